Source: an optimization exercise on an open RTL-to-GDS flow (aim: small area). Production flows keep margins and buffers that such runs may drop. In this exercise RTL edits were held to simulation tests only and were not proved equivalent to the original. The runs stand in the order in which they began. Some may have run side by side, so a run need not build on the results above it, and the first need not be the original design. Some runs may be left out. An edit can pass the tests and still lose a function that they never use.

==> design/flow/design.v <==
package multi_channel_system_timer_pkg;
  localparam int MST_ADDR_W = 8;
  localparam logic [MST_ADDR_W-1:0] MST_MTIME_L = 8'd0;
  localparam logic [MST_ADDR_W-1:0] MST_MTIME_H = 8'd1;
  localparam logic [MST_ADDR_W-1:0] MST_CTRL    = 8'd2;
  localparam logic [MST_ADDR_W-1:0] MST_STATUS  = 8'd3;
  localparam int         MST_CH_BASE   = 4;
  localparam logic [1:0] MST_CH_CMP_L  = 2'd0;
  localparam logic [1:0] MST_CH_CMP_H  = 2'd1;
  localparam logic [1:0] MST_CH_PERIOD = 2'd2;
  localparam logic [1:0] MST_CH_CTRL   = 2'd3;
  localparam logic [63:0] MST_CMP_RESET = 64'hFFFF_FFFF_FFFF_FFFF;
  typedef struct packed {
    logic [MST_ADDR_W-1:0] raddr;
    logic [MST_ADDR_W-1:0] waddr;
    logic [31:0]           wdata;
  } sys_peripheral_t;
  typedef struct packed {
    logic ren;
    logic wen;
  } sel_t;
  typedef struct packed {
    logic [23:0] prescale;
    logic [6:0]  rsvd;
    logic        en;
  } mst_ctrl_t;
  typedef struct packed {
    logic [28:0] rsvd;
    logic        inten;
    logic        periodic;
    logic        en;
  } mst_chctrl_t;
  function automatic logic [MST_ADDR_W-3:0] mst_ch_block(input int k);
    mst_ch_block = MST_CH_BASE / 4 + k;
  endfunction
endpackage
import multi_channel_system_timer_pkg::*;
module mst_cmp_channel
(
  input  logic        hb_clk,
  input  logic        rst,
  input  logic [63:0] mtime,
  input  logic [3:0]  wr,        
  input  logic [31:0] wdata,
  input  logic        clr,       
  output logic [63:0] cmp,
  output logic [31:0] period,
  output multi_channel_system_timer_pkg::mst_chctrl_t chctrl,
  output logic        pending,
  output logic        irq
);
  logic        hit;
  logic        advance;
  logic        cmp_wr;
  logic [63:0] cmp_next;
  assign hit      = chctrl.en & (mtime >= cmp);
  assign advance  = hit & chctrl.periodic & (period != 32'd0);
  assign cmp_wr   = wr[MST_CH_CMP_L] | wr[MST_CH_CMP_H];
  assign cmp_next = cmp + {32'd0, period};
  always_ff @(posedge hb_clk) begin
    if (rst) begin
      cmp <= MST_CMP_RESET;
    end else if (wr[MST_CH_CMP_L]) begin
      cmp[31:0] <= wdata;
    end else if (wr[MST_CH_CMP_H]) begin
      cmp[63:32] <= wdata;
    end else if (advance) begin
      cmp <= cmp_next;
    end
  end
  always_ff @(posedge hb_clk) begin
    if (rst) begin
      period <= 32'd0;
      chctrl <= '0;
    end else begin
      if (wr[MST_CH_PERIOD]) period <= wdata;
      if (wr[MST_CH_CTRL])   chctrl <= {29'd0, wdata[2], wdata[1], wdata[0]};
    end
  end
  always_ff @(posedge hb_clk) begin
    if (rst)         pending <= 1'b0;
    else if (cmp_wr) pending <= 1'b0;
    else if (hit)    pending <= 1'b1;
    else if (clr)    pending <= 1'b0;
  end
  always_ff @(posedge hb_clk) begin
    if (rst) irq <= 1'b0;
    else     irq <= pending & chctrl.inten;
  end
endmodule
import multi_channel_system_timer_pkg::*;
module multi_channel_system_timer
#(
  parameter int NUM_CMP    = 8,
  parameter int PRESCALE_W = 8
) (
  input  logic                       hb_clk,
  input  logic                       rst,
  input  logic                       tick_src,
  input  logic [MST_ADDR_W-1:0]      bus_raddr,
  input  logic [MST_ADDR_W-1:0]      bus_waddr,
  input  logic [31:0]                bus_wdata,
  input  logic                       bus_ren,
  input  logic                       bus_wen,
  output logic [31:0]                bus_rdata,
  output logic [NUM_CMP-1:0]         irq,
  output logic                       mtimer_int
);
  logic                  tick_q;
  logic                  tick;
  logic                  inc;
  logic [PRESCALE_W-1:0] cnt;
  logic [63:0]           mtime;
  multi_channel_system_timer_pkg::mst_ctrl_t ctrl;
  logic                  wen;
  logic [MST_ADDR_W-1:0] waddr;
  logic [MST_ADDR_W-1:0] raddr;
  logic [31:0]           wdata;
  logic                  wr_mtime_l, wr_mtime_h, wr_ctrl, wr_status;
  logic [63:0]           ch_cmp    [NUM_CMP];
  logic [31:0]           ch_period [NUM_CMP];
  logic [31:0]           ch_ctrl   [NUM_CMP];
  logic [NUM_CMP-1:0]    pending;
  logic [31:0]           rd_val;
  assign wen   = bus_wen;
  assign waddr = bus_waddr;
  assign raddr = bus_raddr;
  assign wdata = bus_wdata;
  assign wr_mtime_l = wen & (waddr == MST_MTIME_L);
  assign wr_mtime_h = wen & (waddr == MST_MTIME_H);
  assign wr_ctrl    = wen & (waddr == MST_CTRL);
  assign wr_status  = wen & (waddr == MST_STATUS);
  assign tick = tick_src & ~tick_q;
  assign inc  = ctrl.en & tick & (cnt == ctrl.prescale[PRESCALE_W-1:0]);
  always_ff @(posedge hb_clk) begin
    if (rst) begin
      tick_q <= 1'b0;
      cnt    <= '0;
    end else begin
      tick_q <= tick_src;
      if (wr_ctrl)               cnt <= '0;
      else if (ctrl.en && tick)  cnt <= inc ? '0 : cnt + 1'b1;
    end
  end
  always_ff @(posedge hb_clk) begin
    if (rst)          ctrl <= '0;
    else if (wr_ctrl) ctrl <= {{(24-PRESCALE_W){1'b0}}, wdata[8 +: PRESCALE_W], 7'd0, wdata[0]};
  end
  always_ff @(posedge hb_clk) begin
    if (rst)             mtime <= 64'd0;
    else if (wr_mtime_l) mtime[31:0]  <= wdata;
    else if (wr_mtime_h) mtime[63:32] <= wdata;
    else if (inc)        mtime <= mtime + 64'd1;
  end
  for (genvar k = 0; k < NUM_CMP; k++) begin : g_ch
    logic       ch_wsel;
    logic [3:0] ch_wr;
    assign ch_wsel = wen & (waddr[MST_ADDR_W-1:2] == MST_CH_BASE / 4 + k);
    assign ch_wr   = ch_wsel ? (4'b0001 << waddr[1:0]) : 4'b0000;
    mst_cmp_channel u_ch (
      .hb_clk  (hb_clk),
      .rst     (rst),
      .mtime   (mtime),
      .wr      (ch_wr),
      .wdata   (wdata),
      .clr     (wr_status & wdata[k]),
      .cmp     (ch_cmp[k]),
      .period  (ch_period[k]),
      .chctrl  (ch_ctrl[k]),
      .pending (pending[k]),
      .irq     (irq[k])
    );
  end
  assign mtimer_int = irq[0];
  always_comb begin
    rd_val = 32'd0;
    case (raddr)
      MST_MTIME_L: rd_val = mtime[31:0];
      MST_MTIME_H: rd_val = mtime[63:32];
      MST_CTRL:    rd_val = ctrl;
      MST_STATUS:  rd_val = {{(32-NUM_CMP){1'b0}}, pending};
      default:     rd_val = 32'd0;
    endcase
    for (int k = 0; k < NUM_CMP; k++) begin
      if (raddr[MST_ADDR_W-1:2] == MST_CH_BASE / 4 + k) begin
        case (raddr[1:0])
          MST_CH_CMP_L:  rd_val = ch_cmp[k][31:0];
          MST_CH_CMP_H:  rd_val = ch_cmp[k][63:32];
          MST_CH_PERIOD: rd_val = ch_period[k];
          default:       rd_val = ch_ctrl[k];
        endcase
      end
    end
  end
  always_ff @(posedge hb_clk) begin
    if (rst)          bus_rdata <= 32'd0;
    else if (bus_ren) bus_rdata <= rd_val;
  end
endmodule
==> design/flow/run.sh <==
#!/bin/bash
# synth_recipe.tcl (not shown) runs the flow's synth.tcl, then flattens the netlist and writes it again
# the make line also repeats each setting of config.mk as NAME=value (left out here)
make -C /OpenROAD-flow-scripts/flow DESIGN_CONFIG=/design/flow/config.mk WORK_HOME=/design/flow/orfs CLKGATE_MAP_FILE= SYNTH_SCRIPT=/design/flow/synth_recipe.tcl finish
==> design/flow/config.mk <==
export PLATFORM = sky130hd
export DESIGN_NAME = multi_channel_system_timer
export DESIGN_NICKNAME = multi_channel_system_timer
export VERILOG_FILES = /design/flow/design.v
export SDC_FILE = /design/flow/constraint.sdc
export NUM_CORES = 4
export LEC_CHECK = 0
export CAP_MARGIN = 20
export CORE_MARGIN = 2
export CORE_UTILIZATION = 30
export PLACE_DENSITY = 0.45
export SLEW_MARGIN = 20
==> design/flow/constraint.sdc <==
create_clock -name core_clock -period 5.0 [get_ports {hb_clk}]
set_input_delay 1.0000 -clock core_clock [delete_from_list [all_inputs] [get_ports {hb_clk}]]
set_output_delay 1.0000 -clock core_clock [all_outputs]
set_load 0.01 [all_outputs]
==> notes.md, run 1 <==
Finish:
- Relative to the synthesized area, the layout overhead comes to 14.83%.
- The library cell used most frequently in the layout, excluding fill and tap cells, is sky130_fd_sc_hd__nand2_1.
- The multi-input combinational cells in the finished layout cover a total of 0.05203 sq mm.
- The filler-free cell count of the finished design is 13730.
- In the final layout, flip-flops and latches occupy 0.01846 sq mm.
- The core utilization of the finished layout is 34.70%.
- At the end of the flow, the number of nets in the layout was 11100.
- The fill cell total of the finished layout is 26700.
- The ratio of cells with drive above 1 in the final layout is 8.506%.
- The top cell types in the final layout, fill and taps aside, are 1381 x sky130_fd_sc_hd__nand2_1, 1167 x sky130_fd_sc_hd__a21oi_1, 918 x sky130_fd_sc_hd__dfxtp_1.

Timing:
- The setup clock skew after layout is 0.03936 ns.
- The post-route clock period utilization is 93.91%.
- The worst path needs 4.695 ns of the cycle, external delays included.
- The final hold violation count came to 0.
- Setup repair after global routing left no endpoint under its margin.
- The number of endpoints failing setup at the final stage is 0.
- The slew at the pin with the worst max-slew slack is 1.329 ns.
- Across all setup checks in the final design, the least slack found is 0.3046 ns.
- For this run, the top clock speed supported by timing is 0.2130 GHz.
- The worst slew margin relative to its limit is 11.28%.
- The final-report max-slew violation count is 0.
- The post-route setup TNS is 0 ns.

Drt:
- After detailed routing, the average wire length per cell comes to 33.08 um.
- The post-route antenna net violation count is 0.
- After detailed routing, the wire length on met1 is 186.2 mm.
- The highest layer used for signal routing is met5.
- The final routed DRC violation total is 0.
- Wire segments on met3 add up to 44.88 mm in the final route.
- The count of routing violations after the opening detailed-route iteration is 11180.
- The routed wire length is 454.0 mm.
- The final route contains 85250 vias.
- The detailed-routed wire length on met2 is 183.8 mm.
- The mean number of vias per cell is 6.211.
- The length of the first detailed-routing pass in iterations is 10.

GRT:
- The total overflow left after global routing is 0.
- The wire length of the first global-routing pass is 623.9 mm.
- The initial antenna violation count is 49.
- Global routing used 34.12% of the available tracks across all layers.
- Entering global routing, the biggest net connects 167 pins.
- The via count of the first global-routing pass is 77850.

Synthesis:
- The fraction of the yosys area taken by sequential cells is 24.52%.
- Summing the areas of all and, or, nand and nor instances in the mapped netlist gives 20.54% of the synthesized area.
- The mapped netlist covers 0.07527 sq mm.
- Synthesis produced a netlist with a net count of 11080.
- The async set-or-reset flop fraction in the synthesized netlist is 0%.
- The adder-cell area share of the yosys netlist is 13.01%.
- The proportion of synthesized area in mux cells is 4.500%.
- The count of warnings emitted by yosys is 5.
- After synthesis, the largest family of logic cells by area is compound AO/OA/AOI/OAI gates.
- After synthesis, the mean cell area works out to 7.346 sq um.
- Synthesis handed over a netlist of 10250 instances.
- The post-synthesis compound-gate area fraction is 27.95%.
- After Yosys synthesis, XOR and XNOR cells account for 2.874% of the synthesized area.
- The synthesized design contains 922 register bits.
- The most used flip-flop cell after synthesis is sky130_fd_sc_hd__dfxtp_1.
- The number of enable-type register cells in the synthesized netlist is 0.
- After synthesis, the netlist uses 101 different library cells.

Worst setup path:
- The cell that appears most often on the critical path is sky130_fd_sc_hd__buf_4.
- At the worst endpoint, the required time is 5.72 ns.
- The type of the worst setup path is flip-flop to flip-flop.
- The slowest stage cell on the critical path is sky130_fd_sc_hd__dfxtp_1.
- The worst setup path is launched from a flip-flop.
- The arrival time of the worst setup path is 5.42 ns.
- The signal on the critical path passes through buf_4 -> ha_1 -> nand2_1 -> o21ai_0 -> a221oi_1 -> o32ai_1 -> a211oi_1 -> buf_4 -> a2bb2oi_4 -> buf_4 -> buf_4 -> and2_0 -> buf_4 -> o21ai_0 -> o311ai_0.
- The worst setup path is captured at a flip-flop.
- Of all nets on the critical path, the largest fanout is 12.
- On the worst path, the slowest cell contributes a delay of 1.07 ns.

Floorplanning:
- The core box area is 0.2491 sq mm.
- The width of the die is 504.9 um.
- The floorplan step defined a die boundary enclosing 0.2549 sq mm.
- The floorplan row count is 183.
- In this run the count of I/O pins placed on the die edge is 94.
- The die is 504.9 um tall.
- The initial utilization of the core area, before any placement, comes to 30.22%.

Clock network:
- The clock-pin slew on the worst setup and hold paths is 0.06 ns.
- The later-pin clock latency in the skew report is 0.84 ns.
- The clock sink total is 922.
- TritonCTS created 133 clock buffers.
- The clock tree from TritonCTS is done.
- Once the clock tree was built, the setup fixing pass inserted 0 buffers.
- The number of hold-repair buffers added at the cts stage is 0.
- The clock passes through at most 3 buffers.
- The clock root buffer master is sky130_fd_sc_hd__clkbuf_16.
- In this run the number of H-tree levels came out at 4.
- The post-cts repair resize count is 0.

Run status:
- The run finished with no timing, DRC or antenna violations.

Hold path:
- The path type of the worst min-delay path is flip-flop to flip-flop.

Run:
- The max-capacitance violation count is 0.

Placed design:
- The cell total after placement is 13460.
- At the end of routability-driven placement, the weighted congestion stood at 1.048.
- The minimum setup slack after placement is 0.3660 ns.
- Detailed placement finished with a half-perimeter wire length of 336.1 mm.
- The count of buffers from port buffering is 93.
-- stage by stage --
stage	hold slack [ns]	instance area, sq um
2_1_floorplan	0.4476	75270
3_5_place_dp	0.4728	81830
6_report	0.4796	86440
3_3_place_gp	0.4718	81820
4_1_cts	0.4810	86350
5_1_grt	0.4865	86390
-- registers in the layout, indices dropped and copies added (netlist names) --
signal and flops:
g_ch.u_ch.irq 8, g_ch.u_ch.period 256, cnt 8, ctrl 9
tick_q 1, mtime 64, g_ch.u_ch.cmp 512, bus_rdata 32
g_ch.u_ch.pending 8, g_ch.u_ch.chctrl 24
-- Yosys cell counts (all sizes together) (18+ instances only) --
master   number  area share, %
o21bai       39           0.39
xnor2       131            1.5
nand4       220            1.9
buf          93           0.57
o31ai        41           0.43
nor2b        52           0.43
or4          19           0.19
dfxtp       922             25
o22ai        85           0.71
and4         36           0.42
a21oi      1171            7.8
xor2        116            1.3
and2         48           0.40
ha          770             13
a41oi        25           0.30
mux2i       272            3.6
nand2      1384            6.9
or2          18           0.15
nor2        726            3.6
inv         615            3.1
a211o        29           0.34
nor3        214            1.4
nand3       279            1.9
a22oi        37           0.37
o21ai       673            4.5
or3          37           0.31
a2111oi      51           0.61
a31oi       134            1.1
o31a         30           0.35
a221o        18           0.24
and3        102           0.85
a211oi      129            1.3
o211ai      159            1.6
o311ai       92            1.1
a311oi       27           0.31
mux4         25           0.75
nand2b       43           0.36
a21o        202            2.0
a221oi      163            1.9
nor4        139            1.3
clkbuf      592            3.0
o21a         61           0.61
-- worst max-delay path, delay by kind of cell, from the launching register on --
kind	cells	cell delay, ns
AOI/OAI and AO/OA	7	1.95
DFF	1	1.07
buffers and inverters	5	1.06
adders and majority gates	1	0.26
and+or+nand+nor	2	0.24
-- logic make-up after synthesis --
family / count (synthesis)
AOI/OAI and AO/OA: 3333
muxes: 306
and+or+nand+nor: 3360
xor gates and xnor gates: 247
DFF: 922
adders and majority gates: 778
buffers and inverters: 1301
-- per-layer routing --
layer	vias up	track usage [%]
met4	32	25.44
met5	-	0
met2	4776	48.56
li1	37680	-
met1	41560	44.27
met3	1203	8.363
-- path summary, 6_finish.rpt --
check	from	end	depth (start not counted)	slack [ns]
min reg2reg	bus_rdata[19]	bus_rdata[19]	2	0.48
max	mtime[26]	g_ch[7].u_ch.cmp[34]	15	0.30
max reg2reg	mtime[26]	g_ch[7].u_ch.cmp[34]	15	0.30
min	bus_rdata[19]	bus_rdata[19]	2	0.48
-- layout make-up --
| type | instances | area share, % |
|---|---|---|
| inverters | 616 | 2.684 |
| repair buffers | 573 | 5.626 |
| multi-input cells | 8024 | 60.20 |
| flip-flops and latches | 922 | 21.36 |
| diodes | 26 | 0.07527 |
| clock inverters | 42 | 0.7107 |
| well taps | 3330 | 4.820 |
| clock buffers | 192 | 4.526 |
Power of run 1 is not shown: the default activity estimate is doubtful for this run.
==> run 2: changes to the inputs <==
==> design/flow/design.v (replaced) <==
package multi_channel_system_timer_pkg;
  localparam int MST_ADDR_W = 8;
  localparam logic [MST_ADDR_W-1:0] MST_MTIME_L = 8'd0;
  localparam logic [MST_ADDR_W-1:0] MST_MTIME_H = 8'd1;
  localparam logic [MST_ADDR_W-1:0] MST_CTRL    = 8'd2;
  localparam logic [MST_ADDR_W-1:0] MST_STATUS  = 8'd3;
  localparam int         MST_CH_BASE   = 4;
  localparam logic [1:0] MST_CH_CMP_L  = 2'd0;
  localparam logic [1:0] MST_CH_CMP_H  = 2'd1;
  localparam logic [1:0] MST_CH_PERIOD = 2'd2;
  localparam logic [1:0] MST_CH_CTRL   = 2'd3;
  localparam logic [63:0] MST_CMP_RESET = 64'hFFFF_FFFF_FFFF_FFFF;
  typedef struct packed {
    logic [MST_ADDR_W-1:0] raddr;
    logic [MST_ADDR_W-1:0] waddr;
    logic [31:0]           wdata;
  } sys_peripheral_t;
  typedef struct packed {
    logic ren;
    logic wen;
  } sel_t;
  typedef struct packed {
    logic [23:0] prescale;
    logic [6:0]  rsvd;
    logic        en;
  } mst_ctrl_t;
  typedef struct packed {
    logic [28:0] rsvd;
    logic        inten;
    logic        periodic;
    logic        en;
  } mst_chctrl_t;
  function automatic logic [MST_ADDR_W-3:0] mst_ch_block(input int k);
    mst_ch_block = MST_CH_BASE / 4 + k;
  endfunction
endpackage
module mst_cmp_channel
(
  input  logic        hb_clk,
  input  logic        rst,
  input  logic [63:0] mtime,
  input  logic        sel_lo,    
  input  logic        sel_hi,    
  input  logic        sel_per,   
  input  logic        sel_ctl,   
  input  logic        cmp_wr,    
  input  logic [31:0] wd_z,      
  input  logic [31:0] wd_nz,     
  input  logic [31:0] wd_no,     
  input  logic        wd_nz0,    
  input  logic        clr,       
  output logic [63:0] ncmp,
  output logic [31:0] nper,
  output logic [2:0]  chctrl,    
  output logic        pending,
  output logic        irq
);
  logic        ge;
  logic        hit;
  logic        upd;
  logic        pnz;   
  logic [31:0] t;    
  logic        cy;   
  logic [31:0] z;    
  logic [31:0] lo_nxt;
  logic [31:0] hi_nxt;
  mst_ge64 u_ge (.a(mtime), .nb(ncmp), .ge(ge));
  assign hit = chctrl[0] & ge;
  assign upd = hit & chctrl[1] & pnz & ~cmp_wr;
  mst_addcy u_cy (.nq(ncmp), .np(nper), .t(t), .cy(cy), .z(z));
  assign lo_nxt = ncmp[31:0]  ^ ({32{upd}} & t);
  assign hi_nxt = ncmp[63:32] ^ ({32{upd & ~cy}} & z);
  always_ff @(posedge hb_clk) begin
    ncmp[31:0]  <= sel_lo  ? wd_nz : lo_nxt;
    ncmp[63:32] <= sel_hi  ? wd_nz : hi_nxt;
    if (sel_per) begin
      nper <= wd_no;
      pnz  <= wd_nz0;
    end
    if (sel_ctl) chctrl <= wd_z[2:0];
  end
  always_ff @(posedge hb_clk) begin
    pending <= ~rst & ~cmp_wr & (hit | (~clr & pending));
    irq     <= ~rst & pending & chctrl[2];
  end
endmodule
module mst_ge64
(
  input  logic [63:0] a,
  input  logic [63:0] nb,
  output logic        ge
);
  logic [7:0] gt_g, ge_g;
  logic [3:0] gt1, ge1;
  logic [1:0] gt2, ge2;
  always_comb begin
    for (int j = 0; j < 8; j++) begin
      gt_g[j] = 1'b0;
      ge_g[j] = 1'b1;
      for (int i = 0; i < 8; i++) begin
        gt_g[j] = (a[8*j+i] & nb[8*j+i]) | ((a[8*j+i] | nb[8*j+i]) & gt_g[j]);
        ge_g[j] = (a[8*j+i] & nb[8*j+i]) | ((a[8*j+i] | nb[8*j+i]) & ge_g[j]);
      end
    end
    for (int j = 0; j < 4; j++) begin
      gt1[j] = gt_g[2*j+1] | (ge_g[2*j+1] & gt_g[2*j]);
      ge1[j] = gt_g[2*j+1] | (ge_g[2*j+1] & ge_g[2*j]);
    end
    for (int j = 0; j < 2; j++) begin
      gt2[j] = gt1[2*j+1] | (ge1[2*j+1] & gt1[2*j]);
      ge2[j] = gt1[2*j+1] | (ge1[2*j+1] & ge1[2*j]);
    end
    ge = gt2[1] | (ge2[1] & ge2[0]);
  end
endmodule
module mst_addcy
(
  input  logic [63:0] nq,
  input  logic [31:0] np,
  output logic [31:0] t,
  output logic        cy,
  output logic [31:0] z
);
  logic [31:0] g, p, zp;
  always_comb begin
    for (int i = 0; i < 32; i++) begin
      g[i] = nq[i] & np[i];
      p[i] = nq[i] | np[i];
    end
    g[0] = p[0];    
    for (int l = 0; l < 5; l++)
      for (int i = (2 << l) - 1; i < 32; i += (2 << l)) begin
        g[i] = g[i] | (p[i] & g[i - (1 << l)]);
        p[i] = p[i] & p[i - (1 << l)];
      end
    for (int l = 3; l >= 0; l--)
      for (int i = 3 * (1 << l) - 1; i < 32; i += (2 << l)) begin
        g[i] = g[i] | (p[i] & g[i - (1 << l)]);
        p[i] = p[i] & p[i - (1 << l)];
      end
    zp = ~nq[63:32];
    for (int l = 0; l < 5; l++)
      for (int i = (2 << l) - 1; i < 32; i += (2 << l))
        zp[i] = zp[i] & zp[i - (1 << l)];
    for (int l = 3; l >= 0; l--)
      for (int i = 3 * (1 << l) - 1; i < 32; i += (2 << l))
        zp[i] = zp[i] & zp[i - (1 << l)];
  end
  assign t  = np ^ {g[30:0], 1'b1};
  assign cy = g[31];
  assign z  = {zp[30:0], 1'b1};
endmodule
import multi_channel_system_timer_pkg::*;
module multi_channel_system_timer
#(
  parameter int NUM_CMP    = 8,
  parameter int PRESCALE_W = 8
) (
  input  logic                       hb_clk,
  input  logic                       rst,
  input  logic                       tick_src,
  input  logic [MST_ADDR_W-1:0]      bus_raddr,
  input  logic [MST_ADDR_W-1:0]      bus_waddr,
  input  logic [31:0]                bus_wdata,
  input  logic                       bus_ren,
  input  logic                       bus_wen,
  output logic [31:0]                bus_rdata,
  output logic [NUM_CMP-1:0]         irq,
  output logic                       mtimer_int
);
  logic                  tick_q;
  logic                  tick;
  logic                  inc;
  logic                  upd;
  logic [PRESCALE_W-1:0] cnt;
  logic [63:0]           mtime;
  logic [63:0]           mt_a;    
  logic                  ctrl_en;
  logic [PRESCALE_W-1:0] prescale;
  logic [31:0]           wd_z, wd_nz, wd_no;
  logic                  wr_mtime_l, wr_mtime_h, wr_ctrl, wr_status;
  logic [63:0]           ch_ncmp   [NUM_CMP];
  logic [31:0]           ch_nper   [NUM_CMP];
  logic [2:0]            ch_ctrl   [NUM_CMP];
  logic [NUM_CMP-1:0]    pending;
  logic [31:0]           rd_val;
  assign wd_z  = bus_wdata & {32{~rst}};
  assign wd_no = ~wd_z;
  assign wd_nz = ~(bus_wdata | {32{rst}});
  assign wr_mtime_l = bus_wen & (bus_waddr == MST_MTIME_L);
  assign wr_mtime_h = bus_wen & (bus_waddr == MST_MTIME_H);
  assign wr_ctrl    = bus_wen & (bus_waddr == MST_CTRL);
  assign wr_status  = bus_wen & (bus_waddr == MST_STATUS);
  assign tick = tick_src & ~tick_q;
  assign inc  = ctrl_en & tick & (cnt == prescale);
  always_ff @(posedge hb_clk) begin
    tick_q <= tick_src & ~rst;
    if (rst | wr_ctrl)         cnt <= '0;
    else if (ctrl_en && tick)  cnt <= inc ? '0 : cnt + 1'b1;
    if (rst | wr_ctrl) begin
      ctrl_en  <= wd_z[0];
      prescale <= wd_z[8 +: PRESCALE_W];
    end
  end
  assign upd = inc & ~wr_mtime_l & ~wr_mtime_h;
  mst_pre64 u_pre (.q(mtime), .p(mt_a));
  always_ff @(posedge hb_clk) begin
    mtime[31:0]  <= (rst | wr_mtime_l) ? wd_z : mtime[31:0]  ^ ({32{upd}} & mt_a[31:0]);
    mtime[63:32] <= (rst | wr_mtime_h) ? wd_z : mtime[63:32] ^ ({32{upd}} & mt_a[63:32]);
  end
  for (genvar k = 0; k < NUM_CMP; k++) begin : g_ch
    logic       ch_wsel;
    assign ch_wsel = bus_wen & (bus_waddr[MST_ADDR_W-1:2] == MST_CH_BASE / 4 + k);
    mst_cmp_channel u_ch (
      .hb_clk  (hb_clk),
      .rst     (rst),
      .mtime   (mtime),
      .sel_lo  (rst | (ch_wsel & (bus_waddr[1:0] == MST_CH_CMP_L))),
      .sel_hi  (rst | (ch_wsel & (bus_waddr[1:0] == MST_CH_CMP_H))),
      .sel_per (rst | (ch_wsel & (bus_waddr[1:0] == MST_CH_PERIOD))),
      .sel_ctl (rst | (ch_wsel & (bus_waddr[1:0] == MST_CH_CTRL))),
      .cmp_wr  (ch_wsel & ~bus_waddr[1]),
      .wd_z    (wd_z),
      .wd_nz   (wd_nz),
      .wd_no   (wd_no),
      .wd_nz0  (|wd_z),
      .clr     (wr_status & bus_wdata[k]),
      .ncmp    (ch_ncmp[k]),
      .nper    (ch_nper[k]),
      .chctrl  (ch_ctrl[k]),
      .pending (pending[k]),
      .irq     (irq[k])
    );
  end
  assign mtimer_int = irq[0];
  logic [35:0] rsel;
  logic [31:0] rterm [36];
  logic [31:0] rl1 [18];
  logic [31:0] rl2 [9];
  logic [31:0] rl3 [5];
  logic [31:0] rl4 [3];
  always_comb begin
    for (int k = 0; k < 36; k++)
      rsel[k] = ~rst & (bus_raddr == 8'(k));
    rterm[0] = mtime[31:0];
    rterm[1] = mtime[63:32];
    rterm[2] = {16'd0, prescale, 7'd0, ctrl_en};
    rterm[3] = {24'd0, pending};
    for (int k = 0; k < NUM_CMP; k++) begin
      rterm[MST_CH_BASE + 4*k + 0] = ~ch_ncmp[k][31:0];
      rterm[MST_CH_BASE + 4*k + 1] = ~ch_ncmp[k][63:32];
      rterm[MST_CH_BASE + 4*k + 2] = ~ch_nper[k];
      rterm[MST_CH_BASE + 4*k + 3] = {29'd0, ch_ctrl[k]};
    end
    for (int k = 0; k < 36; k++)
      rterm[k] = rterm[k] & {32{rsel[k]}};
    for (int k = 0; k < 18; k++) rl1[k] = rterm[2*k] | rterm[2*k+1];
    for (int k = 0; k < 9; k++)  rl2[k] = rl1[2*k] | rl1[2*k+1];
    for (int k = 0; k < 4; k++)  rl3[k] = rl2[2*k] | rl2[2*k+1];
    rl3[4] = rl2[8];
    for (int k = 0; k < 2; k++)  rl4[k] = rl3[2*k] | rl3[2*k+1];
    rl4[2] = rl3[4];
    rd_val = (rl4[0] | rl4[1]) | rl4[2];
  end
  always_ff @(posedge hb_clk) begin
    if (bus_ren | rst) bus_rdata <= rd_val;
  end
endmodule
module mst_pre64
(
  input  logic [63:0] q,
  output logic [63:0] p
);
  logic [63:0] a;
  always_comb begin
    a = q;
    for (int l = 0; l < 6; l++)
      for (int i = (2 << l) - 1; i < 64; i += (2 << l))
        a[i] = a[i] & a[i - (1 << l)];
    for (int l = 4; l >= 0; l--)
      for (int i = 3 * (1 << l) - 1; i < 64; i += (2 << l))
        a[i] = a[i] & a[i - (1 << l)];
  end
  assign p = {a[62:0], 1'b1};
endmodule
==> design/flow/flow/run.sh (new file) <==
#!/bin/bash
# Own layout flow: the standard ORFS flow (standard.sh) with these changes.
#  1. Synthesis is the standard script (synth_recipe.tcl sourcing ORFS synth.tcl)
#     with only the ABC mapping step changed: the adder-carry module
#     mst_addcy is kept as its own module until the final flatten and mapped
#     with flow/abc_keep.script (which keeps its prefix structure), and the
#     rest is mapped with flow/abc.script (area-oriented, no re-balancing).
#     All passes before ABC are unchanged, so the registers are the standard
#     synthesis's, with the same names and cells.
#  2. CTS runs without dummy loads, with small sink clusters.
# Logs: make's output in run.log here; each ORFS step's log under orfs/logs/.
set -euo pipefail
W=$(pwd)
F=$W/flow

python3 - "$FLOW_HOME/scripts/synth.tcl" "$W/orfs_synth_own.tcl" "$F" <<'PY'
import sys
src, dst, f = sys.argv[1:]
s = open(src).read()
old = "  log_cmd abc {*}$abc_args\n"
assert s.count(old) == 1
new = ("  set abc_rest [lrange $abc_args 2 end]\n"
       "  log_cmd abc -script " + f + "/abc_keep.script {*}$abc_rest mst_addcy\n"
       "  log_cmd abc -script " + f + "/abc.script {*}$abc_rest $::env(DESIGN_NAME)\n")
open(dst, "w").write(s.replace(old, new))
PY
sed "s#\$::env(SCRIPTS_DIR)/synth.tcl#$W/orfs_synth_own.tcl#" "$W/synth_recipe.tcl" > "$W/own_synth.tcl"
grep -q "orfs_synth_own.tcl" "$W/own_synth.tcl"

bash "$W/standard.sh" \
  "SYNTH_SCRIPT=$W/own_synth.tcl" \
  "SYNTH_KEEP_MODULES=mst_addcy" \
  "CTS_ARGS=-sink_clustering_enable -repair_clock_nets -dont_use_dummy_load -buf_list sky130_fd_sc_hd__clkbuf_16 -sink_clustering_size 20 -sink_clustering_max_diameter 60" \
  finish > "$W/run.log" 2>&1
==> design/flow/flow/abc.script (new file) <==
strash
&get -n
&st
&dch
&nf
&put
buffer -c
topo
stime -c
upsize -c
dnsize -c
==> design/flow/flow/abc_keep.script (new file) <==
strash
&get -n
&st
&nf
&put
topo
stime -c
==> design/flow/standard.sh (new file) <==
#!/bin/bash
# synth_recipe.tcl (not shown) runs the flow's synth.tcl, then flattens the netlist and writes it again
# the make line also repeats each setting of config.mk as NAME=value (left out here)
make -C /OpenROAD-flow-scripts/flow DESIGN_CONFIG=/design/flow/config.mk WORK_HOME=/design/flow/orfs CLKGATE_MAP_FILE= SYNTH_SCRIPT=/design/flow/synth_recipe.tcl "${@:-finish}"
--- a/design/flow/config.mk
+++ b/design/flow/config.mk
@@ -7,6 +7,8 @@
 export LEC_CHECK = 0
 export CAP_MARGIN = 20
 export CORE_MARGIN = 2
-export CORE_UTILIZATION = 30
-export PLACE_DENSITY = 0.45
+export CORE_UTILIZATION = 40
+export GPL_TIMING_DRIVEN = 0
+export PLACE_DENSITY = 0.5
+export SETUP_SLACK_MARGIN = 0.3
 export SLEW_MARGIN = 20
removed: design/flow/run.sh
==> run 2 against run 1 <==
Effect of this change:
- the layout now fails its checks (setup timing)
- first-iteration DRC count grew 22%
- largest cell class unchanged
- sequential cell count grew 8
- critical path depth shrank 3
- via count shrank 16%
- clock-buffer cell count shrank 75
- synthesized cell count shrank 26%
- non-clock buffer count grew 126
- utilization grew 12 points
- routed wire length shrank 12%
- cell count shrank 28%
==> notes.md, run 2 <==
Clock network:
- The later-pin clock latency in the skew report is 0.79 ns.
- CTS saw 930 sinks.
- The clock root buffer master is sky130_fd_sc_hd__clkbuf_16.
- The clock-pin slew on the worst setup and hold paths is 0.06 ns.
- The clock tree from TritonCTS is done.
- The CTS buffer count is 117.
- For this design, the CTS-stage hold fixing added 0 buffers.
- The H-tree depth reported by CTS is 3.
- The maximum root-to-sink buffer count is 3.

Synthesis:
- The post-synthesis compound-gate area fraction is 30.22%.
- After synthesis, flip-flops and latches occupy 37.26% of the total area.
- The cell area after synthesis is 0.05881 sq mm.
- By area the synthesized netlist is led by sky130_fd_sc_hd__dfxtp_1 20%, sky130_fd_sc_hd__edfxtp_1 17%, sky130_fd_sc_hd__o22ai_1 7.9%.
- The simple-gate area share of the yosys netlist is 20.62%.
- The average instance in the mapped netlist occupies 7.762 sq um.
- The cell count after synthesis came out at 7577.
- The synthesized design devotes to its leading area cell type 20.46% of total area.
- The synthesized netlist devotes 1.149% of its cell area to adder and majority cells.
- The number of flip-flops and latches in the synthesized netlist is 930.
- Of all flip-flops after synthesis, the portion carrying an async set or reset was 0%.
- In the synthesized netlist the dominant register cell turns out to be sky130_fd_sc_hd__dfxtp_1.
- sky130_fd_sc_hd__dfxtp_1 takes more of the synthesized area than any other cell.
- The commonest cells after synthesis are 949 x sky130_fd_sc_hd__nand2_1, 744 x sky130_fd_sc_hd__o22ai_1, 684 x sky130_fd_sc_hd__nor2_1, 660 x sky130_fd_sc_hd__o21ai_0, 638 x sky130_fd_sc_hd__a21oi_1.
- During synthesis, Yosys emitted a total of 18 warnings.
- The synthesized design contains 329 enable-type register cells.
- The synthesized netlist devotes 5.912% of its cell area to XOR and XNOR gates.
- The combinational family with the most area after synthesis is compound AO/OA/AOI/OAI gates.
- The total nets after synthesis is 7632.
- Among all cell types in the netlist, the one instantiated most often is sky130_fd_sc_hd__nand2_1.
- After synthesis, the netlist uses 82 different library cells.
- Measured against the total synthesized area, the mux share comes to 0.4766%.

Finish:
- In the final layout, the registers with the most flip-flops are g_ch.u_ch.ncmp x512, g_ch.u_ch.nper x256, mtime x64.
- The ratio of cells with drive above 1 in the final layout is 8.287%.
- The register containing the most flip-flops in the final layout is g_ch.u_ch.ncmp.
- The total number of nets in the final design is 7925.
- In the layout the commonest cells are 946 x sky130_fd_sc_hd__nand2_1, 744 x sky130_fd_sc_hd__o22ai_1, 677 x sky130_fd_sc_hd__nor2_1.
- The area added between synthesis and finish is 14.83%.
- The filler-free cell count of the finished design is 9825.
- The register with the most flip-flops in the layout has 512 of them.
- The most frequent standard cell in the layout excluding fill and tap cells is sky130_fd_sc_hd__nand2_1.

Worst setup path:
- Counting cells, the worst reg-to-reg path comes to 15.
- The type of the worst setup path is input port to flip-flop.
- The worst flop-to-flop path startpoint is mtime[50].
- The critical path launch point type is an input port.
- Data on the critical path is required at its endpoint by 5.39 ns.
- The worst register-to-register path ends at g_ch[5].u_ch.ncmp[29].
- Along the worst path, the maximum fanout reaches 10.
- STA classifies the critical path endpoint as a flip-flop.
- Data on the critical path arrives at its endpoint at 5.60 ns.
- The reg-to-reg setup timing slack is 0.16 ns.

Drt:
- The mean number of vias per cell is 7.288.
- Before antenna repair, the detailed router went through 9 iterations.
- The detailed router placed 71610 vias in this run.
- In this run, the number of DRC markers left after iteration 0 of detailed routing was 13590.
- The count of nets left with antenna violations once routing finished came out at 0.
- The final routed DRC violation total is 0.
- After detailed routing, the total wire length is 399.4 mm.
- The mean routed wirelength per cell is 40.65 um.

Timing:
- Setup violations remaining at the end of the flow were counted as 6.
- The worst path uses 104.3% of the clock period.
- Hold timing on the final database bottoms out at a slack of 0.4881 ns.
- Headroom to the max-slew limit came out at 7.449%.
- The smallest clock period supported by the final layout is computed as 5.217 ns.
- On the final layout, the worst clock skew is 0.07405 ns.
- The final hold violation count was 0.
- In the post-route analysis, the smallest setup slack over all paths is -0.2165 ns.
- The maximum operating frequency is 0.1917 GHz.
- Setup repair after global routing could not meet its margin everywhere.
- The slew at the pin with the worst max-slew slack is 1.388 ns.
- The final-report max-slew violation count was 0.

Hold path:
- The worst hold path belongs to the class flip-flop to flip-flop.
- The worst hold path begins at g_ch[0].u_ch.pending.
- The hold-critical path depth is 2.
- The end of the worst hold path is g_ch[0].u_ch.pending.

Floorplanning:
- From bottom edge to top edge, the die measures 387.4 um.
- The initial utilization of the core area, before any placement, comes to 40.35%.
- The width of the die is 387.4 um.
- Pin placement for this block handled 94 I/O pins.
- The floorplan has 140 rows.
- The die covers 0.1501 sq mm.
- The core box area is 0.1457 sq mm.

GRT:
- The all-layer global routing usage is 50.66%.
- The initial antenna violation count came to 46.
- Entering global routing, the biggest net connects 28 pins.
- The wire length of the first global-routing pass is 523.9 mm.
- The via count of the first global-routing pass came to 61470.
- For this run the aggregate overflow at the end of global routing stands at 0.

Placed design:
- Port buffering added 89 buffers.
- Summed over all nets, the half-perimeter wirelength after detailed placement is 309.5 mm.
- The cell total after placement is 9633.
- The final weighted congestion in routability-driven placement is 1.132.

Run status:
- A clean result was blocked by setup timing.
- The flow ran to the end, but the layout failed its checks.

Run:
- The max-capacitance violation count is 0.
[run 2: cell count changes in the layout (fill, tap and decap cells not counted), moves of 244 or more]
cell                       delta
sky130_fd_sc_hd__a21oi_1    -539
sky130_fd_sc_hd__edfxtp_1   +329
sky130_fd_sc_hd__inv_1      -592
sky130_fd_sc_hd__dfxtp_1    -319
sky130_fd_sc_hd__ha_1       -768
sky130_fd_sc_hd__o22ai_1    +659
sky130_fd_sc_hd__buf_4      -385
sky130_fd_sc_hd__nand2_1    -435
sky130_fd_sc_hd__mux2i_1    -244
[run 2: how the worst max path moves through the flow]
stage	start	end	slack [ns]	depth (start not counted)
5_1_grt	bus_raddr[1]	bus_rdata[13]	0.01	12
2_1_floorplan	bus_waddr[5]	g_ch[2].u_ch.nper[0]	1.05	3
4_1_cts	rst	bus_rdata[16]	0.10	9
3_3_place_gp	rst	bus_rdata[10]	-2.33	10
6_report	bus_raddr[1]	bus_rdata[13]	-0.22	12
3_5_place_dp	rst	g_ch[2].u_ch.pnz	-2.06	8
[run 2: modules after synthesis (local to each module, per instance)]
module | area, sq um | flops+latches | copies in the design
mst_addcy | 1187 | 0 | 8
multi_channel_system_timer | 49310 | 930 | 1
[run 2: cell families after synthesis]
family / after synthesis
AND/OR/NAND/NOR: 2659
adder cells (fa/ha/maj): 67
AO/OA/AOI/OAI: 2861
multiplexers: 28
XOR/XNOR: 397
other: 8
buffers and inverters: 627
flip-flops: 930
[run 2: stage by stage]
| step | worst slack (ns) | util [%] | cell area [sq um] | setup TNS, ns |
|---|---|---|---|---|
| after floorplan | 1.048 | - | 58810 | 0 |
| after global placement | -2.334 | 42.61 | 62100 | -1198.44 |
| after detailed placement | -2.056 | 43.52 | 63430 | -442.08 |
| after CTS | 0.1036 | 45.98 | 67010 | 0 |
| after global routing | 0.01222 | 46.28 | 67450 | 0 |
| final | -0.2165 | 46.34 | 67530 | -0.3857 |
[run 2: critical path, cell delays in order]
cell and delay [ns]:
sky130_fd_sc_hd__clkdlybuf4s50_1 0.58, sky130_fd_sc_hd__clkbuf_1 0.35, sky130_fd_sc_hd__nand2b_1 0.24, sky130_fd_sc_hd__nor3_1 0.14, sky130_fd_sc_hd__nand2_1 0.52, sky130_fd_sc_hd__buf_2 0.50, sky130_fd_sc_hd__clkbuf_4 0.46, sky130_fd_sc_hd__o22ai_1 0.14
sky130_fd_sc_hd__nor2_1 0.42, sky130_fd_sc_hd__nand2_1 0.18, sky130_fd_sc_hd__nor3_4 0.61, sky130_fd_sc_hd__nand3_1 0.39
[run 2: timing repair]
| action | 4_1_cts | 5_1_grt |
|---|---|---|
| endpoints found under the setup margin | 704 | 454 |
| gates resized for setup | 162 | 128 |
| pin swaps | 12 | 12 |
| setup buffers | 20 | 13 |
[run 2: layout make-up]
cell class                 instances  area [sq um]
sequential                       930         21910
antenna                           40         100.1
buffer                           523          2477
inverter                         102         382.9
tap                             1917          2399
clock buffer                     117          2928
fill                           14610         78210
timing repair buffer             176          2196
multi-input combinational       6020         35130
[run 2: layer usage]
layer  GRT usage, %  vias up  part of all wire [%]
met5         0.5104        -                 0.098
met4          38.37       30                   9.4
met3          20.46     1625                    15
met2          68.61     6452                    38
met1          63.72    34390                    37
li1               -    29110                     -
Power of run 2 is not shown: the default activity estimate is doubtful for this run.
==> run 3: changes to the inputs <==
==> design/flow/flow/abc.script (replaced) <==
strash
&get -n
&st
&dch
&nf
&put
topo
stime -c
==> run 3 against run 2 <==
Effect of this change:
- now clean on timing, DRC and antenna
- synthesized cell count is 6.7% lower
- clock skew is 0.012 ns higher
- utilization is 0.97 points higher
- worst setup slack better by 0.41 ns
- sequential share of layout area is 0.50 points higher
- critical path depth is 1 higher
- critical endpoint is now g_ch[3].u_ch.ncmp[22]
- largest cell class unchanged
- highest routed layer unchanged
==> notes.md, run 3 <==
Run status:
- The run finished with no timing, DRC or antenna violations.

GRT:
- The wire length of the first global-routing pass is 416.0 mm.
- The via count of the first global-routing pass is 57160.
- The global-route congestion overflow total is 0.
- The initial antenna violation count is 9.
- The all-layer global routing usage is 39.56%.
- The maximum number of pins on one net before global-route repair is 85.

Synthesis:
- The simple-gate area share of the yosys netlist is 21.22%.
- Of the total synthesized cell area, the portion taken by XOR and XNOR cells is 6.138%.
- Summed over all instances, the cell type with the most area after synthesis is sky130_fd_sc_hd__dfxtp_1.
- Synthesis handed over a netlist of 7068 instances.
- Of the post-synthesis cell area, the part taken by muxes is 0.4947%.
- Among all cell types in the netlist, the one instantiated most often is sky130_fd_sc_hd__nand2_1.
- Summing the areas of all compound-gate instances in the mapped netlist gives 31.34% of the synthesized area.
- After synthesis, the share of flip-flops with an asynchronous set or reset is 0%.
- Counting flops and latches in the post-synthesis netlist gives 930.
- The combinational family with the most area after synthesis is compound AO/OA/AOI/OAI gates.
- The total nets after synthesis is 7123.
- The most used flip-flop cell after synthesis is sky130_fd_sc_hd__dfxtp_1.
- The number of different library cells in the post-synthesis netlist is 63.
- Counting instances in the post-synthesis netlist gives the leading cell types as 949 x sky130_fd_sc_hd__nand2_1, 744 x sky130_fd_sc_hd__o22ai_1, 691 x sky130_fd_sc_hd__o21ai_0, 687 x sky130_fd_sc_hd__nor2_1, 638 x sky130_fd_sc_hd__a21oi_1.
- The cell area after synthesis is 0.05665 sq mm.
- The adder-cell area share of the yosys netlist is 1.193%.
- Yosys mapped a number of flops with a built-in enable equal to 329.
- The average instance area after synthesis is 8.015 sq um.
- The count of warnings emitted by yosys is 18.
- The top cell type by area accounts for 21.24% of the synthesized area.
- Sequential cells were found to cover 38.68% of the synthesized design area.
- By area the synthesized netlist is led by sky130_fd_sc_hd__dfxtp_1 21%, sky130_fd_sc_hd__edfxtp_1 17%, sky130_fd_sc_hd__o22ai_1 8.2%.

Finish:
- The sequential standard cell area is 0.02199 sq mm.
- Relative to the synthesized area, the layout overhead comes to 17.79%.
- In the final layout, the registers with the most flip-flops are g_ch.u_ch.ncmp x512, g_ch.u_ch.nper x256, mtime x64.
- g_ch.u_ch.ncmp holds more flip-flops than any other register.
- The library cell used most frequently in the layout, excluding fill and tap cells, is sky130_fd_sc_hd__nand2_1.
- The fill cell total of the finished layout is 13760.
- The filler-free cell count of the finished design is 9351.
- The net count of the finished layout is 7516.
- The ratio of cells with drive above 1 in the final layout is 6.744%.
- Leaving out fill and tap cells, the most frequent cells in the layout are 925 x sky130_fd_sc_hd__nand2_1, 744 x sky130_fd_sc_hd__o22ai_1, 674 x sky130_fd_sc_hd__o21ai_0.
- The flip-flop count of the largest register after layout is 512.
- In the final layout, the multi-input gates occupy 0.03532 sq mm.

Drt:
- The first detailed-routing pass took 8 iterations.
- The routed design has 298.4 mm of wire.
- Dividing the detail-routed wire length by the instance count gives 31.91 um.
- The mean number of vias per cell is 6.776.
- The total vias in the final route is 63360.
- Once detail routing completed, the nets flagged for antenna violations numbered 0.
- The final routed DRC violation total is 0.
- The count of routing violations after the opening detailed-route iteration is 7471.

Timing:
- The number of endpoints failing setup at the final stage is 0.
- Between clock sinks in the finished design, the worst skew comes to 0.08613 ns.
- The shortest period the worst path allows is 4.806 ns.
- Headroom to the max-slew limit came out at 17.61%.
- The post-route setup TNS is 0 ns.
- Setup repair after global routing left no endpoint under its margin.
- Static timing analysis puts the maximum clock frequency at 0.2081 GHz.
- The final-report max-slew violation count is 0.
- For the pin with the worst max-slew slack, the measured transition is 1.236 ns.
- The final hold violation count is 0.
- After layout, the worst path uses 96.11% of the clock period.

Worst setup path:
- The worst setup path is launched from a flip-flop.
- The maximum net fanout on the critical path is 20.
- The arrival time of the worst setup path is 5.41 ns.
- The reg-to-reg setup timing slack is 0.19 ns.
- The kind of capture point of the worst setup path is a flip-flop.
- The required time of the critical path is 5.60 ns.
- The type of the worst setup path is flip-flop to flip-flop.

Floorplanning:
- The total I/O pin count is 94.
- Once the floorplan was initialized, standard cells occupied 40.16% of the core.
- The die area is 0.1447 sq mm.
- The core box area is 0.1411 sq mm.
- The width of the die is 380.3 um.
- In this run the vertical extent of the chip is 380.3 um.
- The floorplan has 138 rows.

Clock network:
- Counting every sink on the clock net gives 930.
- The number of hold-repair buffers added at the cts stage is 0.
- The CTS buffer count is 111.
- Clock-pin slew was measured on the worst setup and hold paths at 0.06 ns.
- The longest clock path from root to sink contains 3 buffers.
- The clock root buffer master is sky130_fd_sc_hd__clkbuf_16.
- The clock tree from TritonCTS is done.
- The H-tree depth reported by CTS is 3.
- The later-pin clock latency in the skew report is 0.78 ns.

Hold path:
- The path type of the worst min-delay path is flip-flop to flip-flop.

Run:
- The max-capacitance violation count is 0.

Placed design:
- In this run, placement finished with an instance count of 9205.
- The congestion estimate from routability-driven global placement came to 1.006.
- The placed wire-length estimate is 217.3 mm.
- The count of buffers from port buffering is 93.
## run 3: logic make-up (layout without fill, tap and decap cells)
family,count (synthesis),in the layout
buf+inv,118,508
other cells,8,10
fa+ha+maj,67,67
compound gates,2861,2861
mux,28,28
flops,930,930
simple gates,2659,2660
xor+xnor,397,397
## run 3: final timing paths
kind | from | endpoint | cells past startpoint
max reg2reg | mtime[7] | g_ch[3].u_ch.ncmp[22] | 13
min | cnt[7] | cnt[7] | 1
min reg2reg | cnt[7] | cnt[7] | 1
max | mtime[7] | g_ch[3].u_ch.ncmp[22] | 13
## run 3: repair_timing
item	CTS	global route
endpoints found under the setup margin	501	182
hold endpoints to repair	0	0
cloned	1	0
pin swaps	15	3
gates resized for setup	64	38
setup buffers	28	3
## run 3: cell type report
class / count / area share [%]
multi-input cells: 6021 / 52.93
well taps: 1890 / 3.544
clock buffers: 111 / 4.163
inverters: 102 / 0.5738
flip-flops and latches: 930 / 32.95
plain buffers: 16 / 0.1800
repair buffers: 279 / 5.651
diodes: 2 / 0.007500
## run 3: metal layers
layer | routed length, um | track usage (%)
met1 | 110500 | 46.91
met3 | 26790 | 7.869
met4 | 27650 | 30.42
met5 | 27 | 0
met2 | 133400 | 62.99
## run 3: metrics by stage
| step | instance area (sq um) | utilization, % | hold slack [ns] | setup WS (ns) |
|---|---|---|---|---|
| final | 66730 | 47.30 | 0.5164 | 0.1944 |
| after global placement | 60050 | 42.57 | 0.4837 | -7.554 |
| after CTS | 66580 | 47.20 | 0.5059 | 0.3061 |
| after global routing | 66720 | 47.30 | 0.5353 | 0.3151 |
| after detailed placement | 63430 | 44.96 | 0.4940 | -1.765 |
| after floorplan | 56760 | - | 0.4224 | -0.4234 |
## run 3: Yosys stat by module (local to each module, per instance)
module | flip-flops and latches | area, sq um | cells | copies in the design
multi_channel_system_timer | 930 | 47150 | 5452 | 1
mst_addcy | 0 | 1187 | 202 | 8
## run 3: critical path, cell delays in order, from the launching register on
cell and delay (ns):
sky130_fd_sc_hd__dfxtp_1 0.95, sky130_fd_sc_hd__nor2_1 0.32, sky130_fd_sc_hd__nor3_1 0.67, sky130_fd_sc_hd__a21oi_2 0.29
sky130_fd_sc_hd__o211ai_1 0.68, sky130_fd_sc_hd__a21oi_2 0.29, sky130_fd_sc_hd__nor3_4 0.41, sky130_fd_sc_hd__buf_6 0.21
sky130_fd_sc_hd__buf_4 0.20, sky130_fd_sc_hd__buf_4 0.23, sky130_fd_sc_hd__nand2_1 0.09, sky130_fd_sc_hd__xnor2_1 0.12
sky130_fd_sc_hd__nand2_1 0.07, sky130_fd_sc_hd__o21ai_0 0.07
Power of run 3 is not shown: the default activity estimate is doubtful for this run.
==> run 4: changes to the inputs <==
--- a/design/flow/flow/run.sh
+++ b/design/flow/flow/run.sh
@@ -30,5 +30,5 @@
 bash "$W/standard.sh" \
   "SYNTH_SCRIPT=$W/own_synth.tcl" \
   "SYNTH_KEEP_MODULES=mst_addcy" \
-  "CTS_ARGS=-sink_clustering_enable -repair_clock_nets -dont_use_dummy_load -buf_list sky130_fd_sc_hd__clkbuf_16 -sink_clustering_size 20 -sink_clustering_max_diameter 60" \
+  "CTS_ARGS=-sink_clustering_enable -repair_clock_nets -dont_use_dummy_load -buf_list sky130_fd_sc_hd__clkbuf_8 -sink_clustering_size 14 -sink_clustering_max_diameter 60" \
   finish > "$W/run.log" 2>&1
--- a/design/flow/config.mk
+++ b/design/flow/config.mk
@@ -5,10 +5,10 @@
 export SDC_FILE = /design/flow/constraint.sdc
 export NUM_CORES = 4
 export LEC_CHECK = 0
-export CAP_MARGIN = 20
+export CAP_MARGIN = 10
 export CORE_MARGIN = 2
 export CORE_UTILIZATION = 40
 export GPL_TIMING_DRIVEN = 0
 export PLACE_DENSITY = 0.5
 export SETUP_SLACK_MARGIN = 0.3
-export SLEW_MARGIN = 20
+export SLEW_MARGIN = 10
==> run 4 against run 3 <==
Effect of this change:
- register-to-register slack better by 0.10 ns
- sequential share of layout area grew 0.51 points
- critical path type unchanged
- largest cell class unchanged
- fmax rose by 2.2%
- cell count rose by 0.19%
- final area fell by 1.5%
- global-route usage about the same
- clock-buffer cell count rose by 4
- via count fell by 0.24%
- synthesized cell count stayed put
- critical endpoint is now g_ch[0].u_ch.ncmp[42]
- first-iteration DRC count fell by 4.5%
- synthesized area is the same
- clock skew decreased by 0.0034 ns
==> notes.md, run 4 <==
Run status:
- The run finished with no timing, DRC or antenna violations.

Drt:
- The detailed router finished its first iteration with 7135 violations.
- The mean routed wirelength per cell is 31.87 um.
- The post-route antenna net violation count is 0.
- The length of the first detailed-routing pass in iterations is 9.
- The routed design has 298.6 mm of wire.
- The routed layout has 63210 vias.
- In the routed layout, each cell is associated on average with a via count of 6.747.
- After detailed routing, the number of remaining DRC violations is 0.

Synthesis:
- Averaged over all synthesized cells, the footprint is 8.015 sq um.
- The cell with the most instances after synthesis is sky130_fd_sc_hd__nand2_1.
- The post-synthesis cell count is 7068.
- Of all cell types, the one taking the most synthesized area is sky130_fd_sc_hd__dfxtp_1.
- Yosys printed 18 warnings.
- The dominant synthesized flop cell is sky130_fd_sc_hd__dfxtp_1.
- The number of different library cells used by synthesis comes to 63.
- After synthesis, the share of flip-flops with an asynchronous set or reset is 0%.
- Counting flops with a built-in enable in the synthesized netlist gives 329.
- The share of synthesized area in the top cell type comes to 21.24%.
- The number of flip-flops and latches in the synthesized netlist is 930.
- After synthesis the cells add up to 0.05665 sq mm.
- After synthesis, the most frequently instantiated cells are 949 x sky130_fd_sc_hd__nand2_1, 744 x sky130_fd_sc_hd__o22ai_1, 691 x sky130_fd_sc_hd__o21ai_0, 687 x sky130_fd_sc_hd__nor2_1, 638 x sky130_fd_sc_hd__a21oi_1.
- Of the synthesized area, sequential elements account for 38.68%.
- The total nets after synthesis is 7123.
- After synthesis, the cell types taking the most area are sky130_fd_sc_hd__dfxtp_1 21%, sky130_fd_sc_hd__edfxtp_1 17%, sky130_fd_sc_hd__o22ai_1 8.2%.

Timing:
- The final hold violation count was 0.
- The number of endpoints failing setup at the final stage is 0.
- The final-report max-slew violation count is 0.
- The worst slew margin relative to its limit is 13.18%.
- The setup clock skew after layout is 0.08268 ns.
- Hold is met by 0.5146 ns.
- At the pin with the least slew margin, the transition time is 1.302 ns.
- Derived from the worst setup path, the maximum achievable clock frequency is 0.2127 GHz.
- Dividing the final minimum period by the clock period gives 94.02%.
- Setup repair after global routing left no endpoint under its margin.
- The routed design could run at a clock period as short as 4.701 ns.
- Setup slack on the critical path of the routed design comes to 0.2990 ns.

Floorplanning:
- The width of the die is 380.3 um.
- The floorplan step defined a die boundary enclosing 0.1447 sq mm.
- The floorplan row count is 138.
- In this run the vertical extent of the chip is 380.3 um.
- The starting utilization of the core area is 40.16%.
- 94 I/O pins were placed.
- The total area inside the core boundary comes to 0.1411 sq mm.

Hold path:
- The worst hold path terminates at g_ch[2].u_ch.irq.
- The worst hold path belongs to the class flip-flop to flip-flop.
- Counting instances, the worst hold path has a depth of 2.
- The worst hold path begins at g_ch[2].u_ch.pending.

Worst setup path:
- For this run, the slowest stage of the critical path takes 0.77 ns.
- In this run the critical register-to-register path is launched from mtime[57].
- The number of buffers and inverters on the critical path is 3.
- The type of the worst setup path is flip-flop to flip-flop.
- Of all nets on the critical path, the largest fanout is 29.
- The required time of the critical path is 5.80 ns.
- For flop-to-flop paths, the worst setup slack is 0.30 ns.
- The logic depth of the worst path, buffers included is 15.
- Among all stages on the critical path, the largest delay is contributed by sky130_fd_sc_hd__o21ai_0.
- For the worst setup path, the data arrival time is 5.50 ns.
- The critical path launch point type is a flip-flop.
- The worst reg2reg path depth is 15.
- The kind of capture point of the worst setup path is a flip-flop.
- The kind of cell adding the most delay to the critical path is compound AO/OA/AOI/OAI gates.
- In this run the critical register-to-register path is captured at g_ch[0].u_ch.ncmp[42].
- Walking the worst path, the cells encountered are o22ai_1 -> o21ai_0 -> a21oi_1 -> o21ai_0 -> o21a_1 -> a21oi_1 -> o21ai_1 -> o2111ai_1 -> nor3_4 -> buf_4 -> buf_16 -> buf_8 -> a21oi_1 -> nand3b_1 -> o21ai_0.

Finish:
- The library cell used most frequently in the layout, excluding fill and tap cells, is sky130_fd_sc_hd__nand2_1.
- The area growth from synthesis to layout is 16.08%.
- The register containing the most flip-flops in the final layout is g_ch.u_ch.ncmp.
- The largest registers in the layout are g_ch.u_ch.ncmp x512, g_ch.u_ch.nper x256, mtime x64.
- The flip-flop count of the largest register after layout is 512.
- Of the cells placed in the final design, the portion with a size suffix greater than 1 is 6.640%.
- The core utilization of the finished layout is 46.62%.
- The top cell types in the final layout, fill and taps aside, are 925 x sky130_fd_sc_hd__nand2_1, 744 x sky130_fd_sc_hd__o22ai_1, 675 x sky130_fd_sc_hd__o21ai_0.
- The net count of the finished layout is 7527.
- The final standard cell area without fillers is 0.06576 sq mm.

Clock network:
- Hold repair after CTS inserted 0 buffers.
- The clock tree from TritonCTS is done.
- The clock tree synthesis step divided the H-tree into 3 levels.
- The clock sink total is 930.
- The longest clock path from root to sink contains 3 buffers.
- The clock-pin slew on the worst setup and hold paths is 0.09 ns.
- The clock root buffer master is sky130_fd_sc_hd__clkbuf_8.
- Buffers inserted during clock tree synthesis total 115.
- Clock latency on the worst-skew pair, taken at its later pin, is 0.91 ns.

Placed design:
- The count of buffers added on input and output ports is 93.
- At the end of routability-driven placement, the weighted congestion stood at 1.006.
- Summing all placed instances gives a cell area of 0.06366 sq mm.
- The minimum setup slack after placement is -2.159 ns.
- Detailed placement ended at an HPWL of 224.0 mm.

GRT:
- The via count of the first global-routing pass is 57160.
- The maximum number of pins on one net before global-route repair is 84.
- The initial antenna violation count came to 14.
- The wire length of the first global-routing pass is 416.3 mm.
- Global routing used 39.59% of the available tracks across all layers.
- Global routing finished with a remaining overflow of 0.

Run:
- Across the run, the number of max-cap violations was 0.
-- run 4: cell counts after synthesis --
No cell type changed its count.
-- run 4: how the worst max path moves through the flow --
stage                             to            startpoint
6_report       g_ch[0].u_ch.ncmp[42]             mtime[57]
5_1_grt        g_ch[5].u_ch.ncmp[61]             mtime[52]
4_1_cts        g_ch[6].u_ch.ncmp[14]              mtime[1]
3_5_place_dp               mtime[63]          bus_waddr[1]
3_3_place_gp   g_ch[2].u_ch.ncmp[38]  g_ch[2].u_ch.nper[0]
2_1_floorplan  g_ch[2].u_ch.ncmp[49]  g_ch[2].u_ch.nper[0]
-- run 4: final cells by class --
class	count	area, sq um
fillers	13910	75310
multi-input cells	6021	35140
flip-flops and latches	930	22000
repair buffers	286	4141
well taps	1890	2365
clock buffers	115	1583
inverters	102	382.9
plain buffers	16	120.1
diodes	9	22.52
-- run 4: cells by family after synthesis --
| family | synth area share [%] |
|---|---|
| AOI/OAI and AO/OA | 31.34 |
| and+or+nand+nor | 21.22 |
| DFF | 38.68 |
| xor gates and xnor gates | 6.138 |
| buffers and inverters | 0.8879 |
| adders and majority gates | 1.193 |
| muxes | 0.4947 |
| other | 0.05301 |
-- run 4: modules after synthesis (local to each module, per instance) --
module / cells inside / flip-flops and latches
mst_addcy: 202 / 0
multi_channel_system_timer: 5452 / 930
-- run 4: routing by layer --
metal | global-route usage [%] | share of wire [%] | vias to the layer above
li1 | - | - | 28260
met1 | 46.73 | 37 | 30520
met2 | 63.54 | 45 | 3452
met3 | 7.927 | 9.1 | 966
met4 | 29.90 | 9.0 | 6
met5 | 0 | 0.012 | -
-- run 4: tightest hold or removal path: cells and delay by family (launching register included) --
| kind | cells | cell delay [ns] |
|---|---|---|
| simple gates | 2 | 0.13 |
| flops | 1 | 0.39 |
-- run 4: stage by stage --
stage	setup TNS, ns	cells
floorplan	-9.344	7068
global placement	-4803.89	9051
detailed placement	-230.13	9221
CTS	0	9352
global route	0	9362
finish	0	9369
-- run 4: repair_timing --
item / CTS / global route
resized for setup: 68 / 40
gates cloned: 0 / 1
setup buffers: 16 / 7
setup endpoints to repair: 511 / 215
pin swaps: 13 / 6
Power of run 4 is not shown: the default activity estimate is doubtful for this run.
==> run 5: changes to the inputs <==
--- a/design/flow/config.mk
+++ b/design/flow/config.mk
@@ -5,10 +5,10 @@
 export SDC_FILE = /design/flow/constraint.sdc
 export NUM_CORES = 4
 export LEC_CHECK = 0
-export CAP_MARGIN = 10
+export CAP_MARGIN = 20
 export CORE_MARGIN = 2
 export CORE_UTILIZATION = 40
 export GPL_TIMING_DRIVEN = 0
 export PLACE_DENSITY = 0.5
 export SETUP_SLACK_MARGIN = 0.3
-export SLEW_MARGIN = 10
+export SLEW_MARGIN = 20
==> run 5 against run 4 <==
Effect of this change:
- critical path depth stayed put
- global-route usage hardly changed
- synthesized area stayed put
- sequential cell count stayed put
- still clean
- worst hold slack better by 0.0056 ns
- via count is 0.14% higher
- routed wire length hardly changed
- utilization is 0.18 points lower
- fmax is 0.14% higher
- critical endpoint is now g_ch[6].u_ch.ncmp[54]
- critical path type unchanged
- sequential share of layout area is 0.12 points higher
- clock-buffer cell count is 3 lower
==> notes.md, run 5 <==
Timing:
- Summed over all failing endpoints, the final setup total negative slack is 0 ns.
- Dividing the final minimum period by the clock period gives 93.88%.
- Setup violations remaining at the end of the flow were counted as 0.
- The setup clock skew after layout is 0.08955 ns.
- The shortest period the worst path allows is 4.694 ns.
- The worst pin sits at a relative slew slack of 17.27%.
- Setup repair after global routing could not meet its margin everywhere.
- At the pin with the least slew margin, the transition time is 1.241 ns.
- The final hold violation count is 0.
- The final-report max-slew violation count came to 0.
- Static timing analysis puts the maximum clock frequency at 0.2130 GHz.

Synthesis:
- Synthesis inferred 930 register bits.
- Yosys attributes the largest share of cell area to sky130_fd_sc_hd__dfxtp_1 21%, sky130_fd_sc_hd__edfxtp_1 17%, sky130_fd_sc_hd__o22ai_1 8.2%.
- The dominant synthesized flop cell is sky130_fd_sc_hd__dfxtp_1.
- The number of different library cells in the post-synthesis netlist is 63.
- The number of nets handed over by synthesis was 7123.
- The cell area after synthesis is 0.05665 sq mm.
- In the synthesized netlist, the cells that appear most often are 949 x sky130_fd_sc_hd__nand2_1, 744 x sky130_fd_sc_hd__o22ai_1, 691 x sky130_fd_sc_hd__o21ai_0, 687 x sky130_fd_sc_hd__nor2_1, 638 x sky130_fd_sc_hd__a21oi_1.
- Averaged over all synthesized cells, the footprint is 8.015 sq um.
- The count of warnings emitted by yosys is 18.
- For this run, asynchronously set or reset flops after synthesis account for 0%.
- In the synthesized netlist, the number of instances is 7068.
- The biggest area contributor in the post-synthesis netlist is sky130_fd_sc_hd__dfxtp_1.
- The fraction of the yosys area taken by sequential cells is 38.68%.
- The most common cell in the synthesized netlist is sky130_fd_sc_hd__nand2_1.
- The fraction of synthesized cell area taken by the top area cell type is 21.24%.
- Counting flops with a built-in enable in the synthesized netlist gives 329.

Worst setup path:
- The critical path ends at g_ch[6].u_ch.ncmp[54].
- The worst register-to-register path has a depth of 15.
- The reg-to-reg endpoint is g_ch[6].u_ch.ncmp[54].
- The worst setup path is captured at a flip-flop.
- STA puts the critical path data required time at 5.73 ns.
- The worst flop-to-flop path startpoint is mtime[1].
- The setup path with the least slack is of type flip-flop to flip-flop.
- At the worst endpoint, the arrival time is 5.42 ns.
- In this run the worst setup path begins at mtime[1].
- In this run the worst path has a maximum fanout of 19.
- The reg-to-reg setup timing slack is 0.31 ns.
- The critical path launch point type is a flip-flop.

Finish:
- The final standard cell area without fillers is 0.06550 sq mm.
- The core utilization of the finished layout is 46.43%.
- After the last flow step, the layout net total stands at 7513.
- Leaving out fill and tap cells, the most frequent cells in the layout are 925 x sky130_fd_sc_hd__nand2_1, 744 x sky130_fd_sc_hd__o22ai_1, 674 x sky130_fd_sc_hd__o21ai_0.
- The register containing the most flip-flops in the final layout is g_ch.u_ch.ncmp.
- The ratio of cells with drive above 1 in the final layout is 6.679%.
- The register with the most flip-flops in the layout has 512 of them.
- The library cell used most frequently in the layout, excluding fill and tap cells, is sky130_fd_sc_hd__nand2_1.
- In the final layout, the registers with the most flip-flops are g_ch.u_ch.ncmp x512, g_ch.u_ch.nper x256, mtime x64.
- From synthesis to final layout, the design area changed by 15.63%.
- The fill cell total of the finished layout is 13900.

GRT:
- The first global-routing pass estimated 415.7 mm of wire.
- The global-route congestion overflow total is 0.
- The all-layer global routing usage is 39.56%.
- The initial antenna violation count is 10.
- The via count of the first global-routing pass came to 57090.
- Entering global routing, the biggest net connects 85 pins.

Drt:
- The length of the first detailed-routing pass in iterations is 6.
- The routed wire length is 298.7 mm.
- After detailed routing, the number of remaining DRC violations is 0.
- The post-route antenna net violation count is 0.
- The total vias in the final route is 63290.
- After detailed routing, the number of vias per cell comes to 6.768.
- The count of routing violations after the opening detailed-route iteration is 7582.
- The mean routed wirelength per cell is 31.93 um.

Placed design:
- The final weighted congestion in routability-driven placement is 1.006.
- In this run the cell area measured after placement is 0.06343 sq mm.
- The placed wire-length estimate is 217.3 mm.
- In this run the tool buffered the top-level ports with 93 buffer cells.

Floorplanning:
- Once the floorplan was initialized, standard cells occupied 40.16% of the core.
- The core box area is 0.1411 sq mm.
- The floorplan row count is 138.
- Measured along the x axis, the die boundary spans 380.3 um.
- 94 I/O pins were placed.
- The vertical die dimension is 380.3 um.
- The floorplan step defined a die boundary enclosing 0.1447 sq mm.

Clock network:
- CTS placed an instance of sky130_fd_sc_hd__clkbuf_8 at the clock tree root.
- The H-tree generated during clock tree synthesis spans 3 levels.
- In this run, CTS created clock tree buffers numbering 112.
- The number of hold-repair buffers added at the cts stage is 0.
- After clock tree synthesis, the clock-pin slew on the worst setup and hold paths is 0.08 ns.
- Counting along the longest clock path gives a buffer depth of 3.
- TritonCTS built the clock tree.
- For this design, the sink count on the clock tree is 930.
- The later-pin clock latency in the skew report is 0.91 ns.

Run:
- The max-capacitance violation count is 0.

Run status:
- The flow ran to the end and the layout has no timing, DRC or antenna violations.

Hold path:
- The path type of the worst min-delay path is flip-flop to flip-flop.
==> run 5: cell counts after synthesis <==
Identical to the previous run, type by type.
==> run 5: routing by layer <==
layer  wire length, um  part of all wire, %  global-route usage, %  up-vias
li1                  -                    -                      -    28270
met1            111000                   37                  46.91    30720
met2            134300                   45                  62.97     3390
met3             26770                  9.0                  8.065      917
met5                13               0.0044                      0        -
met4             26560                  8.9                  30.14        2
==> run 5: how the worst min path moves through the flow <==
stage,cells after the start,start,end,slack (ns)
finish,1,cnt[7],cnt[7],0.52
global route,2,g_ch[5].u_ch.pending,g_ch[5].u_ch.pending,0.54
floorplan,2,g_ch[3].u_ch.pending,g_ch[3].u_ch.irq,0.42
global placement,2,g_ch[5].u_ch.pending,g_ch[5].u_ch.pending,0.48
detailed placement,2,g_ch[5].u_ch.pending,g_ch[5].u_ch.pending,0.49
CTS,2,g_ch[5].u_ch.pending,g_ch[5].u_ch.pending,0.51
==> run 5: through the flow <==
step	hold slack, ns	worst slack, ns	cells
3_3_place_gp	0.4837	-7.554	9051
3_5_place_dp	0.4940	-1.765	9205
4_1_cts	0.5083	0.3043	9344
6_report	0.5202	0.3058	9352
5_1_grt	0.5382	0.2847	9347
2_1_floorplan	0.4224	-0.4234	7068
==> run 5: cell families (layout without fill, tap and decap cells) <==
logic type | count (synthesis) | after routing | share of synthesized area, %
and+or+nand+nor | 2659 | 2660 | 21.22
buffers and inverters | 118 | 505 | 0.8879
xor gates and xnor gates | 397 | 397 | 6.138
muxes | 28 | 28 | 0.4947
other | 8 | 14 | 0.05301
adders and majority gates | 67 | 67 | 1.193
AOI/OAI and AO/OA | 2861 | 2861 | 31.34
DFF | 930 | 930 | 38.68
==> run 5: final cells by class <==
| cell class | count | area [sq um] | area share (%) |
|---|---|---|---|
| clock buffer | 112 | 1541 | 2.353 |
| antenna | 6 | 15.01 | 0.02292 |
| sequential | 930 | 21990 | 33.58 |
| buffer | 16 | 120.1 | 0.1834 |
| inverter | 102 | 382.9 | 0.5845 |
| tap | 1890 | 2365 | 3.610 |
| timing repair buffer | 275 | 3775 | 5.763 |
| multi-input combinational | 6021 | 35310 | 53.91 |
==> run 5: Yosys stat by module, one instance, submodules excluded <==
module	area, sq um	flops+latches	cells inside	copies in the design
multi_channel_system_timer	47150	930	5452	1
mst_addcy	1187	0	202	8
==> run 5: worst max-delay path, cell delays in order, from the launching register on <==
cell and delay, ns:
sky130_fd_sc_hd__dfxtp_4 0.44, sky130_fd_sc_hd__a211oi_1 0.28, sky130_fd_sc_hd__o311ai_2 0.19, sky130_fd_sc_hd__a222oi_1 0.48, sky130_fd_sc_hd__o31ai_1 0.18, sky130_fd_sc_hd__maj3_1 0.50, sky130_fd_sc_hd__a21oi_2 0.64, sky130_fd_sc_hd__o21ai_2 0.31
sky130_fd_sc_hd__a21oi_2 0.47, sky130_fd_sc_hd__nor4_4 0.10, sky130_fd_sc_hd__buf_4 0.19, sky130_fd_sc_hd__buf_4 0.20, sky130_fd_sc_hd__buf_4 0.21, sky130_fd_sc_hd__a21o_1 0.19, sky130_fd_sc_hd__nand3_1 0.07, sky130_fd_sc_hd__o21ai_0 0.07
==> run 5: what timing repair did <==
| item | CTS | global route |
|---|---|---|
| endpoints found under the setup margin | 492 | 177 |
| endpoints found under the hold margin | 0 | 0 |
| resized for setup | 63 | 39 |
| pin swaps | 15 | 3 |
| setup buffers | 26 | 2 |
| cloned | 1 | 0 |
Power of run 5 is not shown: the default activity estimate is doubtful for this run.
==> run 6: changes to the inputs <==
--- a/design/flow/config.mk
+++ b/design/flow/config.mk
@@ -7,8 +7,8 @@
 export LEC_CHECK = 0
 export CAP_MARGIN = 20
 export CORE_MARGIN = 2
-export CORE_UTILIZATION = 40
+export CORE_UTILIZATION = 52
 export GPL_TIMING_DRIVEN = 0
-export PLACE_DENSITY = 0.5
+export PLACE_DENSITY = 0.62
 export SETUP_SLACK_MARGIN = 0.3
 export SLEW_MARGIN = 20
==> run 6 against run 5 <==
Effect of this change:
- clock-buffer cell count is 10 lower
- utilization grew 13 points
- die area is 23% lower
- largest cell class unchanged
- sequential share of layout area increased by 0.33 points
- clock skew down 0.0032 ns
- synthesized cell count unchanged
- critical path depth is 1 lower
- fmax is 3.0% lower
- still clean on timing, DRC and antenna
- worst hold slack got worse by 0.0057 ns
- global-route usage rose by 8.1 points
==> notes.md, run 6 <==
Run status:
- The run finished with no timing, DRC or antenna violations.

Finish:
- The register containing the most flip-flops in the final layout is g_ch.u_ch.ncmp.
- The top cell types in the final layout, fill and taps aside, are 925 x sky130_fd_sc_hd__nand2_1, 744 x sky130_fd_sc_hd__o22ai_1, 681 x sky130_fd_sc_hd__o21ai_0.
- Compared with the post-synthesis result, the final layout area differs by 14.43%.
- For this run, the post-layout net count is 7510.
- In the final layout, the registers with the most flip-flops are g_ch.u_ch.ncmp x512, g_ch.u_ch.nper x256, mtime x64.
- Leaving out fill and tap cells, the most frequent cell in the layout is sky130_fd_sc_hd__nand2_1.
- The flip-flop count of the largest register after layout is 512.
- The post-route netlist has 6.333% of its cells at a drive strength greater than 1.

Floorplanning:
- The die covers 0.1116 sq mm.
- The starting utilization of the core area is 52.26%.
- The vertical die dimension is 334.1 um.
- The total I/O pin count is 94.
- The core box area is 0.1084 sq mm.
- The floorplan row count is 121.
- The width of the die is 334.1 um.

Drt:
- After detailed routing, the wire length on met1 is 94.34 mm.
- The highest layer touched by signal routing is met5.
- The routed wire length is 276.3 mm.
- In this run, the number of DRC markers left after iteration 0 of detailed routing was 9848.
- The mean routed wirelength per cell is 31.13 um.
- Summed over all nets, wire length on met3 after detailed routing comes to 32.28 mm.
- The length of the first detailed-routing pass in iterations is 14.
- In the detailed route, the total length drawn on met2 is 118.7 mm.
- Once detail routing completed, the nets flagged for antenna violations numbered 0.
- The total vias in the final route is 64540.
- After detailed routing, the number of vias per cell comes to 7.272.
- In the routed design, unresolved DRC markers number 0.

Worst setup path:
- The maximum net fanout on the critical path is 21.
- The slowest stage cell on the critical path is sky130_fd_sc_hd__nor3b_2.
- The critical path's largest stage delay is 0.61 ns.
- The critical path goes through nor2_1 -> o311ai_1 -> a21oi_1 -> o21ai_0 -> a31oi_1 -> o21ai_1 -> a21oi_1 -> nor3b_2 -> buf_4 -> buf_4 -> nand2_1 -> xnor2_1 -> nand2_1 -> o21ai_0.
- In this design, the largest share of critical-path delay is due to compound AO/OA/AOI/OAI gates.
- The required time of the critical path is 5.69 ns.
- The worst setup path is launched from a flip-flop.
- The critical path in this run is classified as flip-flop to flip-flop.
- The kind of capture point of the worst setup path is a flip-flop.
- The reg-to-reg setup timing slack is 0.16 ns.
- The count of buffer and inverter cells on the critical path is 2.
- At the worst endpoint, the arrival time is 5.53 ns.

Placed design:
- Routability-driven placement finished with a final weighted congestion of 1.021.
- The count of buffers from port buffering is 93.
- Detailed placement finished with a half-perimeter wire length of 201.9 mm.
- The minimum setup slack after placement is -1.600 ns.

GRT:
- The first global-routing pass estimated 389.9 mm of wire.
- The via count of the first global-routing pass was 57740.
- Global routing finished with a remaining overflow of 0.
- The maximum number of pins on one net before global-route repair is 77.
- Global routing used 47.61% of the available tracks across all layers.
- The initial antenna violation count is 10.

Timing:
- The slew at the pin with the worst max-slew slack is 1.276 ns.
- The worst-case setup margin in the final layout is 0.1591 ns.
- The final-report max-slew violation count was 0.
- Setup repair after global routing left no endpoint under its margin.
- The final hold violation count is 0.
- Hold timing on the final database bottoms out at a slack of 0.5145 ns.
- The worst slew margin relative to its limit is 14.87%.
- The maximum operating frequency is 0.2066 GHz.
- The post-route clock period utilization is 96.82%.
- Setup violations remaining at the end of the flow were counted as 0.
- The setup clock skew after layout is 0.08631 ns.
- The worst path in the final design needs a cycle of 4.841 ns, including I/O delays and setup.

Clock network:
- CTS saw 930 sinks.
- Counting the buffers created by CTS gives 102.
- TritonCTS built the clock tree.
- Clock-pin slew was measured on the worst setup and hold paths at 0.09 ns.
- In this run the number of H-tree levels came out at 3.
- The maximum root-to-sink buffer count is 3.
- The clock root buffer master is sky130_fd_sc_hd__clkbuf_8.
- The number of hold-repair buffers added at the cts stage is 0.
- At the later pin of the worst-skew pair, clock insertion delay measures 0.88 ns.

Run:
- Max-cap violations in this run came to 0.

Synthesis:
- The synthesized design spends more area on one cell type than any other, namely sky130_fd_sc_hd__dfxtp_1.
- Sequential elements use 38.68% of the synthesized area.
- The dominant synthesized flop cell is sky130_fd_sc_hd__dfxtp_1.
- The fraction of synthesized cell area taken by the top area cell type is 21.24%.
- Yosys mapped the design onto 63 distinct sky130hd cell types.
- The cell area after synthesis is 0.05665 sq mm.
- The post-synthesis cell count is 7068.
- Yosys printed 18 warnings.
- The async set-or-reset flop fraction in the synthesized netlist is 0%.
- The number of enable-type register cells in the synthesized netlist is 329.
- The average instance area after synthesis is 8.015 sq um.
- The number of flip-flops and latches in the synthesized netlist is 930.
- The total nets after synthesis is 7123.
- The cell with the most instances after synthesis is sky130_fd_sc_hd__nand2_1.
- After synthesis, the cell types taking the most area are sky130_fd_sc_hd__dfxtp_1 21%, sky130_fd_sc_hd__edfxtp_1 17%, sky130_fd_sc_hd__o22ai_1 8.2%.
- The commonest cells after synthesis are 949 x sky130_fd_sc_hd__nand2_1, 744 x sky130_fd_sc_hd__o22ai_1, 691 x sky130_fd_sc_hd__o21ai_0, 687 x sky130_fd_sc_hd__nor2_1, 638 x sky130_fd_sc_hd__a21oi_1.

Hold path:
- The tightest min-delay check is of the flip-flop to flip-flop type.
## run 6: cell counts after synthesis
No cell type changed its count.
## run 6: area by class of cell
cell class / count / area [sq um]
Antenna cell: 8 / 20.02
Buffer: 16 / 120.1
Clock buffer: 102 / 1404
Fill cell: 9808 / 43570
Inverter: 102 / 382.9
Multi-Input combinational cell: 6020 / 35180
Sequential cell: 930 / 21980
Tap cell: 1414 / 1769
Timing Repair Buffer: 283 / 3973
## run 6: cell families (layout without fill, tap and decap cells)
family	count (synthesis)	count (layout)	share of synthesized area [%]
buffers and inverters	118	503	0.8879
flip-flops	930	930	38.68
AND/OR/NAND/NOR	2659	2659	21.22
adder cells (fa/ha/maj)	67	67	1.193
XOR/XNOR	397	397	6.138
AO/OA/AOI/OAI	2861	2861	31.34
other	8	16	0.05301
multiplexers	28	28	0.4947
## run 6: per-layer routing
layer	GRT usage, %	vias to the layer above
met5	0	-
met4	43.35	14
met3	12.57	1365
met2	73.03	4489
met1	54.41	30440
li1	-	28230
## run 6: what timing repair did
item,4_1_cts,5_1_grt
cloned,0,0
resized for setup,47,38
endpoints found under the setup margin,463,216
setup buffers,16,10
pin swaps,10,7
## run 6: worst paths after layout
path / startpoint / cells after the start / end
hold / removal: cnt[7] / 1 / cnt[7]
hold reg to reg: cnt[7] / 1 / cnt[7]
setup / recovery: mtime[2] / 14 / g_ch[4].u_ch.ncmp[12]
setup reg to reg: mtime[2] / 14 / g_ch[4].u_ch.ncmp[12]
## run 6: through the flow
stage                     utilization (%)  area (sq um)  cells  setup TNS (ns)
after CTS                           59.63         64640   8857               0
after global placement              54.85         59460   8575        -4163.40
after floorplan                         -         56760   7068          -9.344
after detailed placement            58.11         62990   8739         -134.38
final                               59.81         64830   8875               0
after global routing                59.79         64810   8868               0
## run 6: modules after synthesis (local to each module, per instance)
| module | copies in the design | cells inside | area, sq um |
|---|---|---|---|
| mst_addcy | 8 | 202 | 1187 |
| multi_channel_system_timer | 1 | 5452 | 47150 |
Power of run 6 is not shown: the default activity estimate is doubtful for this run.
==> run 7: changes to the inputs <==
==> design/flow/flow/abc.script (replaced) <==
strash
&get -n
&st
&dch
&nf -p -R 20
&put
topo
stime -c
--- a/design/flow/config.mk
+++ b/design/flow/config.mk
@@ -7,8 +7,8 @@
 export LEC_CHECK = 0
 export CAP_MARGIN = 20
 export CORE_MARGIN = 2
-export CORE_UTILIZATION = 52
+export CORE_UTILIZATION = 40
 export GPL_TIMING_DRIVEN = 0
-export PLACE_DENSITY = 0.62
+export PLACE_DENSITY = 0.5
 export SETUP_SLACK_MARGIN = 0.3
 export SLEW_MARGIN = 20
==> run 7 against run 6 <==
Effect of this change:
- critical path depth up 1
- final area up 1.5%
- still clean on timing, DRC and antenna
- non-clock buffer count up 4
- die area up 29%
- highest routed layer unchanged
- sequential share of layout area down 0.41 points
- first-iteration DRC count down 21%
- synthesized cell count up 0.47%
- sequential cell count unchanged
- synthesized area down 0.31%
- fmax up 0.22%
- utilization down 13 points
==> notes.md, run 7 <==
Drt:
- The mean number of vias per cell is 6.779.
- The count of routing violations after the opening detailed-route iteration is 7745.
- The routed design has 301.3 mm of wire.
- The total vias in the final route is 63680.
- For this run, design rule violations remaining after detail routing come to 0.
- The count of nets left with antenna violations once routing finished came out at 0.
- The mean routed wirelength per cell is 32.08 um.
- Before antenna repair, the detailed router went through 8 iterations.

Finish:
- The largest registers in the layout are g_ch.u_ch.ncmp x512, g_ch.u_ch.nper x256, mtime x64.
- The most frequent standard cell in the layout excluding fill and tap cells is sky130_fd_sc_hd__nand2_1.
- The library cells used most frequently in the layout, excluding fill and tap cells, are 1117 x sky130_fd_sc_hd__nand2_1, 778 x sky130_fd_sc_hd__o22ai_1, 663 x sky130_fd_sc_hd__nor2_1.
- Relative to the synthesized area, the layout overhead comes to 16.54%.
- More flip-flops sit in one register than any other, and that register is g_ch.u_ch.ncmp.
- The total number of nets in the final design is 7568.
- The fill cell total of the finished layout is 13820.
- The final standard cell area without fillers is 0.06582 sq mm.
- Cells with a size suffix above 1 make up 7.096% of the layout.
- The core utilization of the finished layout is 47.05%.
- The register with the most flip-flops in the layout has 512 of them.

GRT:
- After global routing the overflow that remains totals 0.
- The initial antenna violation count is 13.
- The via count of the first global-routing pass was 57250.
- Entering global routing, the biggest net connects 83 pins.
- Global routing used 39.57% of the available tracks.
- The wire length of the first global-routing pass is 415.3 mm.

Timing:
- The clock arrives with 0.09598 ns of skew.
- The number of endpoints failing setup at the final stage is 0.
- The worst slew margin relative to its limit is 18.70%.
- The shortest period the worst path allows is 4.830 ns.
- In the final timing run, aggregate negative setup slack is 0 ns.
- The post-route clock period utilization is 96.61%.
- Setup repair after global routing could not meet its margin everywhere.
- At the pin with the least slew margin, the transition time is 1.207 ns.
- For this run, the top clock speed supported by timing is 0.2070 GHz.
- The final-report max-slew violation count is 0.
- Across all hold checks on the routed design, the worst slack comes to 0.4042 ns.
- The final hold violation count is 0.

Floorplanning:
- Once the floorplan was initialized, standard cells occupied 40.38% of the core.
- The die covers 0.1442 sq mm.
- The total I/O pin count is 94.
- The floorplan row count is 137.
- The width of the die is 379.8 um.
- Measured along the y axis, the die boundary spans 379.8 um.
- The core box area is 0.1399 sq mm.

Worst setup path:
- The kind of capture point of the worst setup path is a flip-flop.
- The arrival time of the worst setup path is 5.54 ns.
- On the critical path, the stage with the largest delay is an instance of sky130_fd_sc_hd__and4_2.
- The worst reg2reg path depth is 15.
- The startpoint identified for the worst register-to-register timing path is mtime[24].
- The launching element of the worst setup path is mtime[24].
- The critical path ends at g_ch[3].u_ch.ncmp[5].
- The type of the worst setup path is flip-flop to flip-flop.
- The critical path's largest stage delay is 0.91 ns.
- The cell that appears most often on the critical path is sky130_fd_sc_hd__nand2_1.
- The reg-to-reg endpoint is g_ch[3].u_ch.ncmp[5].
- STA puts the critical path data required time at 5.71 ns.
- The reg-to-reg setup timing slack is 0.17 ns.
- Of all nets on the critical path, the largest fanout is 17.
- Traced cell by cell, the critical path runs through buf_4 -> buf_12 -> a211oi_1 -> o21a_1 -> o311ai_1 -> a311o_1 -> nand3_1 -> o211ai_1 -> nor3b_4 -> o21a_2 -> and4_2 -> nand2_1 -> xnor2_1 -> nand2_1 -> o21ai_0.
- The critical path launch point type is a flip-flop.

Placed design:
- The count of buffers from port buffering is 93.
- After legalization and detailed placement, the total HPWL measured 212.1 mm.
- The congestion estimate from routability-driven global placement came to 0.9707.
- The cell area after placement is 0.06304 sq mm.

Synthesis:
- The async set-or-reset flop fraction in the synthesized netlist is 0%.
- By area the synthesized netlist is led by sky130_fd_sc_hd__dfxtp_1 21%, sky130_fd_sc_hd__edfxtp_1 17%, sky130_fd_sc_hd__o22ai_1 8.6%.
- The number of flip-flops and latches in the synthesized netlist is 930.
- The simple-gate area share of the yosys netlist is 21.33%.
- After Yosys synthesis, full adders, half adders and majority gates account for 1.196% of the synthesized area.
- Of the post-synthesis cell area, the dominant cell type holds 21.30%.
- The average instance area after synthesis is 7.953 sq um.
- Yosys instantiated no cell more often than sky130_fd_sc_hd__nand2_1.
- In the synthesized netlist, the cells that appear most often are 1141 x sky130_fd_sc_hd__nand2_1, 779 x sky130_fd_sc_hd__o22ai_1, 681 x sky130_fd_sc_hd__nor2_1, 660 x sky130_fd_sc_hd__o21ai_0, 601 x sky130_fd_sc_hd__dfxtp_1.
- The dominant cell type by area after synthesis is sky130_fd_sc_hd__dfxtp_1.
- The dominant synthesized flop cell is sky130_fd_sc_hd__dfxtp_1.
- The number of different library cells in the post-synthesis netlist is 61.
- After synthesis the cells add up to 0.05648 sq mm.
- Counting flops with a built-in enable in the synthesized netlist gives 329.
- By area, the combinational part of the netlist is dominated by compound AO/OA/AOI/OAI gates.
- Synthesis produced a netlist whose cell count is 7101.
- The proportion of synthesized area in mux cells is 0.07089%.
- Synthesis produced a netlist with a net count of 7156.
- The XOR/XNOR share of the synthesized area is 7.180%.
- The fraction of the yosys area taken by sequential cells is 38.80%.
- The post-synthesis compound-gate area fraction is 30.53%.
- The count of warnings emitted by yosys is 18.

Clock network:
- The H-tree was split into 3 levels.
- The clock-pin slew on the worst setup and hold paths is 0.08 ns.
- The clock passes through at most 3 buffers.
- At the later pin of the worst-skew pair, clock insertion delay measures 0.92 ns.
- TritonCTS built the clock tree.
- CTS saw 930 sinks.
- The cell sitting at the root of the clock tree is a sky130_fd_sc_hd__clkbuf_8.
- The CTS buffer count is 117.

Run:
- Max-cap violations in this run came to 0.

Hold path:
- The path type of the worst min-delay path is input port to flip-flop.

Run status:
- The run finished with no timing, DRC or antenna violations.
==> run 7: cell count changes after synthesis, moves of 11 or more <==
cell	delta
sky130_fd_sc_hd__a21oi_1	-60
sky130_fd_sc_hd__a311o_1	-22
sky130_fd_sc_hd__mux2i_1	-24
sky130_fd_sc_hd__nand2_1	+192
sky130_fd_sc_hd__nand3_1	-42
sky130_fd_sc_hd__nand3b_1	-65
sky130_fd_sc_hd__nor2b_1	+11
sky130_fd_sc_hd__o21ai_0	-31
sky130_fd_sc_hd__o22ai_1	+35
sky130_fd_sc_hd__xnor2_1	+95
sky130_fd_sc_hd__xor2_1	-29
==> run 7: layer usage <==
layer | track usage (%) | share of wire (%) | vias to the layer above
li1 | - | - | 28120
met1 | 46.40 | 36 | 30750
met2 | 64.00 | 45 | 3687
met3 | 6.994 | 9.0 | 1123
met4 | 31.13 | 9.6 | 10
met5 | 0 | 0.021 | -
==> run 7: cells by family (layout without fill, tap and decap cells) <==
kind of cell             Yosys count  after routing
flip-flops                       930            930
AND/OR/NAND/NOR                 2740           2746
multiplexers                       4              4
XOR/XNOR                         463            463
other                              8             15
buffers and inverters            111            515
adder cells (fa/ha/maj)           67             67
AO/OA/AOI/OAI                   2778           2778
==> run 7: through the flow <==
stage | setup slack [ns] | instances
3_3_place_gp | -7.196 | 9070
3_5_place_dp | -2.166 | 9201
6_report | 0.1696 | 9394
2_1_floorplan | -0.2900 | 7101
4_1_cts | 0.005306 | 9359
5_1_grt | 0.08100 | 9388
==> run 7: modules after synthesis (local to each module, per instance) <==
module	cells	copies in the design	area, sq um
mst_addcy	202	8	1187
multi_channel_system_timer	5485	1	46980
==> run 7: worst max-delay path: cells and delay by family (launching register included) <==
kind / cells / cell delay, ns
AOI/OAI and AO/OA: 7 / 2.09
xor gates and xnor gates: 1 / 0.16
buffers and inverters: 2 / 0.29
DFF: 1 / 0.42
and+or+nand+nor: 5 / 1.64
==> run 7: layout make-up <==
cell class              count  area (sq um)  area share (%)
multi-input cells        6066         35270           53.59
clock buffers             117          1610           2.447
repair buffers            287          4040           6.139
diodes                      7         17.52         0.02661
plain buffers              16         120.1          0.1825
inverters                  95         356.6          0.5418
well taps                1876          2347           3.566
flip-flops and latches    930         22050           33.50
==> run 7: how the worst min path moves through the flow <==
stage,end,slack [ns],from,depth (start not counted)
2_1_floorplan,g_ch[3].u_ch.irq,0.42,g_ch[3].u_ch.pending,2
3_3_place_gp,g_ch[5].u_ch.irq,0.47,g_ch[5].u_ch.pending,2
3_5_place_dp,g_ch[5].u_ch.irq,0.47,g_ch[5].u_ch.pending,2
4_1_cts,tick_q,0.46,rst,2
5_1_grt,tick_q,0.44,tick_src,2
6_report,tick_q,0.40,tick_src,2
==> run 7: what timing repair did <==
action / CTS / global route
gates resized for setup: 110 / 45
endpoints found under the setup margin: 482 / 208
hold buffers: 0 / 0
pin swaps: 21 / 16
gates cloned: 5 / 1
setup buffers: 36 / 27
Power of run 7 is not shown: the default activity estimate is doubtful for this run.
==> run 8: changes to the inputs <==
==> design/flow/flow/abc.script (replaced) <==
strash
&get -n
&st
&dch
&nf
&put
topo
stime -c
--- a/design/flow/config.mk
+++ b/design/flow/config.mk
@@ -8,7 +8,7 @@
 export CAP_MARGIN = 20
 export CORE_MARGIN = 2
 export CORE_UTILIZATION = 40
-export GPL_TIMING_DRIVEN = 0
+export GPL_TIMING_DRIVEN = 1
 export PLACE_DENSITY = 0.5
 export SETUP_SLACK_MARGIN = 0.3
 export SLEW_MARGIN = 20
==> run 8 against run 7 <==
Effect of this change:
- worst setup slack improved by 0.18 ns
- clock skew is 0.0014 ns lower
- global-route usage is 2.6 points higher
- highest routed layer unchanged
- synthesized area increased by 0.31%
- die area rose by 0.31%
- final area down 0.15%
- largest cell class unchanged
- sequential cell count is the same
- register-to-register slack better by 0.18 ns
- first-iteration DRC count grew 11%
- still clean
- cell count grew 1.8%
- via count up 1.8%
- clock-buffer cell count increased by 3
==> notes.md, run 8 <==
Finish:
- The fill cell total of the finished layout is 14150.
- The post-route netlist has 7.978% of its cells at a drive strength greater than 1.
- The multi-input combinational cell area is 0.03479 sq mm.
- The count of cells in the finished layout, fillers not included, comes to 9564.
- The flip-flop count of the largest register after layout is 512.
- The net count of the finished layout is 7728.
- The area added between synthesis and finish is 16.00%.
- The library cells used most frequently in the layout, excluding fill and tap cells, are 925 x sky130_fd_sc_hd__nand2_1, 744 x sky130_fd_sc_hd__o22ai_1, 690 x sky130_fd_sc_hd__o21ai_0.
- The most frequent standard cell in the layout excluding fill and tap cells is sky130_fd_sc_hd__nand2_1.
- Counting flops per register, the top entry is g_ch.u_ch.ncmp.
- The largest registers in the layout are g_ch.u_ch.ncmp x512, g_ch.u_ch.nper x256, mtime x64.
- The core utilization of the finished layout is 46.58%.
- In the final layout, flip-flops and latches occupy 0.02191 sq mm.

Synthesis:
- After synthesis, the largest area contributor takes up 21.24% of total cell area.
- The cell area after synthesis is 0.05665 sq mm.
- The async set-or-reset flop fraction in the synthesized netlist is 0%.
- The proportion of synthesized area in mux cells is 0.4947%.
- Summed over all instances, the cell type with the most area after synthesis is sky130_fd_sc_hd__dfxtp_1.
- Yosys instantiated no cell more often than sky130_fd_sc_hd__nand2_1.
- The Yosys step of the flow raised 18 warnings.
- The synthesized netlist devotes 31.34% of its cell area to compound gates.
- Summing the areas of all and, or, nand and nor instances in the mapped netlist gives 21.22% of the synthesized area.
- The number of nets in the synthesized netlist is 7123.
- The dominant synthesized flop cell is sky130_fd_sc_hd__dfxtp_1.
- By count the netlist is led by 949 x sky130_fd_sc_hd__nand2_1, 744 x sky130_fd_sc_hd__o22ai_1, 691 x sky130_fd_sc_hd__o21ai_0, 687 x sky130_fd_sc_hd__nor2_1, 638 x sky130_fd_sc_hd__a21oi_1.
- Yosys mapped a number of flops with a built-in enable equal to 329.
- For this run, the register share of the synthesized area comes to 38.68%.
- The post-synthesis cell count is 7068.
- The adder-cell area share of the yosys netlist is 1.193%.
- A synthesized cell averages 8.015 sq um.
- The combinational family with the most area after synthesis is compound AO/OA/AOI/OAI gates.
- The synthesized netlist contains 63 unique library cells.
- Yosys attributes the largest share of cell area to sky130_fd_sc_hd__dfxtp_1 21%, sky130_fd_sc_hd__edfxtp_1 17%, sky130_fd_sc_hd__o22ai_1 8.2%.
- Of the total synthesized cell area, the portion taken by XOR and XNOR cells is 6.138%.
- The number of flip-flops and latches in the synthesized netlist is 930.

Placed design:
- The minimum setup slack after placement is -0.1347 ns.
- In this run the tool buffered the top-level ports with 93 buffer cells.
- Routability-driven placement finished with a final weighted congestion of 1.027.
- Detailed placement ended at an HPWL of 234.6 mm.
- The cell total after placement is 9441.

Timing:
- The final-report max-slew violation count is 0.
- The worst slew margin relative to its limit is 16.46%.
- Subtracting the final worst setup slack from the clock period gives 4.654 ns.
- Final hold analysis gives a worst-case slack of 0.5243 ns.
- The worst-case setup margin in the final layout is 0.3462 ns.
- Setup repair after global routing left no endpoint under its margin.
- For the pin with the worst max-slew slack, the measured transition is 1.253 ns.
- The maximum operating frequency is 0.2149 GHz.
- Across the routed clock network, the largest skew measured is 0.09461 ns.
- The final hold violation count is 0.
- The post-route clock period utilization is 93.08%.
- The number of endpoints failing setup at the final stage is 0.

Worst setup path:
- The worst reg2reg path depth is 14.
- The required time of the critical path is 5.74 ns.
- Across all register-to-register paths, the minimum setup slack is 0.35 ns.
- The worst flop-to-flop path startpoint is mtime[2].
- The type of the worst setup path is flip-flop to flip-flop.
- Along the worst path, the maximum fanout reaches 26.
- The worst setup path is captured at a flip-flop.
- STA classifies the critical path startpoint as a flip-flop.
- The reg-to-reg endpoint is g_ch[2].u_ch.ncmp[49].
- The arrival time of the worst setup path is 5.39 ns.

GRT:
- For this run, global-route usage on met2 was measured as 63.60%.
- The first global-routing pass estimated 436.5 mm of wire.
- The global routing usage on met3 is 8.189%.
- The all-layer global routing usage is 42.15%.
- The layer flagged by global routing as most heavily used is met2.
- The maximum number of pins on one net before global-route repair is 85.
- The global routing usage on met1 is 51.70%.
- The initial antenna violation count is 14.
- The total overflow left after global routing is 0.
- The via count of the first global-routing pass is 56880.

Hold path:
- The hold path startpoint is cnt[1].
- The worst hold path belongs to the class flip-flop to flip-flop.
- The hold-critical path depth is 2.
- The path with the worst hold slack has its endpoint at cnt[1].

Drt:
- The mean number of vias per cell is 6.777.
- Dividing the detail-routed wire length by the instance count gives 33.32 um.
- The post-route antenna net violation count is 0.
- The total vias in the final route is 64820.
- After the first detailed-routing iteration, the DRC count stood at 8617.
- The routed wire length is 318.7 mm.
- The first TritonRoute pass finished after 8 iterations.
- The final routed DRC violation total is 0.

Clock network:
- CTS built an H-tree with a depth of 3.
- The clock sink total is 930.
- The CTS buffer count is 120.
- For this design, the CTS-stage hold fixing added 0 buffers.
- The longest clock path from root to sink contains 3 buffers.
- Clock latency on the worst-skew pair, taken at its later pin, is 0.91 ns.
- The clock root buffer master is sky130_fd_sc_hd__clkbuf_8.
- The clock-pin slew on the worst setup and hold paths is 0.07 ns.
- TritonCTS built the clock tree.

Floorplanning:
- The floorplan step set the die height to 380.3 um.
- The die covers 0.1447 sq mm.
- The die is 380.3 um wide.
- The total I/O pin count is 94.
- The starting utilization of the core area is 40.16%.
- Row generation in the floorplan step produced 138 rows.
- The core region is 0.1411 sq mm.

Run status:
- The flow ran to the end and the layout has no timing, DRC or antenna violations.

Run:
- Max-cap violations in this run came to 0.
-- run 8: cell count changes after synthesis, sizes merged, moves of 11 or more --
cell,delta
xor2,+29
o22ai,-35
o21ai,+31
nand3b,+65
mux2i,+24
nor2b,-11
nand2,-192
a311o,+22
xnor2,-95
nand3,+42
a21oi,+60
-- run 8: timing repair --
item,in CTS,in global routing
endpoints found under the setup margin,0,11
setup buffers,0,0
gates resized for setup,0,5
-- run 8: layer usage --
layer / vias to the layer above / wire, um
li1: 28680 / -
met1: 31250 / 118700
met2: 3887 / 136200
met3: 995 / 31090
met4: 4 / 32640
met5: - / 31
-- run 8: Yosys stat by module (local to each module, per instance) --
module                      times used  area [sq um]  cells inside  flops+latches
mst_addcy                            8          1187           202              0
multi_channel_system_timer           1         47150          5452            930
-- run 8: per-stage QoR --
step                setup TNS [ns]  cell area (sq um)
floorplan                   -9.344              56760
global placement           -0.1230              64010
detailed placement         -0.1994              64030
CTS                              0              65680
global route                     0              65710
finish                           0              65720
-- run 8: logic make-up (layout without fill, tap and decap cells) --
| group | Yosys count | in the layout |
|---|---|---|
| xor+xnor | 397 | 397 |
| fa+ha+maj | 67 | 67 |
| buf+inv | 118 | 721 |
| mux | 28 | 28 |
| compound gates | 2861 | 2861 |
| simple gates | 2659 | 2659 |
| flops | 930 | 930 |
| other cells | 8 | 11 |
-- run 8: how the worst max path moves through the flow --
| stage | start | slack, ns | end |
|---|---|---|---|
| after floorplan | g_ch[2].u_ch.nper[0] | -0.42 | g_ch[2].u_ch.ncmp[49] |
| after global placement | bus_waddr[5] | -0.09 | mtime[42] |
| after detailed placement | bus_waddr[5] | -0.13 | mtime[42] |
| after CTS | g_ch[1].u_ch.ncmp[0] | 0.44 | g_ch[1].u_ch.ncmp[31] |
| after global routing | g_ch[1].u_ch.nper[0] | 0.32 | g_ch[1].u_ch.ncmp[31] |
| final | mtime[2] | 0.35 | g_ch[2].u_ch.ncmp[49] |
-- run 8: area by class of cell --
type                            instances  share of cell area, %
Antenna cell                            3                0.01142
Clock buffer                          120                  2.513
Inverter                              102                 0.5826
Multi-Input combinational cell       6020                  52.94
Sequential cell                       930                  33.34
Tap cell                             1890                  3.598
Timing Repair Buffer                  499                  7.008
-- run 8: critical path: stages, from the launching register on --
cell,delay [ns]
sky130_fd_sc_hd__dfxtp_1,0.45
sky130_fd_sc_hd__buf_4,0.33
sky130_fd_sc_hd__nor2_1,0.08
sky130_fd_sc_hd__o311a_1,0.36
sky130_fd_sc_hd__o311a_1,0.33
sky130_fd_sc_hd__o21ai_0,0.49
sky130_fd_sc_hd__a21oi_1,0.43
sky130_fd_sc_hd__o211a_1,0.40
sky130_fd_sc_hd__o31a_1,0.42
sky130_fd_sc_hd__nor4b_4,0.55
sky130_fd_sc_hd__buf_12,0.27
sky130_fd_sc_hd__nand2_1,0.09
sky130_fd_sc_hd__xnor2_1,0.12
sky130_fd_sc_hd__nand2_1,0.07
sky130_fd_sc_hd__o21ai_0,0.08
Power of run 8 is not shown: the default activity estimate is doubtful for this run.
==> run 9: changes to the inputs <==
--- a/design/flow/flow/run.sh
+++ b/design/flow/flow/run.sh
@@ -30,5 +30,5 @@
 bash "$W/standard.sh" \
   "SYNTH_SCRIPT=$W/own_synth.tcl" \
   "SYNTH_KEEP_MODULES=mst_addcy" \
-  "CTS_ARGS=-sink_clustering_enable -repair_clock_nets -dont_use_dummy_load -buf_list sky130_fd_sc_hd__clkbuf_8 -sink_clustering_size 14 -sink_clustering_max_diameter 60" \
+  "CTS_ARGS=-sink_clustering_enable -repair_clock_nets -dont_use_dummy_load -buf_list sky130_fd_sc_hd__clkbuf_8 -sink_clustering_size 16 -sink_clustering_max_diameter 75" \
   finish > "$W/run.log" 2>&1
--- a/design/flow/config.mk
+++ b/design/flow/config.mk
@@ -8,7 +8,7 @@
 export CAP_MARGIN = 20
 export CORE_MARGIN = 2
 export CORE_UTILIZATION = 40
-export GPL_TIMING_DRIVEN = 1
+export GPL_TIMING_DRIVEN = 0
 export PLACE_DENSITY = 0.5
-export SETUP_SLACK_MARGIN = 0.3
+export SETUP_SLACK_MARGIN = 0.2
 export SLEW_MARGIN = 20
==> run 9 against run 8 <==
Effect of this change:
- synthesized area did not move
- register-to-register slack got worse by 0.23 ns
- clock-buffer cell count is 29 lower
- worst setup slack got worse by 0.23 ns
- critical path type unchanged
- worst hold slack got worse by 0.0064 ns
- synthesized cell count did not move
- critical path depth is the same
==> notes.md, run 9 <==
Floorplanning:
- The starting utilization of the core area is 40.16%.
- The total area inside the core boundary comes to 0.1411 sq mm.
- 94 I/O pins were placed.
- The floorplan has 138 rows.
- The width of the die is 380.3 um.
- The vertical die dimension is 380.3 um.
- The die covers 0.1447 sq mm.

Timing:
- Adding up every negative setup slack in the final design gives 0 ns.
- The post-route clock period utilization is 97.75%.
- The clock period could shrink to 4.887 ns.
- The final-report max-slew violation count is 0.
- Setup repair after global routing left no endpoint under its margin.
- The setup clock skew after layout is 0.08729 ns.
- For this run, the top clock speed supported by timing is 0.2046 GHz.
- The final hold violation count is 0.
- The worst slew margin relative to its limit is 18.15%.
- The slew at the pin with the worst max-slew slack is 1.227 ns.
- The number of endpoints failing setup at the final stage is 0.

Finish:
- The total number of nets in the final design is 7494.
- Counting the fill cells in the layout gives 13900.
- The flip-flop count of the largest register after layout is 512.
- The ratio of cells with drive above 1 in the final layout is 6.427%.
- Once layout is done, the placed cells without fillers occupy 0.06518 sq mm.
- The most frequent standard cell in the layout excluding fill and tap cells is sky130_fd_sc_hd__nand2_1.
- Compared with the post-synthesis result, the final layout area differs by 15.05%.
- The register with the most flip-flops in the final layout is g_ch.u_ch.ncmp.
- The largest registers in the layout are g_ch.u_ch.ncmp x512, g_ch.u_ch.nper x256, mtime x64.
- Leaving out fill and tap cells, the most frequent cells in the layout are 925 x sky130_fd_sc_hd__nand2_1, 744 x sky130_fd_sc_hd__o22ai_1, 675 x sky130_fd_sc_hd__o21ai_0.

GRT:
- The all-layer global routing usage is 39.50%.
- The initial antenna violation count was 9.
- Global routing finished with a remaining overflow of 0.
- Entering global routing, the biggest net connects 85 pins.
- The first global-routing pass estimated 415.2 mm of wire.
- The via count of the first global-routing pass is 57010.

Clock network:
- The root buffer cell chosen for the clock tree is sky130_fd_sc_hd__clkbuf_8.
- The clock passes through at most 3 buffers.
- Clock-pin slew was measured on the worst setup and hold paths at 0.11 ns.
- The number of hold buffers added after CTS was 0.
- The CTS buffer count is 91.
- The clock sink total is 930.
- The clock tree from TritonCTS is done.
- The clock tree synthesis step divided the H-tree into 3 levels.
- The later-pin clock latency in the skew report is 0.89 ns.

Worst setup path:
- The cell repeated most along the worst path is sky130_fd_sc_hd__o21ai_0.
- The worst setup path is of the flip-flop to flip-flop kind.
- The kind of cell adding the most delay to the critical path is compound AO/OA/AOI/OAI gates.
- Counting cells, the worst reg-to-reg path comes to 14.
- The number of buffers and inverters on the critical path is 2.
- On the worst path, the slowest cell contributes a delay of 0.62 ns.
- The worst setup path is launched from a flip-flop.
- The critical path crosses 14 cells after its start point.
- Among all stages on the critical path, the largest delay is contributed by sky130_fd_sc_hd__a211oi_2.
- Data on the critical path arrives at its endpoint at 5.65 ns.
- Across all register-to-register paths, the minimum setup slack is 0.11 ns.
- STA classifies the critical path endpoint as a flip-flop.
- The critical path goes through o22ai_1 -> a311o_1 -> a31oi_1 -> o21ai_0 -> a211oi_2 -> o21ai_0 -> a41oi_2 -> o2111ai_1 -> nor3_4 -> buf_8 -> buf_8 -> a21oi_1 -> a311o_1 -> o21ai_0.
- The maximum net fanout on the critical path is 18.
- For the worst setup path, the data required time is 5.76 ns.

Synthesis:
- The dominant cell type by area after synthesis is sky130_fd_sc_hd__dfxtp_1.
- The commonest cells after synthesis are 949 x sky130_fd_sc_hd__nand2_1, 744 x sky130_fd_sc_hd__o22ai_1, 691 x sky130_fd_sc_hd__o21ai_0, 687 x sky130_fd_sc_hd__nor2_1, 638 x sky130_fd_sc_hd__a21oi_1.
- The average instance area after synthesis is 8.015 sq um.
- By instance count, the leading cell after synthesis is sky130_fd_sc_hd__nand2_1.
- The async set-or-reset flop fraction in the synthesized netlist is 0%.
- Synthesis inferred 930 register bits.
- Yosys mapped a number of flops with a built-in enable equal to 329.
- Yosys attributes the largest share of cell area to sky130_fd_sc_hd__dfxtp_1 21%, sky130_fd_sc_hd__edfxtp_1 17%, sky130_fd_sc_hd__o22ai_1 8.2%.
- The total nets after synthesis is 7123.
- The number of different library cells in the post-synthesis netlist is 63.
- The post-synthesis cell count is 7068.
- The count of warnings emitted by yosys is 18.
- The fraction of synthesized cell area taken by the top area cell type is 21.24%.
- Of the synthesized area, sequential elements account for 38.68%.
- The cell area after synthesis is 0.05665 sq mm.
- Among all flip-flop cells after synthesis, the most frequent one is sky130_fd_sc_hd__dfxtp_1.

Drt:
- The length of the first detailed-routing pass in iterations is 8.
- The count of routing violations after the opening detailed-route iteration is 7556.
- After detailed routing, the total wire length is 297.9 mm.
- The mean number of vias per cell is 6.754.
- The count of nets left with antenna violations once routing finished came out at 0.
- Detailed routing inserted a total of 63030 vias.
- After detailed routing, the number of remaining DRC violations is 0.
- The mean routed wirelength per cell is 31.93 um.

Hold path:
- Counting instances, the worst hold path has a depth of 2.
- The path type of the worst min-delay path is flip-flop to flip-flop.

Placed design:
- Detailed placement finished with a half-perimeter wire length of 217.3 mm.
- The cell area after placement is 0.06343 sq mm.
- The count of buffers from port buffering is 93.
- At the end of routability-driven placement, the weighted congestion stood at 1.006.

Run:
- Across the run, the number of max-cap violations was 0.

Run status:
- The run finished with no timing, DRC or antenna violations.
==> run 9: cell types whose count changed in the layout (fill, tap and decap cells not counted), moves of 27 or more <==
cell                       previous run  this run
sky130_fd_sc_hd__buf_4              356        70
sky130_fd_sc_hd__buf_16               0        27
sky130_fd_sc_hd__dfxtp_2              1        42
sky130_fd_sc_hd__clkbuf_8           120        91
sky130_fd_sc_hd__buf_8                0        40
sky130_fd_sc_hd__dfxtp_1            600       552
==> run 9: Yosys stat by module, one instance, submodules excluded <==
module                      copies in the design  area (sq um)  cells  flops+latches
multi_channel_system_timer                     1         47150   5452            930
mst_addcy                                      8          1187    202              0
==> run 9: cells by family (layout without fill, tap and decap cells) <==
| family | count (synthesis) | after routing | synth area share [%] |
|---|---|---|---|
| other | 8 | 13 | 0.05301 |
| buffers and inverters | 118 | 486 | 0.8879 |
| multiplexers | 28 | 28 | 0.4947 |
| AO/OA/AOI/OAI | 2861 | 2861 | 31.34 |
| adder cells (fa/ha/maj) | 67 | 67 | 1.193 |
| flip-flops | 930 | 930 | 38.68 |
| AND/OR/NAND/NOR | 2659 | 2660 | 21.22 |
| XOR/XNOR | 397 | 397 | 6.138 |
==> run 9: area by class of cell <==
class / instances / area (sq um) / area share, %
Timing Repair Buffer: 277 / 3765 / 5.776
Multi-Input combinational cell: 6021 / 35290 / 54.14
Buffer: 16 / 120.1 / 0.1843
Clock buffer: 91 / 1252 / 1.922
Tap cell: 1890 / 2365 / 3.628
Antenna cell: 5 / 12.51 / 0.01920
Inverter: 102 / 382.9 / 0.5874
Sequential cell: 930 / 21990 / 33.74
==> run 9: worst min-delay path, stage by stage (launching register included) <==
cell and delay [ns]:
sky130_fd_sc_hd__dfxtp_1 0.35, sky130_fd_sc_hd__nand2_1 0.06, sky130_fd_sc_hd__a211oi_1 0.06
==> run 9: stage by stage <==
stage	util [%]	worst slack (ns)	hold slack, ns	std cells
6_report	46.20	0.1127	0.5180	9332
3_5_place_dp	44.96	-1.765	0.4940	9205
4_1_cts	46.07	0.2032	0.5136	9318
3_3_place_gp	42.57	-7.554	0.4837	9051
2_1_floorplan	-	-0.4234	0.4224	7068
5_1_grt	46.20	0.2079	0.5444	9329
==> run 9: path summary, 6_finish.rpt <==
kind | startpoint | to
worst max-delay path | mtime[0] | g_ch[1].u_ch.ncmp[41]
worst min-delay path | g_ch[5].u_ch.pending | g_ch[5].u_ch.pending
worst max register to register | mtime[0] | g_ch[1].u_ch.ncmp[41]
worst min register to register | g_ch[5].u_ch.pending | g_ch[5].u_ch.pending
==> run 9: layer usage <==
metal / routed length, um / track usage [%]
met5: 0 / 0
met4: 27530 / 30.45
met3: 27620 / 7.945
met2: 133200 / 62.86
met1: 109600 / 46.80
==> run 9: repair_timing <==
action | CTS | global route
gates cloned | 1 | 0
setup buffers | 21 | 9
gates resized for setup | 55 | 39
pin swaps | 13 | 6
endpoints found under the setup margin | 464 | 230
Power of run 9 is not shown: the default activity estimate is doubtful for this run.
==> run 10: changes to the inputs <==
--- a/design/flow/flow/run.sh
+++ b/design/flow/flow/run.sh
@@ -8,6 +8,7 @@
 #     All passes before ABC are unchanged, so the registers are the standard
 #     synthesis's, with the same names and cells.
 #  2. CTS runs without dummy loads, with small sink clusters.
+#  3. Port buffers are buf_2 cells instead of the default delay buffers.
 # Logs: make's output in run.log here; each ORFS step's log under orfs/logs/.
 set -euo pipefail
 W=$(pwd)
@@ -30,5 +31,6 @@
 bash "$W/standard.sh" \
   "SYNTH_SCRIPT=$W/own_synth.tcl" \
   "SYNTH_KEEP_MODULES=mst_addcy" \
-  "CTS_ARGS=-sink_clustering_enable -repair_clock_nets -dont_use_dummy_load -buf_list sky130_fd_sc_hd__clkbuf_8 -sink_clustering_size 16 -sink_clustering_max_diameter 75" \
+  "BUFFER_PORTS_ARGS=-buffer_cell sky130_fd_sc_hd__buf_2" \
+  "CTS_ARGS=-sink_clustering_enable -repair_clock_nets -dont_use_dummy_load -buf_list sky130_fd_sc_hd__clkbuf_8 -sink_clustering_size 14 -sink_clustering_max_diameter 60" \
   finish > "$W/run.log" 2>&1
--- a/design/flow/config.mk
+++ b/design/flow/config.mk
@@ -10,5 +10,5 @@
 export CORE_UTILIZATION = 40
 export GPL_TIMING_DRIVEN = 0
 export PLACE_DENSITY = 0.5
-export SETUP_SLACK_MARGIN = 0.2
+export SETUP_SLACK_MARGIN = 0.3
 export SLEW_MARGIN = 20
==> run 10 against run 9 <==
Effect of this change:
- critical path depth increased by 1
- highest routed layer is now met5
- clock-buffer cell count increased by 26
- fmax increased by 1.7%
- cell count increased by 0.18%
- synthesized area unchanged
- global-route usage decreased by 0.33 points
- largest cell class unchanged
- clock skew decreased by 0.016 ns
- sequential share of layout area increased by 0.095 points
- worst hold slack got worse by 0.18 ns
- sequential cell count unchanged
==> notes.md, run 10 <==
Hold path:
- The hold path startpoint is tick_src.
- The hold-critical path depth is 2.
- The min-delay analysis places its worst path in the category input port to flip-flop.

Timing:
- The final critical path takes up 96.09% of the cycle.
- The final-report max-slew violation count is 0.
- Hold timing on the final database bottoms out at a slack of 0.3391 ns.
- At the pin with the least slew margin, the transition time is 1.273 ns.
- The maximum operating frequency is 0.2081 GHz.
- The routed design could run at a clock period as short as 4.804 ns.
- In this run the tightest slew margin relative to its limit is 15.11%.
- The setup clock skew after layout is 0.07105 ns.
- Setup repair after global routing could not meet its margin everywhere.
- The final hold violation count came to 0.
- The number of endpoints failing setup at the final stage is 0.

Worst setup path:
- The worst flop-to-flop path startpoint is mtime[2].
- Tracing the worst setup path back leads to its startpoint at mtime[2].
- Counting cells, the worst reg-to-reg path comes to 15.
- The maximum net fanout on the critical path is 21.
- The type of the worst setup path is flip-flop to flip-flop.
- Data arrives at the worst endpoint at 5.54 ns.
- The critical path launch point type is a flip-flop.
- The worst setup path is captured at a flip-flop.
- At the worst endpoint, the required time is 5.73 ns.

Clock network:
- The CTS buffer count is 117.
- No sink is reached through more buffers than the 3 on the longest clock path.
- CTS built an H-tree with a depth of 3.
- The clock-pin slew on the worst setup and hold paths is 0.09 ns.
- The clock root buffer master is sky130_fd_sc_hd__clkbuf_8.
- The later-pin clock latency in the skew report is 0.91 ns.
- The number of hold-repair buffers added at the cts stage is 0.
- The clock sink total is 930.
- The clock tree from TritonCTS is done.

Floorplanning:
- From left edge to right edge, the die measures 380.3 um.
- For this configuration, the core starts out at a cell density of 40.16%.
- Row generation in the floorplan step produced 138 rows.
- The floorplan step set the die height to 380.3 um.
- The core region is 0.1411 sq mm.
- The die area is 0.1447 sq mm.
- During I/O placement, the number of pins put on the boundary was 94.

Synthesis:
- The synthesized netlist devotes 1.193% of its cell area to adder and majority cells.
- The synthesized netlist devotes 6.138% of its cell area to XOR and XNOR gates.
- The simple-gate area share of the yosys netlist is 21.22%.
- In the synthesized netlist the dominant register cell turns out to be sky130_fd_sc_hd__dfxtp_1.
- After synthesis, the largest family of logic cells by area is compound AO/OA/AOI/OAI gates.
- Sorting the synthesized cells by how often they occur yields 949 x sky130_fd_sc_hd__nand2_1, 744 x sky130_fd_sc_hd__o22ai_1, 691 x sky130_fd_sc_hd__o21ai_0, 687 x sky130_fd_sc_hd__nor2_1, 638 x sky130_fd_sc_hd__a21oi_1.
- In the post-synthesis netlist, the biggest area contributors are sky130_fd_sc_hd__dfxtp_1 21%, sky130_fd_sc_hd__edfxtp_1 17%, sky130_fd_sc_hd__o22ai_1 8.2%.
- The post-synthesis compound-gate area fraction is 31.34%.
- The fraction of the yosys area taken by sequential cells is 38.68%.
- The count of warnings emitted by yosys is 18.
- The cell area after synthesis is 0.05665 sq mm.
- Synthesis produced 7068 cells.
- The dominant cell type by area after synthesis is sky130_fd_sc_hd__dfxtp_1.
- After synthesis, the share of cell area in mux cells is 0.4947%.
- By instance count, the leading cell after synthesis is sky130_fd_sc_hd__nand2_1.
- The async set-or-reset flop fraction in the synthesized netlist is 0%.
- The total nets after synthesis is 7123.
- A synthesized cell averages 8.015 sq um.
- In this run the biggest area consumer among cell types represents 21.24% of the synthesized area.
- Yosys mapped a number of flops with a built-in enable equal to 329.
- The number of flip-flops and latches in the synthesized netlist is 930.
- The synthesized netlist contains 63 unique library cells.

Finish:
- The largest registers in the layout are g_ch.u_ch.ncmp x512, g_ch.u_ch.nper x256, mtime x64.
- The total number of nets in the final design is 7509.
- The most frequent standard cell in the layout excluding fill and tap cells is sky130_fd_sc_hd__nand2_1.
- In the layout the commonest cells are 925 x sky130_fd_sc_hd__nand2_1, 744 x sky130_fd_sc_hd__o22ai_1, 676 x sky130_fd_sc_hd__o21ai_0.
- Summing all non-filler instances in the final layout gives an area of 0.06499 sq mm.
- The flip-flop count of the largest register after layout is 512.
- The area added between synthesis and finish is 14.72%.
- The register with the most flip-flops in the final layout is g_ch.u_ch.ncmp.
- The ratio of cells with drive above 1 in the final layout is 7.890%.
- The core utilization of the finished layout is 46.07%.

GRT:
- The first global-routing pass estimated 412.6 mm of wire.
- The initial antenna violation count is 12.
- After global routing the overflow that remains totals 0.
- The all-layer global routing usage is 39.18%.
- Entering global routing, the biggest net connects 85 pins.
- The via count of the first global-routing pass is 57190.

Drt:
- In the routed design, unresolved DRC markers number 0.
- Dividing the detail-routed wire length by the instance count gives 31.58 um.
- The total vias in the final route is 63100.
- The routed design has 295.2 mm of wire.
- The post-route antenna net violation count is 0.
- Before antenna repair, the detailed router went through 7 iterations.
- In the routed layout, each cell is associated on average with a via count of 6.749.
- The count of routing violations after the opening detailed-route iteration is 7481.

Run:
- The max-capacitance violation count is 0.

Placed design:
- The final weighted congestion in routability-driven placement is 0.9698.
- The cell area after placement is 0.06289 sq mm.
- The count of buffers from port buffering is 93.
- The placed wire-length estimate is 215.5 mm.

Run status:
- The run finished with no timing, DRC or antenna violations.
[run 10: cell counts after synthesis]
Identical to the previous run, type by type.
[run 10: cell families after synthesis]
| logic type | after synthesis |
|---|---|
| compound gates | 2861 |
| xor+xnor | 397 |
| fa+ha+maj | 67 |
| buf+inv | 118 |
| flops | 930 |
| mux | 28 |
| other cells | 8 |
| simple gates | 2659 |
[run 10: per-layer routing]
layer  GRT usage [%]  vias to the layer above  part of all wire, %
li1                -                    28220                    -
met2           62.48                     3526                   45
met1           46.91                    30400                   37
met4           29.04                        2                  8.9
met3           7.603                      951                  9.2
met5               0                        -               0.0030
[run 10: final timing paths]
kind / endpoint / slack [ns]
min: tick_q / 0.34
max reg2reg: g_ch[3].u_ch.ncmp[22] / 0.20
max: g_ch[3].u_ch.ncmp[22] / 0.20
min reg2reg: cnt[7] / 0.52
[run 10: critical path, cell delays in order, from the launching register on]
cell and delay (ns):
sky130_fd_sc_hd__dfxtp_4 0.56, sky130_fd_sc_hd__nor2_1 0.09, sky130_fd_sc_hd__o311ai_1 0.55, sky130_fd_sc_hd__a222oi_1 0.26, sky130_fd_sc_hd__o311ai_2 0.38, sky130_fd_sc_hd__a21oi_2 0.23, sky130_fd_sc_hd__o211ai_1 0.70, sky130_fd_sc_hd__a21oi_2 0.30
sky130_fd_sc_hd__nor3_2 0.45, sky130_fd_sc_hd__buf_4 0.28, sky130_fd_sc_hd__buf_4 0.22, sky130_fd_sc_hd__buf_4 0.23, sky130_fd_sc_hd__nand2_1 0.09, sky130_fd_sc_hd__xnor2_1 0.12, sky130_fd_sc_hd__nand2_1 0.07, sky130_fd_sc_hd__o21ai_0 0.07
[run 10: layout make-up]
cell class	instances	area, sq um
well taps	1890	2365
repair buffers	267	3194
plain buffers	16	120.1
flip-flops and latches	930	21990
diodes	7	17.52
clock buffers	117	1610
inverters	102	382.9
fillers	14120	76070
multi-input cells	6020	35310
[run 10: repair_timing]
action                                  CTS  global route
pin swaps                                 9             5
hold endpoints to repair                  0             0
resized for setup                        64            34
setup buffers                            19             4
endpoints found under the setup margin  475           186
[run 10: per-stage QoR]
step / TNS (ns) / worst slack [ns] / cells
floorplan: -9.344 / -0.4234 / 7068
global placement: -2790.45 / -7.522 / 9051
detailed placement: -240.59 / -1.644 / 9202
CTS: 0 / 0.3275 / 9338
global route: 0 / 0.2747 / 9345
finish: 0 / 0.1957 / 9349
[run 10: modules after synthesis, one instance, submodules excluded]
module,cell area (sq um),flops+latches,cells inside,times used
mst_addcy,1187,0,202,8
multi_channel_system_timer,47150,930,5452,1
Power of run 10 is not shown: the default activity estimate is doubtful for this run.
==> run 11: changes to the inputs <==
--- a/design/flow/flow/run.sh
+++ b/design/flow/flow/run.sh
@@ -9,6 +9,8 @@
 #     synthesis's, with the same names and cells.
 #  2. CTS runs without dummy loads, with small sink clusters.
 #  3. Port buffers are buf_2 cells instead of the default delay buffers.
+#  4. The post-placement repair_design uses gain-based buffering
+#     (flow/pre_resize.tcl).
 # Logs: make's output in run.log here; each ORFS step's log under orfs/logs/.
 set -euo pipefail
 W=$(pwd)
@@ -32,5 +34,6 @@
   "SYNTH_SCRIPT=$W/own_synth.tcl" \
   "SYNTH_KEEP_MODULES=mst_addcy" \
   "BUFFER_PORTS_ARGS=-buffer_cell sky130_fd_sc_hd__buf_2" \
+  "PRE_RESIZE_TCL=$F/pre_resize.tcl" \
   "CTS_ARGS=-sink_clustering_enable -repair_clock_nets -dont_use_dummy_load -buf_list sky130_fd_sc_hd__clkbuf_8 -sink_clustering_size 14 -sink_clustering_max_diameter 60" \
   finish > "$W/run.log" 2>&1
==> design/flow/flow/pre_resize.tcl (new file) <==
# Sourced by ORFS before the post-placement repair_design: the same call as
# ORFS's repair_design_helper, with gain-based buffering added.
proc repair_design_helper { } {
  puts "Perform buffer insertion and gate resizing (gain-based buffering)..."
  set additional_args "-verbose -buffer_gain 4.0"
  append_env_var additional_args CAP_MARGIN -cap_margin 1
  append_env_var additional_args SLEW_MARGIN -slew_margin 1
  append_env_var additional_args MATCH_CELL_FOOTPRINT -match_cell_footprint 0
  log_cmd repair_design {*}$additional_args
}
==> run 11 against run 10 <==
Effect of this change:
- the run now fails in placement repair
- synthesized area unchanged
- synthesized cell count unchanged
==> notes.md, run 11 <==
Synthesis:
- When the netlist entered floorplanning its net count stood at 7123.
- In the synthesized netlist the dominant register cell turns out to be sky130_fd_sc_hd__dfxtp_1.
- The dominant cell type by area after synthesis is sky130_fd_sc_hd__dfxtp_1.
- After synthesis, the cell types taking the most area are sky130_fd_sc_hd__dfxtp_1 21%, sky130_fd_sc_hd__edfxtp_1 17%, sky130_fd_sc_hd__o22ai_1 8.2%.
- The async set-or-reset flop fraction in the synthesized netlist is 0%.
- The cell area after synthesis is 0.05665 sq mm.
- After synthesis, the most frequently instantiated cells are 949 x sky130_fd_sc_hd__nand2_1, 744 x sky130_fd_sc_hd__o22ai_1, 691 x sky130_fd_sc_hd__o21ai_0, 687 x sky130_fd_sc_hd__nor2_1, 638 x sky130_fd_sc_hd__a21oi_1.
- In the synthesized netlist, the number of instances is 7068.
- In this run the biggest area consumer among cell types represents 21.24% of the synthesized area.
- The number of enable-type register cells in the synthesized netlist is 329.
- The count of warnings emitted by yosys is 18.
- Among all cell types in the netlist, the one instantiated most often is sky130_fd_sc_hd__nand2_1.
- The synthesized netlist contains 63 unique library cells.
- Synthesis inferred 930 register bits.
- Of the synthesized area, sequential elements account for 38.68%.
- A synthesized cell averages 8.015 sq um.

Floorplanning:
- During I/O placement, the number of pins put on the boundary was 94.
- The floorplan row count is 138.
- The width of the die is 380.3 um.
- The die is 380.3 um tall.
- Once the floorplan was initialized, standard cells occupied 40.16% of the core.

Run status:
- The first error in the log reads "[ERROR EST-0104] inconsistent parasitics state".
- The stopping stage is placement repair.
- The run stopped with a tool error.

Placed design:
- The congestion estimate from routability-driven global placement came to 0.9698.
- The count of buffers from port buffering is 93.
run 11: modules after synthesis (local to each module, per instance):
module,flip-flops and latches,copies in the design,cell area (sq um),cells
multi_channel_system_timer,930,1,47150,5452
mst_addcy,0,8,1187,202
run 11: cell families after synthesis:
group / count (synthesis) / synth area share, %
fa+ha+maj: 67 / 1.193
flops: 930 / 38.68
other cells: 8 / 0.05301
simple gates: 2659 / 21.22
xor+xnor: 397 / 6.138
mux: 28 / 0.4947
compound gates: 2861 / 31.34
buf+inv: 118 / 0.8879
run 11: worst min-delay path by stage:
| stage | startpoint | end | cells past startpoint |
|---|---|---|---|
| floorplan | g_ch[3].u_ch.pending | g_ch[3].u_ch.irq | 2 |
| global placement | g_ch[5].u_ch.pending | g_ch[5].u_ch.pending | 2 |
run 11: through the flow:
step              area (sq um)   TNS, ns  hold slack, ns  cells
floorplan                56760    -9.344          0.4224   7068
global placement         59590  -2790.45          0.4886   9051
==> run 12: changes to the inputs <==
--- a/design/flow/flow/run.sh
+++ b/design/flow/flow/run.sh
@@ -9,8 +9,6 @@
 #     synthesis's, with the same names and cells.
 #  2. CTS runs without dummy loads, with small sink clusters.
 #  3. Port buffers are buf_2 cells instead of the default delay buffers.
-#  4. The post-placement repair_design uses gain-based buffering
-#     (flow/pre_resize.tcl).
 # Logs: make's output in run.log here; each ORFS step's log under orfs/logs/.
 set -euo pipefail
 W=$(pwd)
@@ -34,6 +32,5 @@
   "SYNTH_SCRIPT=$W/own_synth.tcl" \
   "SYNTH_KEEP_MODULES=mst_addcy" \
   "BUFFER_PORTS_ARGS=-buffer_cell sky130_fd_sc_hd__buf_2" \
-  "PRE_RESIZE_TCL=$F/pre_resize.tcl" \
-  "CTS_ARGS=-sink_clustering_enable -repair_clock_nets -dont_use_dummy_load -buf_list sky130_fd_sc_hd__clkbuf_8 -sink_clustering_size 14 -sink_clustering_max_diameter 60" \
+  "CTS_ARGS=-sink_clustering_enable -repair_clock_nets -dont_use_dummy_load -buf_list sky130_fd_sc_hd__clkbuf_8 -sink_clustering_size 16 -sink_clustering_max_diameter 75" \
   finish > "$W/run.log" 2>&1
removed: design/flow/flow/pre_resize.tcl
==> run 12 against run 11 <==
Effect of this change:
- the run now finishes clean
- synthesized area is the same
- synthesized cell count is the same
==> notes.md, run 12 <==
Finish:
- In the final layout, the share of cells above drive strength 1 is 7.531%.
- The area added between synthesis and finish is 14.01%.
- The most frequent standard cell in the layout excluding fill and tap cells is sky130_fd_sc_hd__nand2_1.
- In the layout the commonest cells are 925 x sky130_fd_sc_hd__nand2_1, 744 x sky130_fd_sc_hd__o22ai_1, 676 x sky130_fd_sc_hd__o21ai_0.
- In the final layout, the registers with the most flip-flops are g_ch.u_ch.ncmp x512, g_ch.u_ch.nper x256, mtime x64.
- The finished cells cover 0.06459 sq mm.
- The register containing the most flip-flops in the final layout is g_ch.u_ch.ncmp.
- The total number of nets in the final design is 7480.
- Fill cells in the final layout number 14090.
- The register with the most flip-flops in the layout has 512 of them.
- Measured on the finished design, the core utilization comes to 45.78%.

Synthesis:
- The cell area after synthesis is 0.05665 sq mm.
- The async set-or-reset flop fraction in the synthesized netlist is 0%.
- Counting distinct cell types in the post-synthesis netlist gives 63.
- Counting flops with a built-in enable in the synthesized netlist gives 329.
- The Yosys step of the flow raised 18 warnings.
- When the netlist entered floorplanning its net count stood at 7123.
- For this run, the leading register cell type out of synthesis is sky130_fd_sc_hd__dfxtp_1.
- sky130_fd_sc_hd__dfxtp_1 takes more of the synthesized area than any other cell.
- The share of synthesized area in the top cell type comes to 21.24%.
- The number of flip-flops and latches in the synthesized netlist is 930.
- Counting instances in the post-synthesis netlist gives the leading cell types as 949 x sky130_fd_sc_hd__nand2_1, 744 x sky130_fd_sc_hd__o22ai_1, 691 x sky130_fd_sc_hd__o21ai_0, 687 x sky130_fd_sc_hd__nor2_1, 638 x sky130_fd_sc_hd__a21oi_1.
- Sequential cells were found to cover 38.68% of the synthesized design area.
- By area the synthesized netlist is led by sky130_fd_sc_hd__dfxtp_1 21%, sky130_fd_sc_hd__edfxtp_1 17%, sky130_fd_sc_hd__o22ai_1 8.2%.
- The average instance area after synthesis is 8.015 sq um.
- In the post-synthesis netlist, the cell with the most instances is sky130_fd_sc_hd__nand2_1.
- The cell count after synthesis came out at 7068.

Timing:
- The slew at the pin with the worst max-slew slack is 1.304 ns.
- The final-report max-slew violation count is 0.
- Setup repair after global routing could not meet its margin everywhere.
- The post-route worst hold slack is 0.3828 ns.
- The final hold violation count was 0.
- The setup clock skew after layout is 0.09237 ns.
- The maximum operating frequency is 0.2110 GHz.
- The number of endpoints failing setup at the final stage is 0.
- The worst slew margin relative to its limit is 13.07%.
- Dividing the final minimum period by the clock period gives 94.78%.
- The smallest clock period supported by the final layout is computed as 4.739 ns.
- Once routing completed, OpenROAD measured the worst setup slack at 0.2611 ns.

Worst setup path:
- STA classifies the critical path endpoint as a flip-flop.
- The kind of cell adding the most delay to the critical path is compound AO/OA/AOI/OAI gates.
- The type of the worst setup path is flip-flop to flip-flop.
- The arrival time of the worst setup path is 5.46 ns.
- For the worst setup path, the data required time is 5.72 ns.
- The maximum net fanout on the critical path is 29.
- The worst setup path is launched from a flip-flop.
- In this run the critical register-to-register path is captured at g_ch[5].u_ch.ncmp[24].
- The slowest stage of the critical path is the sky130_fd_sc_hd__dfxtp_1 cell.
- The signal on the critical path passes through a22o_1 -> a21oi_1 -> o21ai_0 -> a22oi_1 -> nor3_2 -> o311a_1 -> o2111ai_2 -> nor2_4 -> buf_16 -> buf_12 -> nand2_1 -> xor2_1 -> mux2i_1.
- The number of buffers and inverters on the critical path is 2.
- The critical path's largest stage delay is 0.89 ns.
- The setup check on the worst reg-to-reg path leaves a slack of 0.26 ns.
- The worst reg2reg path depth is 13.
- The startpoint identified for the worst register-to-register timing path is mtime[16].

Drt:
- The post-route antenna net violation count is 0.
- For this run, design rule violations remaining after detail routing come to 0.
- The total vias in the final route is 63030.
- After the first detailed-routing iteration, the DRC count stood at 7254.
- The mean routed wirelength per cell is 31.63 um.
- In the routed layout, each cell is associated on average with a via count of 6.764.
- The routed wire length is 294.7 mm.
- The first detailed-routing pass ran for 8 iterations.

Placed design:
- The cell area after placement is 0.06289 sq mm.
- The final weighted congestion in routability-driven placement is 0.9698.
- The count of buffers from port buffering is 93.
- Summed over all nets, the half-perimeter wirelength after detailed placement is 215.5 mm.
- The minimum setup slack after placement is -1.644 ns.

GRT:
- The all-layer global routing usage is 39.17%.
- The first global-routing pass estimated 412.5 mm of wire.
- Entering global routing, the biggest net connects 85 pins.
- The initial antenna violation count came to 14.
- For this run the aggregate overflow at the end of global routing stands at 0.
- The via count of the first global-routing pass is 56910.

Hold path:
- The worst hold path was traced through 2 stages.
- The end of the worst hold path is tick_q.
- The path type of the worst min-delay path is input port to flip-flop.
- The hold path startpoint is tick_src.

Clock network:
- The H-tree depth reported by CTS is 3.
- The clock-pin slew on the worst setup and hold paths is 0.10 ns.
- The clock sink total is 930.
- TritonCTS created 90 clock buffers.
- TritonCTS built the clock tree.
- The maximum root-to-sink buffer count is 3.
- The clock root buffer master is sky130_fd_sc_hd__clkbuf_8.
- The later-pin clock latency in the skew report is 0.89 ns.

Floorplanning:
- The starting utilization of the core area is 40.16%.
- The die covers 0.1447 sq mm.
- The floorplan step set the die height to 380.3 um.
- The width of the die is 380.3 um.
- The floorplan has 138 rows.
- The core box area is 0.1411 sq mm.
- Pin placement for this block handled 94 I/O pins.

Run status:
- The flow ran to the end and the layout has no timing, DRC or antenna violations.

Run:
- The max-capacitance violation count is 0.
-- run 12: cell counts after synthesis --
No cell type changed its count.
-- run 12: logic make-up (layout without fill, tap and decap cells) --
logic type      count (synthesis)  count (layout)  share of synthesized area (%)
compound gates               2861            2861                          31.34
simple gates                 2659            2659                          21.22
flops                         930             930                          38.68
xor+xnor                      397             397                          6.138
buf+inv                       118             473                         0.8879
fa+ha+maj                      67              67                          1.193
mux                            28              28                         0.4947
other cells                     8              14                        0.05301
-- run 12: cell type report --
type	count	area [sq um]	share of cell area, %
inverters	102	382.9	0.5928
well taps	1890	2365	3.661
flip-flops and latches	930	21990	34.05
diodes	6	15.01	0.02325
repair buffers	265	3167	4.903
plain buffers	16	120.1	0.1860
multi-input cells	6020	35310	54.67
clock buffers	90	1239	1.918
-- run 12: how the worst max path moves through the flow --
stage / startpoint / to / slack [ns] / cells after the start
after global placement: g_ch[2].u_ch.nper[0] / g_ch[2].u_ch.ncmp[49] / -7.52 / 11
after global routing: mtime[40] / g_ch[1].u_ch.ncmp[40] / 0.28 / 14
after floorplan: g_ch[2].u_ch.nper[0] / g_ch[2].u_ch.ncmp[49] / -0.42 / 11
after detailed placement: mtime[2] / g_ch[6].u_ch.ncmp[54] / -1.64 / 16
after CTS: mtime[2] / g_ch[6].u_ch.ncmp[53] / 0.31 / 16
final: mtime[16] / g_ch[5].u_ch.ncmp[24] / 0.26 / 13
-- run 12: metrics by stage --
stage	instances	TNS, ns
after floorplan	7068	-9.344
after global placement	9051	-2790.45
after detailed placement	9202	-240.59
after CTS	9310	0
after global routing	9317	0
final	9319	0
-- run 12: per-module statistics from Yosys, one instance, submodules excluded --
module,area (sq um),times used,flip-flops and latches,cells
mst_addcy,1187,8,0,202
multi_channel_system_timer,47150,1,930,5452
-- run 12: timing repair --
action,CTS,global route
hold buffers,0,0
pin swaps,9,4
gates resized for setup,60,38
endpoints found under the setup margin,476,197
setup buffers,18,3
-- run 12: per-layer routing --
| layer | global-route usage, % | share of wire, % | vias to the layer above |
|---|---|---|---|
| met3 | 7.638 | 9.3 | 894 |
| met4 | 27.75 | 8.6 | 4 |
| met1 | 46.92 | 37 | 30600 |
| met2 | 63.00 | 45 | 3370 |
| li1 | - | - | 28170 |
| met5 | 0 | 0.0092 | - |
Power of run 12 is not shown: the default activity estimate is doubtful for this run.
==> run 13: changes to the inputs <==
--- a/design/flow/flow/run.sh
+++ b/design/flow/flow/run.sh
@@ -32,5 +32,5 @@
   "SYNTH_SCRIPT=$W/own_synth.tcl" \
   "SYNTH_KEEP_MODULES=mst_addcy" \
   "BUFFER_PORTS_ARGS=-buffer_cell sky130_fd_sc_hd__buf_2" \
-  "CTS_ARGS=-sink_clustering_enable -repair_clock_nets -dont_use_dummy_load -buf_list sky130_fd_sc_hd__clkbuf_8 -sink_clustering_size 16 -sink_clustering_max_diameter 75" \
+  "CTS_ARGS=-sink_clustering_enable -repair_clock_nets -dont_use_dummy_load -buf_list sky130_fd_sc_hd__clkbuf_8 -sink_clustering_size 14 -sink_clustering_max_diameter 60" \
   finish > "$W/run.log" 2>&1
==> design/flow/flow/abc.script (replaced) <==
strash
&get -n
&st
&dch
&nf
&st
&dch
&nf
&put
topo
stime -c
==> run 13 against run 12 <==
Effect of this change:
- still clean on timing, DRC and antenna
- clock skew is 0.027 ns higher
- clock-buffer cell count is 27 higher
- synthesized cell count is 6.7% lower
- synthesized area is 2.0% lower
- cell count is 5.2% lower
- worst setup slack worse by 0.15 ns
- register-to-register slack worse by 0.15 ns
- fmax is 3.1% lower
- global-route usage is 3.2 points higher
- first-iteration DRC count is 20% higher
- sequential share of layout area is 0.075 points lower
- largest cell class unchanged
- highest routed layer unchanged
==> notes.md, run 13 <==
GRT:
- The all-layer global routing usage is 42.33%.
- The via count of the first global-routing pass is 55740.
- The wire length of the first global-routing pass is 426.8 mm.
- Summed over all layers, the global routing overflow is 0.
- Entering global routing, the biggest net connects 88 pins.
- The initial antenna violation count was 13.

Synthesis:
- The mapped netlist covers 0.05552 sq mm.
- In this run, synthesis produced a sequential element count of 930.
- The average instance area after synthesis is 8.419 sq um.
- The number of different library cells in the post-synthesis netlist is 58.
- The biggest area contributor in the post-synthesis netlist is sky130_fd_sc_hd__dfxtp_1.
- Synthesis produced a netlist with a net count of 6650.
- In the synthesized netlist, the cells that appear most often are 973 x sky130_fd_sc_hd__o22ai_1, 838 x sky130_fd_sc_hd__nand2_1, 601 x sky130_fd_sc_hd__dfxtp_1, 598 x sky130_fd_sc_hd__nor2_1, 578 x sky130_fd_sc_hd__xor2_1.
- The cell with the most instances after synthesis is sky130_fd_sc_hd__o22ai_1.
- By area the synthesized netlist is led by sky130_fd_sc_hd__dfxtp_1 22%, sky130_fd_sc_hd__edfxtp_1 18%, sky130_fd_sc_hd__o22ai_1 11%.
- The async set-or-reset flop fraction in the synthesized netlist is 0%.
- The fraction of the yosys area taken by sequential cells is 39.46%.
- For this run, the leading register cell type out of synthesis is sky130_fd_sc_hd__dfxtp_1.
- After synthesis, the largest area contributor takes up 21.67% of total cell area.
- For this run, the number of Yosys warnings is 18.
- Counting flops with a built-in enable in the synthesized netlist gives 329.
- The post-synthesis cell count is 6595.

Worst setup path:
- The critical path launch point type is a flip-flop.
- The maximum net fanout on the critical path is 8.
- The reg-to-reg endpoint is g_ch[0].u_ch.ncmp[42].
- The required time of the critical path is 5.68 ns.
- The worst setup path is of the flip-flop to flip-flop kind.
- The worst flop-to-flop path startpoint is mtime[1].
- Measured in cells, the most critical reg-to-reg path has a length of 19.
- The kind of capture point of the worst setup path is a flip-flop.
- The arrival time of the worst setup path is 5.57 ns.
- The reg-to-reg setup timing slack is 0.11 ns.

Floorplanning:
- The floorplan row count is 136.
- The initial utilization of the core area, before any placement, comes to 40.33%.
- For this design the top-level I/O count stands at 94.
- The vertical die dimension is 376.6 um.
- In this run the horizontal extent of the chip is 376.6 um.
- The core box area is 0.1377 sq mm.
- The die area is 0.1418 sq mm.

Clock network:
- In this run, CTS created clock tree buffers numbering 117.
- For this design, the sink count on the clock tree is 930.
- The H-tree depth reported by CTS is 3.
- The later pin in the worst-skew pair is clocked with a latency of 0.93 ns.
- The clock-pin slew on the worst setup and hold paths is 0.09 ns.
- The maximum root-to-sink buffer count is 3.
- TritonCTS built the clock tree.
- The clock root buffer master is sky130_fd_sc_hd__clkbuf_8.

Hold path:
- The worst hold path was traced through 2 stages.
- The end of the worst hold path is tick_q.
- The worst hold path begins at tick_src.
- The path type of the worst min-delay path is input port to flip-flop.

Finish:
- The flip-flop count of the largest register after layout is 512.
- The most frequent standard cell in the layout excluding fill and tap cells is sky130_fd_sc_hd__o22ai_1.
- Counting the fill cells in the layout gives 13400.
- The net count of the finished layout is 7092.
- The sequential standard cell area is 0.02203 sq mm.
- In the layout the commonest cells are 972 x sky130_fd_sc_hd__o22ai_1, 803 x sky130_fd_sc_hd__nand2_1, 592 x sky130_fd_sc_hd__nor2_1.
- The post-route netlist has 10.33% of its cells at a drive strength greater than 1.
- The multi-input combinational cells in the finished layout cover a total of 0.03472 sq mm.
- The largest registers in the layout are g_ch.u_ch.ncmp x512, g_ch.u_ch.nper x256, mtime x64.
- The finished layout holds 8835 standard cells, fillers aside.
- The area added between synthesis and finish is 16.79%.
- The register containing the most flip-flops in the final layout is g_ch.u_ch.ncmp.

Timing:
- The number of endpoints failing setup at the final stage is 0.
- The final critical path takes up 97.79% of the cycle.
- Setup repair after global routing could not meet its margin everywhere.
- The final-report max-slew violation count is 0.
- Once routing completed, OpenROAD measured the worst setup slack at 0.1105 ns.
- The final hold violation count came to 0.
- Static timing analysis puts the maximum clock frequency at 0.2045 GHz.
- The slew at the pin with the worst max-slew slack is 1.341 ns.
- Between clock sinks in the finished design, the worst skew comes to 0.1190 ns.
- Final hold analysis gives a worst-case slack of 0.4043 ns.
- The shortest period the worst path allows is 4.890 ns.
- In the final timing run, aggregate negative setup slack is 0 ns.
- The worst slew margin relative to its limit is 10.60%.

Drt:
- Across all layers, the routed design uses 61880 vias.
- Dividing the detail-routed wire length by the instance count gives 35.25 um.
- The final routed DRC violation total is 0.
- In this run the remaining antenna-violating nets after routing total 0.
- Dividing the detail-routed via count by the number of cells gives 7.004.
- The final layout contains routed wiring with a total length of 311.4 mm.
- The length of the first detailed-routing pass in iterations is 8.
- The detailed router finished its first iteration with 8683 violations.

Placed design:
- Detailed placement ended at an HPWL of 227.1 mm.
- The minimum setup slack after placement is -1.762 ns.
- Buffers placed on the I/O ports in this run total 93.
- The final weighted congestion in routability-driven placement is 0.9806.
- The cell total after placement is 8654.

Run:
- The max-capacitance violation count is 0.

Run status:
- The flow ran to the end and the layout has no timing, DRC or antenna violations.
run 13: cell count changes in the layout (fill, tap and decap cells not counted), sizes merged, moves of 57 or more:
cell,delta
nand3,-228
o22ai,+229
o21ai,-200
nand3b,-70
a21oi,-297
nand2,-111
buf,+57
xnor2,-81
xor2,+358
nor2,-89
run 13: cell type report:
cell class,count,area share [%]
diodes,6,0.02315
multi-input cells,5543,53.54
well taps,1794,3.461
repair buffers,323,5.719
flip-flops and latches,930,33.97
plain buffers,16,0.1852
inverters,106,0.6136
clock buffers,117,2.483
run 13: worst max-delay path by stage:
stage                         start                    end  slack (ns)  depth (start not counted)
6_report                   mtime[1]  g_ch[0].u_ch.ncmp[42]        0.11                         19
5_1_grt                    mtime[1]  g_ch[0].u_ch.ncmp[50]        0.07                         20
4_1_cts                    mtime[1]  g_ch[0].u_ch.ncmp[42]        0.17                         19
3_5_place_dp               tick_src              mtime[62]       -1.76                         16
3_3_place_gp   g_ch[5].u_ch.nper[0]  g_ch[5].u_ch.ncmp[63]       -5.95                         10
2_1_floorplan              mtime[2]  g_ch[6].u_ch.ncmp[63]        0.33                         14
run 13: kinds of logic after synthesis:
kind of cell | Yosys count | synth area share, %
AO/OA/AOI/OAI | 2605 | 30.12
other | 8 | 0.05408
AND/OR/NAND/NOR | 2190 | 17.60
adder cells (fa/ha/maj) | 66 | 1.199
XOR/XNOR | 674 | 10.63
flip-flops | 930 | 39.46
buffers and inverters | 122 | 0.9329
run 13: routing by layer:
layer	vias up	GRT usage, %	share of wire, %
met5	-	0	0.0083
met4	4	31.41	8.8
met3	1053	10.44	11
met2	4095	64.34	43
met1	30200	51.93	37
li1	26530	-	-
run 13: modules after synthesis, one instance, submodules excluded:
| module | times used | cell area, sq um | flops+latches |
|---|---|---|---|
| mst_addcy | 8 | 1187 | 0 |
| multi_channel_system_timer | 1 | 46030 | 930 |
run 13: what timing repair did:
action	4_1_cts	5_1_grt
hold buffers	0	0
gates cloned	2	1
pin swaps	42	43
resized for setup	157	96
setup buffers	38	17
setup endpoints to repair	534	241
run 13: per-stage QoR:
step	utilization, %	cell area [sq um]
floorplan	-	55650
global placement	42.40	58360
detailed placement	44.88	61780
CTS	46.69	64270
global route	47.10	64840
finish	47.11	64850
run 13: critical path: stages, from the launching register on:
cell	delay [ns]
sky130_fd_sc_hd__dfxtp_4	0.40
sky130_fd_sc_hd__buf_8	0.14
sky130_fd_sc_hd__nor2_2	0.05
sky130_fd_sc_hd__o31a_1	0.35
sky130_fd_sc_hd__o21ai_2	0.16
sky130_fd_sc_hd__a222oi_1	0.19
sky130_fd_sc_hd__o21a_2	0.33
sky130_fd_sc_hd__o21ai_4	0.35
sky130_fd_sc_hd__nand4_1	0.42
sky130_fd_sc_hd__a211oi_2	0.37
sky130_fd_sc_hd__o311ai_4	0.23
sky130_fd_sc_hd__a2111oi_4	0.44
sky130_fd_sc_hd__buf_6	0.24
sky130_fd_sc_hd__buf_8	0.11
sky130_fd_sc_hd__nor2b_4	0.14
sky130_fd_sc_hd__buf_12	0.16
sky130_fd_sc_hd__buf_16	0.18
sky130_fd_sc_hd__nand2_2	0.07
sky130_fd_sc_hd__xor2_1	0.14
sky130_fd_sc_hd__o22ai_1	0.08
Power of run 13 is not shown: the default activity estimate is doubtful for this run.
==> run 14: changes to the inputs <==
==> design/flow/flow/abc.script (replaced) <==
strash
&get -n
&st
&dch
&nf
&put
topo
stime -c
--- a/design/flow/config.mk
+++ b/design/flow/config.mk
@@ -8,6 +8,7 @@
 export CAP_MARGIN = 20
 export CORE_MARGIN = 2
 export CORE_UTILIZATION = 40
+export GPL_ROUTABILITY_DRIVEN = 0
 export GPL_TIMING_DRIVEN = 0
 export PLACE_DENSITY = 0.5
 export SETUP_SLACK_MARGIN = 0.3
==> run 14 against run 13 <==
Effect of this change:
- still clean
- synthesized cell count is 7.2% higher
- critical path depth is 4 lower
- clock skew is 0.034 ns lower
- final area is 0.34% higher
- routed wire length is 5.2% lower
- clock-buffer cell count is 3 higher
- register-to-register slack better by 0.09 ns
- sequential share of layout area is 0.19 points lower
==> notes.md, run 14 <==
Run status:
- The flow ran to the end and the layout has no timing, DRC or antenna violations.

Drt:
- After detailed routing, the number of vias per cell comes to 6.798.
- The total vias in the final route is 63540.
- The length of the first detailed-routing pass in iterations is 6.
- After detailed routing, the number of remaining DRC violations is 0.
- The mean routed wirelength per cell is 31.59 um.
- The count of routing violations after the opening detailed-route iteration is 7557.
- For this block, the routed nets add up to 295.2 mm of wire.
- The post-route antenna net violation count is 0.

GRT:
- The global-route congestion overflow total is 0.
- The all-layer global routing usage is 39.03%.
- The maximum number of pins on one net before global-route repair is 85.
- The via count of the first global-routing pass is 56820.
- The initial antenna violation count is 16.
- The first global-routing pass estimated 410.4 mm of wire.

Timing:
- The number of endpoints failing setup at the final stage is 0.
- The final hold violation count was 0.
- Timing would allow up to 0.2083 GHz.
- The final-report max-slew violation count is 0.
- Setup slack closes at 0.1995 ns.
- Setup repair after global routing left no endpoint under its margin.
- For the finished layout, the period the worst path requires is 4.800 ns.
- The post-route clock period utilization is 96.01%.
- The setup clock skew after layout is 0.08516 ns.
- For the pin with the worst max-slew slack, the measured transition is 1.218 ns.
- In this run the tightest slew margin relative to its limit is 18.82%.

Finish:
- The filler-free cell count of the finished design is 9347.
- Cells with a size suffix above 1 make up 7.902% of the layout.
- The flip-flop count of the largest register after layout is 512.
- The register containing the most flip-flops in the final layout is g_ch.u_ch.ncmp.
- In the layout the commonest cells are 925 x sky130_fd_sc_hd__nand2_1, 744 x sky130_fd_sc_hd__o22ai_1, 678 x sky130_fd_sc_hd__o21ai_0.
- Compared with the post-synthesis result, the final layout area differs by 14.85%.
- The total number of nets in the final design is 7511.
- The largest registers in the layout are g_ch.u_ch.ncmp x512, g_ch.u_ch.nper x256, mtime x64.
- Leaving out fill and tap cells, the most frequent cell in the layout is sky130_fd_sc_hd__nand2_1.

Clock network:
- CTS saw 930 sinks.
- The H-tree depth reported by CTS is 3.
- The clock root buffer master is sky130_fd_sc_hd__clkbuf_8.
- Clock-pin slew was measured on the worst setup and hold paths at 0.08 ns.
- The clock tree from TritonCTS is done.
- Counting the buffers created by CTS gives 120.
- Clock latency on the worst-skew pair, taken at its later pin, is 0.91 ns.
- Counting along the longest clock path gives a buffer depth of 3.

Synthesis:
- The cell with the most instances after synthesis is sky130_fd_sc_hd__nand2_1.
- For this run, the number of Yosys warnings is 18.
- After Yosys synthesis, XOR and XNOR cells account for 6.138% of the synthesized area.
- After synthesis, the share of cell area in mux cells is 0.4947%.
- The average instance area after synthesis is 8.015 sq um.
- The dominant synthesized flop cell is sky130_fd_sc_hd__dfxtp_1.
- Synthesis produced a netlist with a net count of 7123.
- The fraction of the yosys area taken by sequential cells is 38.68%.
- The number of different library cells in the post-synthesis netlist is 63.
- The fraction of synthesized cell area taken by the top area cell type is 21.24%.
- After synthesis, the cell types taking the most area are sky130_fd_sc_hd__dfxtp_1 21%, sky130_fd_sc_hd__edfxtp_1 17%, sky130_fd_sc_hd__o22ai_1 8.2%.
- The number of enable-type register cells in the synthesized netlist is 329.
- The simple-gate area share of the yosys netlist is 21.22%.
- Sorting the synthesized cells by how often they occur yields 949 x sky130_fd_sc_hd__nand2_1, 744 x sky130_fd_sc_hd__o22ai_1, 691 x sky130_fd_sc_hd__o21ai_0, 687 x sky130_fd_sc_hd__nor2_1, 638 x sky130_fd_sc_hd__a21oi_1.
- The post-synthesis cell count is 7068.
- The dominant cell type by area after synthesis is sky130_fd_sc_hd__dfxtp_1.
- The cell area that synthesis handed to floorplanning was 0.05665 sq mm.
- After synthesis, the largest family of logic cells by area is compound AO/OA/AOI/OAI gates.
- The adder-cell area share of the yosys netlist is 1.193%.
- The number of flip-flops and latches in the synthesized netlist is 930.
- For this run, asynchronously set or reset flops after synthesis account for 0%.
- Summing the areas of all compound-gate instances in the mapped netlist gives 31.34% of the synthesized area.

Worst setup path:
- The type of the worst setup path is flip-flop to flip-flop.
- The critical path launch point type is a flip-flop.
- The kind of capture point of the worst setup path is a flip-flop.
- The critical path starts at mtime[10].
- The destination of the critical timing path is g_ch[3].u_ch.ncmp[20].
- The startpoint identified for the worst register-to-register timing path is mtime[10].
- The arrival time of the worst setup path is 5.52 ns.
- In this run the worst path has a maximum fanout of 19.
- The count of buffer and inverter cells on the critical path is 3.
- The reg-to-reg setup timing slack is 0.20 ns.
- The reg-to-reg endpoint is g_ch[3].u_ch.ncmp[20].
- The logic depth of the worst path, buffers included is 15.
- The slowest stage cell on the critical path is sky130_fd_sc_hd__o211ai_1.
- For the worst setup path, the data required time is 5.72 ns.
- The worst reg2reg path depth is 15.
- The kind of cell adding the most delay to the critical path is compound AO/OA/AOI/OAI gates.
- On the worst path, the slowest cell contributes a delay of 0.74 ns.
- The critical path goes through o22ai_1 -> o21ai_0 -> a21oi_1 -> o21ai_0 -> a21oi_2 -> o211ai_1 -> a21oi_2 -> nor3_2 -> buf_4 -> buf_4 -> buf_4 -> nand2_1 -> xnor2_1 -> nand2_1 -> o21ai_0.

Placed design:
- The placed wire-length estimate is 216.2 mm.
- The minimum setup slack after placement is -1.729 ns.
- Input and output buffers added on the ports amount to 93.
- Counting tap cells, the placed design contains a total of 9208 instances.

Hold path:
- The path type of the worst min-delay path is input port to flip-flop.

Run:
- The max-capacitance violation count is 0.

Floorplanning:
- The core box area is 0.1411 sq mm.
- 94 I/O pins were placed.
- The die is 380.3 um tall.
- The die area is 0.1447 sq mm.
- The floorplan row count is 138.
- The width of the die is 380.3 um.
- The initial utilization of the core area, before any placement, comes to 40.16%.
run 14: cell types whose count changed after synthesis, moves of 70 or more:
cell and delta:
sky130_fd_sc_hd__o22ai_1 -229, sky130_fd_sc_hd__a21oi_1 +297, sky130_fd_sc_hd__nand3_1 +228, sky130_fd_sc_hd__nand2_1 +111
sky130_fd_sc_hd__xnor2_1 +81, sky130_fd_sc_hd__o21ai_0 +200, sky130_fd_sc_hd__nor2_1 +89, sky130_fd_sc_hd__nand3b_1 +70
sky130_fd_sc_hd__xor2_1 -358
run 14: final cells by class:
cell class                      count  area (sq um)
Antenna cell                        3         7.507
Clock buffer                      120          1652
Timing Repair Buffer              266          3267
Sequential cell                   930         21980
Tap cell                         1890          2365
Fill cell                       14070         76000
Buffer                             16         120.1
Multi-Input combinational cell   6020         35290
Inverter                          102         382.9
run 14: kinds of logic (layout without fill, tap and decap cells):
kind of cell	after synthesis	in the layout
compound gates	2861	2861
simple gates	2659	2659
flops	930	930
xor+xnor	397	397
buf+inv	118	504
fa+ha+maj	67	67
mux	28	28
other cells	8	11
run 14: timing repair:
item | CTS | global route
endpoints found under the setup margin | 422 | 203
setup buffers | 11 | 5
hold buffers | 0 | 0
resized for setup | 53 | 36
pin swaps | 8 | 5
run 14: through the flow:
step                      util [%]  hold WS (ns)  area [sq um]  setup TNS, ns
after floorplan                  -        0.4224         56760         -9.344
after global placement       42.24        0.4812         59590       -2786.33
after detailed placement     44.66        0.4955         63010        -217.09
after CTS                    46.00        0.2993         64890              0
after global routing         46.12        0.3289         65060              0
final                        46.12        0.3494         65070              0
run 14: worst min-delay path by stage:
stage / start / end / slack (ns) / depth (start not counted)
after floorplan: g_ch[3].u_ch.pending / g_ch[3].u_ch.irq / 0.42 / 2
after global placement: g_ch[5].u_ch.pending / g_ch[5].u_ch.pending / 0.48 / 2
after detailed placement: g_ch[5].u_ch.pending / g_ch[5].u_ch.pending / 0.50 / 2
after CTS: tick_src / tick_q / 0.30 / 2
after global routing: tick_src / tick_q / 0.33 / 2
final: tick_src / tick_q / 0.35 / 2
run 14: metal layers:
layer	global-route usage (%)	share of wire, %
met3	6.950	9.0
met2	62.71	45
met1	46.75	37
met5	0	0.018
met4	28.92	8.8
run 14: per-module statistics from Yosys, one instance, submodules excluded:
module	flip-flops and latches	cells
mst_addcy	0	202
multi_channel_system_timer	930	5452
Power of run 14 is not shown: the default activity estimate is doubtful for this run.
==> run 15: changes to the inputs <==
--- a/design/flow/config.mk
+++ b/design/flow/config.mk
@@ -8,8 +8,7 @@
 export CAP_MARGIN = 20
 export CORE_MARGIN = 2
 export CORE_UTILIZATION = 40
-export GPL_ROUTABILITY_DRIVEN = 0
 export GPL_TIMING_DRIVEN = 0
 export PLACE_DENSITY = 0.5
-export SETUP_SLACK_MARGIN = 0.3
+export SETUP_SLACK_MARGIN = 0.15
 export SLEW_MARGIN = 20
==> run 15 against run 14 <==
Effect of this change:
- still clean on timing, DRC and antenna
- cell count is essentially flat
- critical path depth stayed put
- worst setup slack lost 0.057 ns
- synthesized area unchanged
- die area stayed put
- utilization shrank 0.15 points
- critical endpoint unchanged
==> notes.md, run 15 <==
Run status:
- The flow ran to the end and the layout has no timing, DRC or antenna violations.

GRT:
- The maximum number of pins on one net before global-route repair is 77.
- Summed over all layers, the global routing overflow is 0.
- The initial antenna violation count is 11.
- The wire length of the first global-routing pass is 411.4 mm.
- The via count of the first global-routing pass is 56300.
- The all-layer global routing usage is 39.16%.

Drt:
- For this run, design rule violations remaining after detail routing come to 0.
- The total vias in the final route is 63580.
- The mean number of vias per cell is 6.804.
- Summed over all layers, the routed wires come to 296.9 mm.
- The post-route antenna net violation count is 0.
- After detailed routing, the average wire length per cell comes to 31.78 um.
- For this run, the detailed router's first-pass iteration total came to 8.
- The count of routing violations after the opening detailed-route iteration is 7742.

Finish:
- The flip-flop count of the largest register after layout is 512.
- In the layout the commonest cells are 925 x sky130_fd_sc_hd__nand2_1, 744 x sky130_fd_sc_hd__o22ai_1, 680 x sky130_fd_sc_hd__o21ai_0.
- After filler insertion, the fill cell instance count of the layout stands at 14030.
- The ratio of cells with drive above 1 in the final layout is 7.705%.
- The area added between synthesis and finish is 14.49%.
- In the final design database the tool counted 7507 nets.
- The largest registers in the layout are g_ch.u_ch.ncmp x512, g_ch.u_ch.nper x256, mtime x64.
- Ranked by flip-flop count, first place goes to g_ch.u_ch.ncmp.
- The most frequent standard cell in the layout excluding fill and tap cells is sky130_fd_sc_hd__nand2_1.
- The filler-free cell count of the finished design is 9345.

Floorplanning:
- Measured along the x axis, the die boundary spans 380.3 um.
- The floorplan row count is 138.
- For this configuration, the core starts out at a cell density of 40.16%.
- The die covers 0.1447 sq mm.
- The floorplan step set the die height to 380.3 um.
- 94 I/O pins were placed.
- The core box area is 0.1411 sq mm.

Hold path:
- The end of the worst hold path is tick_q.
- The hold path startpoint is tick_src.
- The path type of the worst min-delay path is input port to flip-flop.
- The hold-critical path depth is 2.

Clock network:
- No sink is reached through more buffers than the 3 on the longest clock path.
- The clock reaches the later pin of the worst-skew pair after 0.90 ns.
- Clock tree synthesis found a total of 930 sinks.
- The CTS buffer count is 115.
- TritonCTS built the clock tree.
- The clock root buffer master is sky130_fd_sc_hd__clkbuf_8.
- The clock-pin slew on the worst setup and hold paths is 0.10 ns.
- In this run the number of H-tree levels came out at 3.

Synthesis:
- In this run the mean area of a mapped cell was 8.015 sq um.
- The count of warnings emitted by yosys is 18.
- The cell area after synthesis is 0.05665 sq mm.
- The async set-or-reset flop fraction in the synthesized netlist is 0%.
- The dominant cell type by area after synthesis is sky130_fd_sc_hd__dfxtp_1.
- The commonest cells after synthesis are 949 x sky130_fd_sc_hd__nand2_1, 744 x sky130_fd_sc_hd__o22ai_1, 691 x sky130_fd_sc_hd__o21ai_0, 687 x sky130_fd_sc_hd__nor2_1, 638 x sky130_fd_sc_hd__a21oi_1.
- By instance count, the leading cell after synthesis is sky130_fd_sc_hd__nand2_1.
- In this run, synthesis produced a sequential element count of 930.
- The fraction of synthesized cell area taken by the top area cell type is 21.24%.
- The fraction of the yosys area taken by sequential cells is 38.68%.
- The synthesized design contains 329 enable-type register cells.
- By area the synthesized netlist is led by sky130_fd_sc_hd__dfxtp_1 21%, sky130_fd_sc_hd__edfxtp_1 17%, sky130_fd_sc_hd__o22ai_1 8.2%.
- Synthesis handed over a netlist of 7068 instances.
- When the netlist entered floorplanning its net count stood at 7123.
- The number of different library cells in the post-synthesis netlist is 63.
- For this run, the leading register cell type out of synthesis is sky130_fd_sc_hd__dfxtp_1.

Timing:
- The maximum operating frequency is 0.2059 GHz.
- Setup repair after global routing left no endpoint under its margin.
- The worst-case setup margin in the final layout is 0.1430 ns.
- The final hold violation count is 0.
- The worst slew margin relative to its limit is 14.38%.
- The shortest period the worst path allows is 4.857 ns.
- Summed over all failing endpoints, the final setup total negative slack is 0 ns.
- The final-report max-slew violation count is 0.
- The number of endpoints failing setup at the final stage is 0.
- Between clock sinks in the finished design, the worst skew comes to 0.07093 ns.
- In the finished design, the share of the clock period the worst path needs comes to 97.14%.
- For the pin with the worst max-slew slack, the measured transition is 1.284 ns.

Worst setup path:
- Along the worst path, the maximum fanout reaches 11.
- The setup path with the least slack is of type flip-flop to flip-flop.
- Measured in cells, the most critical reg-to-reg path has a length of 15.
- The setup check on the worst reg-to-reg path leaves a slack of 0.14 ns.
- The required time of the critical path is 5.74 ns.
- STA classifies the critical path endpoint as a flip-flop.
- The arrival time of the worst setup path is 5.60 ns.
- The worst flop-to-flop path startpoint is mtime[0].
- The reg-to-reg endpoint is g_ch[3].u_ch.ncmp[20].
- The critical path launch point type is a flip-flop.

Placed design:
- The HPWL after detailed placement is 215.5 mm.
- The final weighted congestion in routability-driven placement is 0.9982.
- The count of buffers from port buffering is 93.
- The minimum setup slack after placement is -1.622 ns.
- The cell total after placement is 9203.

Run:
- Max-cap violations in this run came to 0.
## run 15: per-layer routing
metal	track usage, %	wire length (um)	up-vias
met5	0	13	-
met4	29.34	26810	2
met3	7.718	28620	981
met2	62.52	132600	3729
met1	46.66	108900	30640
li1	-	-	28230
## run 15: timing repair
item                                    CTS  global route
pin swaps                                10             4
resized for setup                        38            30
endpoints found under the setup margin  431           192
hold buffers                              0             0
setup buffers                            16             5
## run 15: layout make-up
type / instances / area (sq um) / share of cell area, %
Multi-Input combinational cell: 6020 / 35240 / 54.34
Sequential cell: 930 / 21970 / 33.88
Timing Repair Buffer: 267 / 3179 / 4.902
Tap cell: 1890 / 2365 / 3.646
Clock buffer: 115 / 1583 / 2.440
Inverter: 102 / 382.9 / 0.5903
Buffer: 16 / 120.1 / 0.1852
Antenna cell: 5 / 12.51 / 0.01929
## run 15: modules after synthesis, one instance, submodules excluded
module / area, sq um / cells / flops+latches
multi_channel_system_timer: 47150 / 5452 / 930
mst_addcy: 1187 / 202 / 0
## run 15: worst max-delay path by stage
stage               slack (ns)                  from                     to
detailed placement       -1.62              mtime[2]  g_ch[6].u_ch.ncmp[49]
global route              0.16             mtime[57]  g_ch[4].u_ch.ncmp[54]
finish                    0.14              mtime[0]  g_ch[3].u_ch.ncmp[20]
floorplan                -0.60  g_ch[6].u_ch.nper[0]  g_ch[6].u_ch.ncmp[57]
global placement         -7.54  g_ch[6].u_ch.nper[0]  g_ch[6].u_ch.ncmp[57]
CTS                       0.10              mtime[1]  g_ch[6].u_ch.ncmp[49]
## run 15: stage by stage
| step | hold WS, ns | area [sq um] | utilization [%] |
|---|---|---|---|
| 3_5_place_dp | 0.5043 | 62900 | 44.59 |
| 3_3_place_gp | 0.5012 | 59580 | 42.24 |
| 2_1_floorplan | 0.4224 | 56750 | - |
| 5_1_grt | 0.3988 | 64850 | 45.97 |
| 4_1_cts | 0.3164 | 64710 | 45.87 |
| 6_report | 0.3701 | 64860 | 45.98 |
## run 15: cell families after synthesis
logic type / share of synthesized area [%]
adders and majority gates: 1.193
buffers and inverters: 0.8879
AOI/OAI and AO/OA: 31.34
other: 0.05301
and+or+nand+nor: 21.22
DFF: 38.68
xor gates and xnor gates: 6.138
muxes: 0.4947
## run 15: worst max-delay path: stages, from the launching register on
cell and delay (ns):
sky130_fd_sc_hd__dfxtp_2 0.57, sky130_fd_sc_hd__a211oi_1 0.11, sky130_fd_sc_hd__o311ai_1 0.51, sky130_fd_sc_hd__a222oi_1 0.26, sky130_fd_sc_hd__o311ai_0 0.44, sky130_fd_sc_hd__a21oi_1 0.36
sky130_fd_sc_hd__o211ai_1 0.70, sky130_fd_sc_hd__a21oi_2 0.31, sky130_fd_sc_hd__nor3_2 0.35, sky130_fd_sc_hd__buf_4 0.27, sky130_fd_sc_hd__buf_4 0.22, sky130_fd_sc_hd__buf_4 0.21
sky130_fd_sc_hd__nand2_1 0.08, sky130_fd_sc_hd__xnor2_1 0.12, sky130_fd_sc_hd__nand2_1 0.07, sky130_fd_sc_hd__o21ai_0 0.07
Power of run 15 is not shown: the default activity estimate is doubtful for this run.
==> run 16: changes to the inputs <==
--- a/design/flow/flow/run.sh
+++ b/design/flow/flow/run.sh
@@ -8,7 +8,7 @@
 #     All passes before ABC are unchanged, so the registers are the standard
 #     synthesis's, with the same names and cells.
 #  2. CTS runs without dummy loads, with small sink clusters.
-#  3. Port buffers are buf_2 cells instead of the default delay buffers.
+#  3. Port buffers are buf_1 cells instead of the default delay buffers.
 # Logs: make's output in run.log here; each ORFS step's log under orfs/logs/.
 set -euo pipefail
 W=$(pwd)
@@ -31,6 +31,6 @@
 bash "$W/standard.sh" \
   "SYNTH_SCRIPT=$W/own_synth.tcl" \
   "SYNTH_KEEP_MODULES=mst_addcy" \
-  "BUFFER_PORTS_ARGS=-buffer_cell sky130_fd_sc_hd__buf_2" \
-  "CTS_ARGS=-sink_clustering_enable -repair_clock_nets -dont_use_dummy_load -buf_list sky130_fd_sc_hd__clkbuf_8 -sink_clustering_size 14 -sink_clustering_max_diameter 60" \
+  "BUFFER_PORTS_ARGS=-buffer_cell sky130_fd_sc_hd__buf_1" \
+  "CTS_ARGS=-sink_clustering_enable -repair_clock_nets -dont_use_dummy_load -buf_list sky130_fd_sc_hd__clkbuf_8 -sink_clustering_size 15 -sink_clustering_max_diameter 65" \
   finish > "$W/run.log" 2>&1
--- a/design/flow/config.mk
+++ b/design/flow/config.mk
@@ -10,5 +10,5 @@
 export CORE_UTILIZATION = 40
 export GPL_TIMING_DRIVEN = 0
 export PLACE_DENSITY = 0.5
-export SETUP_SLACK_MARGIN = 0.15
+export SETUP_SLACK_MARGIN = 0.3
 export SLEW_MARGIN = 20
==> run 16 against run 15 <==
Effect of this change:
- utilization about the same
- cell count about the same
- first-iteration DRC count decreased by 4.0%
- global-route usage up 0.32 points
- non-clock buffer count up 6
- worst setup slack better by 0.045 ns
- critical path depth is 3 lower
- sequential cell count unchanged
- worst hold slack lost 0.047 ns
- fmax increased by 0.93%
- critical endpoint is now bus_rdata[8]
- largest cell class unchanged
==> notes.md, run 16 <==
Clock network:
- The clock tree from TritonCTS is done.
- In this run, post-CTS hold repair placed 0 buffers.
- The maximum root-to-sink buffer count is 3.
- For the worst-skew pair, the clock arrives at the later sink with an insertion delay of 0.93 ns.
- The H-tree depth reported by CTS is 3.
- Clock-pin slew was measured on the worst setup and hold paths at 0.09 ns.
- The cell sitting at the root of the clock tree is a sky130_fd_sc_hd__clkbuf_8.
- The clock sink total is 930.
- The CTS buffer count is 104.

Worst setup path:
- The critical path launch point type is an input port.
- The kind of capture point of the worst setup path is a flip-flop.
- In this run the worst path has a maximum fanout of 32.
- The worst flop-to-flop path startpoint is mtime[2].
- The worst reg2reg path depth is 15.
- The reg-to-reg endpoint is g_ch[3].u_ch.ncmp[20].
- The type of the worst setup path is input port to flip-flop.
- The reg-to-reg setup timing slack is 0.21 ns.
- The arrival time of the worst setup path is 5.40 ns.
- The required time of the critical path is 5.59 ns.

Synthesis:
- The async set-or-reset flop fraction in the synthesized netlist is 0%.
- During synthesis, Yosys emitted a total of 18 warnings.
- The average instance area after synthesis is 8.015 sq um.
- Sequential cells were found to cover 38.68% of the synthesized design area.
- The number of flip-flops and latches in the synthesized netlist is 930.
- The dominant cell type by area after synthesis is sky130_fd_sc_hd__dfxtp_1.
- The number of nets in the synthesized netlist is 7123.
- The dominant synthesized flop cell is sky130_fd_sc_hd__dfxtp_1.
- Counting instances in the post-synthesis netlist gives the leading cell types as 949 x sky130_fd_sc_hd__nand2_1, 744 x sky130_fd_sc_hd__o22ai_1, 691 x sky130_fd_sc_hd__o21ai_0, 687 x sky130_fd_sc_hd__nor2_1, 638 x sky130_fd_sc_hd__a21oi_1.
- The number of different library cells used by synthesis comes to 63.
- The number of enable-type register cells in the synthesized netlist is 329.
- The cell area after synthesis is 0.05665 sq mm.
- The post-synthesis cell count is 7068.
- Summed over its instances, the top area cell type makes up 21.24% of the synthesized netlist area.
- By area the synthesized netlist is led by sky130_fd_sc_hd__dfxtp_1 21%, sky130_fd_sc_hd__edfxtp_1 17%, sky130_fd_sc_hd__o22ai_1 8.2%.
- The cell with the most instances after synthesis is sky130_fd_sc_hd__nand2_1.

Placed design:
- The placed wire-length estimate is 215.1 mm.
- The final weighted congestion in routability-driven placement is 0.9842.
- The count of buffers from port buffering is 93.
- Summing all placed instances gives a cell area of 0.06284 sq mm.

Floorplanning:
- The floorplan row count is 138.
- The core box area is 0.1411 sq mm.
- The width of the die is 380.3 um.
- The die is 380.3 um tall.
- The floorplan step defined a die boundary enclosing 0.1447 sq mm.
- Once the floorplan was initialized, standard cells occupied 40.16% of the core.
- The total I/O pin count is 94.

Timing:
- At the pin with the least slew margin, the transition time is 1.235 ns.
- Setup repair after global routing could not meet its margin everywhere.
- Setup violations remaining at the end of the flow were counted as 0.
- The final hold violation count is 0.
- For this run, the top clock speed supported by timing is 0.2078 GHz.
- The post-route worst hold slack is 0.3232 ns.
- The shortest period the worst path allows is 4.812 ns.
- The final-report max-slew violation count was 0.
- For the final routed database, the setup TNS stands at 0 ns.
- The post-route clock period utilization is 96.25%.
- In this run the tightest slew margin relative to its limit is 17.67%.
- The setup clock skew after layout is 0.09940 ns.

GRT:
- The all-layer global routing usage is 39.49%.
- The first global-routing pass estimated 414.2 mm of wire.
- The maximum number of pins on one net before global-route repair is 33.
- The via count of the first global-routing pass came to 56560.
- The initial antenna violation count is 16.
- The global-route congestion overflow total is 0.

Finish:
- The top cell types in the final layout, fill and taps aside, are 925 x sky130_fd_sc_hd__nand2_1, 744 x sky130_fd_sc_hd__o22ai_1, 674 x sky130_fd_sc_hd__o21ai_0.
- The register containing the most flip-flops in the final layout is g_ch.u_ch.ncmp.
- The final layout contains 7506 nets.
- The filler cells instantiated in the layout total 14130.
- The library cell used most frequently in the layout, excluding fill and tap cells, is sky130_fd_sc_hd__nand2_1.
- In the final layout, the registers with the most flip-flops are g_ch.u_ch.ncmp x512, g_ch.u_ch.nper x256, mtime x64.
- The final standard cell area without fillers is 0.06487 sq mm.
- The flip-flop count of the largest register after layout is 512.
- From synthesis to final layout, the design area changed by 14.50%.
- Cells with a size suffix above 1 make up 6.699% of the layout.
- The core utilization of the finished layout is 45.98%.

Hold path:
- The end of the worst hold path is tick_q.
- In this run the worst hold path is classified as input port to flip-flop.
- Counting instances, the worst hold path has a depth of 2.
- The worst hold path begins at tick_src.

Drt:
- Before antenna repair, the detailed router went through 9 iterations.
- The final routed DRC violation total is 0.
- The mean routed wirelength per cell is 31.86 um.
- The total vias in the final route is 63180.
- The post-route antenna net violation count is 0.
- The mean number of vias per cell is 6.763.
- After the first detailed-routing iteration, the DRC count stood at 7436.
- Summed over all layers, the routed wires come to 297.6 mm.

Run:
- Across the run, the number of max-cap violations was 0.

Run status:
- The run finished with no timing, DRC or antenna violations.
-- run 16: cell types whose count changed in the layout (fill, tap and decap cells not counted), sizes merged --
cell | before | now
clkbuf | 116 | 106
nand2 | 949 | 953
buf | 282 | 287
diode | 5 | 3
-- run 16: Yosys stat by module, one instance, submodules excluded --
module,area [sq um],times used
mst_addcy,1187,8
multi_channel_system_timer,47150,1
-- run 16: cell type report --
cell class / count / area [sq um] / share of cell area (%)
buffer: 16 / 120.1 / 0.1852
clock buffer: 104 / 1431 / 2.207
tap: 1890 / 2365 / 3.645
multi-input combinational: 6024 / 35440 / 54.63
inverter: 102 / 382.9 / 0.5902
sequential: 930 / 21980 / 33.89
antenna: 3 / 7.507 / 0.01157
timing repair buffer: 273 / 3141 / 4.841
-- run 16: how the worst max path moves through the flow --
stage / startpoint / slack [ns] / cells after the start / end
floorplan: g_ch[2].u_ch.nper[0] / -0.42 / 11 / g_ch[2].u_ch.ncmp[49]
global placement: rst / -8.13 / 3 / g_ch[3].u_ch.ncmp[13]
detailed placement: mtime[2] / -1.58 / 16 / g_ch[6].u_ch.ncmp[54]
CTS: rst / 0.23 / 13 / bus_rdata[14]
global route: mtime[37] / 0.31 / 13 / g_ch[1].u_ch.ncmp[52]
finish: rst / 0.19 / 12 / bus_rdata[8]
-- run 16: logic make-up after synthesis --
group,synth area share (%)
AND/OR/NAND/NOR,21.22
buffers and inverters,0.8879
adder cells (fa/ha/maj),1.193
flip-flops,38.68
XOR/XNOR,6.138
multiplexers,0.4947
other,0.05301
AO/OA/AOI/OAI,31.34
-- run 16: what timing repair did --
action | in CTS | in global routing
cloned | 4 | 0
setup buffers | 11 | 12
resized for setup | 71 | 40
hold endpoints to repair | 0 | 0
setup endpoints to repair | 489 | 253
pin swaps | 12 | 9
-- run 16: layer usage --
metal  share of wire (%)  global-route usage, %  up-vias
met5               0.029                      0        -
met4                 9.0                  29.26       12
met3                 9.5                  7.945      961
met2                  45                  62.92     3427
met1                  37                  47.16    30570
li1                    -                      -    28210
-- run 16: worst max-delay path: stages --
cell and delay, ns:
sky130_fd_sc_hd__clkbuf_4 0.37, sky130_fd_sc_hd__buf_12 0.26, sky130_fd_sc_hd__buf_12 0.22, sky130_fd_sc_hd__buf_12 0.22, sky130_fd_sc_hd__buf_16 0.20, sky130_fd_sc_hd__nor2_1 0.10, sky130_fd_sc_hd__and3b_1 0.55, sky130_fd_sc_hd__nand2_4 0.79
sky130_fd_sc_hd__o22ai_1 0.27, sky130_fd_sc_hd__or4_1 0.59, sky130_fd_sc_hd__nor4_1 0.50, sky130_fd_sc_hd__nand2_1 0.20
-- run 16: stage by stage --
stage	instances	setup WS (ns)
after global routing	9341	0.3055
after detailed placement	9206	-1.584
after CTS	9325	0.2279
final	9342	0.1876
after floorplan	7068	-0.4234
after global placement	9051	-8.128
Power of run 16 is not shown: the default activity estimate is doubtful for this run.

==> port drivers added, routing unchanged <==
No port has a modelled driver above. Below, the same layouts with a new extraction and two added sets of constraints.
Step 1: set_driving_cell puts a clkbuf_16 on hb_clk and a buf_2 on each other input, an assumption about the parent block.
Step 2, shift: input delay + t, output delay - t, t = (earliest + latest rising clock arrival at the registers) / 2. This alone moves slack from input paths to output paths.
a / b / c = no drivers / after step 1 / after step 2; a / b = the first two.
run | t, ns | slack for setup (ns) | hold WS [ns] | latest minus earliest clock arrival (ns) | pins driven straight from the clock port
run 1 | 0.924 | 0.305 / 0.305 / 0.109 | 0.480 / 0.480 / 0.480 | 0.041 / 0.042 | 1
run 2 | 0.844 | -0.217 / -0.163 / -1.007 | 0.488 / 0.488 / 0.488 | 0.080 / 0.080 | 1
run 3 | 0.815 | 0.194 / 0.194 / -0.403 | 0.516 / 0.516 / 0.516 | 0.086 / 0.087 | 1
run 4 | 0.950 | 0.299 / 0.299 / -0.500 | 0.515 / 0.515 / 0.515 | 0.084 / 0.084 | 1
run 5 | 0.942 | 0.306 / 0.306 / -0.486 | 0.520 / 0.520 / 0.520 | 0.092 / 0.092 | 1
run 6 | 0.910 | 0.159 / 0.159 / -0.414 | 0.515 / 0.515 / 0.515 | 0.086 / 0.086 | 1
run 7 | 0.947 | 0.170 / 0.170 / -0.456 | 0.404 / 0.350 / 0.508 | 0.096 / 0.096 | 1
run 8 | 0.945 | 0.346 / 0.346 / -0.204 | 0.524 / 0.524 / 0.524 | 0.094 / 0.095 | 1
run 9 | 0.919 | 0.113 / 0.113 / -0.556 | 0.518 / 0.518 / 0.518 | 0.088 / 0.088 | 1
run 10 | 0.950 | 0.196 / 0.196 / -0.439 | 0.339 / 0.283 / 0.515 | 0.071 / 0.071 | 1
run 12 | 0.919 | 0.261 / 0.261 / -0.394 | 0.383 / 0.325 / 0.499 | 0.093 / 0.093 | 1
run 13 | 0.949 | 0.110 / 0.111 / -0.795 | 0.404 / 0.347 / 0.502 | 0.119 / 0.119 | 1
run 14 | 0.939 | 0.200 / 0.200 / -0.537 | 0.349 / 0.298 / 0.519 | 0.085 / 0.085 | 1
run 15 | 0.945 | 0.143 / 0.143 / -0.489 | 0.370 / 0.314 / 0.514 | 0.072 / 0.072 | 1
run 16 | 0.961 | 0.188 / 0.209 / -0.710 | 0.323 / 0.258 / 0.503 | 0.099 / 0.099 | 1
Met with ideal ports but missed after step 2: setup timing in 13 of these runs. The setup slack of run 13, which loses most, moves by +0.001 ns with the drivers and by -0.905 ns with both steps.
